This is an optimization exercise on Yosys and OpenROAD, whose aim is a short achievable clock period and few clock cycles per item, not a production implementation. The RTL was checked by simulation tests, not by an equivalence proof against the original design. Order is by start time. A run may have started before the one above it ended, and the first run may already hold edits. Some runs may be left out. An edit can pass the tests and still lose a function that they never use. Power and IR drop assume default switching activity.

===== flow/run.sh =====
#!/bin/bash
# synth_recipe.tcl (not shown) runs the flow's synth.tcl, then flattens the netlist and writes it again
# the make line also repeats each setting of config.mk as NAME=value (left out here)
make -C /OpenROAD-flow-scripts/flow DESIGN_CONFIG=/design/flow/config.mk WORK_HOME=/design/flow/orfs CLKGATE_MAP_FILE= SYNTH_SCRIPT=/design/flow/synth_recipe.tcl finish

===== flow/config.mk =====
export PLATFORM = sky130hd
export DESIGN_NAME = fme_halfpel_win
export DESIGN_NICKNAME = fme_halfpel_win
export VERILOG_FILES = /design/flow/design.v
export SDC_FILE = /design/flow/constraint.sdc
export NUM_CORES = 4
export LEC_CHECK = 0
export CAP_MARGIN = 20
export CORE_MARGIN = 2
export CORE_UTILIZATION = 40
export SLEW_MARGIN = 20

===== flow/constraint.sdc =====
create_clock -name core_clock -period 9.5 [get_ports {clk}]
set_input_delay 1.9000 -clock core_clock [delete_from_list [all_inputs] [get_ports {clk}]]
set_output_delay 1.9000 -clock core_clock [all_outputs]
set_load 0.01 [all_outputs]

===== flow/design.v =====
module fme_halfpel_win #(
  parameter int PIX_W = 8,
  parameter int REF_W = 16,
  parameter int REF_H = 16
) (
  input  logic                         clk,
  input  logic                         rst,
  input  logic                         start,
  input  logic [$clog2(REF_W)-1:0]     cx,
  input  logic [$clog2(REF_H)-1:0]     cy,
  output logic                         rd_en,
  output logic [$clog2(REF_W*REF_H)-1:0] rd_addr,
  input  logic [PIX_W-1:0]             rd_data,
  output logic                         busy,
  output logic                         done,
  output logic [9*PIX_W-1:0]           half
);
  localparam int HVW = 21;    
  localparam int HW  = 15;    
  localparam int SHW = 11;    
  localparam logic [2:0] W_0 = 3'd0, W_P1 = 3'd1, W_M4 = 3'd2, W_M5 = 3'd3,
                         W_16 = 3'd4, W_20 = 3'd5, W_36 = 3'd6;
  function automatic logic [6:0] axis_cls(input logic [3:0] c, input logic [3:0] p);
    logic [2:0] w0, w1;
    logic [4:0] d;
    w0 = W_0;
    w1 = W_0;
    if (c < 4'd3 && p == 4'd0) begin
      case (c)
        4'd0:    begin w0 = W_36; w1 = W_16; end
        4'd1:    begin w0 = W_16; w1 = W_M4; end
        default: begin w0 = W_M4; w1 = W_P1; end
      endcase
    end else if (c > 4'd12 && p == 4'd15) begin
      case (c)
        4'd15:   begin w0 = W_16; w1 = W_36; end
        4'd14:   begin w0 = W_M4; w1 = W_16; end
        default: begin w0 = W_P1; w1 = W_M4; end
      endcase
    end else begin
      d = {1'b0, p} - {1'b0, c} + 5'd3;
      case (d)
        5'd0: begin w0 = W_P1; w1 = W_0;  end
        5'd1: begin w0 = W_M5; w1 = W_P1; end
        5'd2: begin w0 = W_20; w1 = W_M5; end
        5'd3: begin w0 = W_20; w1 = W_20; end
        5'd4: begin w0 = W_M5; w1 = W_20; end
        5'd5: begin w0 = W_P1; w1 = W_M5; end
        5'd6: begin w0 = W_0;  w1 = W_P1; end
        default: begin w0 = W_0; w1 = W_0; end
      endcase
    end
    axis_cls = {w0, w1, (p == c)};
  endfunction
  function automatic logic [9:0] wterms(input logic [2:0] w);
    case (w)
      W_P1:    wterms = {1'b1, 1'b0, 3'd0, 1'b0, 1'b0, 3'd0};
      W_M4:    wterms = {1'b1, 1'b1, 3'd2, 1'b0, 1'b0, 3'd0};
      W_M5:    wterms = {1'b1, 1'b1, 3'd2, 1'b1, 1'b1, 3'd0};
      W_16:    wterms = {1'b1, 1'b0, 3'd4, 1'b0, 1'b0, 3'd0};
      W_20:    wterms = {1'b1, 1'b0, 3'd4, 1'b1, 1'b0, 3'd2};
      W_36:    wterms = {1'b1, 1'b0, 3'd5, 1'b1, 1'b0, 3'd2};
      default: wterms = '0;
    endcase
  endfunction
  function automatic logic [SHW:0] tsel(input logic en, input logic neg, input logic [3:0] sh);
    logic [SHW-1:0] oh;
    oh = '0;
    for (int s = 0; s < SHW; s++)
      if (en && sh == 4'(s)) oh[s] = 1'b1;
    tsel = {en & neg, oh};
  endfunction
  function automatic logic [4*(SHW+1)-1:0] prod_sel(input logic [2:0] a, input logic [2:0] b);
    logic [9:0] ta, tb;
    ta = wterms(a);
    tb = wterms(b);
    prod_sel = {tsel(ta[9] & tb[9], ta[8] ^ tb[8], {1'b0, ta[7:5]} + {1'b0, tb[7:5]}),
                tsel(ta[9] & tb[4], ta[8] ^ tb[3], {1'b0, ta[7:5]} + {1'b0, tb[2:0]}),
                tsel(ta[4] & tb[9], ta[3] ^ tb[8], {1'b0, ta[2:0]} + {1'b0, tb[7:5]}),
                tsel(ta[4] & tb[4], ta[3] ^ tb[3], {1'b0, ta[2:0]} + {1'b0, tb[2:0]})};
  endfunction
  function automatic logic [2*(SHW+1)-1:0] lin_sel(input logic en, input logic [2:0] a);
    logic [9:0] ta;
    ta = wterms(a);
    lin_sel = {tsel(en & ta[9], ta[8], {1'b0, ta[7:5]}),
               tsel(en & ta[4], ta[3], {1'b0, ta[2:0]})};
  endfunction
  logic              busy_q, rd_en_q, done_q;
  logic [3:0]        X, Y;       
  logic [3:0]        xq, yq;     
  logic [3:0]        xlo, xhi, ylo, yhi, x_n, y_n;
  logic              row_end, last_rd;
  logic              a_v, a_l, m_v, m_l, f_l;
  assign xlo = (X < 4'd3)  ? 4'd0  : X - 4'd3;
  assign xhi = (X > 4'd12) ? 4'd15 : X + 4'd3;
  assign ylo = (Y < 4'd3)  ? 4'd0  : Y - 4'd3;
  assign yhi = (Y > 4'd12) ? 4'd15 : Y + 4'd3;
  assign x_n = (xq == xhi) ? xlo : xq + 4'd1;
  assign y_n = (yq == yhi) ? ylo : yq + 4'd1;
  assign row_end = (x_n == X);
  assign last_rd = row_end && (y_n == Y);
  always_ff @(posedge clk or negedge rst) begin
    if (!rst) begin
      busy_q  <= 1'b0;
      rd_en_q <= 1'b0;
      done_q  <= 1'b0;
      a_v     <= 1'b0;
      a_l     <= 1'b0;
      m_v     <= 1'b0;
      m_l     <= 1'b0;
      f_l     <= 1'b0;
    end else begin
      done_q <= f_l;
      if (!busy_q) begin
        busy_q  <= start;
        rd_en_q <= start;
      end else begin
        if (f_l) busy_q <= 1'b0;
        if (rd_en_q && last_rd) rd_en_q <= 1'b0;
      end
      a_v <= rd_en_q;
      a_l <= rd_en_q && last_rd;
      m_v <= a_v;
      m_l <= a_l;
      f_l <= m_l;
    end
  end
  always_ff @(posedge clk) begin
    if (!busy_q) begin
      X  <= cx;
      Y  <= cy;
      xq <= cx;
      yq <= cy;
    end else if (rd_en_q) begin
      if (row_end) begin
        xq <= X;
        yq <= y_n;
      end else begin
        xq <= x_n;
      end
    end
  end
  logic [6:0] ccls, rcls;    
  always_ff @(posedge clk) begin
    ccls <= axis_cls(X, xq);
    rcls <= axis_cls(Y, yq);
  end
  logic [4*(SHW+1)-1:0] s_hv00, s_hv10, s_hv01, s_hv11;
  logic [2*(SHW+1)-1:0] s_h0, s_h1, s_v0, s_v1;
  logic                 s_p;
  logic [PIX_W-1:0]     pq;
  always_ff @(posedge clk) begin
    pq     <= rd_data;
    s_hv00 <= prod_sel(ccls[6:4], rcls[6:4]);
    s_hv10 <= prod_sel(ccls[3:1], rcls[6:4]);
    s_hv01 <= prod_sel(ccls[6:4], rcls[3:1]);
    s_hv11 <= prod_sel(ccls[3:1], rcls[3:1]);
    s_h0   <= lin_sel(rcls[0], ccls[6:4]);
    s_h1   <= lin_sel(rcls[0], ccls[3:1]);
    s_v0   <= lin_sel(ccls[0], rcls[6:4]);
    s_v1   <= lin_sel(ccls[0], rcls[3:1]);
    s_p    <= ccls[0] & rcls[0];
  end
  function automatic logic [HVW-1:0] term(input logic [PIX_W-1:0] p, input logic [SHW:0] sel);
    logic [HVW-1:0] t;
    t = '0;
    for (int s = 0; s < SHW; s++)
      if (sel[s]) t = t | (HVW'(p) << s);
    term = t ^ {HVW{sel[SHW]}};
  endfunction
  function automatic logic [2*HVW-1:0] csa(input logic [HVW-1:0] a, b, c, input logic cin);
    logic [HVW-1:0] s, m;
    s = a ^ b ^ c;
    m = (a & b) | (a & c) | (b & c);
    csa = {s, m[HVW-2:0], cin};
  endfunction
  function automatic logic [2*HVW-1:0] mac4(input logic [HVW-1:0] fs, fc,
                                            input logic [PIX_W-1:0] p,
                                            input logic [4*(SHW+1)-1:0] sel);
    logic [HVW-1:0] t0, t1, t2, t3, s1, c1, s2, c2, s3, c3;
    t0 = term(p, sel[0*(SHW+1) +: SHW+1]);
    t1 = term(p, sel[1*(SHW+1) +: SHW+1]);
    t2 = term(p, sel[2*(SHW+1) +: SHW+1]);
    t3 = term(p, sel[3*(SHW+1) +: SHW+1]);
    {s1, c1} = csa(fs, fc, t0, sel[0*(SHW+1) + SHW]);
    {s2, c2} = csa(t1, t2, t3, sel[1*(SHW+1) + SHW]);
    {s3, c3} = csa(s1, c1, s2, sel[2*(SHW+1) + SHW]);
    mac4     = csa(s3, c3, c2, sel[3*(SHW+1) + SHW]);
  endfunction
  function automatic logic [2*HVW-1:0] mac2(input logic [HVW-1:0] fs, fc,
                                            input logic [PIX_W-1:0] p,
                                            input logic [2*(SHW+1)-1:0] sel);
    logic [HVW-1:0] t0, t1, s1, c1;
    t0 = term(p, sel[0*(SHW+1) +: SHW+1]);
    t1 = term(p, sel[1*(SHW+1) +: SHW+1]);
    {s1, c1} = csa(fs, fc, t0, sel[0*(SHW+1) + SHW]);
    mac2     = csa(s1, c1, t1, sel[1*(SHW+1) + SHW]);
  endfunction
  function automatic logic [2*HW-1:0] lmac(input logic [HW-1:0] fs, fc,
                                           input logic [PIX_W-1:0] p,
                                           input logic [2*(SHW+1)-1:0] sel);
    logic [2*HVW-1:0] r;
    r = mac2(HVW'(fs), HVW'(fc), p, sel);
    lmac = {r[HVW +: HW], r[0 +: HW]};
  endfunction
  logic [HVW-1:0] hv_s [4], hv_c [4];
  logic [HW-1:0]  l_s [4],  l_c [4];    
  logic [PIX_W-1:0] pc_q;
  always_ff @(posedge clk) begin
    if (m_v) begin
      {hv_s[0], hv_c[0]} <= mac4(hv_s[0], hv_c[0], pq, s_hv00);
      {hv_s[1], hv_c[1]} <= mac4(hv_s[1], hv_c[1], pq, s_hv10);
      {hv_s[2], hv_c[2]} <= mac4(hv_s[2], hv_c[2], pq, s_hv01);
      {hv_s[3], hv_c[3]} <= mac4(hv_s[3], hv_c[3], pq, s_hv11);
      {l_s[0], l_c[0]} <= lmac(l_s[0], l_c[0], pq, s_h0);
      {l_s[1], l_c[1]} <= lmac(l_s[1], l_c[1], pq, s_h1);
      {l_s[2], l_c[2]} <= lmac(l_s[2], l_c[2], pq, s_v0);
      {l_s[3], l_c[3]} <= lmac(l_s[3], l_c[3], pq, s_v1);
      if (s_p) pc_q <= pq;
    end else begin
      for (int i = 0; i < 4; i++) begin
        hv_s[i] <= HVW'(512);
        hv_c[i] <= '0;
        l_s[i]  <= HW'(16);
        l_c[i]  <= '0;
      end
    end
  end
  function automatic logic [PIX_W-1:0] clip_hv(input logic [HVW-1:0] v);
    if (v[HVW-1])            clip_hv = '0;
    else if (|v[HVW-2:18])   clip_hv = '1;
    else                     clip_hv = v[17:10];
  endfunction
  function automatic logic [PIX_W-1:0] clip_l(input logic [HW-1:0] v);
    if (v[HW-1])             clip_l = '0;
    else if (v[HW-2])        clip_l = '1;
    else                     clip_l = v[12:5];
  endfunction
  logic [9*PIX_W-1:0] res_c, half_q;
  always_comb begin
    res_c = '0;
    res_c[0*PIX_W +: PIX_W] = clip_hv(hv_s[0] + hv_c[0]);
    res_c[1*PIX_W +: PIX_W] = clip_l(l_s[2] + l_c[2]);
    res_c[2*PIX_W +: PIX_W] = clip_hv(hv_s[1] + hv_c[1]);
    res_c[3*PIX_W +: PIX_W] = clip_l(l_s[0] + l_c[0]);
    res_c[4*PIX_W +: PIX_W] = pc_q;
    res_c[5*PIX_W +: PIX_W] = clip_l(l_s[1] + l_c[1]);
    res_c[6*PIX_W +: PIX_W] = clip_hv(hv_s[2] + hv_c[2]);
    res_c[7*PIX_W +: PIX_W] = clip_l(l_s[3] + l_c[3]);
    res_c[8*PIX_W +: PIX_W] = clip_hv(hv_s[3] + hv_c[3]);
  end
  always_ff @(posedge clk or negedge rst) begin
    if (!rst)     half_q <= '0;
    else if (f_l) half_q <= res_c;
  end
  assign rd_en   = rd_en_q;
  assign rd_addr = {yq, xq};
  assign busy    = busy_q;
  assign done    = done_q;
  assign half    = half_q;
endmodule

==> run summary, run 1 <==
----------------------------------------------------
[Yosys]
  Fraction of the mapped netlist area in compound gates ... 16.8%
  EDFF count, synth ... 24
  Post-Synthesis Mean Instance Area ... 9.41 um^2
  Area of the mapped netlist ... 46900 um^2
  Xor-xnor portion of the synthesized cell area ... 9.66%
  Largest cells by area after synthesis ... sky130_fd_sc_hd__dfxtp_1, sky130_fd_sc_hd__fa_1, sky130_fd_sc_hd__a22oi_1
  Library cell with the highest instance count after synthesis ... sky130_fd_sc_hd__inv_1
  Number of different library cells in the post-synthesis netlist ... 87
  Instance count of the mapped netlist ... 4986
  Flops & latches, synth ... 627
  Fraction of post-synthesis cell area in the top cell type by area ... 22.3%
  Post-synth top cells ... sky130_fd_sc_hd__inv_1, sky130_fd_sc_hd__dfxtp_1, sky130_fd_sc_hd__a22oi_1
  Fraction of synthesized area in multiplexers ... 0.646%
  Share of synthesized flip-flops with an asynchronous set or reset ... 12.8%
  Fraction of the mapped netlist area in simple logic gates ... 12.2%
  Synth warnings ... 5
  Commonest register cell after synthesis ... sky130_fd_sc_hd__dfxtp_1
  Share of synthesized cell area in full adder, half adder and majority cells ... 24.0%
  Biggest area consumer among synthesized cells ... sky130_fd_sc_hd__dfxtp_1
  Dominant combinational cell family by area after synthesis ... adder cells
  Sequential cell area fraction in the yosys report ... 28.1%

[Floorplanning]
  Floorplan die height ... 346 um
  Die width ... 346 um
  # IOs ... 102
  DIE AREA ... 120000 um^2
  Number of placement rows ... 125
  Placeable core region ... 116000 um^2
  Initial standard-cell utilization of the core ... 40.4%

[CTS]
  Clock root cell ... sky130_fd_sc_hd__clkbuf_16
  Total clock sinks ... 627
  Buffers inserted during post-CTS setup optimization ... 0
  CTS buffer count ... 79
  Clock slew at reported path FFs ... 60 ps
  CTS tree ... built
  Number of buffers inserted for hold repair after clock tree synthesis ... 0
  Worst-Skew Late Latency ... 660 ps
  H-Tree Level Count ... 3
  Number of buffers on the longest clock path ... 3
  Resized Gates After CTS ... 0

[STA]
  Peak clock frequency supported by timing ... 220 MHz
  Ratio of final minimum period to clock period ... 47.8%
  Fin Clk Skew ... 24.4 ps
  Setup-failing EPs final ... 0
  Worst relative slew slack ... 26.4%
  Final worst path period need ... 4540 ps
  Transition at the pin with the smallest max-transition slack ... 1100 ps
  Number of hold violations in the final report ... 0
  Post-route setup TNS ... 0 ps
  Worst hold margin ... 347 ps
  Max Slew Vio Count ... 0
  Worst-case setup margin in the final layout ... 4960 ps
  RSZ-0062 raised after global routing ... false

[Setup path]
  Master of the slowest instance on the critical path ... sky130_fd_sc_hd__dfxtp_4
  Most frequent cell on the critical path ... sky130_fd_sc_hd__fa_1
  CP max stage delay ... 960 ps
  Crit path kind ... register to register
  Worst Setup End Kind ... register
  Kind of start point of the critical path ... register
  Critical path, cell by cell ... buf_4, buf_4, a222oi_1, xnor2_1, fa_1, inv_1, fa_1, inv_1, fa_1, and2_1
  Arr. time, crit path ... 5090 ps
  Crit path max fanout ... 78
  Required time reported for the critical path endpoint ... 10050 ps

[Place]
  Minimum setup slack after placement ... 5030 ps
  Post-DP HPWL ... 83200 um
  Final weighted congestion in routability-driven placement ... 0.865
  PortBufs ... 101

[Status]
  Outcome ... finished clean

[Global route]
  First-pass GRT wire length ... 195000 um
  Grt ovf ... 0
  Total global-route track usage ... 19.8%
  Antenna violations before repair ... 0
  Largest net degree at the start of global routing ... 108
  Number of global-route vias before repair ... 35433

[Finish]
  Final core area utilization ... 43.9%
  Share of cells above drive strength 1 ... 5.16%
  Filler cells ... 11158
  Number of antenna cells inserted ... 0
  Layout area overhead ... 8.64%
  Final net count ... 5402

[Detailed routing]
  First drt pass iteration count ... 7
  DR vias ... 35059
  Initial DRC Count ... 3803
  Detail Route Antenna Nets ... 0
  Vias/cell ... 5.54
  Routed Wire Length ... 119000 um
  Wirelength per Cell ... 18.8 um
  Drc violations ... 0

[Power]
  Cell area power density ... 192 nW/um^2
  Post-route total power ... 9.79 mW
  Static power due to leakage ... 21.5 nW
  Maximum vdd ir drop ... 0.145 mV

[Worst hold path]
  Hold Path Class ... register to register

[Job]
  Max-cap violation count ... 0

----------------------------------------------------
power breakdown:
group / internal (mW) / switching (mW)
combinational: 1.42 / 1.79
sequential: 3.07 / 0.441
clock: 1.82 / 1.26
worst max-delay path: cells and delay by family (launching register included):
family                     cells  cell delay [ps]
DFF                            1              960
AOI/OAI and AO/OA              1              170
buffers and inverters          4             1470
xor gates and xnor gates       1              210
adders and majority gates      3             1380
and+or+nand+nor                1              160
kinds of logic after synthesis:
logic type / after synthesis
xor+xnor: 516
compound gates: 1019
flops: 627
buf+inv: 1038
fa+ha+maj: 640
mux: 28
simple gates: 1117
other cells: 1
area by class of cell:
type / count / area [um^2] / area share [%]
Clock inverter: 35 / 407 / 0.798
Sequential cell: 627 / 13200 / 26.0
Clock buffer: 110 / 2230 / 4.39
Multi-Input combinational cell: 3336 / 29800 / 58.4
Tap cell: 1524 / 1910 / 3.74
Inverter: 554 / 2080 / 4.08
Timing Repair Buffer: 145 / 1340 / 2.63
worst paths after layout:
kind                              end  cells after the start  start  slack (ps)
setup reg to reg           hv_s[2][5]                     10  pq[5]        4960
min in group asynchronous  half_q[12]                      1    rst        1230
hold reg to reg                   m_v                      0    a_v         350
setup / recovery           hv_s[2][5]                     10  pq[5]        4960
hold / removal                    m_v                      0    a_v         350
max in group asynchronous   half_q[1]                      2    rst        7200
layout by cell type, fill, tap and decap left out, types with 62 or more instances in the layout:
cell type | Yosys | final
sky130_fd_sc_hd__nand3_1 | 95 | 95
sky130_fd_sc_hd__nor2_1 | 211 | 211
sky130_fd_sc_hd__nand2_1 | 227 | 227
sky130_fd_sc_hd__clkbuf_16 | 0 | 80
sky130_fd_sc_hd__a22oi_1 | 474 | 474
sky130_fd_sc_hd__nand4_1 | 62 | 62
sky130_fd_sc_hd__a222oi_1 | 112 | 112
sky130_fd_sc_hd__inv_1 | 543 | 543
sky130_fd_sc_hd__dfrtp_1 | 80 | 78
sky130_fd_sc_hd__and2_1 | 308 | 308
sky130_fd_sc_hd__o21ai_0 | 63 | 63
sky130_fd_sc_hd__nor3_1 | 82 | 82
sky130_fd_sc_hd__ha_1 | 206 | 206
sky130_fd_sc_hd__a21oi_1 | 92 | 92
sky130_fd_sc_hd__dfxtp_1 | 523 | 515
sky130_fd_sc_hd__fa_1 | 434 | 434
sky130_fd_sc_hd__xnor2_1 | 403 | 403
sky130_fd_sc_hd__xor2_1 | 112 | 112
sky130_fd_sc_hd__clkdlybuf4s50_1 | 0 | 100
per-stage QoR:
step	instance area (um^2)	cells
3_5_place_dp	48300	6186
4_1_cts	51000	6331
6_report	51000	6331
2_1_floorplan	47000	5001
3_3_place_gp	48300	6186
5_1_grt	51000	6331
registers in the layout, indices dropped and copies added, names as in the netlist, 4 cells and up:
name    flops
rcls        7
hv_c       84
half_q     72
pc_q        8
Y           4
s_hv01     41
pq          8
xq          4
s_h0       12
s_h1       12
hv_s       84
s_hv10     41
yq          4
s_v0       12
l_s        60
s_hv00     41
s_v1       12
ccls        7
l_c        60
X           4
s_hv11     41
per-layer routing:
layer | vias to the layer above | share of wire [%] | track usage [%]
met5 | - | 0 | 0
met4 | 0 | 3.1 | 6.58
met3 | 259 | 6.1 | 3.00
met2 | 1252 | 47 | 32.6
met1 | 17204 | 44 | 26.7
li1 | 16344 | - | -
Testbench counts, summed over its fixed seeds: cycles 16,511, items 384.
==> inputs of run 2 (changes only) <==
--- a/flow/design.v
+++ b/flow/design.v
@@ -88,17 +88,24 @@
   logic              busy_q, rd_en_q, done_q;
   logic [3:0]        X, Y;       
   logic [3:0]        xq, yq;     
-  logic [3:0]        xlo, xhi, ylo, yhi, x_n, y_n;
+  logic              px, py;     
+  logic [3:0]        xlo, xhi, ylo, yhi;
+  logic              upx, upy;   
+  logic [3:0]        ex0, ex1, ey0, ey1;
   logic              row_end, last_rd;
-  logic              a_v, a_l, m_v, m_l, f_l;
+  logic              a_v, a_l, m_v, m_l;
   assign xlo = (X < 4'd3)  ? 4'd0  : X - 4'd3;
   assign xhi = (X > 4'd12) ? 4'd15 : X + 4'd3;
   assign ylo = (Y < 4'd3)  ? 4'd0  : Y - 4'd3;
   assign yhi = (Y > 4'd12) ? 4'd15 : Y + 4'd3;
-  assign x_n = (xq == xhi) ? xlo : xq + 4'd1;
-  assign y_n = (yq == yhi) ? ylo : yq + 4'd1;
-  assign row_end = (x_n == X);
-  assign last_rd = row_end && (y_n == Y);
+  assign upx = (X >= 4'd3);
+  assign upy = (Y >= 4'd3);
+  assign ex0 = upx ? xhi : xlo;
+  assign ex1 = upx ? xlo : xhi;
+  assign ey0 = upy ? yhi : ylo;
+  assign ey1 = upy ? ylo : yhi;
+  assign row_end = px && (xq == ex1);
+  assign last_rd = row_end && py && (yq == ey1);
   always_ff @(posedge clk or negedge rst) begin
     if (!rst) begin
       busy_q  <= 1'b0;
@@ -108,21 +115,19 @@
       a_l     <= 1'b0;
       m_v     <= 1'b0;
       m_l     <= 1'b0;
-      f_l     <= 1'b0;
     end else begin
-      done_q <= f_l;
+      done_q <= m_l;
       if (!busy_q) begin
         busy_q  <= start;
         rd_en_q <= start;
       end else begin
-        if (f_l) busy_q <= 1'b0;
+        if (m_l) busy_q <= 1'b0;
         if (rd_en_q && last_rd) rd_en_q <= 1'b0;
       end
       a_v <= rd_en_q;
       a_l <= rd_en_q && last_rd;
       m_v <= a_v;
       m_l <= a_l;
-      f_l <= m_l;
     end
   end
   always_ff @(posedge clk) begin
@@ -131,12 +136,31 @@
       Y  <= cy;
       xq <= cx;
       yq <= cy;
+      px <= 1'b0;
+      py <= 1'b0;
     end else if (rd_en_q) begin
-      if (row_end) begin
+      if (!px) begin
+        if (xq == ex0) begin
+          xq <= upx ? X - 4'd1 : X + 4'd1;
+          px <= 1'b1;
+        end else begin
+          xq <= upx ? xq + 4'd1 : xq - 4'd1;
+        end
+      end else if (!row_end) begin
+        xq <= upx ? xq - 4'd1 : xq + 4'd1;
+      end else begin
         xq <= X;
-        yq <= y_n;
-      end else begin
-        xq <= x_n;
+        px <= 1'b0;
+        if (!py) begin
+          if (yq == ey0) begin
+            yq <= upy ? Y - 4'd1 : Y + 4'd1;
+            py <= 1'b1;
+          end else begin
+            yq <= upy ? yq + 4'd1 : yq - 4'd1;
+          end
+        end else begin
+          yq <= upy ? yq - 4'd1 : yq + 4'd1;
+        end
       end
     end
   end
@@ -147,10 +171,24 @@
   end
   logic [4*(SHW+1)-1:0] s_hv00, s_hv10, s_hv01, s_hv11;
   logic [2*(SHW+1)-1:0] s_h0, s_h1, s_v0, s_v1;
-  logic                 s_p;
-  logic [PIX_W-1:0]     pq;
-  always_ff @(posedge clk) begin
-    pq     <= rd_data;
+  logic [PIX_W-1:0]     p_hv [4];    
+  logic [PIX_W-1:0]     p_l  [4];    
+  logic [PIX_W-1:0]     pc_q;
+  logic                 nzc0, nzc1, nzr0, nzr1;
+  assign nzc0 = (ccls[6:4] != W_0);
+  assign nzc1 = (ccls[3:1] != W_0);
+  assign nzr0 = (rcls[6:4] != W_0);
+  assign nzr1 = (rcls[3:1] != W_0);
+  always_ff @(posedge clk) begin
+    p_hv[0] <= (nzc0 && nzr0) ? rd_data : '0;
+    p_hv[1] <= (nzc1 && nzr0) ? rd_data : '0;
+    p_hv[2] <= (nzc0 && nzr1) ? rd_data : '0;
+    p_hv[3] <= (nzc1 && nzr1) ? rd_data : '0;
+    p_l[0]  <= (rcls[0] && nzc0) ? rd_data : '0;
+    p_l[1]  <= (rcls[0] && nzc1) ? rd_data : '0;
+    p_l[2]  <= (ccls[0] && nzr0) ? rd_data : '0;
+    p_l[3]  <= (ccls[0] && nzr1) ? rd_data : '0;
+    if (a_v && ccls[0] && rcls[0]) pc_q <= rd_data;
     s_hv00 <= prod_sel(ccls[6:4], rcls[6:4]);
     s_hv10 <= prod_sel(ccls[3:1], rcls[6:4]);
     s_hv01 <= prod_sel(ccls[6:4], rcls[3:1]);
@@ -159,7 +197,6 @@
     s_h1   <= lin_sel(rcls[0], ccls[3:1]);
     s_v0   <= lin_sel(ccls[0], rcls[6:4]);
     s_v1   <= lin_sel(ccls[0], rcls[3:1]);
-    s_p    <= ccls[0] & rcls[0];
   end
   function automatic logic [HVW-1:0] term(input logic [PIX_W-1:0] p, input logic [SHW:0] sel);
     logic [HVW-1:0] t;
@@ -205,18 +242,16 @@
   endfunction
   logic [HVW-1:0] hv_s [4], hv_c [4];
   logic [HW-1:0]  l_s [4],  l_c [4];    
-  logic [PIX_W-1:0] pc_q;
   always_ff @(posedge clk) begin
     if (m_v) begin
-      {hv_s[0], hv_c[0]} <= mac4(hv_s[0], hv_c[0], pq, s_hv00);
-      {hv_s[1], hv_c[1]} <= mac4(hv_s[1], hv_c[1], pq, s_hv10);
-      {hv_s[2], hv_c[2]} <= mac4(hv_s[2], hv_c[2], pq, s_hv01);
-      {hv_s[3], hv_c[3]} <= mac4(hv_s[3], hv_c[3], pq, s_hv11);
-      {l_s[0], l_c[0]} <= lmac(l_s[0], l_c[0], pq, s_h0);
-      {l_s[1], l_c[1]} <= lmac(l_s[1], l_c[1], pq, s_h1);
-      {l_s[2], l_c[2]} <= lmac(l_s[2], l_c[2], pq, s_v0);
-      {l_s[3], l_c[3]} <= lmac(l_s[3], l_c[3], pq, s_v1);
-      if (s_p) pc_q <= pq;
+      {hv_s[0], hv_c[0]} <= mac4(hv_s[0], hv_c[0], p_hv[0], s_hv00);
+      {hv_s[1], hv_c[1]} <= mac4(hv_s[1], hv_c[1], p_hv[1], s_hv10);
+      {hv_s[2], hv_c[2]} <= mac4(hv_s[2], hv_c[2], p_hv[2], s_hv01);
+      {hv_s[3], hv_c[3]} <= mac4(hv_s[3], hv_c[3], p_hv[3], s_hv11);
+      {l_s[0], l_c[0]} <= lmac(l_s[0], l_c[0], p_l[0], s_h0);
+      {l_s[1], l_c[1]} <= lmac(l_s[1], l_c[1], p_l[1], s_h1);
+      {l_s[2], l_c[2]} <= lmac(l_s[2], l_c[2], p_l[2], s_v0);
+      {l_s[3], l_c[3]} <= lmac(l_s[3], l_c[3], p_l[3], s_v1);
     end else begin
       for (int i = 0; i < 4; i++) begin
         hv_s[i] <= HVW'(512);
@@ -239,19 +274,19 @@
   logic [9*PIX_W-1:0] res_c, half_q;
   always_comb begin
     res_c = '0;
-    res_c[0*PIX_W +: PIX_W] = clip_hv(hv_s[0] + hv_c[0]);
+    res_c[0*PIX_W +: PIX_W] = clip_hv(hv_s[0] + hv_c[0] + HVW'(p_hv[0]));
     res_c[1*PIX_W +: PIX_W] = clip_l(l_s[2] + l_c[2]);
-    res_c[2*PIX_W +: PIX_W] = clip_hv(hv_s[1] + hv_c[1]);
+    res_c[2*PIX_W +: PIX_W] = clip_hv(hv_s[1] + hv_c[1] + HVW'(p_hv[1]));
     res_c[3*PIX_W +: PIX_W] = clip_l(l_s[0] + l_c[0]);
     res_c[4*PIX_W +: PIX_W] = pc_q;
     res_c[5*PIX_W +: PIX_W] = clip_l(l_s[1] + l_c[1]);
-    res_c[6*PIX_W +: PIX_W] = clip_hv(hv_s[2] + hv_c[2]);
+    res_c[6*PIX_W +: PIX_W] = clip_hv(hv_s[2] + hv_c[2] + HVW'(p_hv[2]));
     res_c[7*PIX_W +: PIX_W] = clip_l(l_s[3] + l_c[3]);
-    res_c[8*PIX_W +: PIX_W] = clip_hv(hv_s[3] + hv_c[3]);
+    res_c[8*PIX_W +: PIX_W] = clip_hv(hv_s[3] + hv_c[3] + HVW'(p_hv[3]));
   end
   always_ff @(posedge clk or negedge rst) begin
     if (!rst)     half_q <= '0;
-    else if (f_l) half_q <= res_c;
+    else if (m_l) half_q <= res_c;
   end
   assign rd_en   = rd_en_q;
   assign rd_addr = {yq, xq};
--- a/flow/config.mk
+++ b/flow/config.mk
@@ -5,7 +5,9 @@
 export SDC_FILE = /design/flow/constraint.sdc
 export NUM_CORES = 4
 export LEC_CHECK = 0
+export ABC_CLOCK_PERIOD_IN_PS = 3000
 export CAP_MARGIN = 20
 export CORE_MARGIN = 2
 export CORE_UTILIZATION = 40
+export SETUP_SLACK_MARGIN = 5
 export SLEW_MARGIN = 20
==> run summary, run 2 <==
----------------------------------------------------
[Status]
  Outcome ... finished clean

[Setup path]
  Arr. time, crit path ... 4720 ps (-370 ps)
  Worst Setup End Kind ... register
  Crit path kind ... register to register
  Kind of start point of the critical path ... register
  Crit path max fanout ... 38 (-51%)
  Required time reported for the critical path endpoint ... 10090 ps (+40 ps)

[Finish]
  Share of cells above drive strength 1 ... 4.91% (-0.25 points)
  Layout area overhead ... 9.00%
  Final core area utilization ... 44.0% (+0.12 points)
  Biggest regs ... hv_c: 84 flops, hv_s: 84 flops, half_q: 72 flops
  Top library cells by usage in the layout, fill and taps aside ... sky130_fd_sc_hd__dfxtp_1, sky130_fd_sc_hd__inv_1, sky130_fd_sc_hd__a22oi_1
  Final net count ... 5798 (+7.3%)
  Most common cell after layout, fill and taps aside ... sky130_fd_sc_hd__dfxtp_1

[Yosys]
  Flops & latches, synth ... 683 (+8.9%)
  Synth warnings ... 7 (+2)
  Sequential cell area fraction in the yosys report ... 28.6% (+0.49 points)
  Post-Synthesis Mean Instance Area ... 9.44 um^2 (+0.36%)
  Biggest area consumer among synthesized cells ... sky130_fd_sc_hd__dfxtp_1
  Largest cells by area after synthesis ... sky130_fd_sc_hd__dfxtp_1, sky130_fd_sc_hd__fa_1, sky130_fd_sc_hd__a22oi_1
  Instance count of the mapped netlist ... 5297 (+6.2%)
  EDFF count, synth ... 24 (unchanged)
  Area of the mapped netlist ... 50000 um^2 (+6.6%)
  Post-synth top cells ... sky130_fd_sc_hd__dfxtp_1, sky130_fd_sc_hd__inv_1, sky130_fd_sc_hd__a22oi_1
  Fraction of post-synthesis cell area in the top cell type by area ... 23.2% (+0.90 points)
  Share of synthesized flip-flops with an asynchronous set or reset ... 11.6% (-1.2 points)
  Library cell with the highest instance count after synthesis ... sky130_fd_sc_hd__dfxtp_1
  Number of different library cells in the post-synthesis netlist ... 85 (-2.3%)
  Commonest register cell after synthesis ... sky130_fd_sc_hd__dfxtp_1

[CTS]
  Clock root cell ... sky130_fd_sc_hd__clkbuf_16
  Total clock sinks ... 683 (+8.9%)
  Worst-Skew Late Latency ... 690 ps (+30 ps)
  Buffers inserted during post-CTS setup optimization ... 0 (unchanged)
  Clock slew at reported path FFs ... 60 ps (about the same)
  CTS buffer count ... 81 (+2.5%)
  Number of buffers on the longest clock path ... 3 (unchanged)
  Number of buffers inserted for hold repair after clock tree synthesis ... 0 (unchanged)
  CTS tree ... built
  H-Tree Level Count ... 3 (unchanged)
  Resized Gates After CTS ... 0 (unchanged)

[STA]
  Peak clock frequency supported by timing ... 243 MHz (+10%)
  Transition at the pin with the smallest max-transition slack ... 1160 ps (+58.2 ps)
  RSZ-0062 raised after global routing ... false
  Final worst path period need ... 4120 ps (-420 ps)
  Ratio of final minimum period to clock period ... 43.4% (-4.4 points)
  Number of hold violations in the final report ... 0 (unchanged)
  Setup-failing EPs final ... 0 (unchanged)
  Worst relative slew slack ... 21.9% (-4.5 points)
  Fin Clk Skew ... 29.4 ps (+5.03 ps)
  Post-route setup TNS ... 0 ps (unchanged)
  Max Slew Vio Count ... 0 (unchanged)

[Global route]
  Largest net degree at the start of global routing ... 213 (+97%)
  First-pass GRT wire length ... 210000 um (+7.7%)
  Total global-route track usage ... 20.4% (+0.53 points)
  Grt ovf ... 0 (unchanged)
  Number of global-route vias before repair ... 37176 (+4.9%)
  Antenna violations before repair ... 5 (+5)

[Floorplanning]
  Number of placement rows ... 129 (+3.2%)
  Placeable core region ... 124000 um^2 (+6.7%)
  Initial standard-cell utilization of the core ... 40.3% (about the same)
  Floorplan die height ... 358 um (+3.2%)
  # IOs ... 102 (unchanged)
  DIE AREA ... 128000 um^2 (+6.5%)
  Die width ... 358 um (+3.2%)

[Place]
  Final weighted congestion in routability-driven placement ... 0.891 (+3.0%)
  Post-DP HPWL ... 92200 um (+11%)
  PortBufs ... 101 (unchanged)

[Worst hold path]
  Hold Path Class ... register to register

[Detailed routing]
  Routed Wire Length ... 128000 um (+7.7%)
  Drc violations ... 0 (unchanged)
  First drt pass iteration count ... 11 (+4)
  Vias/cell ... 5.46 (-1.3%)
  Initial DRC Count ... 4013 (+5.5%)
  Wirelength per Cell ... 19.0 um (+0.64%)
  DR vias ... 37001 (+5.5%)
  Detail Route Antenna Nets ... 0 (unchanged)

[Power]
  Static power due to leakage ... 23.3 nW (+8.4%)
  Cell area power density ... 147 nW/um^2 (-24%)
  Maximum vdd ir drop ... 0.169 mV (+17%)

[Job]
  Max-cap violation count ... 0 (unchanged)

----------------------------------------------------
[run 2: changes by cell type after synthesis, sizes merged, moves of 17 or more]
cell and delta:
a221o +17, and2 +41, buf +23, clkbuf -26, dfxtp +57, fa +28, ha +46, inv +32
nand2 +30, nor2 +26, o2bb2ai -21, o31ai +24
[run 2: critical path, cell delays in order, from the launching register on]
cell                        delay (ps)
sky130_fd_sc_hd__dfxtp_1           310
sky130_fd_sc_hd__buf_4             390
sky130_fd_sc_hd__fa_1              480
sky130_fd_sc_hd__ha_1              300
sky130_fd_sc_hd__a21oi_1           140
sky130_fd_sc_hd__o221ai_1          260
sky130_fd_sc_hd__a2111oi_1         730
sky130_fd_sc_hd__nor3b_1           140
sky130_fd_sc_hd__or3_1             360
sky130_fd_sc_hd__a21oi_2           350
sky130_fd_sc_hd__and3_1            390
sky130_fd_sc_hd__a221o_1           170
[run 2: layout make-up]
class / instances / area (um^2)
fillers: 11883 / 69400
multi-input cells: 3562 / 31700
flip-flops and latches: 683 / 14300
clock buffers: 113 / 2410
inverters: 586 / 2200
well taps: 1637 / 2050
repair buffers: 151 / 1400
clock inverters: 37 / 425
diodes: 3 / 7.51
[run 2: cells by family (layout without fill, tap and decap cells)]
logic type,after synthesis,after routing,share of synthesized area [%]
compound gates,1068,1068,16.4
simple gates,1215,1215,12.4
xor+xnor,522,522,9.16
other cells,1,19,0.00750
mux,27,27,0.568
flops,683,683,28.6
fa+ha+maj,714,714,24.8
buf+inv,1067,887,8.11
[run 2: path summary, 6_finish.rpt]
kind                       startpoint          to  slack [ps]  depth (start not counted)
max                        p_hv[1][3]  half_q[21]        5380                         11
min                               a_l         m_l         340                          0
max reg2reg                p_hv[1][3]  half_q[21]        5380                         11
min reg2reg                       a_l         m_l         340                          0
max in group asynchronous         rst   half_q[1]        7090                          2
min in group asynchronous         rst  half_q[70]        1260                          1
[run 2: where the power goes]
part / leakage (nW) / total, mW / switching [mW] / internal [mW]
registers: 5.99 / 3.21 / 0.188 / 3.02
logic: 15.9 / 1.52 / 1.00 / 0.525
clock network: 1.38 / 3.28 / 1.35 / 1.93
total: 23.3 / 8.01 / 2.54 / 5.47
[run 2: stage by stage]
stage                     area, um^2  std cells  hold slack [ps]  total power, mW  worst slack, ps
after floorplan                50100       5312              331             4.31             5890
after global placement         51700       6619              339             4.75             5340
after detailed placement       51700       6619              339             4.78             5290
after CTS                      54500       6769              348             8.09             5260
after global routing           54500       6769              344             8.42             5140
final                          54500       6772              344             8.01             5380
[run 2: per-layer routing]
layer  vias up  GRT usage (%)  share of wire [%]
met5         -              0                  0
met4         0           6.96                3.4
met3       235           3.05                6.2
met2      1297           31.4                 44
met1     18033           29.1                 46
li1      17436              -                  -
Testbench counts for the RTL of run 2, summed over its fixed seeds: cycles 16,127, items 384.
==> inputs of run 3 (changes only) <==
==> flow/flow/run.sh (new file) <==
#!/bin/bash
set -uo pipefail
bash standard.sh SETUP_SLACK_MARGIN=6.3 finish > make.log 2>&1
status=$?
tail -40 make.log
exit $status
==> flow/standard.sh (new file) <==
#!/bin/bash
# synth_recipe.tcl (not shown) runs the flow's synth.tcl, then flattens the netlist and writes it again
# the make line also repeats each setting of config.mk as NAME=value (left out here)
make -C /OpenROAD-flow-scripts/flow DESIGN_CONFIG=/design/flow/config.mk WORK_HOME=/design/flow/orfs CLKGATE_MAP_FILE= SYNTH_SCRIPT=/design/flow/synth_recipe.tcl "${@:-finish}"
--- a/flow/config.mk
+++ b/flow/config.mk
@@ -9,5 +9,4 @@
 export CAP_MARGIN = 20
 export CORE_MARGIN = 2
 export CORE_UTILIZATION = 40
-export SETUP_SLACK_MARGIN = 5
 export SLEW_MARGIN = 20
removed: flow/run.sh
==> run summary, run 3 <==
----------------------------------------------------
[Status]
  Outcome ... finished clean

[Place]
  Minimum setup slack after placement ... 5480 ps (+189 ps)
  PortBufs ... 101 (unchanged)
  Final weighted congestion in routability-driven placement ... 0.869 (-2.5%)
  Post-DP HPWL ... 93300 um (+1.1%)

[Setup path]
  Flop-to-flop setup slack ... 6220 ps (+840 ps)
  Worst reg2reg endpoint ... half_q[53]
  Startpoint of the most critical setup path ... p_hv[2][7]
  Kind of start point of the critical path ... register
  Critical Path Sink ... half_q[53]
  Worst Setup End Kind ... register
  Required time reported for the critical path endpoint ... 10050 ps (-40 ps)
  Crit path kind ... register to register
  Arr. time, crit path ... 3830 ps (-890 ps)
  Worst Reg-to-Reg Cells ... 12 (+1)
  Crit path max fanout ... 38 (unchanged)
  FF-to-FF Start ... p_hv[2][7]

[STA]
  Max Slew Vio Count ... 0 (unchanged)
  Number of hold violations in the final report ... 0 (unchanged)
  Post-route setup TNS ... 0 ps (unchanged)
  Transition at the pin with the smallest max-transition slack ... 1040 ps (-125 ps)
  Ratio of final minimum period to clock period ... 34.5% (-8.8 points)
  Worst relative slew slack ... 30.4% (+8.5 points)
  RSZ-0062 raised after global routing ... true
  Fin Clk Skew ... 30.8 ps (+1.39 ps)
  Peak clock frequency supported by timing ... 305 MHz (+26%)
  Worst-case setup margin in the final layout ... 6220 ps (+840 ps)
  Setup-failing EPs final ... 0 (unchanged)
  Final worst path period need ... 3280 ps (-840 ps)

[Worst hold path]
  Hold Path Class ... register to register
  Number of cells traversed by the worst hold path ... 0 (unchanged)

[Yosys]
  Flops & latches, synth ... 683 (unchanged)
  Post-Synthesis Mean Instance Area ... 9.44 um^2 (unchanged)
  Commonest register cell after synthesis ... sky130_fd_sc_hd__dfxtp_1
  Library cell with the highest instance count after synthesis ... sky130_fd_sc_hd__dfxtp_1
  Number of different library cells in the post-synthesis netlist ... 85 (unchanged)
  Post-synth top cells ... sky130_fd_sc_hd__dfxtp_1, sky130_fd_sc_hd__inv_1, sky130_fd_sc_hd__a22oi_1
  Share of synthesized flip-flops with an asynchronous set or reset ... 11.6% (unchanged)
  Fraction of post-synthesis cell area in the top cell type by area ... 23.2% (unchanged)
  Largest cells by area after synthesis ... sky130_fd_sc_hd__dfxtp_1, sky130_fd_sc_hd__fa_1, sky130_fd_sc_hd__a22oi_1
  Area of the mapped netlist ... 50000 um^2 (unchanged)
  Sequential cell area fraction in the yosys report ... 28.6% (unchanged)
  Synth warnings ... 7 (unchanged)
  Instance count of the mapped netlist ... 5297 (unchanged)
  EDFF count, synth ... 24 (unchanged)
  Biggest area consumer among synthesized cells ... sky130_fd_sc_hd__dfxtp_1

[Finish]
  Final net count ... 5920 (+2.1%)
  Top library cells by usage in the layout, fill and taps aside ... sky130_fd_sc_hd__inv_1, sky130_fd_sc_hd__dfxtp_1, sky130_fd_sc_hd__a22oi_1
  Biggest regs ... hv_c: 84 flops, hv_s: 84 flops, half_q: 72 flops
  Most common cell after layout, fill and taps aside ... sky130_fd_sc_hd__inv_1
  Layout area overhead ... 13.4%
  Share of cells above drive strength 1 ... 11.4% (+6.5 points)

[Power]
  Internal portion of total power ... 5.62 mW (+2.7%)
  Reported net switching power ... 2.59 mW (+1.9%)
  Fraction of power spent switching nets ... 31.5% (-0.17 points)
  Static power due to leakage ... 24.4 nW (+4.8%)
  Proportion of power drawn by the clock network ... 39.5% (-1.4 points)
  Combinational share of power ... 21.4% (+2.4 points)
  Maximum vdd ir drop ... 0.136 mV (-19%)
  Cell area power density ... 145 nW/um^2 (-1.5%)
  Share of power burned in registers ... 39.1% (-0.9 points)

[Floorplanning]
  # IOs ... 102 (unchanged)
  Floorplan die height ... 358 um (unchanged)
  Die width ... 358 um (unchanged)
  Number of placement rows ... 129 (unchanged)
  Initial standard-cell utilization of the core ... 40.3% (unchanged)
  Placeable core region ... 124000 um^2 (unchanged)
  DIE AREA ... 128000 um^2 (unchanged)

[Global route]
  Grt ovf ... 0 (unchanged)
  Met2 track utilization from global routing ... 32.2% (+0.82 points)
  Antenna violations before repair ... 1 (-4)
  Total global-route track usage ... 20.7% (+0.40 points)
  First-pass GRT wire length ... 214000 um (+1.8%)
  Grt met1 use ... 29.7% (+0.59 points)
  Top Usage Layer GRT ... met2
  Met3 Resource Use GR ... 2.90% (-0.16 points)
  Largest net degree at the start of global routing ... 97 (-54%)
  Number of global-route vias before repair ... 37360 (+0.49%)

[CTS]
  Clock root cell ... sky130_fd_sc_hd__clkbuf_16
  Worst-Skew Late Latency ... 690 ps (about the same)
  Total clock sinks ... 683 (unchanged)
  Clock slew at reported path FFs ... 60 ps (about the same)
  CTS tree ... built
  Number of buffers on the longest clock path ... 3 (unchanged)
  CTS buffer count ... 84 (+3.7%)
  H-Tree Level Count ... 3 (unchanged)

[Detailed routing]
  Drc violations ... 0 (unchanged)
  First drt pass iteration count ... 12 (+1)
  Routed Wire Length ... 135000 um (+5.2%)
  Wirelength per Cell ... 19.6 um (+3.4%)
  Initial DRC Count ... 4403 (+9.7%)
  Vias/cell ... 5.55 (+1.5%)
  DR vias ... 38214 (+3.3%)
  Detail Route Antenna Nets ... 0 (unchanged)

[Job]
  Max-cap violation count ... 0 (unchanged)

----------------------------------------------------
[run 3: logic make-up (layout without fill, tap and decap cells)]
family | Yosys count | count (layout) | synth area share (%)
AOI/OAI and AO/OA | 1068 | 1068 | 16.4
xor gates and xnor gates | 522 | 522 | 9.16
adders and majority gates | 714 | 714 | 24.8
buffers and inverters | 1067 | 1006 | 8.11
DFF | 683 | 683 | 28.6
muxes | 27 | 27 | 0.568
other | 1 | 18 | 0.00750
and+or+nand+nor | 1215 | 1215 | 12.4
[run 3: power by group through the flow]
stage | Sequential, mW | Clock, mW | Combinational, mW
after floorplan | 3.15 | 0 | 1.17
after global routing | 3.23 | 3.45 | 1.95
final | 3.21 | 3.24 | 1.75
after global placement | 3.27 | 0 | 1.48
after CTS | 3.19 | 3.33 | 1.65
after detailed placement | 3.27 | 0 | 1.50
[run 3: timing repair]
item | CTS | global route
resized for setup | 455 | 154
pin swaps | 29 | 111
cloned | 10 | 10
endpoints found under the setup margin | 164 | 149
hold endpoints to repair | 0 | 0
setup buffers | 59 | 36
hold buffers | 0 | 0
[run 3: critical path: stages (launching register included)]
cell and delay, ps:
sky130_fd_sc_hd__dfxtp_1 360, sky130_fd_sc_hd__buf_12 220, sky130_fd_sc_hd__fa_1 430, sky130_fd_sc_hd__ha_2 340, sky130_fd_sc_hd__o211ai_1 160, sky130_fd_sc_hd__o31ai_1 300, sky130_fd_sc_hd__nor2_1 80, sky130_fd_sc_hd__buf_4 160
sky130_fd_sc_hd__a311oi_4 340, sky130_fd_sc_hd__mux2i_2 310, sky130_fd_sc_hd__nor3b_4 60, sky130_fd_sc_hd__buf_6 130, sky130_fd_sc_hd__a221o_1 250
[run 3: how the worst min path moves through the flow]
stage | start | endpoint | slack (ps)
5_1_grt | a_l | m_l | 380
6_report | a_l | m_l | 370
4_1_cts | a_l | m_l | 370
3_5_place_dp | a_l | m_l | 360
3_3_place_gp | a_l | m_l | 370
2_1_floorplan | a_l | m_l | 330
[run 3: cell type report]
type	instances	area [um^2]
flip-flops and latches	683	14400
fillers	11706	67200
multi-input cells	3562	32600
diodes	2	5.00
clock inverters	36	437
well taps	1637	2050
clock buffers	114	2370
inverters	586	2200
repair buffers	270	2640
[run 3: per-stage QoR]
step | area (um^2) | utilization, % | hold slack (ps) | cells | total power [mW]
after floorplan | 50100 | - | 331 | 5312 | 4.32
after global placement | 51700 | 41.7 | 372 | 6623 | 4.75
after detailed placement | 51700 | 41.7 | 361 | 6623 | 4.77
after CTS | 55400 | 44.7 | 373 | 6842 | 8.17
after global routing | 56700 | 45.7 | 377 | 6889 | 8.62
final | 56700 | 45.7 | 374 | 6890 | 8.21
[run 3: layer usage]
| layer | share of wire [%] | up-vias | wire (um) |
|---|---|---|---|
| li1 | - | 17703 | - |
| met1 | 45 | 18718 | 61200 |
| met2 | 45 | 1505 | 60400 |
| met3 | 6.5 | 288 | 8820 |
| met4 | 3.6 | 0 | 4800 |
| met5 | 0 | - | 0 |
==> inputs of run 4 (changes only) <==
--- a/flow/design.v
+++ b/flow/design.v
@@ -93,7 +93,7 @@
   logic              upx, upy;   
   logic [3:0]        ex0, ex1, ey0, ey1;
   logic              row_end, last_rd;
-  logic              a_v, a_l, m_v, m_l;
+  logic              a_v, a_l, m_v;
   assign xlo = (X < 4'd3)  ? 4'd0  : X - 4'd3;
   assign xhi = (X > 4'd12) ? 4'd15 : X + 4'd3;
   assign ylo = (Y < 4'd3)  ? 4'd0  : Y - 4'd3;
@@ -114,20 +114,18 @@
       a_v     <= 1'b0;
       a_l     <= 1'b0;
       m_v     <= 1'b0;
-      m_l     <= 1'b0;
     end else begin
-      done_q <= m_l;
+      done_q <= a_l;
       if (!busy_q) begin
         busy_q  <= start;
         rd_en_q <= start;
       end else begin
-        if (m_l) busy_q <= 1'b0;
+        if (a_l) busy_q <= 1'b0;
         if (rd_en_q && last_rd) rd_en_q <= 1'b0;
       end
       a_v <= rd_en_q;
       a_l <= rd_en_q && last_rd;
       m_v <= a_v;
-      m_l <= a_l;
     end
   end
   always_ff @(posedge clk) begin
@@ -169,41 +167,63 @@
     ccls <= axis_cls(X, xq);
     rcls <= axis_cls(Y, yq);
   end
-  logic [4*(SHW+1)-1:0] s_hv00, s_hv10, s_hv01, s_hv11;
-  logic [2*(SHW+1)-1:0] s_h0, s_h1, s_v0, s_v1;
-  logic [PIX_W-1:0]     p_hv [4];    
-  logic [PIX_W-1:0]     p_l  [4];    
+  function automatic logic wneg(input logic [2:0] w);
+    wneg = (w == W_M4) || (w == W_M5);
+  endfunction
+  function automatic logic [3:0] prod_en(input logic [2:0] a, input logic [2:0] b);
+    logic [9:0] ta, tb;
+    ta = wterms(a);
+    tb = wterms(b);
+    prod_en = {ta[9] & tb[9], ta[9] & tb[4], ta[4] & tb[9], ta[4] & tb[4]};
+  endfunction
+  function automatic logic [1:0] lin_en(input logic en, input logic [2:0] a);
+    logic [9:0] ta;
+    ta = wterms(a);
+    lin_en = {en & ta[9], en & ta[4]};
+  endfunction
+  logic [4*(SHW+1)-1:0] s_hv [4];    
+  logic [2*(SHW+1)-1:0] s_l  [4];    
+  logic [PIX_W-1:0]     p_hv [4][4];
+  logic [PIX_W-1:0]     p_l  [4][2];
   logic [PIX_W-1:0]     pc_q;
-  logic                 nzc0, nzc1, nzr0, nzr1;
-  assign nzc0 = (ccls[6:4] != W_0);
-  assign nzc1 = (ccls[3:1] != W_0);
-  assign nzr0 = (rcls[6:4] != W_0);
-  assign nzr1 = (rcls[3:1] != W_0);
-  always_ff @(posedge clk) begin
-    p_hv[0] <= (nzc0 && nzr0) ? rd_data : '0;
-    p_hv[1] <= (nzc1 && nzr0) ? rd_data : '0;
-    p_hv[2] <= (nzc0 && nzr1) ? rd_data : '0;
-    p_hv[3] <= (nzc1 && nzr1) ? rd_data : '0;
-    p_l[0]  <= (rcls[0] && nzc0) ? rd_data : '0;
-    p_l[1]  <= (rcls[0] && nzc1) ? rd_data : '0;
-    p_l[2]  <= (ccls[0] && nzr0) ? rd_data : '0;
-    p_l[3]  <= (ccls[0] && nzr1) ? rd_data : '0;
+  logic [2:0]           wh [4][2];   
+  logic [2:0]           wl [4];      
+  logic [3:0]           en_hv [4];
+  logic [1:0]           en_l [4];
+  logic [PIX_W-1:0]     d_hv [4], d_l [4];
+  always_comb begin
+    wh[0][0] = ccls[6:4]; wh[0][1] = rcls[6:4];
+    wh[1][0] = ccls[3:1]; wh[1][1] = rcls[6:4];
+    wh[2][0] = ccls[6:4]; wh[2][1] = rcls[3:1];
+    wh[3][0] = ccls[3:1]; wh[3][1] = rcls[3:1];
+    wl[0] = ccls[6:4];
+    wl[1] = ccls[3:1];
+    wl[2] = rcls[6:4];
+    wl[3] = rcls[3:1];
+    for (int k = 0; k < 4; k++) begin
+      en_hv[k] = prod_en(wh[k][0], wh[k][1]);
+      d_hv[k]  = rd_data ^ {PIX_W{wneg(wh[k][0]) ^ wneg(wh[k][1])}};
+      en_l[k]  = lin_en((k < 2) ? rcls[0] : ccls[0], wl[k]);
+      d_l[k]   = rd_data ^ {PIX_W{wneg(wl[k])}};
+    end
+  end
+  always_ff @(posedge clk) begin
+    for (int k = 0; k < 4; k++) begin
+      for (int j = 0; j < 4; j++)
+        p_hv[k][j] <= en_hv[k][j] ? d_hv[k] : '0;
+      for (int j = 0; j < 2; j++)
+        p_l[k][j] <= en_l[k][j] ? d_l[k] : '0;
+      s_hv[k] <= prod_sel(wh[k][0], wh[k][1]);
+      s_l[k]  <= lin_sel((k < 2) ? rcls[0] : ccls[0], wl[k]);
+    end
     if (a_v && ccls[0] && rcls[0]) pc_q <= rd_data;
-    s_hv00 <= prod_sel(ccls[6:4], rcls[6:4]);
-    s_hv10 <= prod_sel(ccls[3:1], rcls[6:4]);
-    s_hv01 <= prod_sel(ccls[6:4], rcls[3:1]);
-    s_hv11 <= prod_sel(ccls[3:1], rcls[3:1]);
-    s_h0   <= lin_sel(rcls[0], ccls[6:4]);
-    s_h1   <= lin_sel(rcls[0], ccls[3:1]);
-    s_v0   <= lin_sel(ccls[0], rcls[6:4]);
-    s_v1   <= lin_sel(ccls[0], rcls[3:1]);
   end
-  function automatic logic [HVW-1:0] term(input logic [PIX_W-1:0] p, input logic [SHW:0] sel);
+  function automatic logic [HVW-1:0] term(input logic [PIX_W-1:0] pn, input logic [SHW:0] sel);
     logic [HVW-1:0] t;
     t = '0;
     for (int s = 0; s < SHW; s++)
-      if (sel[s]) t = t | (HVW'(p) << s);
-    term = t ^ {HVW{sel[SHW]}};
+      if (sel[s]) t = t | (HVW'(pn) << s);
+    term = t;
   endfunction
   function automatic logic [2*HVW-1:0] csa(input logic [HVW-1:0] a, b, c, input logic cin);
     logic [HVW-1:0] s, m;
@@ -212,81 +232,207 @@
     csa = {s, m[HVW-2:0], cin};
   endfunction
   function automatic logic [2*HVW-1:0] mac4(input logic [HVW-1:0] fs, fc,
-                                            input logic [PIX_W-1:0] p,
+                                            input logic [PIX_W-1:0] p0, p1, p2, p3,
                                             input logic [4*(SHW+1)-1:0] sel);
     logic [HVW-1:0] t0, t1, t2, t3, s1, c1, s2, c2, s3, c3;
-    t0 = term(p, sel[0*(SHW+1) +: SHW+1]);
-    t1 = term(p, sel[1*(SHW+1) +: SHW+1]);
-    t2 = term(p, sel[2*(SHW+1) +: SHW+1]);
-    t3 = term(p, sel[3*(SHW+1) +: SHW+1]);
-    {s1, c1} = csa(fs, fc, t0, sel[0*(SHW+1) + SHW]);
-    {s2, c2} = csa(t1, t2, t3, sel[1*(SHW+1) + SHW]);
-    {s3, c3} = csa(s1, c1, s2, sel[2*(SHW+1) + SHW]);
-    mac4     = csa(s3, c3, c2, sel[3*(SHW+1) + SHW]);
-  endfunction
-  function automatic logic [2*HVW-1:0] mac2(input logic [HVW-1:0] fs, fc,
-                                            input logic [PIX_W-1:0] p,
-                                            input logic [2*(SHW+1)-1:0] sel);
-    logic [HVW-1:0] t0, t1, s1, c1;
-    t0 = term(p, sel[0*(SHW+1) +: SHW+1]);
-    t1 = term(p, sel[1*(SHW+1) +: SHW+1]);
-    {s1, c1} = csa(fs, fc, t0, sel[0*(SHW+1) + SHW]);
-    mac2     = csa(s1, c1, t1, sel[1*(SHW+1) + SHW]);
+    t0 = term(p0, sel[0*(SHW+1) +: SHW+1]);
+    t1 = term(p1, sel[1*(SHW+1) +: SHW+1]);
+    t2 = term(p2, sel[2*(SHW+1) +: SHW+1]);
+    t3 = term(p3, sel[3*(SHW+1) +: SHW+1]);
+    {s1, c1} = csa(t0, t1, t2, 1'b0);
+    {s2, c2} = csa(fs, fc, t3, 1'b0);
+    {s3, c3} = csa(s1, c1, s2, 1'b0);
+    mac4     = csa(s3, c3, c2, 1'b0);
   endfunction
   function automatic logic [2*HW-1:0] lmac(input logic [HW-1:0] fs, fc,
-                                           input logic [PIX_W-1:0] p,
+                                           input logic [PIX_W-1:0] p0, p1,
                                            input logic [2*(SHW+1)-1:0] sel);
-    logic [2*HVW-1:0] r;
-    r = mac2(HVW'(fs), HVW'(fc), p, sel);
-    lmac = {r[HVW +: HW], r[0 +: HW]};
+    logic [HVW-1:0] t0, t1, s1, c1, s2, c2;
+    t0 = term(p0, sel[0*(SHW+1) +: SHW+1]);
+    t1 = term(p1, sel[1*(SHW+1) +: SHW+1]);
+    {s1, c1} = csa(HVW'(fs), HVW'(fc), t0, 1'b0);
+    {s2, c2} = csa(s1, c1, t1, 1'b0);
+    lmac = {s2[HW-1:0], c2[HW-1:0]};
+  endfunction
+  function automatic logic [2:0] clamp_cls(input logic [3:0] c);
+    if (c < 4'd3)       clamp_cls = 3'(c);
+    else if (c > 4'd12) clamp_cls = 3'(c - 4'd9);
+    else                clamp_cls = 3'd3;
+  endfunction
+  function automatic logic [4*21-1:0] init_hv(input logic [2:0] xc, input logic [2:0] yc);
+    case ({xc, yc})
+      6'd0: init_hv = {21'd2003314, 21'd2003314, 21'd2003314, 21'd2003314};
+      6'd1: init_hv = {21'd1960474, 21'd1960474, 21'd2003314, 21'd2003314};
+      6'd2: init_hv = {21'd1949764, 21'd1949764, 21'd1960474, 21'd1960474};
+      6'd3: init_hv = {21'd1949764, 21'd1949764, 21'd1949764, 21'd1949764};
+      6'd4: init_hv = {21'd1960474, 21'd1960474, 21'd1949764, 21'd1949764};
+      6'd5: init_hv = {21'd2003314, 21'd2003314, 21'd1960474, 21'd1960474};
+      6'd6: init_hv = {21'd2003314, 21'd2003314, 21'd2003314, 21'd2003314};
+      6'd8: init_hv = {21'd1960474, 21'd2003314, 21'd1960474, 21'd2003314};
+      6'd9: init_hv = {21'd1909474, 21'd1960474, 21'd1960474, 21'd2003314};
+      6'd10: init_hv = {21'd1896724, 21'd1949764, 21'd1909474, 21'd1960474};
+      6'd11: init_hv = {21'd1896724, 21'd1949764, 21'd1896724, 21'd1949764};
+      6'd12: init_hv = {21'd1909474, 21'd1960474, 21'd1896724, 21'd1949764};
+      6'd13: init_hv = {21'd1960474, 21'd2003314, 21'd1909474, 21'd1960474};
+      6'd14: init_hv = {21'd1960474, 21'd2003314, 21'd1960474, 21'd2003314};
+      6'd16: init_hv = {21'd1949764, 21'd1960474, 21'd1949764, 21'd1960474};
+      6'd17: init_hv = {21'd1896724, 21'd1909474, 21'd1949764, 21'd1960474};
+      6'd18: init_hv = {21'd1883464, 21'd1896724, 21'd1896724, 21'd1909474};
+      6'd19: init_hv = {21'd1883464, 21'd1896724, 21'd1883464, 21'd1896724};
+      6'd20: init_hv = {21'd1896724, 21'd1909474, 21'd1883464, 21'd1896724};
+      6'd21: init_hv = {21'd1949764, 21'd1960474, 21'd1896724, 21'd1909474};
+      6'd22: init_hv = {21'd1949764, 21'd1960474, 21'd1949764, 21'd1960474};
+      6'd24: init_hv = {21'd1949764, 21'd1949764, 21'd1949764, 21'd1949764};
+      6'd25: init_hv = {21'd1896724, 21'd1896724, 21'd1949764, 21'd1949764};
+      6'd26: init_hv = {21'd1883464, 21'd1883464, 21'd1896724, 21'd1896724};
+      6'd27: init_hv = {21'd1883464, 21'd1883464, 21'd1883464, 21'd1883464};
+      6'd28: init_hv = {21'd1896724, 21'd1896724, 21'd1883464, 21'd1883464};
+      6'd29: init_hv = {21'd1949764, 21'd1949764, 21'd1896724, 21'd1896724};
+      6'd30: init_hv = {21'd1949764, 21'd1949764, 21'd1949764, 21'd1949764};
+      6'd32: init_hv = {21'd1960474, 21'd1949764, 21'd1960474, 21'd1949764};
+      6'd33: init_hv = {21'd1909474, 21'd1896724, 21'd1960474, 21'd1949764};
+      6'd34: init_hv = {21'd1896724, 21'd1883464, 21'd1909474, 21'd1896724};
+      6'd35: init_hv = {21'd1896724, 21'd1883464, 21'd1896724, 21'd1883464};
+      6'd36: init_hv = {21'd1909474, 21'd1896724, 21'd1896724, 21'd1883464};
+      6'd37: init_hv = {21'd1960474, 21'd1949764, 21'd1909474, 21'd1896724};
+      6'd38: init_hv = {21'd1960474, 21'd1949764, 21'd1960474, 21'd1949764};
+      6'd40: init_hv = {21'd2003314, 21'd1960474, 21'd2003314, 21'd1960474};
+      6'd41: init_hv = {21'd1960474, 21'd1909474, 21'd2003314, 21'd1960474};
+      6'd42: init_hv = {21'd1949764, 21'd1896724, 21'd1960474, 21'd1909474};
+      6'd43: init_hv = {21'd1949764, 21'd1896724, 21'd1949764, 21'd1896724};
+      6'd44: init_hv = {21'd1960474, 21'd1909474, 21'd1949764, 21'd1896724};
+      6'd45: init_hv = {21'd2003314, 21'd1960474, 21'd1960474, 21'd1909474};
+      6'd46: init_hv = {21'd2003314, 21'd1960474, 21'd2003314, 21'd1960474};
+      6'd48: init_hv = {21'd2003314, 21'd2003314, 21'd2003314, 21'd2003314};
+      6'd49: init_hv = {21'd1960474, 21'd1960474, 21'd2003314, 21'd2003314};
+      6'd50: init_hv = {21'd1949764, 21'd1949764, 21'd1960474, 21'd1960474};
+      6'd51: init_hv = {21'd1949764, 21'd1949764, 21'd1949764, 21'd1949764};
+      6'd52: init_hv = {21'd1960474, 21'd1960474, 21'd1949764, 21'd1949764};
+      6'd53: init_hv = {21'd2003314, 21'd2003314, 21'd1960474, 21'd1960474};
+      6'd54: init_hv = {21'd2003314, 21'd2003314, 21'd2003314, 21'd2003314};
+      default: init_hv = '0;
+    endcase
   endfunction
+  function automatic logic [2*15-1:0] init_l(input logic [2:0] c);
+    case (c)
+      3'd0: init_l = {15'd31509, 15'd31509};
+      3'd1: init_l = {15'd30489, 15'd31509};
+      3'd2: init_l = {15'd30234, 15'd30489};
+      3'd3: init_l = {15'd30234, 15'd30234};
+      3'd4: init_l = {15'd30489, 15'd30234};
+      3'd5: init_l = {15'd31509, 15'd30489};
+      3'd6: init_l = {15'd31509, 15'd31509};
+      default: init_l = '0;
+    endcase
+  endfunction
+  logic [2:0]     xc_q, yc_q;
+  logic [4*HVW-1:0] ihv;
+  logic [2*HW-1:0]  ilx, ily;
+  always_ff @(posedge clk) begin
+    xc_q <= clamp_cls(X);
+    yc_q <= clamp_cls(Y);
+  end
+  assign ihv = init_hv(xc_q, yc_q);
+  assign ilx = init_l(xc_q);
+  assign ily = init_l(yc_q);
+  logic           m_first;
   logic [HVW-1:0] hv_s [4], hv_c [4];
   logic [HW-1:0]  l_s [4],  l_c [4];    
+  logic [HVW-1:0] hv_s0 [4], hv_c0 [4];
+  logic [HW-1:0]  l_s0 [4],  l_c0 [4];
+  always_ff @(posedge clk or negedge rst) begin
+    if (!rst) m_first <= 1'b0;
+    else      m_first <= a_v && !m_v;
+  end
+  always_comb begin
+    for (int k = 0; k < 4; k++) begin
+      hv_s0[k] = m_first ? ihv[k*HVW +: HVW] : hv_s[k];
+      hv_c0[k] = m_first ? '0        : hv_c[k];
+      l_s0[k]  = m_first ? ((k < 2) ? ilx[k*HW +: HW] : ily[(k-2)*HW +: HW]) : l_s[k];
+      l_c0[k]  = m_first ? '0        : l_c[k];
+    end
+  end
   always_ff @(posedge clk) begin
-    if (m_v) begin
-      {hv_s[0], hv_c[0]} <= mac4(hv_s[0], hv_c[0], p_hv[0], s_hv00);
-      {hv_s[1], hv_c[1]} <= mac4(hv_s[1], hv_c[1], p_hv[1], s_hv10);
-      {hv_s[2], hv_c[2]} <= mac4(hv_s[2], hv_c[2], p_hv[2], s_hv01);
-      {hv_s[3], hv_c[3]} <= mac4(hv_s[3], hv_c[3], p_hv[3], s_hv11);
-      {l_s[0], l_c[0]} <= lmac(l_s[0], l_c[0], p_l[0], s_h0);
-      {l_s[1], l_c[1]} <= lmac(l_s[1], l_c[1], p_l[1], s_h1);
-      {l_s[2], l_c[2]} <= lmac(l_s[2], l_c[2], p_l[2], s_v0);
-      {l_s[3], l_c[3]} <= lmac(l_s[3], l_c[3], p_l[3], s_v1);
-    end else begin
-      for (int i = 0; i < 4; i++) begin
-        hv_s[i] <= HVW'(512);
-        hv_c[i] <= '0;
-        l_s[i]  <= HW'(16);
-        l_c[i]  <= '0;
-      end
+    for (int k = 0; k < 4; k++) begin
+      {hv_s[k], hv_c[k]} <= mac4(hv_s0[k], hv_c0[k], p_hv[k][0], p_hv[k][1], p_hv[k][2],
+                                 p_hv[k][3], s_hv[k]);
+      {l_s[k], l_c[k]}   <= lmac(l_s0[k], l_c0[k], p_l[k][0], p_l[k][1], s_l[k]);
     end
   end
-  function automatic logic [PIX_W-1:0] clip_hv(input logic [HVW-1:0] v);
-    if (v[HVW-1])            clip_hv = '0;
-    else if (|v[HVW-2:18])   clip_hv = '1;
-    else                     clip_hv = v[17:10];
-  endfunction
-  function automatic logic [PIX_W-1:0] clip_l(input logic [HW-1:0] v);
-    if (v[HW-1])             clip_l = '0;
-    else if (v[HW-2])        clip_l = '1;
-    else                     clip_l = v[12:5];
+  logic [3:0]       isn_q, isf_q;    
+  logic [PIX_W-1:0] qa;              
+  logic [HVW-1:0]   bq [4];
+  logic [1:0]       kn, kf;
+  assign kn = {!upy, !upx};
+  assign kf = {!upy, upx};
+  function automatic logic [HVW-1:0] bsum(input logic [HVW-1:0] fs, fc,
+                                          input logic [PIX_W-1:0] q, input logic n, f);
+    logic [HVW-1:0] t1, t2, s1, c1, s2, c2;
+    t1 = n ? (HVW'(q) << 4) : f ? (HVW'(q ^ 8'hff) << 2) : '0;
+    t2 = n ? (HVW'(q) << 2) : f ? HVW'(q ^ 8'hff)        : '0;
+    {s1, c1} = csa(fs, fc, t1, 1'b0);
+    {s2, c2} = csa(s1, c1, t2, 1'b0);
+    bsum = s2 + c2;
+  endfunction
+  always_ff @(posedge clk) begin
+    qa <= rd_data;
+    for (int k = 0; k < 4; k++) begin
+      isn_q[k] <= (kn == 2'(k));
+      isf_q[k] <= (kf == 2'(k));
+      bq[k]    <= bsum(hv_s[k], hv_c[k], qa, isn_q[k], isf_q[k]);
+    end
+  end
+  function automatic logic [PIX_W-1:0] clip13(input logic [12:0] h);
+    if (h[12])             clip13 = '0;
+    else if (h[11] | h[10]) clip13 = '1;
+    else                   clip13 = h[9:2];
+  endfunction
+  function automatic logic [PIX_W-1:0] fin_hv(input logic [HVW-1:0] b,
+                                              input logic [PIX_W-1:0] q, p,
+                                              input logic n, f);
+    logic [HVW-1:0]   t1, t2, u, m, v;
+    logic [PIX_W-1:0] pn;
+    logic [9:0]       lo;
+    logic [12:0]      h0, h1, h2;
+    t1 = n ? (HVW'(q ^ 8'hff) << 2) : f ? HVW'(q) : '0;
+    t2 = n ? HVW'(q ^ 8'hff) : '0;
+    u  = b ^ t1 ^ t2;
+    m  = (b & t1) | (b & t2) | (t1 & t2);
+    v  = {m[HVW-2:0], 1'b0};
+    pn = n ? p : '0;
+    lo = {2'b0, u[7:0]} + {2'b0, v[7:0]} + {2'b0, pn};
+    h0 = u[20:8] + v[20:8];
+    h1 = u[20:8] + v[20:8] + 13'd1;
+    h2 = u[20:8] + v[20:8] + 13'd2;
+    case (lo[9:8])
+      2'd0:    fin_hv = clip13(h0);
+      2'd1:    fin_hv = clip13(h1);
+      default: fin_hv = clip13(h2);
+    endcase
+  endfunction
+  function automatic logic [PIX_W-1:0] fin_l(input logic [HW-1:0] a, b);
+    logic [HW-1:0] v;
+    v = a + b;
+    if (v[HW-1])      fin_l = '0;
+    else if (v[HW-2]) fin_l = '1;
+    else              fin_l = v[12:5];
   endfunction
   logic [9*PIX_W-1:0] res_c, half_q;
   always_comb begin
     res_c = '0;
-    res_c[0*PIX_W +: PIX_W] = clip_hv(hv_s[0] + hv_c[0] + HVW'(p_hv[0]));
-    res_c[1*PIX_W +: PIX_W] = clip_l(l_s[2] + l_c[2]);
-    res_c[2*PIX_W +: PIX_W] = clip_hv(hv_s[1] + hv_c[1] + HVW'(p_hv[1]));
-    res_c[3*PIX_W +: PIX_W] = clip_l(l_s[0] + l_c[0]);
+    res_c[0*PIX_W +: PIX_W] = fin_hv(bq[0], qa, rd_data, isn_q[0], isf_q[0]);
+    res_c[1*PIX_W +: PIX_W] = fin_l(l_s[2], l_c[2]);
+    res_c[2*PIX_W +: PIX_W] = fin_hv(bq[1], qa, rd_data, isn_q[1], isf_q[1]);
+    res_c[3*PIX_W +: PIX_W] = fin_l(l_s[0], l_c[0]);
     res_c[4*PIX_W +: PIX_W] = pc_q;
-    res_c[5*PIX_W +: PIX_W] = clip_l(l_s[1] + l_c[1]);
-    res_c[6*PIX_W +: PIX_W] = clip_hv(hv_s[2] + hv_c[2] + HVW'(p_hv[2]));
-    res_c[7*PIX_W +: PIX_W] = clip_l(l_s[3] + l_c[3]);
-    res_c[8*PIX_W +: PIX_W] = clip_hv(hv_s[3] + hv_c[3] + HVW'(p_hv[3]));
+    res_c[5*PIX_W +: PIX_W] = fin_l(l_s[1], l_c[1]);
+    res_c[6*PIX_W +: PIX_W] = fin_hv(bq[2], qa, rd_data, isn_q[2], isf_q[2]);
+    res_c[7*PIX_W +: PIX_W] = fin_l(l_s[3], l_c[3]);
+    res_c[8*PIX_W +: PIX_W] = fin_hv(bq[3], qa, rd_data, isn_q[3], isf_q[3]);
   end
   always_ff @(posedge clk or negedge rst) begin
     if (!rst)     half_q <= '0;
-    else if (m_l) half_q <= res_c;
+    else if (a_l) half_q <= res_c;
   end
   assign rd_en   = rd_en_q;
   assign rd_addr = {yq, xq};
==> flow/flow/run.sh (replaced) <==
#!/bin/bash
set -uo pipefail
bash standard.sh SETUP_SLACK_MARGIN=6.7 finish > make.log 2>&1
status=$?
tail -40 make.log
exit $status
==> run summary, run 4 <==
----------------------------------------------------
[Status]
  Stage where the flow stopped ... synthesis
  Outcome ... stopped before the end
  Error that halted the flow ... ERROR: TCL interpreter returned an error: Source files actually used in the design:

[Yosys]
  Synth warnings ... 20 (+13)

----------------------------------------------------
Testbench counts for the RTL of run 4, summed over its fixed seeds: cycles 15,743, items 384.
==> inputs of run 5 (changes only) <==
==> flow/design.v (replaced) <==
module fme_halfpel_win #(
  parameter int PIX_W = 8,
  parameter int REF_W = 16,
  parameter int REF_H = 16
) (
  input  logic                         clk,
  input  logic                         rst,
  input  logic                         start,
  input  logic [$clog2(REF_W)-1:0]     cx,
  input  logic [$clog2(REF_H)-1:0]     cy,
  output logic                         rd_en,
  output logic [$clog2(REF_W*REF_H)-1:0] rd_addr,
  input  logic [PIX_W-1:0]             rd_data,
  output logic                         busy,
  output logic                         done,
  output logic [9*PIX_W-1:0]           half
);
  localparam int HVW = 21;    
  localparam int HW  = 15;    
  localparam int SHW = 11;    
  localparam logic [2:0] W_0 = 3'd0, W_P1 = 3'd1, W_M4 = 3'd2, W_M5 = 3'd3,
                         W_16 = 3'd4, W_20 = 3'd5, W_36 = 3'd6;
  function automatic logic [6:0] axis_cls(input logic [3:0] c, input logic [3:0] p);
    logic [2:0] w0, w1;
    logic [4:0] d;
    w0 = W_0;
    w1 = W_0;
    if (c < 4'd3 && p == 4'd0) begin
      case (c)
        4'd0:    begin w0 = W_36; w1 = W_16; end
        4'd1:    begin w0 = W_16; w1 = W_M4; end
        default: begin w0 = W_M4; w1 = W_P1; end
      endcase
    end else if (c > 4'd12 && p == 4'd15) begin
      case (c)
        4'd15:   begin w0 = W_16; w1 = W_36; end
        4'd14:   begin w0 = W_M4; w1 = W_16; end
        default: begin w0 = W_P1; w1 = W_M4; end
      endcase
    end else begin
      d = {1'b0, p} - {1'b0, c} + 5'd3;
      case (d)
        5'd0: begin w0 = W_P1; w1 = W_0;  end
        5'd1: begin w0 = W_M5; w1 = W_P1; end
        5'd2: begin w0 = W_20; w1 = W_M5; end
        5'd3: begin w0 = W_20; w1 = W_20; end
        5'd4: begin w0 = W_M5; w1 = W_20; end
        5'd5: begin w0 = W_P1; w1 = W_M5; end
        5'd6: begin w0 = W_0;  w1 = W_P1; end
        default: begin w0 = W_0; w1 = W_0; end
      endcase
    end
    axis_cls = {w0, w1, (p == c)};
  endfunction
  function automatic logic [9:0] wterms(input logic [2:0] w);
    case (w)
      W_P1:    wterms = {1'b1, 1'b0, 3'd0, 1'b0, 1'b0, 3'd0};
      W_M4:    wterms = {1'b1, 1'b1, 3'd2, 1'b0, 1'b0, 3'd0};
      W_M5:    wterms = {1'b1, 1'b1, 3'd2, 1'b1, 1'b1, 3'd0};
      W_16:    wterms = {1'b1, 1'b0, 3'd4, 1'b0, 1'b0, 3'd0};
      W_20:    wterms = {1'b1, 1'b0, 3'd4, 1'b1, 1'b0, 3'd2};
      W_36:    wterms = {1'b1, 1'b0, 3'd5, 1'b1, 1'b0, 3'd2};
      default: wterms = '0;
    endcase
  endfunction
  function automatic logic [SHW:0] tsel(input logic en, input logic neg, input logic [3:0] sh);
    logic [SHW-1:0] oh;
    oh = '0;
    for (int s = 0; s < SHW; s++)
      if (en && sh == 4'(s)) oh[s] = 1'b1;
    tsel = {en & neg, oh};
  endfunction
  function automatic logic [4*(SHW+1)-1:0] prod_sel(input logic [2:0] a, input logic [2:0] b);
    logic [9:0] ta, tb;
    ta = wterms(a);
    tb = wterms(b);
    prod_sel = {tsel(ta[9] & tb[9], ta[8] ^ tb[8], {1'b0, ta[7:5]} + {1'b0, tb[7:5]}),
                tsel(ta[9] & tb[4], ta[8] ^ tb[3], {1'b0, ta[7:5]} + {1'b0, tb[2:0]}),
                tsel(ta[4] & tb[9], ta[3] ^ tb[8], {1'b0, ta[2:0]} + {1'b0, tb[7:5]}),
                tsel(ta[4] & tb[4], ta[3] ^ tb[3], {1'b0, ta[2:0]} + {1'b0, tb[2:0]})};
  endfunction
  function automatic logic [2*(SHW+1)-1:0] lin_sel(input logic en, input logic [2:0] a);
    logic [9:0] ta;
    ta = wterms(a);
    lin_sel = {tsel(en & ta[9], ta[8], {1'b0, ta[7:5]}),
               tsel(en & ta[4], ta[3], {1'b0, ta[2:0]})};
  endfunction
  logic              busy_q, rd_en_q, done_q;
  logic [3:0]        X, Y;       
  logic [3:0]        xq, yq;     
  logic              px, py;     
  logic [3:0]        xlo, xhi, ylo, yhi;
  logic              upx, upy;   
  logic [3:0]        ex0, ex1, ey0, ey1;
  logic              row_end, last_rd;
  logic              a_v, a_l, m_v, m_l;
  assign xlo = (X < 4'd3)  ? 4'd0  : X - 4'd3;
  assign xhi = (X > 4'd12) ? 4'd15 : X + 4'd3;
  assign ylo = (Y < 4'd3)  ? 4'd0  : Y - 4'd3;
  assign yhi = (Y > 4'd12) ? 4'd15 : Y + 4'd3;
  assign upx = (X >= 4'd3);
  assign upy = (Y >= 4'd3);
  assign ex0 = upx ? xhi : xlo;
  assign ex1 = upx ? xlo : xhi;
  assign ey0 = upy ? yhi : ylo;
  assign ey1 = upy ? ylo : yhi;
  assign row_end = px && (xq == ex1);
  assign last_rd = row_end && py && (yq == ey1);
  always_ff @(posedge clk or negedge rst) begin
    if (!rst) begin
      busy_q  <= 1'b0;
      rd_en_q <= 1'b0;
      done_q  <= 1'b0;
      a_v     <= 1'b0;
      a_l     <= 1'b0;
      m_l     <= 1'b0;
      m_v     <= 1'b0;
    end else begin
      done_q <= m_l;
      if (!busy_q) begin
        busy_q  <= start;
        rd_en_q <= start;
      end else begin
        if (m_l) busy_q <= 1'b0;
        if (rd_en_q && last_rd) rd_en_q <= 1'b0;
      end
      a_v <= rd_en_q;
      a_l <= rd_en_q && last_rd;
      m_l <= a_l;
      m_v <= a_v;
    end
  end
  always_ff @(posedge clk) begin
    if (!busy_q) begin
      X  <= cx;
      Y  <= cy;
      xq <= cx;
      yq <= cy;
      px <= 1'b0;
      py <= 1'b0;
    end else if (rd_en_q) begin
      if (!px) begin
        if (xq == ex0) begin
          xq <= upx ? X - 4'd1 : X + 4'd1;
          px <= 1'b1;
        end else begin
          xq <= upx ? xq + 4'd1 : xq - 4'd1;
        end
      end else if (!row_end) begin
        xq <= upx ? xq - 4'd1 : xq + 4'd1;
      end else begin
        xq <= X;
        px <= 1'b0;
        if (!py) begin
          if (yq == ey0) begin
            yq <= upy ? Y - 4'd1 : Y + 4'd1;
            py <= 1'b1;
          end else begin
            yq <= upy ? yq + 4'd1 : yq - 4'd1;
          end
        end else begin
          yq <= upy ? yq - 4'd1 : yq + 4'd1;
        end
      end
    end
  end
  logic [6:0] ccls, rcls;    
  always_ff @(posedge clk) begin
    ccls <= axis_cls(X, xq);
    rcls <= axis_cls(Y, yq);
  end
  function automatic logic wneg(input logic [2:0] w);
    wneg = (w == W_M4) || (w == W_M5);
  endfunction
  function automatic logic [3:0] prod_en(input logic [2:0] a, input logic [2:0] b);
    logic [9:0] ta, tb;
    ta = wterms(a);
    tb = wterms(b);
    prod_en = {ta[9] & tb[9], ta[9] & tb[4], ta[4] & tb[9], ta[4] & tb[4]};
  endfunction
  function automatic logic [1:0] lin_en(input logic en, input logic [2:0] a);
    logic [9:0] ta;
    ta = wterms(a);
    lin_en = {en & ta[9], en & ta[4]};
  endfunction
  logic [4*(SHW+1)-1:0] s_hv [4];    
  logic [2*(SHW+1)-1:0] s_l  [4];    
  logic [PIX_W-1:0]     p_hv [4];
  logic [PIX_W-1:0]     p_l  [4];
  logic [PIX_W-1:0]     pc_q;
  logic [2:0]           wh [4][2];   
  logic [2:0]           wl [4];      
  logic [3:0]           en_hv [4];
  logic [1:0]           en_l [4];
  logic [PIX_W-1:0]     d_hv [4], d_l [4];
  always_comb begin
    wh[0][0] = ccls[6:4]; wh[0][1] = rcls[6:4];
    wh[1][0] = ccls[3:1]; wh[1][1] = rcls[6:4];
    wh[2][0] = ccls[6:4]; wh[2][1] = rcls[3:1];
    wh[3][0] = ccls[3:1]; wh[3][1] = rcls[3:1];
    wl[0] = ccls[6:4];
    wl[1] = ccls[3:1];
    wl[2] = rcls[6:4];
    wl[3] = rcls[3:1];
    for (int k = 0; k < 4; k++) begin
      en_hv[k] = prod_en(wh[k][0], wh[k][1]);
      d_hv[k]  = rd_data ^ {PIX_W{wneg(wh[k][0]) ^ wneg(wh[k][1])}};
      en_l[k]  = lin_en((k < 2) ? rcls[0] : ccls[0], wl[k]);
      d_l[k]   = rd_data ^ {PIX_W{wneg(wl[k])}};
    end
  end
  always_ff @(posedge clk) begin
    for (int k = 0; k < 4; k++) begin
      p_hv[k] <= (|en_hv[k]) ? d_hv[k] : '0;
      p_l[k]  <= (|en_l[k])  ? d_l[k]  : '0;
      s_hv[k] <= prod_sel(wh[k][0], wh[k][1]);
      s_l[k]  <= lin_sel((k < 2) ? rcls[0] : ccls[0], wl[k]);
    end
    if (a_v && ccls[0] && rcls[0]) pc_q <= rd_data;
  end
  function automatic logic [2:0] clamp_cls(input logic [3:0] c);
    if (c < 4'd3)       clamp_cls = 3'(c);
    else if (c > 4'd12) clamp_cls = 3'(c - 4'd9);
    else                clamp_cls = 3'd3;
  endfunction
  function automatic logic [20:0] init_hv00(input logic [2:0] xc, input logic [2:0] yc);
    case ({xc, yc})
      6'd0: init_hv00 = 21'd2003314;
      6'd1: init_hv00 = 21'd2003314;
      6'd2: init_hv00 = 21'd1960474;
      6'd3: init_hv00 = 21'd1949764;
      6'd4: init_hv00 = 21'd1949764;
      6'd5: init_hv00 = 21'd1960474;
      6'd6: init_hv00 = 21'd2003314;
      6'd8: init_hv00 = 21'd2003314;
      6'd9: init_hv00 = 21'd2003314;
      6'd10: init_hv00 = 21'd1960474;
      6'd11: init_hv00 = 21'd1949764;
      6'd12: init_hv00 = 21'd1949764;
      6'd13: init_hv00 = 21'd1960474;
      6'd14: init_hv00 = 21'd2003314;
      6'd16: init_hv00 = 21'd1960474;
      6'd17: init_hv00 = 21'd1960474;
      6'd18: init_hv00 = 21'd1909474;
      6'd19: init_hv00 = 21'd1896724;
      6'd20: init_hv00 = 21'd1896724;
      6'd21: init_hv00 = 21'd1909474;
      6'd22: init_hv00 = 21'd1960474;
      6'd24: init_hv00 = 21'd1949764;
      6'd25: init_hv00 = 21'd1949764;
      6'd26: init_hv00 = 21'd1896724;
      6'd27: init_hv00 = 21'd1883464;
      6'd28: init_hv00 = 21'd1883464;
      6'd29: init_hv00 = 21'd1896724;
      6'd30: init_hv00 = 21'd1949764;
      6'd32: init_hv00 = 21'd1949764;
      6'd33: init_hv00 = 21'd1949764;
      6'd34: init_hv00 = 21'd1896724;
      6'd35: init_hv00 = 21'd1883464;
      6'd36: init_hv00 = 21'd1883464;
      6'd37: init_hv00 = 21'd1896724;
      6'd38: init_hv00 = 21'd1949764;
      6'd40: init_hv00 = 21'd1960474;
      6'd41: init_hv00 = 21'd1960474;
      6'd42: init_hv00 = 21'd1909474;
      6'd43: init_hv00 = 21'd1896724;
      6'd44: init_hv00 = 21'd1896724;
      6'd45: init_hv00 = 21'd1909474;
      6'd46: init_hv00 = 21'd1960474;
      6'd48: init_hv00 = 21'd2003314;
      6'd49: init_hv00 = 21'd2003314;
      6'd50: init_hv00 = 21'd1960474;
      6'd51: init_hv00 = 21'd1949764;
      6'd52: init_hv00 = 21'd1949764;
      6'd53: init_hv00 = 21'd1960474;
      6'd54: init_hv00 = 21'd2003314;
      default: init_hv00 = '0;
    endcase
  endfunction
  function automatic logic [20:0] init_hv10(input logic [2:0] xc, input logic [2:0] yc);
    case ({xc, yc})
      6'd0: init_hv10 = 21'd2003314;
      6'd1: init_hv10 = 21'd2003314;
      6'd2: init_hv10 = 21'd1960474;
      6'd3: init_hv10 = 21'd1949764;
      6'd4: init_hv10 = 21'd1949764;
      6'd5: init_hv10 = 21'd1960474;
      6'd6: init_hv10 = 21'd2003314;
      6'd8: init_hv10 = 21'd1960474;
      6'd9: init_hv10 = 21'd1960474;
      6'd10: init_hv10 = 21'd1909474;
      6'd11: init_hv10 = 21'd1896724;
      6'd12: init_hv10 = 21'd1896724;
      6'd13: init_hv10 = 21'd1909474;
      6'd14: init_hv10 = 21'd1960474;
      6'd16: init_hv10 = 21'd1949764;
      6'd17: init_hv10 = 21'd1949764;
      6'd18: init_hv10 = 21'd1896724;
      6'd19: init_hv10 = 21'd1883464;
      6'd20: init_hv10 = 21'd1883464;
      6'd21: init_hv10 = 21'd1896724;
      6'd22: init_hv10 = 21'd1949764;
      6'd24: init_hv10 = 21'd1949764;
      6'd25: init_hv10 = 21'd1949764;
      6'd26: init_hv10 = 21'd1896724;
      6'd27: init_hv10 = 21'd1883464;
      6'd28: init_hv10 = 21'd1883464;
      6'd29: init_hv10 = 21'd1896724;
      6'd30: init_hv10 = 21'd1949764;
      6'd32: init_hv10 = 21'd1960474;
      6'd33: init_hv10 = 21'd1960474;
      6'd34: init_hv10 = 21'd1909474;
      6'd35: init_hv10 = 21'd1896724;
      6'd36: init_hv10 = 21'd1896724;
      6'd37: init_hv10 = 21'd1909474;
      6'd38: init_hv10 = 21'd1960474;
      6'd40: init_hv10 = 21'd2003314;
      6'd41: init_hv10 = 21'd2003314;
      6'd42: init_hv10 = 21'd1960474;
      6'd43: init_hv10 = 21'd1949764;
      6'd44: init_hv10 = 21'd1949764;
      6'd45: init_hv10 = 21'd1960474;
      6'd46: init_hv10 = 21'd2003314;
      6'd48: init_hv10 = 21'd2003314;
      6'd49: init_hv10 = 21'd2003314;
      6'd50: init_hv10 = 21'd1960474;
      6'd51: init_hv10 = 21'd1949764;
      6'd52: init_hv10 = 21'd1949764;
      6'd53: init_hv10 = 21'd1960474;
      6'd54: init_hv10 = 21'd2003314;
      default: init_hv10 = '0;
    endcase
  endfunction
  function automatic logic [20:0] init_hv01(input logic [2:0] xc, input logic [2:0] yc);
    case ({xc, yc})
      6'd0: init_hv01 = 21'd2003314;
      6'd1: init_hv01 = 21'd1960474;
      6'd2: init_hv01 = 21'd1949764;
      6'd3: init_hv01 = 21'd1949764;
      6'd4: init_hv01 = 21'd1960474;
      6'd5: init_hv01 = 21'd2003314;
      6'd6: init_hv01 = 21'd2003314;
      6'd8: init_hv01 = 21'd2003314;
      6'd9: init_hv01 = 21'd1960474;
      6'd10: init_hv01 = 21'd1949764;
      6'd11: init_hv01 = 21'd1949764;
      6'd12: init_hv01 = 21'd1960474;
      6'd13: init_hv01 = 21'd2003314;
      6'd14: init_hv01 = 21'd2003314;
      6'd16: init_hv01 = 21'd1960474;
      6'd17: init_hv01 = 21'd1909474;
      6'd18: init_hv01 = 21'd1896724;
      6'd19: init_hv01 = 21'd1896724;
      6'd20: init_hv01 = 21'd1909474;
      6'd21: init_hv01 = 21'd1960474;
      6'd22: init_hv01 = 21'd1960474;
      6'd24: init_hv01 = 21'd1949764;
      6'd25: init_hv01 = 21'd1896724;
      6'd26: init_hv01 = 21'd1883464;
      6'd27: init_hv01 = 21'd1883464;
      6'd28: init_hv01 = 21'd1896724;
      6'd29: init_hv01 = 21'd1949764;
      6'd30: init_hv01 = 21'd1949764;
      6'd32: init_hv01 = 21'd1949764;
      6'd33: init_hv01 = 21'd1896724;
      6'd34: init_hv01 = 21'd1883464;
      6'd35: init_hv01 = 21'd1883464;
      6'd36: init_hv01 = 21'd1896724;
      6'd37: init_hv01 = 21'd1949764;
      6'd38: init_hv01 = 21'd1949764;
      6'd40: init_hv01 = 21'd1960474;
      6'd41: init_hv01 = 21'd1909474;
      6'd42: init_hv01 = 21'd1896724;
      6'd43: init_hv01 = 21'd1896724;
      6'd44: init_hv01 = 21'd1909474;
      6'd45: init_hv01 = 21'd1960474;
      6'd46: init_hv01 = 21'd1960474;
      6'd48: init_hv01 = 21'd2003314;
      6'd49: init_hv01 = 21'd1960474;
      6'd50: init_hv01 = 21'd1949764;
      6'd51: init_hv01 = 21'd1949764;
      6'd52: init_hv01 = 21'd1960474;
      6'd53: init_hv01 = 21'd2003314;
      6'd54: init_hv01 = 21'd2003314;
      default: init_hv01 = '0;
    endcase
  endfunction
  function automatic logic [20:0] init_hv11(input logic [2:0] xc, input logic [2:0] yc);
    case ({xc, yc})
      6'd0: init_hv11 = 21'd2003314;
      6'd1: init_hv11 = 21'd1960474;
      6'd2: init_hv11 = 21'd1949764;
      6'd3: init_hv11 = 21'd1949764;
      6'd4: init_hv11 = 21'd1960474;
      6'd5: init_hv11 = 21'd2003314;
      6'd6: init_hv11 = 21'd2003314;
      6'd8: init_hv11 = 21'd1960474;
      6'd9: init_hv11 = 21'd1909474;
      6'd10: init_hv11 = 21'd1896724;
      6'd11: init_hv11 = 21'd1896724;
      6'd12: init_hv11 = 21'd1909474;
      6'd13: init_hv11 = 21'd1960474;
      6'd14: init_hv11 = 21'd1960474;
      6'd16: init_hv11 = 21'd1949764;
      6'd17: init_hv11 = 21'd1896724;
      6'd18: init_hv11 = 21'd1883464;
      6'd19: init_hv11 = 21'd1883464;
      6'd20: init_hv11 = 21'd1896724;
      6'd21: init_hv11 = 21'd1949764;
      6'd22: init_hv11 = 21'd1949764;
      6'd24: init_hv11 = 21'd1949764;
      6'd25: init_hv11 = 21'd1896724;
      6'd26: init_hv11 = 21'd1883464;
      6'd27: init_hv11 = 21'd1883464;
      6'd28: init_hv11 = 21'd1896724;
      6'd29: init_hv11 = 21'd1949764;
      6'd30: init_hv11 = 21'd1949764;
      6'd32: init_hv11 = 21'd1960474;
      6'd33: init_hv11 = 21'd1909474;
      6'd34: init_hv11 = 21'd1896724;
      6'd35: init_hv11 = 21'd1896724;
      6'd36: init_hv11 = 21'd1909474;
      6'd37: init_hv11 = 21'd1960474;
      6'd38: init_hv11 = 21'd1960474;
      6'd40: init_hv11 = 21'd2003314;
      6'd41: init_hv11 = 21'd1960474;
      6'd42: init_hv11 = 21'd1949764;
      6'd43: init_hv11 = 21'd1949764;
      6'd44: init_hv11 = 21'd1960474;
      6'd45: init_hv11 = 21'd2003314;
      6'd46: init_hv11 = 21'd2003314;
      6'd48: init_hv11 = 21'd2003314;
      6'd49: init_hv11 = 21'd1960474;
      6'd50: init_hv11 = 21'd1949764;
      6'd51: init_hv11 = 21'd1949764;
      6'd52: init_hv11 = 21'd1960474;
      6'd53: init_hv11 = 21'd2003314;
      6'd54: init_hv11 = 21'd2003314;
      default: init_hv11 = '0;
    endcase
  endfunction
  function automatic logic [2*15-1:0] init_l(input logic [2:0] c);
    case (c)
      3'd0: init_l = {15'd31509, 15'd31509};
      3'd1: init_l = {15'd30489, 15'd31509};
      3'd2: init_l = {15'd30234, 15'd30489};
      3'd3: init_l = {15'd30234, 15'd30234};
      3'd4: init_l = {15'd30489, 15'd30234};
      3'd5: init_l = {15'd31509, 15'd30489};
      3'd6: init_l = {15'd31509, 15'd31509};
      default: init_l = '0;
    endcase
  endfunction
  logic [2:0]     xc, yc;
  logic [4*HVW-1:0] ihv;
  logic [2*HW-1:0]  ilx, ily;
  assign xc = clamp_cls(X);
  assign yc = clamp_cls(Y);
  assign ihv = {init_hv11(xc, yc), init_hv01(xc, yc), init_hv10(xc, yc),
                init_hv00(xc, yc)};
  assign ilx = init_l(xc);
  assign ily = init_l(yc);
  logic [HVW-1:0] hv_s [4], hv_c [4];
  logic [HW-1:0]  l_s [4],  l_c [4];    
  logic [HVW-1:0] hv_sn [4], hv_cn [4];
  logic [HW-1:0]  l_sn [4],  l_cn [4];
  for (genvar k = 0; k < 4; k++) begin : g_mac
    fhp_mac4 u_hv (.fs(hv_s[k]), .fc(hv_c[k]), .p0(p_hv[k]), .p1(p_hv[k]),
                   .p2(p_hv[k]), .p3(p_hv[k]), .sel(s_hv[k]),
                   .os(hv_sn[k]), .oc(hv_cn[k]));
    fhp_lmac u_l (.fs(l_s[k]), .fc(l_c[k]), .p0(p_l[k]), .p1(p_l[k]), .sel(s_l[k]),
                  .os(l_sn[k]), .oc(l_cn[k]));
  end
  always_ff @(posedge clk) begin
    for (int k = 0; k < 4; k++) begin
      hv_s[k] <= m_v ? hv_sn[k] : ihv[k*HVW +: HVW];
      hv_c[k] <= m_v ? hv_cn[k] : '0;
      l_s[k]  <= m_v ? l_sn[k]  : ((k < 2) ? ilx[k*HW +: HW] : ily[(k-2)*HW +: HW]);
      l_c[k]  <= m_v ? l_cn[k]  : '0;
    end
  end
  logic [9*PIX_W-1:0] res_c, half_q;
  logic [PIX_W-1:0] r_hv [4], r_l [4];
  for (genvar k = 0; k < 4; k++) begin : g_fin
    fhp_fin_hv u_fh (.a(hv_s[k]), .b(hv_c[k]), .c(p_hv[k]), .r(r_hv[k]));
    fhp_fin_l u_fl (.a(l_s[k]), .b(l_c[k]), .r(r_l[k]));
  end
  always_comb begin
    res_c = '0;
    res_c[0*PIX_W +: PIX_W] = r_hv[0];
    res_c[1*PIX_W +: PIX_W] = r_l[2];
    res_c[2*PIX_W +: PIX_W] = r_hv[1];
    res_c[3*PIX_W +: PIX_W] = r_l[0];
    res_c[4*PIX_W +: PIX_W] = pc_q;
    res_c[5*PIX_W +: PIX_W] = r_l[1];
    res_c[6*PIX_W +: PIX_W] = r_hv[2];
    res_c[7*PIX_W +: PIX_W] = r_l[3];
    res_c[8*PIX_W +: PIX_W] = r_hv[3];
  end
  always_ff @(posedge clk or negedge rst) begin
    if (!rst)     half_q <= '0;
    else if (m_l) half_q <= res_c;
  end
  assign rd_en   = rd_en_q;
  assign rd_addr = {yq, xq};
  assign busy    = busy_q;
  assign done    = done_q;
  assign half    = half_q;
endmodule
module fhp_mac4 (
  input  logic [20:0] fs, fc,
  input  logic [7:0]  p0, p1, p2, p3,
  input  logic [47:0] sel,
  output logic [20:0] os, oc
);
  localparam int PIX_W = 8, HVW = 21, HW = 15, SHW = 11;
  function automatic logic [HVW-1:0] term(input logic [PIX_W-1:0] pn, input logic [SHW:0] sel);
    logic [HVW-1:0] t;
    t = '0;
    for (int s = 0; s < SHW; s++)
      if (sel[s]) t = t | (HVW'(pn) << s);
    term = t;
  endfunction
  function automatic logic [2*HVW-1:0] csa(input logic [HVW-1:0] a, b, c, input logic cin);
    logic [HVW-1:0] s, m;
    s = a ^ b ^ c;
    m = (a & b) | (a & c) | (b & c);
    csa = {s, m[HVW-2:0], cin};
  endfunction
  function automatic logic [2*HVW-1:0] mac4(input logic [HVW-1:0] fs, fc,
                                            input logic [PIX_W-1:0] p0, p1, p2, p3,
                                            input logic [4*(SHW+1)-1:0] sel);
    logic [HVW-1:0] t0, t1, t2, t3, s1, c1, s2, c2, s3, c3;
    t0 = term(p0, sel[0*(SHW+1) +: SHW+1]);
    t1 = term(p1, sel[1*(SHW+1) +: SHW+1]);
    t2 = term(p2, sel[2*(SHW+1) +: SHW+1]);
    t3 = term(p3, sel[3*(SHW+1) +: SHW+1]);
    {s1, c1} = csa(t0, t1, t2, 1'b0);
    {s2, c2} = csa(fs, fc, t3, 1'b0);
    {s3, c3} = csa(s1, c1, s2, 1'b0);
    mac4     = csa(s3, c3, c2, 1'b0);
  endfunction
  assign {os, oc} = mac4(fs, fc, p0, p1, p2, p3, sel);
endmodule
module fhp_lmac (
  input  logic [14:0] fs, fc,
  input  logic [7:0]  p0, p1,
  input  logic [23:0] sel,
  output logic [14:0] os, oc
);
  localparam int PIX_W = 8, HVW = 21, HW = 15, SHW = 11;
  function automatic logic [HVW-1:0] term(input logic [PIX_W-1:0] pn, input logic [SHW:0] sel);
    logic [HVW-1:0] t;
    t = '0;
    for (int s = 0; s < SHW; s++)
      if (sel[s]) t = t | (HVW'(pn) << s);
    term = t;
  endfunction
  function automatic logic [2*HVW-1:0] csa(input logic [HVW-1:0] a, b, c, input logic cin);
    logic [HVW-1:0] s, m;
    s = a ^ b ^ c;
    m = (a & b) | (a & c) | (b & c);
    csa = {s, m[HVW-2:0], cin};
  endfunction
  function automatic logic [2*HW-1:0] lmac(input logic [HW-1:0] fs, fc,
                                           input logic [PIX_W-1:0] p0, p1,
                                           input logic [2*(SHW+1)-1:0] sel);
    logic [HVW-1:0] t0, t1, s1, c1, s2, c2;
    t0 = term(p0, sel[0*(SHW+1) +: SHW+1]);
    t1 = term(p1, sel[1*(SHW+1) +: SHW+1]);
    {s1, c1} = csa(HVW'(fs), HVW'(fc), t0, 1'b0);
    {s2, c2} = csa(s1, c1, t1, 1'b0);
    lmac = {s2[HW-1:0], c2[HW-1:0]};
  endfunction
  assign {os, oc} = lmac(fs, fc, p0, p1, sel);
endmodule
module fhp_fin_hv (
  input  logic [20:0] a, b,
  input  logic [7:0]  c,
  output logic [7:0]  r
);
  logic [20:0] u, m, v;
  assign u = a ^ b ^ {13'b0, c};
  assign m = (a & b) | (a & {13'b0, c}) | (b & {13'b0, c});
  assign v = {m[19:0], 1'b0};
  logic [20:0] sum;
  assign sum = u + v;
  assign r = sum[20] ? 8'd0 : (sum[19] | sum[18]) ? 8'd255 : sum[17:10];
endmodule
module fhp_fin_l (
  input  logic [14:0] a, b,
  output logic [7:0]  r
);
  localparam int PIX_W = 8, HVW = 21, HW = 15;
  function automatic logic [PIX_W-1:0] fin_l(input logic [HW-1:0] a, b);
    logic [HW-1:0] v;
    v = a + b;
    if (v[HW-1])      fin_l = '0;
    else if (v[HW-2]) fin_l = '1;
    else              fin_l = v[12:5];
  endfunction
  assign r = fin_l(a, b);
endmodule
--- a/flow/config.mk
+++ b/flow/config.mk
@@ -10,3 +10,4 @@
 export CORE_MARGIN = 2
 export CORE_UTILIZATION = 40
 export SLEW_MARGIN = 20
+export SYNTH_HIERARCHICAL = 1
==> run summary, run 5 <==
----------------------------------------------------
[Yosys]
  Synth warnings ... 44 (+120%)
  Area of the mapped netlist ... 53800 um^2
  Instance count of the mapped netlist ... 5867
  Post-Synthesis Mean Instance Area ... 9.17 um^2

[CTS]
  Clock root cell ... sky130_fd_sc_hd__clkbuf_16
  Number of buffers on the longest clock path ... 3
  CTS tree ... built
  H-Tree Level Count ... 3
  Number of buffers inserted for hold repair after clock tree synthesis ... 0
  Clock slew at reported path FFs ... 70 ps
  Worst-Skew Late Latency ... 710 ps
  Total clock sinks ... 659
  CTS buffer count ... 83

[Finish]
  Multi-input combinational cell area ... 38400 um^2
  Filler cells ... 12255
  Most common cell after layout, fill and taps aside ... sky130_fd_sc_hd__a22oi_1
  Largest reg by FF count ... s_hv
  Biggest regs ... s_hv: 148 flops, hv_c: 84 flops, hv_s: 84 flops
  Non-filler instance count after layout ... 8008
  Number of antenna cells inserted ... 0
  Share of cells above drive strength 1 ... 24.3%
  Top library cells by usage in the layout, fill and taps aside ... sky130_fd_sc_hd__a22oi_1, sky130_fd_sc_hd__dfxtp_1, sky130_fd_sc_hd__inv_1
  Layout area overhead ... 23.8%
  Design Area, Final ... 66600 um^2
  Area taken by flip-flops and latches ... 14000 um^2
  Number of flip-flops under the largest register name ... 148
  Final net count ... 6893
  Final core area utilization ... 49.9%

[Detailed routing]
  M1 wire length ... 78000 um
  DR vias ... 47764
  Initial DRC Count ... 6587
  Met2 routed WL ... 84200 um
  Metal3 WL ... 20000 um
  Drc violations ... 0
  Wirelength per Cell ... 23.9 um
  Routed Wire Length ... 191000 um
  Detail Route Antenna Nets ... 0
  Uppermost metal layer occupied by signal nets ... met4
  First drt pass iteration count ... 10
  Vias/cell ... 5.96

[Floorplanning]
  Initial standard-cell utilization of the core ... 40.3%
  Floorplan die height ... 371 um
  DIE AREA ... 137000 um^2
  Die width ... 371 um
  Placeable core region ... 133000 um^2
  # IOs ... 102
  Number of placement rows ... 134

[Setup path]
  Required time reported for the critical path endpoint ... 10130 ps
  Kind of start point of the critical path ... register
  Crit path max fanout ... 5
  Worst Setup End Kind ... register
  Flop-to-flop setup slack ... 6220 ps
  Arr. time, crit path ... 3900 ps
  Worst Reg-to-Reg Cells ... 12
  Crit path kind ... register to register

[Power]
  Cell area power density ... 166 nW/um^2
  Maximum vdd ir drop ... 0.138 mV
  Static power due to leakage ... 27.8 nW
  Post-route total power ... 11.0 mW

[Global route]
  Total global-route track usage ... 26.8%
  First-pass GRT wire length ... 286000 um
  Largest net degree at the start of global routing ... 190
  Number of global-route vias before repair ... 46525
  Grt ovf ... 0
  Antenna violations before repair ... 1

[Job]
  Max-cap violation count ... 0

[Place]
  Placed instance count ... 7437
  Final weighted congestion in routability-driven placement ... 0.961
  Area post-placement ... 55700 um^2
  Post-DP HPWL ... 121000 um
  PortBufs ... 101

[STA]
  Final worst path period need ... 3280 ps
  Setup-failing EPs final ... 0
  Post-route setup TNS ... 0 ps
  Transition at the pin with the smallest max-transition slack ... 1290 ps
  Number of hold violations in the final report ... 0
  Ratio of final minimum period to clock period ... 34.5%
  Max Slew Vio Count ... 0
  Worst relative slew slack ... 13.8%
  Fin Clk Skew ... 29.5 ps
  Peak clock frequency supported by timing ... 305 MHz
  RSZ-0062 raised after global routing ... true

[Worst hold path]
  Hold Path Class ... register to register
  Number of cells traversed by the worst hold path ... 0

[Status]
  Outcome ... finished clean

----------------------------------------------------
## run 5: timing repair
item | in CTS | in global routing
setup endpoints to repair | 405 | 316
setup buffers | 259 | 94
pin swaps | 408 | 306
cloned | 54 | 11
gates resized for setup | 934 | 405
## run 5: cell type report
type | instances | area share, %
multi-input combinational | 4280 | 57.7
sequential | 659 | 21.0
timing repair buffer | 556 | 10.4
clock buffer | 111 | 3.51
inverter | 592 | 3.39
tap | 1768 | 3.32
clock inverter | 42 | 0.759
## run 5: power breakdown
part	leakage (nW)	internal [mW]	switching, mW
logic	20.5	1.90	2.46
clock network	1.39	1.98	1.38
registers	5.87	2.99	0.340
total	27.8	6.88	4.17
## run 5: path summary, 6_finish.rpt
kind                                 start     endpoint
worst min register to register         a_l          m_l
max in group asynchronous              rst          m_v
worst max-delay path            p_hv[1][7]  hv_s[1][13]
worst max register to register  p_hv[1][7]  hv_s[1][13]
worst min-delay path                   a_l          m_l
min in group asynchronous              rst          a_v
## run 5: metrics by stage
| step | setup slack [ps] | hold WS, ps |
|---|---|---|
| 2_1_floorplan | 6540 | 331 |
| 3_3_place_gp | 5220 | 333 |
| 3_5_place_dp | 5080 | 336 |
| 4_1_cts | 6200 | 352 |
| 5_1_grt | 6130 | 361 |
| 6_report | 6220 | 351 |
## run 5: worst max-delay path, cell delays in order, from the launching register on
cell,delay [ps]
sky130_fd_sc_hd__dfxtp_4,360
sky130_fd_sc_hd__buf_4,130
sky130_fd_sc_hd__buf_6,120
sky130_fd_sc_hd__buf_16,130
sky130_fd_sc_hd__a222oi_1,290
sky130_fd_sc_hd__nand2_1,160
sky130_fd_sc_hd__fa_2,630
sky130_fd_sc_hd__inv_2,40
sky130_fd_sc_hd__fa_2,520
sky130_fd_sc_hd__inv_2,40
sky130_fd_sc_hd__fa_2,610
sky130_fd_sc_hd__inv_2,50
sky130_fd_sc_hd__a21oi_2,110
## run 5: routing by layer
metal  vias up  GRT usage, %
met1     23260          36.2
met5         -             0
met2      2660          41.2
met3       505          6.49
met4         0          10.7
li1      21339             -
Testbench counts for the RTL of run 5, summed over its fixed seeds: cycles 16,127, items 384.
==> inputs of run 6 (changes only) <==
--- a/flow/design.v
+++ b/flow/design.v
@@ -130,40 +130,56 @@
       m_v <= a_v;
     end
   end
-  always_ff @(posedge clk) begin
+  logic [3:0] xq_d, yq_d;
+  logic       px_d, py_d;
+  always_comb begin
+    xq_d = xq;
+    yq_d = yq;
+    px_d = px;
+    py_d = py;
     if (!busy_q) begin
-      X  <= cx;
-      Y  <= cy;
-      xq <= cx;
-      yq <= cy;
-      px <= 1'b0;
-      py <= 1'b0;
+      xq_d = cx;
+      yq_d = cy;
+      px_d = 1'b0;
+      py_d = 1'b0;
     end else if (rd_en_q) begin
       if (!px) begin
         if (xq == ex0) begin
-          xq <= upx ? X - 4'd1 : X + 4'd1;
-          px <= 1'b1;
+          xq_d = upx ? X - 4'd1 : X + 4'd1;
+          px_d = 1'b1;
         end else begin
-          xq <= upx ? xq + 4'd1 : xq - 4'd1;
+          xq_d = upx ? xq + 4'd1 : xq - 4'd1;
         end
       end else if (!row_end) begin
-        xq <= upx ? xq - 4'd1 : xq + 4'd1;
+        xq_d = upx ? xq - 4'd1 : xq + 4'd1;
       end else begin
-        xq <= X;
-        px <= 1'b0;
+        xq_d = X;
+        px_d = 1'b0;
         if (!py) begin
           if (yq == ey0) begin
-            yq <= upy ? Y - 4'd1 : Y + 4'd1;
-            py <= 1'b1;
+            yq_d = upy ? Y - 4'd1 : Y + 4'd1;
+            py_d = 1'b1;
           end else begin
-            yq <= upy ? yq + 4'd1 : yq - 4'd1;
+            yq_d = upy ? yq + 4'd1 : yq - 4'd1;
           end
         end else begin
-          yq <= upy ? yq - 4'd1 : yq + 4'd1;
+          yq_d = upy ? yq - 4'd1 : yq + 4'd1;
         end
       end
     end
   end
+  logic [7:0] ra_q;
+  always_ff @(posedge clk) begin
+    if (!busy_q) begin
+      X <= cx;
+      Y <= cy;
+    end
+    xq   <= xq_d;
+    yq   <= yq_d;
+    px   <= px_d;
+    py   <= py_d;
+    ra_q <= (busy_q ? (rd_en_q && !last_rd) : start) ? {yq_d, xq_d} : '0;
+  end
   logic [6:0] ccls, rcls;    
   always_ff @(posedge clk) begin
     ccls <= axis_cls(X, xq);
@@ -482,8 +498,12 @@
   logic [9*PIX_W-1:0] res_c, half_q;
   logic [PIX_W-1:0] r_hv [4], r_l [4];
   for (genvar k = 0; k < 4; k++) begin : g_fin
-    fhp_fin_hv u_fh (.a(hv_s[k]), .b(hv_c[k]), .c(p_hv[k]), .r(r_hv[k]));
-    fhp_fin_l u_fl (.a(l_s[k]), .b(l_c[k]), .r(r_l[k]));
+    fhp_fin_hv u_fh (.a(hv_s[k]), .b(hv_c[k]), .c(p_hv[k]), .en(m_l),
+                     .hold(half_q[PIX_W*(k == 0 ? 0 : k == 1 ? 2 : k == 2 ? 6 : 8) +: PIX_W]),
+                     .r(r_hv[k]));
+    fhp_fin_l u_fl (.a(l_s[k]), .b(l_c[k]), .en(m_l),
+                    .hold(half_q[PIX_W*(k == 0 ? 3 : k == 1 ? 5 : k == 2 ? 1 : 7) +: PIX_W]),
+                    .r(r_l[k]));
   end
   always_comb begin
     res_c = '0;
@@ -491,7 +511,7 @@
     res_c[1*PIX_W +: PIX_W] = r_l[2];
     res_c[2*PIX_W +: PIX_W] = r_hv[1];
     res_c[3*PIX_W +: PIX_W] = r_l[0];
-    res_c[4*PIX_W +: PIX_W] = pc_q;
+    res_c[4*PIX_W +: PIX_W] = m_l ? pc_q : half_q[4*PIX_W +: PIX_W];
     res_c[5*PIX_W +: PIX_W] = r_l[1];
     res_c[6*PIX_W +: PIX_W] = r_hv[2];
     res_c[7*PIX_W +: PIX_W] = r_l[3];
@@ -499,10 +519,10 @@
   end
   always_ff @(posedge clk or negedge rst) begin
     if (!rst)     half_q <= '0;
-    else if (m_l) half_q <= res_c;
+    else          half_q <= res_c;
   end
   assign rd_en   = rd_en_q;
-  assign rd_addr = {yq, xq};
+  assign rd_addr = ra_q;
   assign busy    = busy_q;
   assign done    = done_q;
   assign half    = half_q;
@@ -577,6 +597,8 @@
 module fhp_fin_hv (
   input  logic [20:0] a, b,
   input  logic [7:0]  c,
+  input  logic        en,
+  input  logic [7:0]  hold,
   output logic [7:0]  r
 );
   logic [20:0] u, m, v;
@@ -585,10 +607,12 @@
   assign v = {m[19:0], 1'b0};
   logic [20:0] sum;
   assign sum = u + v;
-  assign r = sum[20] ? 8'd0 : (sum[19] | sum[18]) ? 8'd255 : sum[17:10];
+  assign r = !en ? hold : sum[20] ? 8'd0 : (sum[19] | sum[18]) ? 8'd255 : sum[17:10];
 endmodule
 module fhp_fin_l (
   input  logic [14:0] a, b,
+  input  logic        en,
+  input  logic [7:0]  hold,
   output logic [7:0]  r
 );
   localparam int PIX_W = 8, HVW = 21, HW = 15;
@@ -599,5 +623,5 @@
     else if (v[HW-2]) fin_l = '1;
     else              fin_l = v[12:5];
   endfunction
-  assign r = fin_l(a, b);
+  assign r = en ? fin_l(a, b) : hold;
 endmodule
==> run summary, run 6 <==
----------------------------------------------------
[Status]
  Outcome ... finished clean

[Finish]
  Share of cells above drive strength 1 ... 27.3% (+3.0 points)
  Final net count ... 6902 (+0.13%)
  Top library cells by usage in the layout, fill and taps aside ... sky130_fd_sc_hd__a22oi_1, sky130_fd_sc_hd__dfxtp_1, sky130_fd_sc_hd__inv_1
  Biggest regs ... s_hv: 148 flops, hv_c: 84 flops, hv_s: 84 flops
  Layout area overhead ... 27.4%
  Filler cells ... 11661 (-4.8%)
  Final core area utilization ... 51.4% (+1.4 points)
  Most common cell after layout, fill and taps aside ... sky130_fd_sc_hd__a22oi_1
  Number of flip-flops under the largest register name ... 148 (unchanged)
  Largest reg by FF count ... s_hv

[Job]
  Max-cap violation count ... 0 (unchanged)

[Yosys]
  Synth warnings ... 44 (unchanged)
  Instance count of the mapped netlist ... 5742 (-2.1%)
  Area of the mapped netlist ... 53100 um^2 (-1.3%)
  Post-Synthesis Mean Instance Area ... 9.25 um^2 (+0.82%)

[Place]
  Final weighted congestion in routability-driven placement ... 0.959 (-0.18%)
  Post-DP HPWL ... 121000 um (+0.13%)
  PortBufs ... 101 (unchanged)

[Setup path]
  Worst Setup End Kind ... register
  Crit path kind ... register to register
  Arr. time, crit path ... 3800 ps (-100 ps)
  Crit path max fanout ... 6 (+1)
  Kind of start point of the critical path ... register
  Required time reported for the critical path endpoint ... 10080 ps (-50 ps)

[Global route]
  Total global-route track usage ... 27.5% (+0.67 points)
  Grt ovf ... 0 (unchanged)
  Largest net degree at the start of global routing ... 154 (-19%)
  Antenna violations before repair ... 5 (+4)
  First-pass GRT wire length ... 291000 um (+1.7%)
  Number of global-route vias before repair ... 46709 (+0.40%)

[Power]
  Static power due to leakage ... 28.2 nW (+1.5%)
  Maximum vdd ir drop ... 0.140 mV (+1.2%)
  Cell area power density ... 157 nW/um^2 (-5.3%)
  Post-route total power ... 10.6 mW (-3.9%)

[STA]
  Fin Clk Skew ... 46.1 ps (+16.6 ps)
  Ratio of final minimum period to clock period ... 33.9% (-0.55 points)
  Transition at the pin with the smallest max-transition slack ... 1010 ps (-287 ps)
  Final worst path period need ... 3220 ps (-52.4 ps)
  Number of hold violations in the final report ... 0 (unchanged)
  Peak clock frequency supported by timing ... 310 MHz (+1.6%)
  RSZ-0062 raised after global routing ... true
  Post-route setup TNS ... 0 ps (unchanged)
  Setup-failing EPs final ... 0 (unchanged)
  Worst relative slew slack ... 33.0% (+19 points)
  Max Slew Vio Count ... 0 (unchanged)

[Detailed routing]
  Routed Wire Length ... 194000 um (+1.7%)
  Detail Route Antenna Nets ... 0 (unchanged)
  Wirelength per Cell ... 24.3 um (+1.8%)
  Vias/cell ... 5.98 (+0.30%)
  Drc violations ... 0 (unchanged)
  Initial DRC Count ... 6806 (+3.3%)
  DR vias ... 47878 (+0.24%)
  First drt pass iteration count ... 20 (+10)

[Worst hold path]
  Hold Path Class ... register to register

[Floorplanning]
  Die width ... 368 um (-0.66%)
  Initial standard-cell utilization of the core ... 40.3% (about the same)
  # IOs ... 102 (unchanged)
  Number of placement rows ... 133 (-0.75%)
  DIE AREA ... 136000 um^2 (-1.3%)
  Placeable core region ... 132000 um^2 (-1.4%)
  Floorplan die height ... 368 um (-0.66%)

[CTS]
  Clock root cell ... sky130_fd_sc_hd__clkbuf_16
  CTS buffer count ... 82 (-1.2%)
  Number of buffers inserted for hold repair after clock tree synthesis ... 0 (unchanged)
  H-Tree Level Count ... 3 (unchanged)
  Worst-Skew Late Latency ... 730 ps (+20 ps)
  CTS tree ... built
  Total clock sinks ... 667 (+1.2%)
  Number of buffers on the longest clock path ... 3 (unchanged)
  Clock slew at reported path FFs ... 60 ps (about the same)

----------------------------------------------------
==> run 6: area by class of cell <==
| cell class | instances | area, um^2 | share of cell area, % |
|---|---|---|---|
| clock buffers | 114 | 2390 | 3.53 |
| well taps | 1755 | 2200 | 3.25 |
| inverters | 592 | 2270 | 3.36 |
| clock inverters | 36 | 372 | 0.550 |
| multi-input cells | 4164 | 38100 | 56.4 |
| flip-flops and latches | 667 | 14100 | 20.8 |
| diodes | 1 | 2.50 | 0.00370 |
| repair buffers | 674 | 8210 | 12.1 |
==> run 6: repair_timing <==
| item | in CTS | in global routing |
|---|---|---|
| setup endpoints to repair | 403 | 329 |
| pin swaps | 466 | 381 |
| setup buffers | 308 | 135 |
| gates resized for setup | 1030 | 463 |
| gates cloned | 66 | 17 |
==> run 6: power breakdown <==
group / total (mW) / leakage (nW) / internal, mW / switching [mW]
clock network: 3.27 / 1.36 / 1.89 / 1.38
registers: 3.64 / 5.94 / 3.21 / 0.434
logic: 3.70 / 20.9 / 1.66 / 2.04
==> run 6: worst max-delay path, cell delays in order (launching register included) <==
cell,delay (ps)
sky130_fd_sc_hd__edfxtp_1,450
sky130_fd_sc_hd__buf_6,160
sky130_fd_sc_hd__ha_4,150
sky130_fd_sc_hd__or3_4,370
sky130_fd_sc_hd__o21a_4,280
sky130_fd_sc_hd__ha_4,240
sky130_fd_sc_hd__nand4b_1,200
sky130_fd_sc_hd__buf_4,180
sky130_fd_sc_hd__buf_4,120
sky130_fd_sc_hd__o21a_4,190
sky130_fd_sc_hd__nor2_1,70
sky130_fd_sc_hd__a211oi_1,250
sky130_fd_sc_hd__o22ai_1,150
sky130_fd_sc_hd__mux2_4,280
==> run 6: per-stage QoR <==
step                setup slack [ps]  instance area, um^2  hold WS [ps]  std cells
global placement                5230                54900           334       7326
global route                    6240                67600           370       8002
finish                          6280                67600           348       8003
floorplan                       6580                54400           331       5985
CTS                             6280                64400           350       7850
detailed placement              5230                54900           337       7326
==> run 6: layer usage <==
| layer | global-route usage (%) | part of all wire (%) | vias to the layer above |
|---|---|---|---|
| li1 | - | - | 21079 |
| met1 | 37.4 | 41 | 23360 |
| met2 | 41.3 | 43 | 2774 |
| met3 | 6.97 | 10 | 659 |
| met4 | 11.6 | 5.4 | 6 |
| met5 | 0 | 0.020 | - |
==> run 6: final timing paths <==
check / startpoint / end / slack (ps) / depth (start not counted)
min: a_l / m_l / 350 / 0
max: Y[0] / hv_s[0][4] / 6280 / 13
max in group asynchronous: rst / m_v / 7010 / 2
min reg2reg: a_l / m_l / 350 / 0
max reg2reg: Y[0] / hv_s[0][4] / 6280 / 13
min in group asynchronous: rst / half_q[0] / 1160 / 1
Testbench counts for the RTL of run 6, summed over its fixed seeds: cycles 16,127, items 384.
==> inputs of run 7 (changes only) <==
--- a/flow/config.mk
+++ b/flow/config.mk
@@ -8,6 +8,6 @@
 export ABC_CLOCK_PERIOD_IN_PS = 3000
 export CAP_MARGIN = 20
 export CORE_MARGIN = 2
-export CORE_UTILIZATION = 40
+export CORE_UTILIZATION = 55
 export SLEW_MARGIN = 20
 export SYNTH_HIERARCHICAL = 1
==> run summary, run 7 <==
----------------------------------------------------
[Global route]
  First-pass GRT wire length ... 286000 um (-1.6%)
  Number of global-route vias before repair ... 46009 (-1.5%)
  Largest net degree at the start of global routing ... 88 (-43%)
  Antenna violations before repair ... 3 (-2)
  Total global-route track usage ... 37.7% (+10 points)
  Grt ovf ... 0 (unchanged)

[CTS]
  Clock slew at reported path FFs ... 70 ps (about the same)
  Number of buffers on the longest clock path ... 3 (unchanged)
  Clock root cell ... sky130_fd_sc_hd__clkbuf_16
  H-Tree Level Count ... 3 (unchanged)
  Total clock sinks ... 667 (unchanged)
  CTS buffer count ... 82 (unchanged)
  Worst-Skew Late Latency ... 670 ps (-60 ps)
  CTS tree ... built

[Yosys]
  Area of the mapped netlist ... 53100 um^2 (unchanged)
  Post-Synthesis Mean Instance Area ... 9.25 um^2 (unchanged)
  Synth warnings ... 44 (unchanged)
  Instance count of the mapped netlist ... 5742 (unchanged)

[Detailed routing]
  M1 wire length ... 78600 um (-1.6%)
  Wirelength per Cell ... 26.2 um (+8.1%)
  Routed Wire Length ... 194000 um (+0.11%)
  Detail Route Antenna Nets ... 0 (unchanged)
  Initial DRC Count ... 6630 (-2.6%)
  Vias/cell ... 6.43 (+7.4%)
  Metal3 WL ... 22100 um (+9.9%)
  Drc violations ... 0 (unchanged)
  First drt pass iteration count ... 14 (-30%)
  DR vias ... 47636 (-0.51%)
  Uppermost metal layer occupied by signal nets ... met5
  Met2 routed WL ... 82400 um (-1.7%)

[Finish]
  Largest reg by FF count ... s_hv
  Multi-input combinational cell area ... 37800 um^2 (-0.85%)
  Layout area overhead ... 24.1%
  Area taken by flip-flops and latches ... 14100 um^2 (about the same)
  Final core area utilization ... 69.1% (+18 points)
  Number of flip-flops under the largest register name ... 148 (unchanged)
  Top library cells by usage in the layout, fill and taps aside ... sky130_fd_sc_hd__a22oi_1, sky130_fd_sc_hd__dfxtp_1, sky130_fd_sc_hd__inv_1
  Biggest regs ... s_hv: 148 flops, hv_c: 84 flops, hv_s: 84 flops
  Final net count ... 6801 (-1.5%)
  Most common cell after layout, fill and taps aside ... sky130_fd_sc_hd__a22oi_1
  Filler cells ... 7418 (-36%)
  Share of cells above drive strength 1 ... 25.4% (-1.9 points)

[Place]
  PortBufs ... 101 (unchanged)
  Post-DP HPWL ... 121000 um (-0.29%)
  Final weighted congestion in routability-driven placement ... 0.943 (-1.7%)

[Worst hold path]
  Number of cells traversed by the worst hold path ... 0 (unchanged)
  Hold Path Class ... register to register

[Setup path]
  Kind of start point of the critical path ... register
  Crit path max fanout ... 6 (unchanged)
  Required time reported for the critical path endpoint ... 10060 ps (-20 ps)
  Worst Reg-to-Reg Cells ... 10 (-3)
  Worst Setup End Kind ... register
  Arr. time, crit path ... 3770 ps (-30 ps)
  Crit path kind ... register to register
  Flop-to-flop setup slack ... 6300 ps (+20 ps)

[STA]
  Ratio of final minimum period to clock period ... 33.7% (-0.21 points)
  Setup-failing EPs final ... 0 (unchanged)
  Final worst path period need ... 3200 ps (-19.8 ps)
  RSZ-0062 raised after global routing ... true
  Number of hold violations in the final report ... 0 (unchanged)
  Transition at the pin with the smallest max-transition slack ... 1120 ps (+112 ps)
  Max Slew Vio Count ... 0 (unchanged)
  Fin Clk Skew ... 26.4 ps (-19.7 ps)
  Worst relative slew slack ... 25.4% (-7.6 points)
  Post-route setup TNS ... 0 ps (unchanged)
  Peak clock frequency supported by timing ... 312 MHz (+0.62%)

[Power]
  Static power due to leakage ... 27.7 nW (-1.9%)
  Cell area power density ... 162 nW/um^2 (+3.5%)
  Maximum vdd ir drop ... 0.151 mV (+8.3%)

[Floorplanning]
  Die width ... 315 um (-15%)
  Floorplan die height ... 315 um (-15%)
  Initial standard-cell utilization of the core ... 55.7% (+15 points)
  Placeable core region ... 95300 um^2 (-28%)
  # IOs ... 102 (unchanged)
  Number of placement rows ... 113 (-15%)
  DIE AREA ... 99000 um^2 (-27%)

[Status]
  Outcome ... finished clean

[Job]
  Max-cap violation count ... 0 (unchanged)

----------------------------------------------------
## run 7: layout make-up
class	count	area share [%]
multi-input combinational	4163	57.4
inverter	592	3.44
timing repair buffer	574	11.1
sequential	667	21.4
antenna	1	0.00380
clock inverter	36	0.627
clock buffer	113	3.68
tap	1265	2.40
## run 7: path summary, 6_finish.rpt
path,from,to
setup / recovery,p_hv[2][6],hv_s[2][13]
hold / removal,a_l,m_l
setup reg to reg,p_hv[2][6],hv_s[2][13]
hold reg to reg,a_l,m_l
max in group asynchronous,rst,half_q[33]
min in group asynchronous,rst,half_q[3]
## run 7: what timing repair did
item,in CTS,in global routing
setup buffers,245,109
pin swaps,368,358
gates cloned,54,24
hold buffers,0,0
endpoints found under the setup margin,436,336
gates resized for setup,943,424
## run 7: where the power goes
group | switching, mW | internal (mW) | leakage (nW)
Clock | 1.34 | 2.00 | 1.41
Sequential | 0.436 | 3.21 | 5.94
Combinational | 2.05 | 1.67 | 20.3
## run 7: stage by stage
| stage | total power [mW] | hold slack (ps) | setup slack [ps] | cell area, um^2 | std cells |
|---|---|---|---|---|---|
| 2_1_floorplan | 5.91 | 331 | 6580 | 54400 | 5985 |
| 3_3_place_gp | 6.88 | 333 | 5140 | 54200 | 6829 |
| 3_5_place_dp | 6.93 | 341 | 5040 | 54200 | 6829 |
| 4_1_cts | 10.5 | 356 | 6310 | 62800 | 7277 |
| 5_1_grt | 11.3 | 361 | 6240 | 65900 | 7410 |
| 6_report | 10.7 | 357 | 6300 | 65900 | 7411 |
## run 7: routing by layer
| layer | GRT usage (%) | up-vias |
|---|---|---|
| met5 | 0 | - |
| met1 | 53.0 | 23178 |
| met3 | 8.43 | 631 |
| li1 | - | 20885 |
| met2 | 54.8 | 2938 |
| met4 | 18.6 | 4 |
## run 7: worst max-delay path: stages, from the launching register on
cell and delay [ps]:
sky130_fd_sc_hd__dfxtp_4 390, sky130_fd_sc_hd__buf_12 150, sky130_fd_sc_hd__buf_16 130, sky130_fd_sc_hd__a222oi_1 270, sky130_fd_sc_hd__nand2_1 160, sky130_fd_sc_hd__fa_1 550, sky130_fd_sc_hd__inv_2 60, sky130_fd_sc_hd__fa_1 550
sky130_fd_sc_hd__inv_2 40, sky130_fd_sc_hd__fa_2 490, sky130_fd_sc_hd__mux2_4 280
==> inputs of run 8 (changes only) <==
--- a/flow/design.v
+++ b/flow/design.v
@@ -239,260 +239,261 @@
     else if (c > 4'd12) clamp_cls = 3'(c - 4'd9);
     else                clamp_cls = 3'd3;
   endfunction
-  function automatic logic [20:0] init_hv00(input logic [2:0] xc, input logic [2:0] yc);
-    case ({xc, yc})
-      6'd0: init_hv00 = 21'd2003314;
-      6'd1: init_hv00 = 21'd2003314;
-      6'd2: init_hv00 = 21'd1960474;
-      6'd3: init_hv00 = 21'd1949764;
-      6'd4: init_hv00 = 21'd1949764;
-      6'd5: init_hv00 = 21'd1960474;
-      6'd6: init_hv00 = 21'd2003314;
-      6'd8: init_hv00 = 21'd2003314;
-      6'd9: init_hv00 = 21'd2003314;
-      6'd10: init_hv00 = 21'd1960474;
-      6'd11: init_hv00 = 21'd1949764;
-      6'd12: init_hv00 = 21'd1949764;
-      6'd13: init_hv00 = 21'd1960474;
-      6'd14: init_hv00 = 21'd2003314;
-      6'd16: init_hv00 = 21'd1960474;
-      6'd17: init_hv00 = 21'd1960474;
-      6'd18: init_hv00 = 21'd1909474;
-      6'd19: init_hv00 = 21'd1896724;
-      6'd20: init_hv00 = 21'd1896724;
-      6'd21: init_hv00 = 21'd1909474;
-      6'd22: init_hv00 = 21'd1960474;
-      6'd24: init_hv00 = 21'd1949764;
-      6'd25: init_hv00 = 21'd1949764;
-      6'd26: init_hv00 = 21'd1896724;
-      6'd27: init_hv00 = 21'd1883464;
-      6'd28: init_hv00 = 21'd1883464;
-      6'd29: init_hv00 = 21'd1896724;
-      6'd30: init_hv00 = 21'd1949764;
-      6'd32: init_hv00 = 21'd1949764;
-      6'd33: init_hv00 = 21'd1949764;
-      6'd34: init_hv00 = 21'd1896724;
-      6'd35: init_hv00 = 21'd1883464;
-      6'd36: init_hv00 = 21'd1883464;
-      6'd37: init_hv00 = 21'd1896724;
-      6'd38: init_hv00 = 21'd1949764;
-      6'd40: init_hv00 = 21'd1960474;
-      6'd41: init_hv00 = 21'd1960474;
-      6'd42: init_hv00 = 21'd1909474;
-      6'd43: init_hv00 = 21'd1896724;
-      6'd44: init_hv00 = 21'd1896724;
-      6'd45: init_hv00 = 21'd1909474;
-      6'd46: init_hv00 = 21'd1960474;
-      6'd48: init_hv00 = 21'd2003314;
-      6'd49: init_hv00 = 21'd2003314;
-      6'd50: init_hv00 = 21'd1960474;
-      6'd51: init_hv00 = 21'd1949764;
-      6'd52: init_hv00 = 21'd1949764;
-      6'd53: init_hv00 = 21'd1960474;
-      6'd54: init_hv00 = 21'd2003314;
-      default: init_hv00 = '0;
-    endcase
+  function automatic logic [20:0] init_hv00(input logic [6:0] xo, input logic [6:0] yo);
+    init_hv00 = ({21{xo[0] & yo[0]}} & 21'd2003314)
+      | ({21{xo[0] & yo[1]}} & 21'd2003314)
+      | ({21{xo[0] & yo[2]}} & 21'd1960474)
+      | ({21{xo[0] & yo[3]}} & 21'd1949764)
+      | ({21{xo[0] & yo[4]}} & 21'd1949764)
+      | ({21{xo[0] & yo[5]}} & 21'd1960474)
+      | ({21{xo[0] & yo[6]}} & 21'd2003314)
+      | ({21{xo[1] & yo[0]}} & 21'd2003314)
+      | ({21{xo[1] & yo[1]}} & 21'd2003314)
+      | ({21{xo[1] & yo[2]}} & 21'd1960474)
+      | ({21{xo[1] & yo[3]}} & 21'd1949764)
+      | ({21{xo[1] & yo[4]}} & 21'd1949764)
+      | ({21{xo[1] & yo[5]}} & 21'd1960474)
+      | ({21{xo[1] & yo[6]}} & 21'd2003314)
+      | ({21{xo[2] & yo[0]}} & 21'd1960474)
+      | ({21{xo[2] & yo[1]}} & 21'd1960474)
+      | ({21{xo[2] & yo[2]}} & 21'd1909474)
+      | ({21{xo[2] & yo[3]}} & 21'd1896724)
+      | ({21{xo[2] & yo[4]}} & 21'd1896724)
+      | ({21{xo[2] & yo[5]}} & 21'd1909474)
+      | ({21{xo[2] & yo[6]}} & 21'd1960474)
+      | ({21{xo[3] & yo[0]}} & 21'd1949764)
+      | ({21{xo[3] & yo[1]}} & 21'd1949764)
+      | ({21{xo[3] & yo[2]}} & 21'd1896724)
+      | ({21{xo[3] & yo[3]}} & 21'd1883464)
+      | ({21{xo[3] & yo[4]}} & 21'd1883464)
+      | ({21{xo[3] & yo[5]}} & 21'd1896724)
+      | ({21{xo[3] & yo[6]}} & 21'd1949764)
+      | ({21{xo[4] & yo[0]}} & 21'd1949764)
+      | ({21{xo[4] & yo[1]}} & 21'd1949764)
+      | ({21{xo[4] & yo[2]}} & 21'd1896724)
+      | ({21{xo[4] & yo[3]}} & 21'd1883464)
+      | ({21{xo[4] & yo[4]}} & 21'd1883464)
+      | ({21{xo[4] & yo[5]}} & 21'd1896724)
+      | ({21{xo[4] & yo[6]}} & 21'd1949764)
+      | ({21{xo[5] & yo[0]}} & 21'd1960474)
+      | ({21{xo[5] & yo[1]}} & 21'd1960474)
+      | ({21{xo[5] & yo[2]}} & 21'd1909474)
+      | ({21{xo[5] & yo[3]}} & 21'd1896724)
+      | ({21{xo[5] & yo[4]}} & 21'd1896724)
+      | ({21{xo[5] & yo[5]}} & 21'd1909474)
+      | ({21{xo[5] & yo[6]}} & 21'd1960474)
+      | ({21{xo[6] & yo[0]}} & 21'd2003314)
+      | ({21{xo[6] & yo[1]}} & 21'd2003314)
+      | ({21{xo[6] & yo[2]}} & 21'd1960474)
+      | ({21{xo[6] & yo[3]}} & 21'd1949764)
+      | ({21{xo[6] & yo[4]}} & 21'd1949764)
+      | ({21{xo[6] & yo[5]}} & 21'd1960474)
+      | ({21{xo[6] & yo[6]}} & 21'd2003314);
   endfunction
-  function automatic logic [20:0] init_hv10(input logic [2:0] xc, input logic [2:0] yc);
-    case ({xc, yc})
-      6'd0: init_hv10 = 21'd2003314;
-      6'd1: init_hv10 = 21'd2003314;
-      6'd2: init_hv10 = 21'd1960474;
-      6'd3: init_hv10 = 21'd1949764;
-      6'd4: init_hv10 = 21'd1949764;
-      6'd5: init_hv10 = 21'd1960474;
-      6'd6: init_hv10 = 21'd2003314;
-      6'd8: init_hv10 = 21'd1960474;
-      6'd9: init_hv10 = 21'd1960474;
-      6'd10: init_hv10 = 21'd1909474;
-      6'd11: init_hv10 = 21'd1896724;
-      6'd12: init_hv10 = 21'd1896724;
-      6'd13: init_hv10 = 21'd1909474;
-      6'd14: init_hv10 = 21'd1960474;
-      6'd16: init_hv10 = 21'd1949764;
-      6'd17: init_hv10 = 21'd1949764;
-      6'd18: init_hv10 = 21'd1896724;
-      6'd19: init_hv10 = 21'd1883464;
-      6'd20: init_hv10 = 21'd1883464;
-      6'd21: init_hv10 = 21'd1896724;
-      6'd22: init_hv10 = 21'd1949764;
-      6'd24: init_hv10 = 21'd1949764;
-      6'd25: init_hv10 = 21'd1949764;
-      6'd26: init_hv10 = 21'd1896724;
-      6'd27: init_hv10 = 21'd1883464;
-      6'd28: init_hv10 = 21'd1883464;
-      6'd29: init_hv10 = 21'd1896724;
-      6'd30: init_hv10 = 21'd1949764;
-      6'd32: init_hv10 = 21'd1960474;
-      6'd33: init_hv10 = 21'd1960474;
-      6'd34: init_hv10 = 21'd1909474;
-      6'd35: init_hv10 = 21'd1896724;
-      6'd36: init_hv10 = 21'd1896724;
-      6'd37: init_hv10 = 21'd1909474;
-      6'd38: init_hv10 = 21'd1960474;
-      6'd40: init_hv10 = 21'd2003314;
-      6'd41: init_hv10 = 21'd2003314;
-      6'd42: init_hv10 = 21'd1960474;
-      6'd43: init_hv10 = 21'd1949764;
-      6'd44: init_hv10 = 21'd1949764;
-      6'd45: init_hv10 = 21'd1960474;
-      6'd46: init_hv10 = 21'd2003314;
-      6'd48: init_hv10 = 21'd2003314;
-      6'd49: init_hv10 = 21'd2003314;
-      6'd50: init_hv10 = 21'd1960474;
-      6'd51: init_hv10 = 21'd1949764;
-      6'd52: init_hv10 = 21'd1949764;
-      6'd53: init_hv10 = 21'd1960474;
-      6'd54: init_hv10 = 21'd2003314;
-      default: init_hv10 = '0;
-    endcase
+  function automatic logic [20:0] init_hv10(input logic [6:0] xo, input logic [6:0] yo);
+    init_hv10 = ({21{xo[0] & yo[0]}} & 21'd2003314)
+      | ({21{xo[0] & yo[1]}} & 21'd2003314)
+      | ({21{xo[0] & yo[2]}} & 21'd1960474)
+      | ({21{xo[0] & yo[3]}} & 21'd1949764)
+      | ({21{xo[0] & yo[4]}} & 21'd1949764)
+      | ({21{xo[0] & yo[5]}} & 21'd1960474)
+      | ({21{xo[0] & yo[6]}} & 21'd2003314)
+      | ({21{xo[1] & yo[0]}} & 21'd1960474)
+      | ({21{xo[1] & yo[1]}} & 21'd1960474)
+      | ({21{xo[1] & yo[2]}} & 21'd1909474)
+      | ({21{xo[1] & yo[3]}} & 21'd1896724)
+      | ({21{xo[1] & yo[4]}} & 21'd1896724)
+      | ({21{xo[1] & yo[5]}} & 21'd1909474)
+      | ({21{xo[1] & yo[6]}} & 21'd1960474)
+      | ({21{xo[2] & yo[0]}} & 21'd1949764)
+      | ({21{xo[2] & yo[1]}} & 21'd1949764)
+      | ({21{xo[2] & yo[2]}} & 21'd1896724)
+      | ({21{xo[2] & yo[3]}} & 21'd1883464)
+      | ({21{xo[2] & yo[4]}} & 21'd1883464)
+      | ({21{xo[2] & yo[5]}} & 21'd1896724)
+      | ({21{xo[2] & yo[6]}} & 21'd1949764)
+      | ({21{xo[3] & yo[0]}} & 21'd1949764)
+      | ({21{xo[3] & yo[1]}} & 21'd1949764)
+      | ({21{xo[3] & yo[2]}} & 21'd1896724)
+      | ({21{xo[3] & yo[3]}} & 21'd1883464)
+      | ({21{xo[3] & yo[4]}} & 21'd1883464)
+      | ({21{xo[3] & yo[5]}} & 21'd1896724)
+      | ({21{xo[3] & yo[6]}} & 21'd1949764)
+      | ({21{xo[4] & yo[0]}} & 21'd1960474)
+      | ({21{xo[4] & yo[1]}} & 21'd1960474)
+      | ({21{xo[4] & yo[2]}} & 21'd1909474)
+      | ({21{xo[4] & yo[3]}} & 21'd1896724)
+      | ({21{xo[4] & yo[4]}} & 21'd1896724)
+      | ({21{xo[4] & yo[5]}} & 21'd1909474)
+      | ({21{xo[4] & yo[6]}} & 21'd1960474)
+      | ({21{xo[5] & yo[0]}} & 21'd2003314)
+      | ({21{xo[5] & yo[1]}} & 21'd2003314)
+      | ({21{xo[5] & yo[2]}} & 21'd1960474)
+      | ({21{xo[5] & yo[3]}} & 21'd1949764)
+      | ({21{xo[5] & yo[4]}} & 21'd1949764)
+      | ({21{xo[5] & yo[5]}} & 21'd1960474)
+      | ({21{xo[5] & yo[6]}} & 21'd2003314)
+      | ({21{xo[6] & yo[0]}} & 21'd2003314)
+      | ({21{xo[6] & yo[1]}} & 21'd2003314)
+      | ({21{xo[6] & yo[2]}} & 21'd1960474)
+      | ({21{xo[6] & yo[3]}} & 21'd1949764)
+      | ({21{xo[6] & yo[4]}} & 21'd1949764)
+      | ({21{xo[6] & yo[5]}} & 21'd1960474)
+      | ({21{xo[6] & yo[6]}} & 21'd2003314);
   endfunction
-  function automatic logic [20:0] init_hv01(input logic [2:0] xc, input logic [2:0] yc);
-    case ({xc, yc})
-      6'd0: init_hv01 = 21'd2003314;
-      6'd1: init_hv01 = 21'd1960474;
-      6'd2: init_hv01 = 21'd1949764;
-      6'd3: init_hv01 = 21'd1949764;
-      6'd4: init_hv01 = 21'd1960474;
-      6'd5: init_hv01 = 21'd2003314;
-      6'd6: init_hv01 = 21'd2003314;
-      6'd8: init_hv01 = 21'd2003314;
-      6'd9: init_hv01 = 21'd1960474;
-      6'd10: init_hv01 = 21'd1949764;
-      6'd11: init_hv01 = 21'd1949764;
-      6'd12: init_hv01 = 21'd1960474;
-      6'd13: init_hv01 = 21'd2003314;
-      6'd14: init_hv01 = 21'd2003314;
-      6'd16: init_hv01 = 21'd1960474;
-      6'd17: init_hv01 = 21'd1909474;
-      6'd18: init_hv01 = 21'd1896724;
-      6'd19: init_hv01 = 21'd1896724;
-      6'd20: init_hv01 = 21'd1909474;
-      6'd21: init_hv01 = 21'd1960474;
-      6'd22: init_hv01 = 21'd1960474;
-      6'd24: init_hv01 = 21'd1949764;
-      6'd25: init_hv01 = 21'd1896724;
-      6'd26: init_hv01 = 21'd1883464;
-      6'd27: init_hv01 = 21'd1883464;
-      6'd28: init_hv01 = 21'd1896724;
-      6'd29: init_hv01 = 21'd1949764;
-      6'd30: init_hv01 = 21'd1949764;
-      6'd32: init_hv01 = 21'd1949764;
-      6'd33: init_hv01 = 21'd1896724;
-      6'd34: init_hv01 = 21'd1883464;
-      6'd35: init_hv01 = 21'd1883464;
-      6'd36: init_hv01 = 21'd1896724;
-      6'd37: init_hv01 = 21'd1949764;
-      6'd38: init_hv01 = 21'd1949764;
-      6'd40: init_hv01 = 21'd1960474;
-      6'd41: init_hv01 = 21'd1909474;
-      6'd42: init_hv01 = 21'd1896724;
-      6'd43: init_hv01 = 21'd1896724;
-      6'd44: init_hv01 = 21'd1909474;
-      6'd45: init_hv01 = 21'd1960474;
-      6'd46: init_hv01 = 21'd1960474;
-      6'd48: init_hv01 = 21'd2003314;
-      6'd49: init_hv01 = 21'd1960474;
-      6'd50: init_hv01 = 21'd1949764;
-      6'd51: init_hv01 = 21'd1949764;
-      6'd52: init_hv01 = 21'd1960474;
-      6'd53: init_hv01 = 21'd2003314;
-      6'd54: init_hv01 = 21'd2003314;
-      default: init_hv01 = '0;
-    endcase
+  function automatic logic [20:0] init_hv01(input logic [6:0] xo, input logic [6:0] yo);
+    init_hv01 = ({21{xo[0] & yo[0]}} & 21'd2003314)
+      | ({21{xo[0] & yo[1]}} & 21'd1960474)
+      | ({21{xo[0] & yo[2]}} & 21'd1949764)
+      | ({21{xo[0] & yo[3]}} & 21'd1949764)
+      | ({21{xo[0] & yo[4]}} & 21'd1960474)
+      | ({21{xo[0] & yo[5]}} & 21'd2003314)
+      | ({21{xo[0] & yo[6]}} & 21'd2003314)
+      | ({21{xo[1] & yo[0]}} & 21'd2003314)
+      | ({21{xo[1] & yo[1]}} & 21'd1960474)
+      | ({21{xo[1] & yo[2]}} & 21'd1949764)
+      | ({21{xo[1] & yo[3]}} & 21'd1949764)
+      | ({21{xo[1] & yo[4]}} & 21'd1960474)
+      | ({21{xo[1] & yo[5]}} & 21'd2003314)
+      | ({21{xo[1] & yo[6]}} & 21'd2003314)
+      | ({21{xo[2] & yo[0]}} & 21'd1960474)
+      | ({21{xo[2] & yo[1]}} & 21'd1909474)
+      | ({21{xo[2] & yo[2]}} & 21'd1896724)
+      | ({21{xo[2] & yo[3]}} & 21'd1896724)
+      | ({21{xo[2] & yo[4]}} & 21'd1909474)
+      | ({21{xo[2] & yo[5]}} & 21'd1960474)
+      | ({21{xo[2] & yo[6]}} & 21'd1960474)
+      | ({21{xo[3] & yo[0]}} & 21'd1949764)
+      | ({21{xo[3] & yo[1]}} & 21'd1896724)
+      | ({21{xo[3] & yo[2]}} & 21'd1883464)
+      | ({21{xo[3] & yo[3]}} & 21'd1883464)
+      | ({21{xo[3] & yo[4]}} & 21'd1896724)
+      | ({21{xo[3] & yo[5]}} & 21'd1949764)
+      | ({21{xo[3] & yo[6]}} & 21'd1949764)
+      | ({21{xo[4] & yo[0]}} & 21'd1949764)
+      | ({21{xo[4] & yo[1]}} & 21'd1896724)
+      | ({21{xo[4] & yo[2]}} & 21'd1883464)
+      | ({21{xo[4] & yo[3]}} & 21'd1883464)
+      | ({21{xo[4] & yo[4]}} & 21'd1896724)
+      | ({21{xo[4] & yo[5]}} & 21'd1949764)
+      | ({21{xo[4] & yo[6]}} & 21'd1949764)
+      | ({21{xo[5] & yo[0]}} & 21'd1960474)
+      | ({21{xo[5] & yo[1]}} & 21'd1909474)
+      | ({21{xo[5] & yo[2]}} & 21'd1896724)
+      | ({21{xo[5] & yo[3]}} & 21'd1896724)
+      | ({21{xo[5] & yo[4]}} & 21'd1909474)
+      | ({21{xo[5] & yo[5]}} & 21'd1960474)
+      | ({21{xo[5] & yo[6]}} & 21'd1960474)
+      | ({21{xo[6] & yo[0]}} & 21'd2003314)
+      | ({21{xo[6] & yo[1]}} & 21'd1960474)
+      | ({21{xo[6] & yo[2]}} & 21'd1949764)
+      | ({21{xo[6] & yo[3]}} & 21'd1949764)
+      | ({21{xo[6] & yo[4]}} & 21'd1960474)
+      | ({21{xo[6] & yo[5]}} & 21'd2003314)
+      | ({21{xo[6] & yo[6]}} & 21'd2003314);
   endfunction
-  function automatic logic [20:0] init_hv11(input logic [2:0] xc, input logic [2:0] yc);
-    case ({xc, yc})
-      6'd0: init_hv11 = 21'd2003314;
-      6'd1: init_hv11 = 21'd1960474;
-      6'd2: init_hv11 = 21'd1949764;
-      6'd3: init_hv11 = 21'd1949764;
-      6'd4: init_hv11 = 21'd1960474;
-      6'd5: init_hv11 = 21'd2003314;
-      6'd6: init_hv11 = 21'd2003314;
-      6'd8: init_hv11 = 21'd1960474;
-      6'd9: init_hv11 = 21'd1909474;
-      6'd10: init_hv11 = 21'd1896724;
-      6'd11: init_hv11 = 21'd1896724;
-      6'd12: init_hv11 = 21'd1909474;
-      6'd13: init_hv11 = 21'd1960474;
-      6'd14: init_hv11 = 21'd1960474;
-      6'd16: init_hv11 = 21'd1949764;
-      6'd17: init_hv11 = 21'd1896724;
-      6'd18: init_hv11 = 21'd1883464;
-      6'd19: init_hv11 = 21'd1883464;
-      6'd20: init_hv11 = 21'd1896724;
-      6'd21: init_hv11 = 21'd1949764;
-      6'd22: init_hv11 = 21'd1949764;
-      6'd24: init_hv11 = 21'd1949764;
-      6'd25: init_hv11 = 21'd1896724;
-      6'd26: init_hv11 = 21'd1883464;
-      6'd27: init_hv11 = 21'd1883464;
-      6'd28: init_hv11 = 21'd1896724;
-      6'd29: init_hv11 = 21'd1949764;
-      6'd30: init_hv11 = 21'd1949764;
-      6'd32: init_hv11 = 21'd1960474;
-      6'd33: init_hv11 = 21'd1909474;
-      6'd34: init_hv11 = 21'd1896724;
-      6'd35: init_hv11 = 21'd1896724;
-      6'd36: init_hv11 = 21'd1909474;
-      6'd37: init_hv11 = 21'd1960474;
-      6'd38: init_hv11 = 21'd1960474;
-      6'd40: init_hv11 = 21'd2003314;
-      6'd41: init_hv11 = 21'd1960474;
-      6'd42: init_hv11 = 21'd1949764;
-      6'd43: init_hv11 = 21'd1949764;
-      6'd44: init_hv11 = 21'd1960474;
-      6'd45: init_hv11 = 21'd2003314;
-      6'd46: init_hv11 = 21'd2003314;
-      6'd48: init_hv11 = 21'd2003314;
-      6'd49: init_hv11 = 21'd1960474;
-      6'd50: init_hv11 = 21'd1949764;
-      6'd51: init_hv11 = 21'd1949764;
-      6'd52: init_hv11 = 21'd1960474;
-      6'd53: init_hv11 = 21'd2003314;
-      6'd54: init_hv11 = 21'd2003314;
-      default: init_hv11 = '0;
-    endcase
+  function automatic logic [20:0] init_hv11(input logic [6:0] xo, input logic [6:0] yo);
+    init_hv11 = ({21{xo[0] & yo[0]}} & 21'd2003314)
+      | ({21{xo[0] & yo[1]}} & 21'd1960474)
+      | ({21{xo[0] & yo[2]}} & 21'd1949764)
+      | ({21{xo[0] & yo[3]}} & 21'd1949764)
+      | ({21{xo[0] & yo[4]}} & 21'd1960474)
+      | ({21{xo[0] & yo[5]}} & 21'd2003314)
+      | ({21{xo[0] & yo[6]}} & 21'd2003314)
+      | ({21{xo[1] & yo[0]}} & 21'd1960474)
+      | ({21{xo[1] & yo[1]}} & 21'd1909474)
+      | ({21{xo[1] & yo[2]}} & 21'd1896724)
+      | ({21{xo[1] & yo[3]}} & 21'd1896724)
+      | ({21{xo[1] & yo[4]}} & 21'd1909474)
+      | ({21{xo[1] & yo[5]}} & 21'd1960474)
+      | ({21{xo[1] & yo[6]}} & 21'd1960474)
+      | ({21{xo[2] & yo[0]}} & 21'd1949764)
+      | ({21{xo[2] & yo[1]}} & 21'd1896724)
+      | ({21{xo[2] & yo[2]}} & 21'd1883464)
+      | ({21{xo[2] & yo[3]}} & 21'd1883464)
+      | ({21{xo[2] & yo[4]}} & 21'd1896724)
+      | ({21{xo[2] & yo[5]}} & 21'd1949764)
+      | ({21{xo[2] & yo[6]}} & 21'd1949764)
+      | ({21{xo[3] & yo[0]}} & 21'd1949764)
+      | ({21{xo[3] & yo[1]}} & 21'd1896724)
+      | ({21{xo[3] & yo[2]}} & 21'd1883464)
+      | ({21{xo[3] & yo[3]}} & 21'd1883464)
+      | ({21{xo[3] & yo[4]}} & 21'd1896724)
+      | ({21{xo[3] & yo[5]}} & 21'd1949764)
+      | ({21{xo[3] & yo[6]}} & 21'd1949764)
+      | ({21{xo[4] & yo[0]}} & 21'd1960474)
+      | ({21{xo[4] & yo[1]}} & 21'd1909474)
+      | ({21{xo[4] & yo[2]}} & 21'd1896724)
+      | ({21{xo[4] & yo[3]}} & 21'd1896724)
+      | ({21{xo[4] & yo[4]}} & 21'd1909474)
+      | ({21{xo[4] & yo[5]}} & 21'd1960474)
+      | ({21{xo[4] & yo[6]}} & 21'd1960474)
+      | ({21{xo[5] & yo[0]}} & 21'd2003314)
+      | ({21{xo[5] & yo[1]}} & 21'd1960474)
+      | ({21{xo[5] & yo[2]}} & 21'd1949764)
+      | ({21{xo[5] & yo[3]}} & 21'd1949764)
+      | ({21{xo[5] & yo[4]}} & 21'd1960474)
+      | ({21{xo[5] & yo[5]}} & 21'd2003314)
+      | ({21{xo[5] & yo[6]}} & 21'd2003314)
+      | ({21{xo[6] & yo[0]}} & 21'd2003314)
+      | ({21{xo[6] & yo[1]}} & 21'd1960474)
+      | ({21{xo[6] & yo[2]}} & 21'd1949764)
+      | ({21{xo[6] & yo[3]}} & 21'd1949764)
+      | ({21{xo[6] & yo[4]}} & 21'd1960474)
+      | ({21{xo[6] & yo[5]}} & 21'd2003314)
+      | ({21{xo[6] & yo[6]}} & 21'd2003314);
   endfunction
-  function automatic logic [2*15-1:0] init_l(input logic [2:0] c);
-    case (c)
-      3'd0: init_l = {15'd31509, 15'd31509};
-      3'd1: init_l = {15'd30489, 15'd31509};
-      3'd2: init_l = {15'd30234, 15'd30489};
-      3'd3: init_l = {15'd30234, 15'd30234};
-      3'd4: init_l = {15'd30489, 15'd30234};
-      3'd5: init_l = {15'd31509, 15'd30489};
-      3'd6: init_l = {15'd31509, 15'd31509};
-      default: init_l = '0;
-    endcase
+  function automatic logic [2*15-1:0] init_l(input logic [6:0] o);
+    init_l = ({30{o[0]}} & {15'd31509, 15'd31509})
+      | ({30{o[1]}} & {15'd30489, 15'd31509})
+      | ({30{o[2]}} & {15'd30234, 15'd30489})
+      | ({30{o[3]}} & {15'd30234, 15'd30234})
+      | ({30{o[4]}} & {15'd30489, 15'd30234})
+      | ({30{o[5]}} & {15'd31509, 15'd30489})
+      | ({30{o[6]}} & {15'd31509, 15'd31509});
   endfunction
-  logic [2:0]     xc, yc;
-  logic [4*HVW-1:0] ihv;
+  logic [6:0]     xo, yo;        
+  logic [4*HVW-1:0] ihv;          
   logic [2*HW-1:0]  ilx, ily;
-  assign xc = clamp_cls(X);
-  assign yc = clamp_cls(Y);
-  assign ihv = {init_hv11(xc, yc), init_hv01(xc, yc), init_hv10(xc, yc),
-                init_hv00(xc, yc)};
-  assign ilx = init_l(xc);
-  assign ily = init_l(yc);
+  assign xo = 7'b1 << clamp_cls(X);
+  assign yo = 7'b1 << clamp_cls(Y);
+  always_ff @(posedge clk) begin
+    ihv <= {init_hv11(xo, yo), init_hv01(xo, yo), init_hv10(xo, yo), init_hv00(xo, yo)};
+    ilx <= init_l(xo);
+    ily <= init_l(yo);
+  end
   logic [HVW-1:0] hv_s [4], hv_c [4];
   logic [HW-1:0]  l_s [4],  l_c [4];    
+  logic           m_first;
+  logic [HVW-1:0] hv_s0 [4], hv_c0 [4];
+  logic [HW-1:0]  l_s0 [4],  l_c0 [4];
+  always_ff @(posedge clk or negedge rst) begin
+    if (!rst) m_first <= 1'b0;
+    else      m_first <= a_v && !m_v;
+  end
+  always_comb begin
+    for (int k = 0; k < 4; k++) begin
+      hv_s0[k] = m_first ? ihv[k*HVW +: HVW] : hv_s[k];
+      hv_c0[k] = m_first ? '0 : hv_c[k];
+      l_s0[k]  = m_first ? ((k < 2) ? ilx[k*HW +: HW] : ily[(k-2)*HW +: HW]) : l_s[k];
+      l_c0[k]  = m_first ? '0 : l_c[k];
+    end
+  end
   logic [HVW-1:0] hv_sn [4], hv_cn [4];
   logic [HW-1:0]  l_sn [4],  l_cn [4];
   for (genvar k = 0; k < 4; k++) begin : g_mac
-    fhp_mac4 u_hv (.fs(hv_s[k]), .fc(hv_c[k]), .p0(p_hv[k]), .p1(p_hv[k]),
+    fhp_mac4 u_hv (.fs(hv_s0[k]), .fc(hv_c0[k]), .p0(p_hv[k]), .p1(p_hv[k]),
                    .p2(p_hv[k]), .p3(p_hv[k]), .sel(s_hv[k]),
                    .os(hv_sn[k]), .oc(hv_cn[k]));
-    fhp_lmac u_l (.fs(l_s[k]), .fc(l_c[k]), .p0(p_l[k]), .p1(p_l[k]), .sel(s_l[k]),
+    fhp_lmac u_l (.fs(l_s0[k]), .fc(l_c0[k]), .p0(p_l[k]), .p1(p_l[k]), .sel(s_l[k]),
                   .os(l_sn[k]), .oc(l_cn[k]));
   end
   always_ff @(posedge clk) begin
     for (int k = 0; k < 4; k++) begin
-      hv_s[k] <= m_v ? hv_sn[k] : ihv[k*HVW +: HVW];
-      hv_c[k] <= m_v ? hv_cn[k] : '0;
-      l_s[k]  <= m_v ? l_sn[k]  : ((k < 2) ? ilx[k*HW +: HW] : ily[(k-2)*HW +: HW]);
-      l_c[k]  <= m_v ? l_cn[k]  : '0;
+      hv_s[k] <= hv_sn[k];
+      hv_c[k] <= hv_cn[k];
+      l_s[k]  <= l_sn[k];
+      l_c[k]  <= l_cn[k];
     end
   end
   logic [9*PIX_W-1:0] res_c, half_q;
--- a/flow/config.mk
+++ b/flow/config.mk
@@ -8,6 +8,6 @@
 export ABC_CLOCK_PERIOD_IN_PS = 3000
 export CAP_MARGIN = 20
 export CORE_MARGIN = 2
-export CORE_UTILIZATION = 55
+export CORE_UTILIZATION = 40
 export SLEW_MARGIN = 20
 export SYNTH_HIERARCHICAL = 1
==> run summary, run 8 <==
----------------------------------------------------
[Status]
  Outcome ... finished clean

[Setup path]
  Kind of cell adding the most delay to the critical path ... flip-flops
  Critical path, cell by cell ... buf_2
  CP max stage delay ... 390 ps (-160 ps)
  Master of the slowest instance on the critical path ... sky130_fd_sc_hd__dfrtp_1
  Required time reported for the critical path endpoint ... 7600 ps (-2460 ps)
  Number of buffer and inverter instances along the worst setup path ... 1 (-3)
  Arr. time, crit path ... 1280 ps (-2490 ps)
  Worst Setup End Kind ... output pin
  Crit path kind ... register to output pin
  Kind of start point of the critical path ... register
  Crit path max fanout ... 2 (-4)

[Global route]
  Grt ovf ... 0 (unchanged)
  Number of global-route vias before repair ... 47433 (+3.1%)
  Total global-route track usage ... 26.8% (-11 points)
  Antenna violations before repair ... 6 (+3)
  First-pass GRT wire length ... 297000 um (+3.7%)
  Largest net degree at the start of global routing ... 50 (-43%)

[CTS]
  Clock root cell ... sky130_fd_sc_hd__clkbuf_16
  H-Tree Level Count ... 3 (unchanged)
  Total clock sinks ... 747 (+12%)
  Worst-Skew Late Latency ... 740 ps (+70 ps)
  Number of buffers on the longest clock path ... 3 (unchanged)
  CTS buffer count ... 90 (+9.8%)
  CTS tree ... built
  Clock slew at reported path FFs ... 60 ps (about the same)

[Floorplanning]
  Floorplan die height ... 378 um (+20%)
  # IOs ... 102 (unchanged)
  Die width ... 378 um (+20%)
  DIE AREA ... 143000 um^2 (+44%)
  Number of placement rows ... 137 (+21%)
  Placeable core region ... 139000 um^2 (+46%)
  Initial standard-cell utilization of the core ... 40.2% (-16 points)

[Detailed routing]
  Detail Route Antenna Nets ... 0 (unchanged)
  Routed Wire Length ... 196000 um (+0.59%)
  Wirelength per Cell ... 23.7 um (-9.7%)
  Vias/cell ... 5.88 (-8.5%)
  Drc violations ... 0 (unchanged)
  Metal3 WL ... 17400 um (-21%)
  First drt pass iteration count ... 13 (-1)
  Uppermost metal layer occupied by signal nets ... met5
  DR vias ... 48572 (+2.0%)
  Initial DRC Count ... 6511 (-1.8%)
  Met2 routed WL ... 85300 um (+3.5%)
  M1 wire length ... 82300 um (+4.7%)

[STA]
  Ratio of final minimum period to clock period ... 33.4% (-0.28 points)
  Final worst path period need ... 3180 ps (-26.4 ps)
  Number of hold violations in the final report ... 0 (unchanged)
  RSZ-0062 raised after global routing ... true
  Transition at the pin with the smallest max-transition slack ... 967 ps (-151 ps)
  Max Slew Vio Count ... 0 (unchanged)
  Setup-failing EPs final ... 0 (unchanged)
  Peak clock frequency supported by timing ... 315 MHz (+0.83%)
  Worst relative slew slack ... 35.5% (+10 points)
  Fin Clk Skew ... 82.2 ps (+55.8 ps)
  Post-route setup TNS ... 0 ps (unchanged)

[Power]
  Cell area power density ... 262 nW/um^2 (+61%)
  Post-route total power ... 18.2 mW (+70%)
  Maximum vdd ir drop ... 0.168 mV (+11%)
  Static power due to leakage ... 28.6 nW (+3.4%)

[Yosys]
  Area of the mapped netlist ... 55900 um^2 (+5.2%)
  Instance count of the mapped netlist ... 5980 (+4.1%)
  Synth warnings ... 52 (+18%)
  Post-Synthesis Mean Instance Area ... 9.34 um^2 (+1.1%)

[Finish]
  Final net count ... 7016 (+3.2%)
  Most common cell after layout, fill and taps aside ... sky130_fd_sc_hd__a22oi_1
  Layout area overhead ... 24.5%
  Largest reg by FF count ... s_hv
  Top library cells by usage in the layout, fill and taps aside ... sky130_fd_sc_hd__a22oi_1, sky130_fd_sc_hd__dfxtp_1, sky130_fd_sc_hd__inv_1
  Share of cells above drive strength 1 ... 25.4% (about the same)
  Biggest regs ... s_hv: 148 flops, hv_c: 84 flops, hv_s: 84 flops
  Number of flip-flops under the largest register name ... 148 (unchanged)

[Place]
  PortBufs ... 101 (unchanged)
  Post-DP HPWL ... 123000 um (+1.5%)
  Final weighted congestion in routability-driven placement ... 1.01 (+7.1%)

[Worst hold path]
  Hold Path Class ... register to register

[Job]
  Max-cap violation count ... 0 (unchanged)

----------------------------------------------------
[run 8: cell type report]
class	count	area [um^2]
Sequential cell	747	15600
Inverter	643	2440
Timing Repair Buffer	557	6940
Fill cell	12590	69500
Multi-Input combinational cell	4264	39000
Clock buffer	122	2560
Antenna cell	3	7.51
Tap cell	1876	2350
Clock inverter	44	669
[run 8: power breakdown]
group	switching (mW)	internal (mW)
combinational	5.53	4.37
clock	1.57	2.19
sequential	0.671	3.90
[run 8: through the flow]
stage,instances,hold WS (ps),setup WS [ps],util [%],cell area (um^2)
after floorplan,6223,331,6650,-,56900
after global placement,7686,339,5000,41.3,57400
after detailed placement,7686,336,5090,41.3,57400
after CTS,8125,349,6280,48.0,66700
after global routing,8253,356,6270,50.0,69500
final,8256,351,6320,50.0,69500
[run 8: final timing paths]
kind,start,end,slack (ps),depth (start not counted)
hold reg to reg,a_l,m_l,350,0
min in group asynchronous,rst,half_q[35],1190,1
setup / recovery,half_q[14],half[14],6320,1
hold / removal,a_l,m_l,350,0
setup reg to reg,m_first,hv_s[3][17],6340,11
max in group asynchronous,rst,half_q[17],7160,2
[run 8: what timing repair did]
action / in CTS / in global routing
setup buffers: 205 / 120
setup endpoints to repair: 537 / 474
gates cloned: 68 / 8
pin swaps: 284 / 282
hold buffers: 0 / 0
gates resized for setup: 1144 / 416
[run 8: layer usage]
layer	vias to the layer above	global-route usage [%]
met5	-	0
met2	2619	39.9
li1	21649	-
met1	23782	37.1
met3	516	5.16
met4	6	13.3
Testbench counts for the RTL of run 8, summed over its fixed seeds: cycles 16,127, items 384.

[port drivers added, routing unchanged]
The results above use ideal ports. As a check the final layouts listed here were re-extracted and re-timed, cells and wires unchanged. Step 1, drivers: a clkbuf_16 drives clk and a buf_2 each remaining input, both assumed. Step 2 adds t to the input delays and takes it off the output delays; t is the mean of the earliest and latest rising clock arrival at the registers after step 1. Input paths then give back, and output paths get back, about the clock's delay inside the block. Slacks: ideal / step 1 / step 2; pairs: ideal / step 1.
run	shift t [ns]	setup WS [ns]	worst register clock-pin slew, ns	worst slew at a driven data input, ns
run 1	0.726	4.958 / 4.958 / 4.958	0.06 / 0.06	0.04
run 2	0.746	5.378 / 5.378 / 5.378	0.07 / 0.07	0.04
run 3	0.746	6.218 / 6.218 / 6.091	0.06 / 0.06	0.04
run 5	0.772	6.225 / 6.155 / 5.948	0.07 / 0.07	0.07
run 6	0.782	6.277 / 6.233 / 5.951	0.07 / 0.07	0.04
run 7	0.734	6.297 / 6.253 / 6.058	0.07 / 0.07	0.04
run 8	0.784	6.323 / 6.245 / 5.921	0.07 / 0.07	0.04
After both steps setup and hold are still met in every run listed. The setup slack of run 8, which loses most, moves by -0.078 ns with the drivers and by -0.402 ns with both steps.
